This design comes from an exercise in tuning for small area and a short achievable clock period on the open sky130 flow, not from production work.
At most, simulation tests tie the RTL to the original design; equivalence was not proved.
Order is by start time. A run may have started before the one above it ended, and the first run may already hold edits.
Not every run is shown, and edits may drop behaviour that the tests do not exercise.
No functional check of the RTL was part of runs 3 to 6, 8 and 16.
Power is estimated from default activity; no workload was simulated.

**flow/design.v**
```verilog
`default_nettype none
package deq_pkg;
  localparam int unsigned DATA_W   = 32;
  localparam int unsigned KIND_W   = 3;
  localparam int unsigned STATUS_W = 2;
  localparam int unsigned COUNT_W  = 5;
  localparam logic [KIND_W-1:0] KIND_PUSH_FRONT = 3'd0;
  localparam logic [KIND_W-1:0] KIND_PUSH_BACK  = 3'd1;
  localparam logic [KIND_W-1:0] KIND_POP_FRONT  = 3'd2;
  localparam logic [KIND_W-1:0] KIND_POP_BACK   = 3'd3;
  localparam logic [KIND_W-1:0] KIND_CLEAR      = 3'd4;
  localparam logic [STATUS_W-1:0] STATUS_DONE  = 2'd0;
  localparam logic [STATUS_W-1:0] STATUS_EMPTY = 2'd1;
  localparam logic [STATUS_W-1:0] STATUS_FULL  = 2'd2;
  typedef logic [2:0] cell_op_t;
  localparam cell_op_t CELL_HOLD       = 3'd0;
  localparam cell_op_t CELL_SHIFT_BACK = 3'd1;  
  localparam cell_op_t CELL_SHIFT_FRNT = 3'd2;  
  localparam cell_op_t CELL_FILL_TAIL  = 3'd3;  
  localparam cell_op_t CELL_DROP_TAIL  = 3'd4;  
  localparam cell_op_t CELL_CLEAR      = 3'd5;
  typedef struct packed {
    cell_op_t          op;
    logic [DATA_W-1:0] push_value;
  } cell_ctrl_t;
endpackage
`default_nettype wire
`default_nettype none
module deq_cell (
  input  wire                          clk,
  input  wire                          rst,
  input  wire  deq_pkg::cell_ctrl_t    ctrl,
  input  wire  [deq_pkg::DATA_W-1:0]   left_data,
  input  wire                          left_valid,
  input  wire  [deq_pkg::DATA_W-1:0]   right_data,
  input  wire                          right_valid,
  output logic [deq_pkg::DATA_W-1:0]   data,
  output logic                         valid
);
  always_ff @(posedge clk) begin
    if (rst) begin
      valid <= 1'b0;
    end else begin
      unique case (ctrl.op)
        deq_pkg::CELL_SHIFT_BACK: valid <= left_valid;
        deq_pkg::CELL_SHIFT_FRNT: valid <= right_valid;
        deq_pkg::CELL_FILL_TAIL: begin
          if (!valid && left_valid) valid <= 1'b1;
        end
        deq_pkg::CELL_DROP_TAIL: begin
          if (valid && !right_valid) valid <= 1'b0;
        end
        deq_pkg::CELL_CLEAR: valid <= 1'b0;
        default: valid <= valid;
      endcase
    end
  end
  always_ff @(posedge clk) begin
    unique case (ctrl.op)
      deq_pkg::CELL_SHIFT_BACK: data <= left_data;
      deq_pkg::CELL_SHIFT_FRNT: data <= right_data;
      deq_pkg::CELL_FILL_TAIL: begin
        if (!valid && left_valid) data <= ctrl.push_value;
      end
      default: data <= data;
    endcase
  end
endmodule
`default_nettype wire
`default_nettype none
module double_ended_queue #(
  parameter int unsigned DEPTH = 16
) (
  input  wire                            clk,
  input  wire                            rst,
  input  wire                            req_valid,
  output logic                           req_ready,
  input  wire  [deq_pkg::KIND_W-1:0]     kind,
  input  wire  signed [deq_pkg::DATA_W-1:0] push_value,
  output logic                           rsp_valid,
  input  wire                            rsp_ready,
  output logic signed [deq_pkg::DATA_W-1:0] popped_value,
  output logic [deq_pkg::STATUS_W-1:0]   status,
  output logic [deq_pkg::COUNT_W-1:0]    count
);
  localparam int unsigned CNT_W = $clog2(DEPTH + 1);
  logic [deq_pkg::DATA_W-1:0] cell_data  [DEPTH];
  logic              cell_valid [DEPTH];
  logic [deq_pkg::DATA_W-1:0] left_data  [DEPTH];
  logic              left_valid [DEPTH];
  logic [deq_pkg::DATA_W-1:0] right_data [DEPTH];
  logic              right_valid[DEPTH];
  deq_pkg::cell_ctrl_t        ctrl;
  logic              accept;
  logic              is_empty;
  logic              is_full;
  logic [deq_pkg::DATA_W-1:0] back_data;
  logic [CNT_W-1:0]  held;
  logic [CNT_W-1:0]  held_next;
  logic [deq_pkg::DATA_W-1:0] popped_next;
  logic [deq_pkg::STATUS_W-1:0] status_next;
  logic [CNT_W+deq_pkg::COUNT_W-1:0] held_wide;
  assign accept    = req_valid && req_ready;
  assign req_ready = !rsp_valid || rsp_ready;
  assign is_empty  = !cell_valid[0];
  assign is_full   = cell_valid[DEPTH-1];
  genvar gi;
  generate
    for (gi = 0; gi < DEPTH; gi++) begin : g_cell
      if (gi == 0) begin : g_first
        assign left_data[gi]  = ctrl.push_value;
        assign left_valid[gi] = 1'b1;
      end else begin : g_mid_left
        assign left_data[gi]  = cell_data[gi-1];
        assign left_valid[gi] = cell_valid[gi-1];
      end
      if (gi == DEPTH - 1) begin : g_last
        assign right_data[gi]  = '0;
        assign right_valid[gi] = 1'b0;
      end else begin : g_mid_right
        assign right_data[gi]  = cell_data[gi+1];
        assign right_valid[gi] = cell_valid[gi+1];
      end
      deq_cell u_cell (
        .clk         (clk),
        .rst         (rst),
        .ctrl        (ctrl),
        .left_data   (left_data[gi]),
        .left_valid  (left_valid[gi]),
        .right_data  (right_data[gi]),
        .right_valid (right_valid[gi]),
        .data        (cell_data[gi]),
        .valid       (cell_valid[gi])
      );
    end
  endgenerate
  always_comb begin
    back_data = '0;
    for (int i = 0; i < DEPTH; i++) begin
      if (cell_valid[i] && !right_valid[i]) back_data = back_data | cell_data[i];
    end
  end
  always_comb begin
    ctrl.op         = deq_pkg::CELL_HOLD;
    ctrl.push_value = push_value;
    held_next       = held;
    popped_next     = '0;
    status_next     = deq_pkg::STATUS_DONE;
    if (accept) begin
      priority if (kind == deq_pkg::KIND_PUSH_FRONT || kind == deq_pkg::KIND_PUSH_BACK) begin
        if (is_full) begin
          status_next = deq_pkg::STATUS_FULL;
        end else begin
          ctrl.op   = (kind == deq_pkg::KIND_PUSH_FRONT) ? deq_pkg::CELL_SHIFT_BACK : deq_pkg::CELL_FILL_TAIL;
          held_next = held + 1'b1;
        end
      end else if (kind == deq_pkg::KIND_POP_FRONT || kind == deq_pkg::KIND_POP_BACK) begin
        if (is_empty) begin
          status_next = deq_pkg::STATUS_EMPTY;
        end else begin
          ctrl.op     = (kind == deq_pkg::KIND_POP_FRONT) ? deq_pkg::CELL_SHIFT_FRNT : deq_pkg::CELL_DROP_TAIL;
          popped_next = (kind == deq_pkg::KIND_POP_FRONT) ? cell_data[0] : back_data;
          held_next   = held - 1'b1;
        end
      end else if (kind == deq_pkg::KIND_CLEAR) begin
        ctrl.op   = deq_pkg::CELL_CLEAR;
        held_next = '0;
      end else begin
        ctrl.op = deq_pkg::CELL_HOLD;
      end
    end
  end
  always_ff @(posedge clk) begin
    if (rst) begin
      held      <= '0;
      rsp_valid <= 1'b0;
    end else begin
      held <= held_next;
      if (accept) begin
        rsp_valid <= 1'b1;
      end else if (rsp_ready) begin
        rsp_valid <= 1'b0;
      end
    end
  end
  assign held_wide = {{deq_pkg::COUNT_W{1'b0}}, held_next};
  always_ff @(posedge clk) begin
    if (accept) begin
      popped_value <= popped_next;
      status       <= status_next;
      count        <= held_wide[deq_pkg::COUNT_W-1:0];
    end
  end
endmodule
`default_nettype wire
```
**flow/config.mk**
```make
export PLATFORM = sky130hd
export DESIGN_NAME = double_ended_queue
export DESIGN_NICKNAME = double_ended_queue
export VERILOG_FILES = /design/flow/design.v
export SDC_FILE = /design/flow/constraint.sdc
export NUM_CORES = 4
export LEC_CHECK = 0
export CAP_MARGIN = 20
export CORE_MARGIN = 2
export CORE_UTILIZATION = 40
export SLEW_MARGIN = 20
```
**flow/run.sh**
```bash
#!/bin/bash
# synth_recipe.tcl (not shown) runs the flow's synth.tcl, then flattens the netlist and writes it again
# the make line also repeats each setting of config.mk as NAME=value (left out here)
make -C /OpenROAD-flow-scripts/flow DESIGN_CONFIG=/design/flow/config.mk WORK_HOME=/design/flow/orfs CLKGATE_MAP_FILE= SYNTH_SCRIPT=/design/flow/synth_recipe.tcl finish
```
**flow/constraint.sdc**
```tcl
create_clock -name core_clock -period 4.2 [get_ports {clk}]
set_input_delay 0.8400 -clock core_clock [delete_from_list [all_inputs] [get_ports {clk}]]
set_output_delay 0.8400 -clock core_clock [all_outputs]
set_load 0.01 [all_outputs]
```
==> flow_results.org, run 1 <==
** Layout
- Seq. cell area :: 0.0170 mm²
- Summing all non-filler instances in the final layout gives an area of 0.0325 mm².
- In the final design database the tool counted 2,527 nets.
- Synthesis-to-layout area growth :: 14.8%
- Fraction of final layout cells sized beyond drive strength 1 :: 11.2%
- Filler Cell Count :: 6,344
- Multi-input gate area in the final layout :: 0.0104 mm²

** Synth
- Sorting the synthesized cells by area gives the leading types as edfxtp_1 58%, a22oi_1 16%, nand2_1 7.5%.
- Synthesized area divided by synthesized cell count :: 11.4 µm²
- Yosys warning total :: 12
- In this run, distinct cell masters in the synthesized netlist total 54.
- The cell count after synthesis came out at 2,489.
- Summed over all instances, the cell type with the most area after synthesis is edfxtp_1.
- When the netlist entered floorplanning its net count stood at 2,530.
- Number of flops mapped to enable cells by yosys :: 551
- The synthesized design devotes to its leading area cell type 58.4% of total area.
- Most frequently used flop master after synthesis :: edfxtp_1
- Proportion of synthesized chip area in sequential cells :: 60.0%
- Count of state elements after synthesis :: 573
- After synthesis the cells add up to 0.0283 mm².
- Counting flops with an async set or reset pin after synthesis yields a share of 0%.

** Drt
- Number of antenna-violating nets in the routed design :: 0
- Starting DRC count in detailed routing :: 3,814
- Post-DR wirelength/cell :: 28.6 µm
- DRC violation count after routing :: 0
- Routed vias/inst :: 6.71
- Number of iterations in the first detailed-routing pass :: 6
- The detailed router placed 23,347 vias in this run.
- Final WL :: 99,500 µm

** Critical path
- Slowest library cell on the worst path :: clkdlybuf4s50_1
- Kind of launch point of the worst setup path :: input port
- The worst setup path is of the input port to output pin kind.
- Buf/Inv on CP :: 3
- CP most frequent cell :: clkdlybuf4s50_1
- STA puts the critical path data required time at 3360 ps.
- Critical path peak fanout :: 8
- Crit path largest cell delay :: 580 ps
- Traced cell by cell, the critical path runs through clkdlybuf4s50_1 -> and2b_1 -> clkinv_1 -> clkdlybuf4s50_1.
- STA classifies the critical path endpoint as an output pin.
- Grouping stages by cell kind, the critical path spends the most delay in buffers and inverters.
- Critical Path AT :: 2410 ps

** Placed design
- Port-buffer cells :: 79
- After detailed placement, the total cell area comes to 0.0305 mm².
- Worst setup timing slack at the placement stage :: 548 ps
- Final estimated routing congestion in global placement :: 0.868
- Post-detailed-placement half-perimeter wirelength :: 57,100 µm

** Clock network
- Hold repair after CTS inserted 0 buffers.
- Gates resized during post-CTS repair numbered 0.
- Clk pin slew, worst setup/hold paths :: 60 ps
- CTS placed an instance of clkbuf_16 at the clock tree root.
- At the later pin of the worst-skew pair, clock insertion delay measures 640 ps.
- The clock passes through at most 3 buffers.
- CTS tree :: done
- Number of sinks on the clock net :: 573
- Number of buffers created by CTS :: 61
- Post-CTS repair timing setup buffer count :: 0
- The clock tree synthesis step divided the H-tree into 2 levels.

** GRT
- Entering global routing, the biggest net connects 152 pins.
- Overall fraction of global-route tracks in use :: 26.3%
- Via count of the first global-routing pass :: 21,498
- The first global-routing pass estimated 145,000 µm of wire.
- The initial antenna violation count was 0.
- Overflow left after global routing :: 0

** Timing
- In the post-route analysis, the smallest setup slack over all paths is 945 ps.
- Based on the critical path, the design can be clocked at up to 0.307 GHz.
- Setup repair after global routing left no endpoint under its margin.
- Accumulated negative setup slack :: 0 ps
- Finish-stage setup viols :: 0
- Final Hold Violating Endpoints :: 0
- Minimum period implied by the final worst setup slack :: 3250 ps
- Pins over their slew limit :: 0
- Headroom to the max-slew limit came out at 22.9%.
- Setup skew after layout :: 22.7 ps
- Actual transition at the worst max-transition pin :: 1150 ps
- After layout, the worst path uses 77.5% of the clock period.

** Die
- In this run the count of I/O pins placed on the die edge is 80.
- Once the floorplan was initialized, standard cells occupied 40.4% of the core.
- The floorplan has 97 rows.
- Full die area :: 0.0730 mm²
- Core area :: 0.0700 mm²
- Measured along the x axis, the die boundary spans 270 µm.
- In this run the vertical extent of the chip is 270 µm.

** Power and ir drop
- Leakage component of the power :: 12.6 nW
- IR analysis of the VDD net gives a maximum drop of 0.000343 V.
- Total power divided by cell area :: 409 mW/mm²
- The completed layout was analyzed and its total power is 13.3 mW.

** Flow run
- Max-cap violations in this run came to 0.

** Run status
- Result of the run :: finished clean

** Hold path
- Kind of path behind the tightest hold check :: flip-flop to flip-flop
-- cell families (layout without fill, tap and decap cells) --
| kind of cell | count (synthesis) | in the layout | synth area share [%] |
|---|---|---|---|
| compound gates | 870 | 870 | 22.4 |
| simple gates | 748 | 748 | 12.3 |
| buf+inv | 264 | 311 | 3.90 |
| fa+ha+maj | 2 | 2 | 0.0883 |
| flops | 573 | 573 | 60.0 |
| mux | 32 | 32 | 1.27 |
| other cells | 0 | 1 | 0 |
-- routing by layer --
| layer | up-vias | track usage, % | wire length, µm |
|---|---|---|---|
| met5 | - | 0 | 0 |
| met4 | 0 | 10.5 | 4340 |
| met3 | 301 | 5.30 | 11800 |
| met2 | 1756 | 40.0 | 44200 |
| met1 | 11536 | 36.8 | 39200 |
| li1 | 9754 | - | - |
-- worst reg2reg max path, delay by kind of cell (launching register included) --
family,cells,cell delay [ps]
buffers and inverters,1,610
and+or+nand+nor,2,830
DFF,1,730
AOI/OAI and AO/OA,2,630
-- cell usage after synthesis, types with 3 or more instances --
| cell | instances |
|---|---|
| inv_1 | 21 |
| nor2b_1 | 15 |
| nand2_2 | 5 |
| nand4_1 | 3 |
| a22oi_1 | 607 |
| nor3_1 | 21 |
| a31oi_1 | 31 |
| a2111oi_0 | 9 |
| o21ai_0 | 52 |
| edfxtp_1 | 551 |
| a21o_1 | 4 |
| a211oi_1 | 10 |
| and3_1 | 39 |
| o22ai_1 | 14 |
| nand2_1 | 564 |
| buf_4 | 16 |
| nand4b_1 | 4 |
| a2111o_1 | 4 |
| a22o_1 | 31 |
| nand3_1 | 5 |
| dfxtp_1 | 22 |
| o31a_1 | 13 |
| nand2_4 | 20 |
| and4_1 | 16 |
| a21oi_1 | 56 |
| o221a_2 | 3 |
| mux2_2 | 32 |
| buf_2 | 18 |
| a222oi_1 | 12 |
| a311oi_1 | 15 |
| nor2_1 | 5 |
| and3b_1 | 37 |
| clkbuf_1 | 203 |
| nor3b_1 | 3 |
| a221oi_1 | 3 |
-- through the flow --
stage          instances  hold WS, ps  util (%)
2_1_floorplan       2489          443         -
3_3_place_gp        3362          462      43.5
3_5_place_dp        3362          484      43.5
4_1_cts             3475          496      46.4
5_1_grt             3476          525      46.4
6_report            3477          508      46.4
-- path summary, 6_finish.rpt --
check,start,endpoint,slack (ps),depth (start not counted)
worst max-delay path,rsp_ready,req_ready,950,4
worst min-delay path,held[4]$_SDFF_PP0_,held[4]$_SDFF_PP0_,510,1
worst max register to register,g_cell[9].u_cell.valid$_SDFFE_PP0P_,popped_value[0]$_SDFFCE_PP0P_,1140,5
worst min register to register,held[4]$_SDFF_PP0_,held[4]$_SDFF_PP0_,510,1
-- power breakdown --
group,switching [mW],total [mW],internal [mW]
logic,0.776,1.22,0.444
registers,0.133,6.55,6.42
clock network,2.37,5.54,3.16
-- cell type report --
class,instances,share of cell area (%)
diodes,1,0.00770
clock buffers,74,4.84
clock inverters,39,1.31
inverters,22,0.254
multi-input cells,1652,32.1
flip-flops and latches,573,52.2
well taps,940,3.62
repair buffers,176,5.64
-- flip-flops by register name, summed over array words and instances, names as in the netlist --
register and cells:
status 2, count 5, held 5, rsp_valid 1, g_cell.u_cell.valid 16, popped_value 32, g_cell.u_cell.data 512
-- cell usage in the layout, fill, tap and decap left out, drive strengths merged, types with 9 or more instances in the layout --
master and instances:
a31oi 31, and3b 37, and4 16, clkdlybuf4s50 78, nor3 22, edfxtp 551
a2111oi 9, o21ai 52, buf 98, a311oi 15, a222oi 12, nand2 589
mux2 32, nor2b 15, inv 25, o31a 13, a21oi 56, clkinv 23
and3 39, a22o 31, a211oi 10, dfxtp 22, o22ai 14, clkbuf 74
a22oi 607
==> run 2: changes to the inputs <==
==> flow/design.v (replaced) <==
`default_nettype none
package deq_pkg;
  localparam int unsigned DATA_W   = 32;
  localparam int unsigned KIND_W   = 3;
  localparam int unsigned STATUS_W = 2;
  localparam int unsigned COUNT_W  = 5;
  localparam logic [KIND_W-1:0] KIND_PUSH_FRONT = 3'd0;
  localparam logic [KIND_W-1:0] KIND_PUSH_BACK  = 3'd1;
  localparam logic [KIND_W-1:0] KIND_POP_FRONT  = 3'd2;
  localparam logic [KIND_W-1:0] KIND_POP_BACK   = 3'd3;
  localparam logic [KIND_W-1:0] KIND_CLEAR      = 3'd4;
  localparam logic [STATUS_W-1:0] STATUS_DONE  = 2'd0;
  localparam logic [STATUS_W-1:0] STATUS_EMPTY = 2'd1;
  localparam logic [STATUS_W-1:0] STATUS_FULL  = 2'd2;
endpackage
`default_nettype wire
`default_nettype none
module deq_cell (
  input  wire                          clk,
  input  wire                          we,
  input  wire  [deq_pkg::DATA_W-1:0]   wdata,
  output logic [deq_pkg::DATA_W-1:0]   data
);
  always_ff @(posedge clk) begin
    if (we) data <= wdata;
  end
endmodule
`default_nettype wire
`default_nettype none
module double_ended_queue #(
  parameter int unsigned DEPTH = 16
) (
  input  wire                            clk,
  input  wire                            rst,
  input  wire                            req_valid,
  output logic                           req_ready,
  input  wire  [deq_pkg::KIND_W-1:0]     kind,
  input  wire  signed [deq_pkg::DATA_W-1:0] push_value,
  output logic                           rsp_valid,
  input  wire                            rsp_ready,
  output logic signed [deq_pkg::DATA_W-1:0] popped_value,
  output logic [deq_pkg::STATUS_W-1:0]   status,
  output logic [deq_pkg::COUNT_W-1:0]    count
);
  localparam int unsigned PTR_W = $clog2(DEPTH);
  logic [deq_pkg::DATA_W-1:0] slot [DEPTH];
  logic [DEPTH-1:0]           we;
  logic [DEPTH-1:0]           head_oh;
  logic [DEPTH-1:0]           tail_oh;
  logic [DEPTH-1:0]           rd_sel;
  logic [DEPTH-1:0]           rd_sel_next;
  logic [PTR_W-1:0]           head;
  logic [PTR_W-1:0]           tail;
  logic                       full;
  logic                       empty;
  logic                       accept;
  logic                       push_ok;
  logic                       pop_ok;
  logic [PTR_W-1:0]           head_next;
  logic [PTR_W-1:0]           tail_next;
  logic                       full_next;
  assign req_ready = !rsp_valid || rsp_ready;
  assign accept    = req_valid && req_ready;
  assign empty     = !full && (head == tail);
  assign push_ok = accept && (kind[2:1] == 2'b00) && !full;
  assign pop_ok  = (kind[2:1] == 2'b01) && !empty;
  always_comb begin
    for (int i = 0; i < DEPTH; i++) begin
      head_oh[i] = (head == PTR_W'(i));
      tail_oh[i] = (tail == PTR_W'(i));
    end
  end
  genvar gi;
  generate
    for (gi = 0; gi < DEPTH; gi++) begin : g_slot
      assign we[gi] = push_ok && (kind[0] ? tail_oh[gi] : head_oh[(gi + 1) % DEPTH]);
      assign rd_sel_next[gi] = pop_ok && (kind[0] ? tail_oh[(gi + 1) % DEPTH] : head_oh[gi]);
      deq_cell u_cell (
        .clk   (clk),
        .we    (we[gi]),
        .wdata (push_value),
        .data  (slot[gi])
      );
    end
  endgenerate
  always_comb begin
    head_next = head;
    tail_next = tail;
    full_next = full;
    if (accept) begin
      case (kind)
        deq_pkg::KIND_PUSH_FRONT: if (!full) begin
          head_next = head - 1'b1;
          full_next = (head_next == tail);
        end
        deq_pkg::KIND_PUSH_BACK: if (!full) begin
          tail_next = tail + 1'b1;
          full_next = (tail_next == head);
        end
        deq_pkg::KIND_POP_FRONT: if (!empty) begin
          head_next = head + 1'b1;
          full_next = 1'b0;
        end
        deq_pkg::KIND_POP_BACK: if (!empty) begin
          tail_next = tail - 1'b1;
          full_next = 1'b0;
        end
        deq_pkg::KIND_CLEAR: begin
          tail_next = head;
          full_next = 1'b0;
        end
        default: ;
      endcase
    end
  end
  always_ff @(posedge clk) begin
    if (rst) begin
      head      <= '0;
      tail      <= '0;
      full      <= 1'b0;
      rsp_valid <= 1'b0;
    end else begin
      head <= head_next;
      tail <= tail_next;
      full <= full_next;
      if (accept) begin
        rsp_valid <= 1'b1;
      end else if (rsp_ready) begin
        rsp_valid <= 1'b0;
      end
    end
  end
  always_ff @(posedge clk) begin
    if (accept) begin
      rd_sel    <= rd_sel_next;
      status[1] <= (kind[2:1] == 2'b00) && full;
      status[0] <= (kind[2:1] == 2'b01) && empty;
    end
  end
  always_comb begin
    popped_value = '0;
    for (int i = 0; i < DEPTH; i++) begin
      popped_value = popped_value | (slot[i] & {deq_pkg::DATA_W{rd_sel[i]}});
    end
  end
  assign count = {full, tail - head};
endmodule
`default_nettype wire
==> flow_results.org, run 2 <==
** Critical path
- Critical path peak fanout :: 17 (+9)
- Kind of launch point of the worst setup path :: flip-flop
- The path depth of the worst reg2reg path came to 6 (+1).
- Category of the critical setup timing path :: flip-flop to output pin
- The worst endpoint data arrival time was 3130 ps (+720 ps).
- The endpoint required time on the critical path came to 3360 ps (about the same).
- STA classifies the critical path endpoint as an output pin.

** Die
- Initial Util :: 40.7% (+0.21 points)
- The die height is 228 µm (-16%).
- Site row count :: 81 (-16%)
- The die boundary width is 228 µm (-16%).
- The number of primary I/O pins was 80 (unchanged).
- Full die area :: 0.0518 mm² (-29%)
- The core outline area was 0.0492 mm² (-30%).

** Drt
- The total length of routed wires was 53,100 µm (-47%).
- The count of routing violations after the opening detailed-route iteration is 1,210 (-68%).
- The residual antenna-violating net count after detailed routing was 0 (unchanged).
- The total number of vias came to 11,425 (-51%).
- The per-cell via count in the routed design was 6.00 (-11%).
- The final routed wire length divided by cell count was 27.8 µm (-2.7%).
- Number of iterations in the first detailed-routing pass :: 5 (-1)
- The residual DRC count was 0 (unchanged).

** Timing
- Final Hold Violating Endpoints :: 0 (unchanged)
- The final-report max-slew violation count was 0 (unchanged).
- The worst setup slack after layout came to 227 ps (-719 ps).
- The minimum clock period is 3970 ps (+719 ps).
- Setup repair after global routing left no endpoint under its margin.
- The worst max-slew margin expressed relative to the limit was 22.6% (-0.28 points).
- Accumulated negative setup slack :: 0 ps (unchanged)
- The achievable frequency was 0.252 GHz (-18%).
- The fraction of the cycle the final worst path needs was 94.6% (+17 points).
- The final setup violation count came to 0 (unchanged).
- The actual slew at the worst max-slew pin was 1160 ps (+6.70 ps).
- Setup skew after layout :: 15.3 ps (-7.33 ps)

** Layout
- The net count reported at finish is 1,253 (-50%).
- The share of final-layout standard cells stronger than drive strength 1 came to 11.9% (+0.62 points).
- The library cell used most frequently in the layout, excluding fill and tap cells, is edfxtp_1.
- The top cell types in the final layout, fill and taps aside, are 530 x edfxtp_1, 128 x a22o_1, 128 x a221oi_1.
- Flip-flop count of the largest register after layout :: 512 (unchanged)
- Largest registers :: g_slot.u_cell.data x512, rd_sel x16
- Final cell utilization of the core :: 48.6% (+2.1 points)
- Register name with the most flops :: g_slot.u_cell.data
- Relative to the synthesized area, the layout overhead comes to 19.4%.

** Synth
- The total of flip-flops plus latches after synthesis was 540 (-5.8%).
- Gate Count Post-Synth :: 1,077 (-57%)
- Share of Yosys cell area claimed by the top area cell type :: 79.6% (+21 points)
- Syn nets :: 1,130 (-55%)
- Most instantiated library cell after synthesis :: edfxtp_1
- The mean area per synthesized cell is 18.6 µm² (+63%).
- The portion of the post-synthesis area used by sequential elements was 80.6% (+21 points).
- The commonest cells after synthesis are 530 x edfxtp_1, 128 x a221oi_1, 128 x a22o_1.
- The number of warnings issued by yosys was 3 (-9).
- Share of flip-flops with an asynchronous set or reset :: 0% (unchanged)
- Number of flops mapped to enable cells by yosys :: 530 (-3.8%)
- In the post-synthesis netlist, the biggest area contributors are edfxtp_1 80%, a221oi_1 5.6%, a22o_1 5.6%.
- Count of different cell masters after synthesis :: 43 (-20%)
- Cell area after technology mapping :: 0.0200 mm² (-29%)
- The most used flip-flop cell after synthesis is edfxtp_1.
- Largest area contributor in the synthesized netlist :: edfxtp_1

** Power and ir drop
- Leakage component of the power :: 7.46 nW (-41%)
- Worst ir drop on vdd :: 0.000296 V (-13%)
- The power density relative to cell area was 465 mW/mm² (+14%).

** Clock network
- Number of sinks on the clock net :: 540 (-5.8%)
- The clock insertion delay at the later pin of the skew report is 600 ps (-40 ps).
- The clock transition at the registers of the reported paths came to 60 ps (about the same).
- The cts-stage hold buffer count came to 0 (unchanged).
- The H-tree level count was 2 (unchanged).
- The largest buffer count on any clock path came to 3 (unchanged).
- Quantity of gates resized following cts :: 0 (unchanged)
- Number of buffers created by CTS :: 54 (-11%)
- Root buffer cell :: clkbuf_16
- TritonCTS built the clock tree.
- The number of setup buffers added after CTS was 0 (unchanged).

** GRT
- Met1 track demand over resource :: 29.5% (-7.3 points)
- Pin count of the biggest net entering global routing :: 33 (-78%)
- The global-route wire length before repair is 76,600 µm (-47%).
- The met2 track utilization from global routing was 33.0% (-7.0 points).
- The fraction of met3 tracks used by global routing is 3.64% (-1.7 points).
- The initial antenna violation count came to 2 (+2).
- Via count of the first global-routing pass :: 11,410 (-47%)
- Overflow left after global routing :: 0 (unchanged)
- The global routing stage identified its most utilized layer as met2.
- The aggregate global-route resource usage was 20.7% (-5.6 points).

** Run status
- Result of the run :: finished clean

** Placed design
- Worst setup timing slack at the placement stage :: 692 ps (+144 ps)
- The detailed-placement wirelength estimate was 28,200 µm (-51%).
- Final estimated routing congestion in global placement :: 0.804 (-7.3%)
- The count of buffers inserted at the top-level ports was 79 (unchanged).

** Flow run
- The number of max-cap violations came to 0 (unchanged).

** Hold path
- The number of stages on the worst hold path was 2 (+1).
- In this run the worst hold path is classified as flip-flop to flip-flop.
[run 2: changes by cell type after synthesis, sizes merged, moves of 32 or more]
cell | previous run | this run
a22oi | 607 | 0
nand2 | 589 | 19
clkbuf | 203 | 58
a221oi | 3 | 128
a22o | 31 | 128
o21ai | 52 | 6
and3 | 39 | 1
and3b | 37 | 1
buf | 39 | 6
nand4 | 3 | 36
mux2 | 32 | 0
[run 2: area by class of cell]
type | instances | area [µm²]
clock buffers | 62 | 1380
repair buffers | 131 | 1450
well taps | 664 | 831
inverters | 11 | 41.3
fillers | 4077 | 25300
multi-input cells | 462 | 3750
diodes | 1 | 2.50
clock inverters | 34 | 290
flip-flops and latches | 540 | 16100
[run 2: where the power goes]
| part | switching, mW | internal (mW) |
|---|---|---|
| clock network | 1.98 | 2.60 |
| logic | 0.323 | 0.194 |
| registers | 0.0487 | 5.95 |
[run 2: layer usage]
metal	routed length, µm	share of wire (%)	vias to the layer above
met4	814	1.5	2
met1	23200	44	6009
met5	11	0.021	-
met2	25200	47	499
li1	-	-	4860
met3	3870	7.3	55
[run 2: logic make-up (layout without fill, tap and decap cells)]
family	after synthesis	in the layout	share of synthesized area, %
compound gates	320	320	13.1
xor+xnor	14	14	0.651
fa+ha+maj	14	14	0.914
buf+inv	75	238	1.48
flops	540	540	80.6
mux	3	3	0.150
other cells	0	1	0
simple gates	111	111	3.09
[run 2: stage by stage]
step                hold slack, ps  instances  total power [mW]  area [µm²]
floorplan                      553       1077              6.33       20000
global placement               585       1807              6.62       22200
detailed placement             597       1808              6.63       22200
CTS                            604       1904              11.2       23900
global route                   660       1905              11.4       23900
finish                         602       1905              11.1       23900
[run 2: critical path, stage by stage (launching register included)]
cell and delay [ps]:
edfxtp_1 860, buf_4 410, a22o_1 220, a221oi_1 270, nand4_1 230, clkdlybuf4s50_1 540
[run 2: path summary, 6_finish.rpt]
| kind | from | to | slack [ps] |
|---|---|---|---|
| worst max-delay path | rd_sel[0]$_DFFE_PP_ | popped_value[2] | 230 |
| worst min-delay path | rsp_valid$_SDFFE_PP0P_ | rsp_valid$_SDFFE_PP0P_ | 600 |
| worst max register to register | head[2]$_SDFFE_PP0P_ | rd_sel[14]$_DFFE_PP_ | 1660 |
| worst min register to register | rsp_valid$_SDFFE_PP0P_ | rsp_valid$_SDFFE_PP0P_ | 600 |
==> run 3: changes to the inputs <==
==> flow/design.v (replaced) <==
`default_nettype none
package deq_pkg;
  localparam int unsigned DATA_W   = 32;
  localparam int unsigned KIND_W   = 3;
  localparam int unsigned STATUS_W = 2;
  localparam int unsigned COUNT_W  = 5;
  localparam logic [KIND_W-1:0] KIND_PUSH_FRONT = 3'd0;
  localparam logic [KIND_W-1:0] KIND_PUSH_BACK  = 3'd1;
  localparam logic [KIND_W-1:0] KIND_POP_FRONT  = 3'd2;
  localparam logic [KIND_W-1:0] KIND_POP_BACK   = 3'd3;
  localparam logic [KIND_W-1:0] KIND_CLEAR      = 3'd4;
  localparam logic [STATUS_W-1:0] STATUS_DONE  = 2'd0;
  localparam logic [STATUS_W-1:0] STATUS_EMPTY = 2'd1;
  localparam logic [STATUS_W-1:0] STATUS_FULL  = 2'd2;
endpackage
`default_nettype wire
`default_nettype none
module deq_cell (
  input  wire                          clk,
  input  wire                          we,
  input  wire  [deq_pkg::DATA_W-1:0]   wdata,
  output logic [deq_pkg::DATA_W-1:0]   data
);
  always_ff @(posedge clk) begin
    if (we) data <= wdata;
  end
endmodule
`default_nettype wire
`default_nettype none
module double_ended_queue #(
  parameter int unsigned DEPTH = 16
) (
  input  wire                            clk,
  input  wire                            rst,
  input  wire                            req_valid,
  output logic                           req_ready,
  input  wire  [deq_pkg::KIND_W-1:0]     kind,
  input  wire  signed [deq_pkg::DATA_W-1:0] push_value,
  output logic                           rsp_valid,
  input  wire                            rsp_ready,
  output logic signed [deq_pkg::DATA_W-1:0] popped_value,
  output logic [deq_pkg::STATUS_W-1:0]   status,
  output logic [deq_pkg::COUNT_W-1:0]    count
);
  localparam int unsigned PTR_W = $clog2(DEPTH);
  localparam int unsigned CNT_W = $clog2(DEPTH + 1);
  logic [deq_pkg::DATA_W-1:0] slot [DEPTH];
  logic [DEPTH-1:0]           we;
  logic [DEPTH-1:0]           head_oh;
  logic [DEPTH-1:0]           tail_oh;
  logic [DEPTH-1:0]           rd_sel;
  logic [PTR_W-1:0]           head;
  logic [PTR_W-1:0]           tail;
  logic [CNT_W-1:0]           held;
  logic                       full;
  logic                       empty;
  logic                       accept;
  logic                       is_push;
  logic                       is_pop;
  logic                       push_ok;
  logic                       pop_ok;
  logic [deq_pkg::DATA_W-1:0] popped_next;
  assign req_ready = !rsp_valid || rsp_ready;
  assign accept    = req_valid && req_ready;
  assign full      = held[CNT_W-1];
  assign empty     = (held == '0);
  assign is_push = (kind[2:1] == 2'b00);
  assign is_pop  = (kind[2:1] == 2'b01);
  assign push_ok = is_push && !full;
  assign pop_ok  = is_pop && !empty;
  always_comb begin
    for (int i = 0; i < DEPTH; i++) begin
      head_oh[i] = (head == PTR_W'(i));
      tail_oh[i] = (tail == PTR_W'(i));
    end
  end
  genvar gi;
  generate
    for (gi = 0; gi < DEPTH; gi++) begin : g_slot
      assign we[gi] = accept && push_ok && (kind[0] ? tail_oh[gi] : head_oh[(gi + 1) % DEPTH]);
      assign rd_sel[gi] = pop_ok && (kind[0] ? tail_oh[(gi + 1) % DEPTH] : head_oh[gi]);
      deq_cell u_cell (
        .clk   (clk),
        .we    (we[gi]),
        .wdata (push_value),
        .data  (slot[gi])
      );
    end
  endgenerate
  always_comb begin
    popped_next = '0;
    for (int i = 0; i < DEPTH; i++) begin
      popped_next = popped_next | (slot[i] & {deq_pkg::DATA_W{rd_sel[i]}});
    end
  end
  always_ff @(posedge clk) begin
    if (rst) begin
      head      <= '0;
      tail      <= '0;
      held      <= '0;
      rsp_valid <= 1'b0;
    end else begin
      if (accept) begin
        rsp_valid <= 1'b1;
        if (push_ok) begin
          held <= held + 1'b1;
          if (kind[0]) tail <= tail + 1'b1;
          else         head <= head - 1'b1;
        end else if (pop_ok) begin
          held <= held - 1'b1;
          if (kind[0]) tail <= tail - 1'b1;
          else         head <= head + 1'b1;
        end else if (kind == deq_pkg::KIND_CLEAR) begin
          held <= '0;
          tail <= head;
        end
      end else if (rsp_ready) begin
        rsp_valid <= 1'b0;
      end
    end
  end
  always_ff @(posedge clk) begin
    if (accept) begin
      popped_value <= popped_next;
      status[1]    <= is_push && full;
      status[0]    <= is_pop && empty;
      count        <= push_ok ? held + 1'b1 :
                      pop_ok  ? held - 1'b1 :
                      (kind == deq_pkg::KIND_CLEAR) ? '0 : held;
    end
  end
endmodule
`default_nettype wire
--- a/flow/config.mk
+++ b/flow/config.mk
@@ -8,4 +8,5 @@
 export CAP_MARGIN = 20
 export CORE_MARGIN = 2
 export CORE_UTILIZATION = 40
+export SETUP_SLACK_MARGIN = 1.8
 export SLEW_MARGIN = 20
==> flow_results.org, run 3 <==
** Run status
- The run finished with no timing, DRC or antenna violations.

** Critical path
- The worst setup path is of the flip-flop to flip-flop kind.
- Start of the worst register-to-register path :: held[1]$_SDFFE_PP0P_
- The maximum net fanout on the critical path is 26 (+9).
- R2R Path End :: popped_value[15]$_DFFE_PP_
- Grouping stages by cell kind, the critical path spends the most delay in simple AND/OR/NAND/NOR gates.
- Crit path cell chain :: inv_4 -> ha_4 -> nor4b_4 -> buf_6 -> buf_12 -> buf_12 -> a211oi_4 -> buf_12 -> a22oi_1 -> nand2_1 -> or4_4
- In this run the worst setup path begins at held[1]$_SDFFE_PP0P_.
- Worst endpoint required time :: 4530 ps (+1170 ps)
- The count of buffer and inverter cells on the critical path came to 5 (+3).
- CP most frequent cell :: buf_12
- Kind of launch point of the worst setup path :: flip-flop
- The slowest stage of the critical path belongs to the cell or4_4.
- R2R Setup Slk :: 1630 ps (-30 ps)
- Crit path largest cell delay :: 540 ps (-320 ps)
- The worst setup path is captured at a flip-flop.
- Critical Path AT :: 2900 ps (-230 ps)
- Path depth of the worst reg2reg path :: 11 (+5)

** Power and ir drop
- Total power divided by cell area :: 445 mW/mm² (-4.4%)
- The static power due to leakage came to 8.52 nW (+14%).
- The highest ir drop seen on vdd was 0.000306 V (+3.1%).

** Drt
- Routed vias/inst :: 5.96 (-0.59%)
- Starting DRC count in detailed routing :: 1,600 (+32%)
- The residual antenna-violating net count after detailed routing is 0 (unchanged).
- WL met1 :: 24,700 µm (+6.7%)
- Highest routed metal layer :: met4
- DRC violation count after routing :: 0 (unchanged)
- Number of iterations in the first detailed-routing pass :: 5 (unchanged)
- Met2 Routed Length :: 28,900 µm (+15%)
- The total number of vias came to 12,526 (+9.6%).
- The total length of routed wires is 61,700 µm (+16%).
- The detailed-routed wire length on met3 was 5800 µm (+50%).
- Post-DR wirelength/cell :: 29.3 µm (+5.4%)

** Die
- Height of the die :: 233 µm (+2.6%)
- The floorplan die area was 0.0545 mm² (+5.3%).
- The initial cell density of the core is 40.2% (-0.41 points).
- Number of primary I/O pins :: 80 (unchanged)
- Core area :: 0.0523 mm² (+6.5%)
- The die boundary width was 233 µm (+2.6%).
- Site row count :: 84 (+3.7%)

** Layout
- Post-layout net count :: 1,416 (+13%)
- Post-route standard cell area excluding fillers :: 0.0269 mm² (+13%)
- Register name with the most flops :: g_slot.u_cell.data
- Seq. cell area :: 0.0168 mm² (+4.5%)
- Filler Cell Count :: 4,195 (+2.9%)
- Synthesis-to-layout area growth :: 27.7%
- The flip-flop count of the largest register, all copies and words added came to 512 (unchanged).
- Multi-input gate area in the final layout :: 0.00470 mm² (+25%)
- The share of final-layout standard cells stronger than drive strength 1 was 23.2% (+11 points).
- In the layout the commonest cells are 551 x edfxtp_1, 175 x a22oi_1, 69 x nand2_1.
- Most frequent standard cell in the layout excluding fill and tap cells :: edfxtp_1
- The largest registers in the layout are g_slot.u_cell.data x512, popped_value x32.

** Placed design
- Port-buffer cells :: 79 (unchanged)
- Total cell area at the placement stage :: 0.0236 mm² (+6.4%)
- Post-detailed-placement half-perimeter wirelength :: 28,100 µm (-0.49%)
- The final estimated routing congestion in global placement was 0.769 (-4.4%).

** Synth
- The number of warnings issued by yosys came to 3 (unchanged).
- Count of state elements after synthesis :: 565 (+4.6%)
- The commonest cells after synthesis are 551 x edfxtp_1, 215 x a22oi_1, 72 x nand2_1.
- The cell area after synthesis is 0.0211 mm² (+5.4%).
- The post-synthesis cell type count was 52 (+21%).
- The portion of the post-synthesis area used by sequential elements came to 79.9% (-0.77 points).
- The number of cells produced by synthesis was 1,185 (+10%).
- Summed over all instances, the cell type with the most area after synthesis is edfxtp_1.
- The most used flip-flop cell after synthesis is edfxtp_1.
- Ranking of synthesized cells by area :: edfxtp_1 79%, a22oi_1 7.7%, dfxtp_1 1.3%
- Number of flops mapped to enable cells by yosys :: 551 (+4.0%)
- Share of Yosys cell area claimed by the top area cell type :: 78.5% (-1.1 points)
- The mean area per synthesized cell was 17.8 µm² (-4.2%).
- Share of flip-flops with an asynchronous set or reset :: 0% (unchanged)
- The synthesized netlist net count is 1,237 (+9.5%).
- By instance count, the leading cell after synthesis is edfxtp_1.

** Clock network
- Number of sinks on the clock net :: 565 (+4.6%)
- The clock insertion delay at the later pin of the skew report came to 650 ps (+50 ps).
- TritonCTS built the clock tree.
- Maximum root-to-sink buffer count :: 3 (unchanged)
- H-tree lvl count :: 2 (unchanged)
- The cts-stage hold buffer count is 0 (unchanged).
- Clock tree synthesis selected as its root buffer the cell clkbuf_16.
- The clock transition at the registers of the reported paths came to 60 ps (about the same).
- The total clock buffers created by CTS is 55 (+1.9%).

** Timing
- The fraction of the cycle the final worst path needs is 61.2% (-33 points).
- The setup clock skew after layout was 54.8 ps (+39.5 ps).
- F_max :: 0.389 GHz (+55%)
- Accumulated negative setup slack :: 0 ps (unchanged)
- Minimum period implied by the final worst setup slack :: 2570 ps (-1400 ps)
- Actual transition at the worst max-transition pin :: 649 ps (-512 ps)
- The final setup violation count came to 0 (unchanged).
- Setup repair after global routing missed its margin :: yes
- Pins over their slew limit :: 0 (unchanged)
- Final Hold Violating Endpoints :: 0 (unchanged)
- Worst slew slack as a fraction of its limit :: 56.6% (+34 points)

** GRT
- Pin count of the biggest net entering global routing :: 44 (+33%)
- The global-route wire length before repair was 86,900 µm (+13%).
- The initial antenna violation count is 2 (unchanged).
- Overall fraction of global-route tracks in use :: 22.6% (+1.9 points)
- Overflow left after global routing :: 0 (unchanged)
- The via count of the first global-routing pass is 12,194 (+6.9%).

** Flow run
- Max-capacitance violation count :: 0 (unchanged)

** Hold path
- The path with the worst hold slack has its endpoint at tail[1]$_SDFFE_PP0P_.
- The worst hold path begins at tail[1]$_SDFFE_PP0P_.
- Hold Path Depth :: 2 (unchanged)
- The path class of the tightest hold or removal check is flip-flop to flip-flop.
==> run 3: cell types whose count changed after synthesis, moves of 13 or more <==
cell / previous run / this run
a22oi_1: 0 / 215
nand3_1: 18 / 3
edfxtp_1: 530 / 551
and4_1: 0 / 17
clkbuf_1: 58 / 34
nand2_1: 19 / 72
nand4b_1: 1 / 14
a21oi_1: 42 / 27
buf_2: 0 / 31
a221oi_1: 128 / 21
a22o_1: 128 / 21
==> run 3: worst max path at each step <==
stage / end / depth (start not counted)
2_1_floorplan: g_slot[5].u_cell.data[0]$_DFFE_PP_ / 6
3_3_place_gp: popped_value[17]$_DFFE_PP_ / 8
3_5_place_dp: popped_value[17]$_DFFE_PP_ / 8
4_1_cts: popped_value[15]$_DFFE_PP_ / 8
5_1_grt: popped_value[8]$_DFFE_PP_ / 12
6_report: popped_value[15]$_DFFE_PP_ / 11
==> run 3: kinds of logic (layout without fill, tap and decap cells) <==
logic type	after synthesis	in the layout	synth area share, %
adders and majority gates	13	13	0.772
and+or+nand+nor	192	193	5.64
buffers and inverters	80	304	1.70
other	0	3	0
AOI/OAI and AO/OA	330	330	11.8
xor gates and xnor gates	4	4	0.166
muxes	1	1	0.0475
DFF	565	565	79.9
==> run 3: routing by layer <==
layer  GRT usage (%)  vias up
met2            35.7      638
li1                -     5319
met5               0        -
met1            30.5     6435
met3            5.69      134
met4            7.97        0
==> run 3: final cells by class <==
| type | count | share of cell area (%) |
|---|---|---|
| clock buffers | 58 | 5.16 |
| well taps | 688 | 3.20 |
| inverters | 9 | 0.158 |
| clock inverters | 45 | 1.93 |
| repair buffers | 192 | 9.44 |
| diodes | 3 | 0.0279 |
| multi-input cells | 541 | 17.5 |
| flip-flops and latches | 565 | 62.6 |
==> run 3: worst register-to-register path, stage by stage, from the launching register on <==
cell and delay [ps]:
dfxtp_4 350, inv_4 60, ha_4 140, nor4b_4 190
buf_6 150, buf_12 160, buf_12 120, a211oi_4 40
buf_12 190, a22oi_1 240, nand2_1 120, or4_4 540
==> run 3: power breakdown <==
group / internal, mW / leakage [nW] / switching, mW
logic: 0.235 / 2.47 / 0.302
registers: 6.24 / 5.12 / 0.0340
clock network: 3.02 / 0.923 / 2.14
total: 9.49 / 8.52 / 2.47
==> run 3: stage by stage <==
step	util, %	setup WS (ps)	hold slack (ps)	total power, mW	instances
6_report	51.4	1630	515	12.0	2101
5_1_grt	51.4	1580	548	12.3	2099
4_1_cts	50.7	1690	520	12.0	2086
3_5_place_dp	45.1	690	526	6.83	1935
3_3_place_gp	45.1	727	519	6.82	1935
2_1_floorplan	-	1300	486	6.59	1185
==> run 3: what timing repair did <==
item,CTS,global route
gates cloned,15,2
resized for setup,95,55
setup endpoints to repair,255,301
setup buffers,33,10
pin swaps,15,12
==> run 4: changes to the inputs <==
--- a/flow/config.mk
+++ b/flow/config.mk
@@ -8,5 +8,4 @@
 export CAP_MARGIN = 20
 export CORE_MARGIN = 2
 export CORE_UTILIZATION = 40
-export SETUP_SLACK_MARGIN = 1.8
 export SLEW_MARGIN = 20
==> flow_results.org, run 4 <==
** Run status
- Result of the run :: finished clean

** Critical path
- The worst endpoint data arrival time was 3500 ps (+600 ps).
- The worst setup path is captured at a flip-flop.
- The maximum net fanout on the critical path is 16 (-38%).
- Kind of launch point of the worst setup path :: input port
- For this design, the slowest cell found on the critical path is a211oi_4.
- The critical path is of the input port to flip-flop type.
- Among the stages of the critical path, the cell type that occurs most often is buf_4.
- Crit path cell chain :: clkdlybuf4s50_1 -> buf_4 -> nand4b_1 -> a211oi_4 -> buf_4 -> a22oi_1 -> and4_1 -> nand4_1
- Crit path largest cell delay :: 810 ps (+270 ps)
- The endpoint required time on the critical path was 4680 ps (+150 ps).

** Synth
- The cell area after synthesis was 0.0211 mm² (unchanged).
- Proportion of synthesized chip area in sequential cells :: 79.9% (unchanged)
- Synthesized area divided by synthesized cell count :: 17.8 µm² (unchanged)
- The synthesized netlist net count is 1,237 (unchanged).
- Yosys warning total :: 3 (unchanged)
- Share of Yosys cell area claimed by the top area cell type :: 78.5% (unchanged)
- Summed over all instances, the cell type with the most area after synthesis is edfxtp_1.
- The commonest cells after synthesis are 551 x edfxtp_1, 215 x a22oi_1, 72 x nand2_1.
- The number of flops mapped to enable cells by yosys came to 551 (unchanged).
- Most frequently used flop master after synthesis :: edfxtp_1
- After synthesis, the cell types taking the most area are edfxtp_1 79%, a22oi_1 7.7%, dfxtp_1 1.3%.
- The number of cells produced by synthesis was 1,185 (unchanged).
- Count of different cell masters after synthesis :: 52 (unchanged)
- Most instantiated library cell after synthesis :: edfxtp_1
- The total of flip-flops plus latches after synthesis came to 565 (unchanged).
- Share of flip-flops with an asynchronous set or reset :: 0% (unchanged)

** Clock network
- TritonCTS built the clock tree.
- H-tree lvl count :: 2 (unchanged)
- Root buffer cell :: clkbuf_16
- Clock Latency Late Sink :: 630 ps (-20 ps)
- Maximum root-to-sink buffer count :: 3 (unchanged)
- Hold-fix buffers at CTS :: 0 (unchanged)
- The number of setup buffers added after CTS was 0 (-100%).
- Quantity of gates resized following cts :: 0 (-100%)
- Number of sinks on the clock net :: 565 (unchanged)
- Clk pin slew, worst setup/hold paths :: 60 ps (about the same)
- The total clock buffers created by CTS came to 56 (+1.8%).

** Layout
- Multi-input gate area in the final layout :: 0.00424 mm² (-9.8%)
- The library cell used most frequently in the layout, excluding fill and tap cells, is edfxtp_1.
- Ranked by flip-flop count, first place goes to g_slot.u_cell.data.
- The footprint of the flip-flops and latches was 0.0168 mm² (-0.13%).
- The final standard cell area without fillers came to 0.0253 mm² (-6.0%).
- The share of final-layout standard cells stronger than drive strength 1 came to 13.3% (-9.9 points).
- The antenna diode count is 0 (-3).
- Filler Cell Count :: 4,323 (+3.1%)
- In the layout the commonest cells are 551 x edfxtp_1, 215 x a22oi_1, 79 x clkdlybuf4s50_1.
- Synthesis-to-layout area growth :: 20.0%
- The final core utilization is 48.3% (-3.1 points).
- Flip-flop count of the largest register after layout :: 512 (unchanged)
- The net count reported at finish came to 1,362 (-3.8%).
- Largest registers :: g_slot.u_cell.data x512, popped_value x32

** Die
- Site row count :: 84 (unchanged)
- Number of primary I/O pins :: 80 (unchanged)
- The die boundary width is 233 µm (unchanged).
- The die height is 233 µm (unchanged).
- The core outline area came to 0.0523 mm² (unchanged).
- The floorplan die area is 0.0545 mm² (unchanged).
- The initial cell density of the core was 40.2% (unchanged).

** Power and ir drop
- Worst ir drop on vdd :: 0.000338 V (+11%)
- Pwr Total :: 11.6 mW (-2.9%)
- Leakage component of the power :: 7.86 nW (-7.8%)
- Total power divided by cell area :: 460 mW/mm² (+3.3%)

** Timing
- The final hold violation count is 0 (unchanged).
- The setup clock skew after layout is 26.8 ps (-28.0 ps).
- The achievable frequency was 0.331 GHz (-15%).
- The actual slew at the worst max-slew pin came to 980 ps (+331 ps).
- The worst setup slack after layout was 1180 ps (-453 ps).
- Minimum period implied by the final worst setup slack :: 3020 ps (+453 ps)
- Pins over their slew limit :: 0 (unchanged)
- Setup repair after global routing left no endpoint under its margin.
- The worst max-slew margin expressed relative to the limit came to 34.4% (-22 points).
- Finish-stage setup viols :: 0 (unchanged)
- Crit share post-route :: 72.0% (+11 points)

** Drt
- The count of routing violations after the opening detailed-route iteration came to 1,234 (-23%).
- The total number of vias is 11,892 (-5.1%).
- Post-DR wirelength/cell :: 26.7 µm (-9.2%)
- The per-cell via count in the routed design was 5.82 (-2.4%).
- Final WL :: 54,500 µm (-12%)
- The residual antenna-violating net count after detailed routing is 0 (unchanged).
- Number of iterations in the first detailed-routing pass :: 5 (unchanged)
- DRC violation count after routing :: 0 (unchanged)

** Placed design
- Post-detailed-placement half-perimeter wirelength :: 28,500 µm (+1.4%)
- The placement-stage cell area was 0.0235 mm² (-0.63%).
- Final estimated routing congestion in global placement :: 0.768 (about the same)
- Worst setup timing slack at the placement stage :: 571 ps (-119 ps)
- Port-buffer cells :: 79 (unchanged)

** GRT
- Wire length of the first global-routing pass :: 80,100 µm (-7.8%)
- The aggregate global-route resource usage came to 20.2% (-2.4 points).
- Met3 usage in global routing :: 3.69% (-2.0 points)
- The maximum number of pins on one net before global-route repair came to 44 (unchanged).
- The met2 track utilization from global routing is 33.6% (-2.1 points).
- Overflow left after global routing :: 0 (unchanged)
- Most utilized layer in the global route result :: met2
- Antenna violations before repair :: 1 (-1)
- The via count of the first global-routing pass was 11,962 (-1.9%).
- The met1 usage in global routing is 27.0% (-3.5 points).

** Flow run
- Max-capacitance violation count :: 0 (unchanged)

** Hold path
- Kind of path behind the tightest hold check :: flip-flop to flip-flop
-- run 4: per-layer routing --
layer | routed length, µm | vias up | share of wire [%]
li1 | - | 5204 | -
met1 | 22600 | 6134 | 41
met2 | 26700 | 463 | 49
met3 | 3740 | 89 | 6.9
met4 | 1460 | 2 | 2.7
met5 | 13 | - | 0.024
-- run 4: worst max-delay path: cells and delay by family --
family / cells / cell delay, ps
AND/OR/NAND/NOR: 3 / 550
AO/OA/AOI/OAI: 2 / 890
buffers and inverters: 3 / 1200
-- run 4: where the power goes --
group / switching (mW) / total (mW) / internal [mW]
sequential: 0.0312 / 6.27 / 6.24
clock: 2.10 / 4.93 / 2.82
combinational: 0.262 / 0.418 / 0.157
total: 2.39 / 11.6 / 9.22
-- run 4: through the flow --
stage | TNS, ps | hold slack [ps] | instances
6_report | 0 | 535 | 2044
5_1_grt | 0 | 572 | 2044
4_1_cts | 0 | 538 | 2044
3_5_place_dp | 0 | 525 | 1940
3_3_place_gp | 0 | 513 | 1940
2_1_floorplan | -160650 | 486 | 1185
-- run 4: cell type report --
class / count / share of cell area [%]
Timing Repair Buffer: 138 / 5.97
Tap cell: 688 / 3.41
Inverter: 9 / 0.134
Sequential cell: 565 / 66.6
Clock inverter: 38 / 1.47
Multi-Input combinational cell: 540 / 16.8
Clock buffer: 66 / 5.69
-- run 4: worst paths after layout --
path,startpoint,end,slack (ps),depth (start not counted)
setup / recovery,kind[0],popped_value[5]$_DFFE_PP_,1180,8
hold / removal,tail[1]$_SDFFE_PP0P_,tail[1]$_SDFFE_PP0P_,530,2
setup reg to reg,held[0]$_SDFFE_PP0P_,popped_value[16]$_DFFE_PP_,1230,9
hold reg to reg,tail[1]$_SDFFE_PP0P_,tail[1]$_SDFFE_PP0P_,530,2
-- run 4: logic make-up after synthesis --
group	count (synthesis)	share of synthesized area (%)
AOI/OAI and AO/OA	330	11.8
xor gates and xnor gates	4	0.166
adders and majority gates	13	0.772
buffers and inverters	80	1.70
DFF	565	79.9
muxes	1	0.0475
and+or+nand+nor	192	5.64
==> run 5: changes to the inputs <==
--- a/flow/design.v
+++ b/flow/design.v
@@ -52,6 +52,7 @@
   logic [PTR_W-1:0]           head;
   logic [PTR_W-1:0]           tail;
   logic [CNT_W-1:0]           held;
+  logic [CNT_W-1:0]           held_next;
   logic                       full;
   logic                       empty;
   logic                       accept;
@@ -59,15 +60,23 @@
   logic                       is_pop;
   logic                       push_ok;
   logic                       pop_ok;
+  logic                       is_clear;
+  logic                       wr_front;
+  logic                       wr_back;
+  logic                       rd_front;
+  logic                       rd_back;
   logic [deq_pkg::DATA_W-1:0] popped_next;
   assign req_ready = !rsp_valid || rsp_ready;
   assign accept    = req_valid && req_ready;
-  assign full      = held[CNT_W-1];
-  assign empty     = (held == '0);
-  assign is_push = (kind[2:1] == 2'b00);
-  assign is_pop  = (kind[2:1] == 2'b01);
-  assign push_ok = is_push && !full;
-  assign pop_ok  = is_pop && !empty;
+  assign is_push  = (kind[2:1] == 2'b00);
+  assign is_pop   = (kind[2:1] == 2'b01);
+  assign is_clear = (kind == deq_pkg::KIND_CLEAR);
+  assign push_ok  = is_push && !full;
+  assign pop_ok   = is_pop && !empty;
+  assign wr_front = accept && push_ok && !kind[0];
+  assign wr_back  = accept && push_ok && kind[0];
+  assign rd_front = pop_ok && !kind[0];
+  assign rd_back  = pop_ok && kind[0];
   always_comb begin
     for (int i = 0; i < DEPTH; i++) begin
       head_oh[i] = (head == PTR_W'(i));
@@ -77,7 +86,7 @@
   genvar gi;
   generate
     for (gi = 0; gi < DEPTH; gi++) begin : g_slot
-      assign we[gi] = accept && push_ok && (kind[0] ? tail_oh[gi] : head_oh[(gi + 1) % DEPTH]);
+      assign we[gi] = (wr_front && head_oh[(gi + 1) % DEPTH]) || (wr_back && tail_oh[gi]);
       assign rd_sel[gi] = pop_ok && (kind[0] ? tail_oh[(gi + 1) % DEPTH] : head_oh[gi]);
       deq_cell u_cell (
         .clk   (clk),
@@ -93,25 +102,33 @@
       popped_next = popped_next | (slot[i] & {deq_pkg::DATA_W{rd_sel[i]}});
     end
   end
+  always_comb begin
+    held_next = held;
+    if (push_ok)       held_next = held + 1'b1;
+    else if (pop_ok)   held_next = held - 1'b1;
+    else if (is_clear) held_next = '0;
+  end
   always_ff @(posedge clk) begin
     if (rst) begin
       head      <= '0;
       tail      <= '0;
       held      <= '0;
+      empty     <= 1'b1;
+      full      <= 1'b0;
       rsp_valid <= 1'b0;
     end else begin
       if (accept) begin
         rsp_valid <= 1'b1;
+        held      <= held_next;
+        empty     <= (held_next == '0);
+        full      <= held_next[CNT_W-1];
         if (push_ok) begin
-          held <= held + 1'b1;
           if (kind[0]) tail <= tail + 1'b1;
           else         head <= head - 1'b1;
         end else if (pop_ok) begin
-          held <= held - 1'b1;
           if (kind[0]) tail <= tail - 1'b1;
           else         head <= head + 1'b1;
-        end else if (kind == deq_pkg::KIND_CLEAR) begin
-          held <= '0;
+        end else if (is_clear) begin
           tail <= head;
         end
       end else if (rsp_ready) begin
@@ -124,9 +141,7 @@
       popped_value <= popped_next;
       status[1]    <= is_push && full;
       status[0]    <= is_pop && empty;
-      count        <= push_ok ? held + 1'b1 :
-                      pop_ok  ? held - 1'b1 :
-                      (kind == deq_pkg::KIND_CLEAR) ? '0 : held;
+      count        <= held_next;
     end
   end
 endmodule
--- a/flow/config.mk
+++ b/flow/config.mk
@@ -8,4 +8,5 @@
 export CAP_MARGIN = 20
 export CORE_MARGIN = 2
 export CORE_UTILIZATION = 40
+export SETUP_SLACK_MARGIN = 1.8
 export SLEW_MARGIN = 20
==> flow_results.org, run 5 <==
** Run status
- Result of the run :: finished clean

** Timing
- The minimum clock period is 2430 ps (-592 ps).
- Worst slew slack as a fraction of its limit :: 46.9% (+12 points)
- Hold WS :: 525 ps (-10.2 ps)
- F_max :: 0.411 GHz (+24%)
- Pins over their slew limit :: 0 (unchanged)
- Setup skew after layout :: 20.1 ps (-6.73 ps)
- Setup repair after global routing could not meet its margin everywhere.
- Setup slack of the critical path after layout :: 1770 ps (+592 ps)
- The final setup violation count was 0 (unchanged).
- Final Hold Violating Endpoints :: 0 (unchanged)
- Accumulated negative setup slack :: 0 ps (unchanged)
- The fraction of the cycle the final worst path needs came to 57.9% (-14 points).
- Actual transition at the worst max-transition pin :: 794 ps (-187 ps)

** Critical path
- Critical path peak fanout :: 16 (unchanged)
- Critical Path AT :: 2880 ps (-620 ps)
- The signal on the critical path passes through buf_2 -> buf_12 -> buf_4 -> or4b_4 -> a21oi_4 -> bufbuf_16 -> a22oi_1 -> and4_1 -> nand4_1.
- The register-to-register setup slack came to 1810 ps (+580 ps).
- Worst endpoint required time :: 4640 ps (-40 ps)
- Category of the critical setup timing path :: input port to flip-flop
- Crit path largest cell delay :: 540 ps (-270 ps)
- The worst setup path is captured at a flip-flop.
- STA classifies the critical path startpoint as an input port.
- Slowest library cell on the worst path :: or4b_4

** Clock network
- Maximum root-to-sink buffer count :: 3 (unchanged)
- H-tree lvl count :: 2 (unchanged)
- TritonCTS built the clock tree.
- Clock Latency Late Sink :: 600 ps (-30 ps)
- Clk pin slew, worst setup/hold paths :: 60 ps (about the same)
- Hold-fix buffers at CTS :: 0 (unchanged)
- The total clock buffers created by CTS is 55 (-1.8%).
- The root buffer cell chosen for the clock tree is clkbuf_16.
- The TritonCTS sink count is 566 (+0.18%).

** Synth
- The number of warnings issued by yosys was 3 (unchanged).
- Count of state elements after synthesis :: 566 (+0.18%)
- The most common cell in the synthesized netlist is edfxtp_1.
- The mean area per synthesized cell came to 17.8 µm² (about the same).
- The synthesized netlist net count came to 1,237 (unchanged).
- The cell area after synthesis is 0.0211 mm² (+0.14%).
- Most common library cells after synthesis :: 551 x edfxtp_1, 181 x a22oi_1, 75 x nand2_1
- The portion of the post-synthesis area used by sequential elements came to 79.9% (about the same).
- In the synthesized netlist the dominant register cell turns out to be edfxtp_1.
- The largest total area in the synthesized netlist belongs to edfxtp_1.
- The fraction of synthesized cell area taken by the top area cell type was 78.4% (-0.11 points).
- The number of cells produced by synthesis is 1,186 (+0.084%).
- Number of flops mapped to enable cells by yosys :: 551 (unchanged)
- The post-synthesis cell type count came to 54 (+3.8%).
- The fraction of registers with async set or reset after synthesis is 0% (unchanged).
- After synthesis, the cell types taking the most area are edfxtp_1 78%, a22oi_1 6.4%, a22o_1 1.6%.

** GRT
- Pin count of the biggest net entering global routing :: 45 (+2.3%)
- Antenna violations before repair :: 3 (+2)
- Via count of the first global-routing pass :: 12,136 (+1.5%)
- Overall fraction of global-route tracks in use :: 21.0% (+0.77 points)
- Wire length of the first global-routing pass :: 82,300 µm (+2.7%)
- The global-route congestion overflow total was 0 (unchanged).

** Layout
- The antenna diode count came to 0 (unchanged).
- The largest registers in the layout are g_slot.u_cell.data x512, popped_value x32.
- Register name with the most flops :: g_slot.u_cell.data
- Post-layout net count :: 1,435 (+5.4%)
- Filler Cell Count :: 4,202 (-2.8%)
- Flip-flop count of the largest register after layout :: 512 (unchanged)
- Fraction of final layout cells sized beyond drive strength 1 :: 26.1% (+13 points)
- The library cell used most frequently in the layout, excluding fill and tap cells, is edfxtp_1.
- Seq. cell area :: 0.0169 mm² (+0.26%)
- Leaving out fill and tap cells, the most frequent cells in the layout are 551 x edfxtp_1, 135 x a22oi_1, 76 x buf_4.
- From synthesis to final layout, the design area changed by 26.7%.
- Multi-input gate area in the final layout :: 0.00486 mm² (+15%)

** Die
- Number of primary I/O pins :: 80 (unchanged)
- The die boundary width came to 234 µm (about the same).
- The core outline area came to 0.0523 mm² (unchanged).
- The total number of placement rows was 84 (unchanged).
- The floorplan die area came to 0.0546 mm² (+0.13%).
- Height of the die :: 234 µm (about the same)
- The initial cell density of the core is 40.3% (+0.055 points).

** Power and ir drop
- Pwr Total :: 11.5 mW (-0.88%)
- Total power divided by cell area :: 431 mW/mm² (-6.2%)
- The net switching share of the total power is 19.9% (-0.71 points).
- Share of power burned in combinational logic :: 3.5% (about the same)
- Internal power summed over all cells :: 9.22 mW (about the same)
- The sequential group share of total power was 54.5% (+0.5 points).
- Clock power frac :: 42.1% (-0.3 points)
- The power dissipated by switching net loads is 2.29 mW (-4.3%).
- Leakage component of the power :: 8.54 nW (+8.7%)
- The highest ir drop seen on vdd was 0.000341 V (+0.73%).

** Drt
- Via count :: 12,408 (+4.3%)
- The per-cell via count in the routed design came to 5.88 (+1.0%).
- Number of antenna-violating nets in the routed design :: 0 (unchanged)
- Number of iterations in the first detailed-routing pass :: 5 (unchanged)
- Starting DRC count in detailed routing :: 1,377 (+12%)
- Post-DR wirelength/cell :: 27.3 µm (+2.6%)
- Final WL :: 57,700 µm (+6.0%)
- DRC violation count after routing :: 0 (unchanged)

** Hold path
- Kind of path behind the tightest hold check :: flip-flop to flip-flop

** Placed design
- Final estimated routing congestion in global placement :: 0.775 (+0.94%)
- The count of buffers inserted at the top-level ports is 79 (unchanged).
- Worst setup timing slack at the placement stage :: 486 ps (-84.6 ps)
- The detailed-placement wirelength estimate is 30,600 µm (+7.4%).

** Flow run
- Max-capacitance violation count :: 0 (unchanged)
==> run 5: cell count changes after synthesis, moves of 4 or more <==
cell      before  now
and4_1        17    7
a21oi_2        0    8
a22o_1        21   38
a222oi_1       0    8
or4b_2         5    1
a221oi_1      21   30
a211oi_1      15    5
a21oi_1       27   42
a211oi_2       5    0
a22oi_1      215  181
clkbuf_1      34   29
o211ai_1       1    6
==> run 5: final timing paths <==
kind,start,end,cells past startpoint
max reg2reg,head[0]$_SDFFE_PP0P_,popped_value[31]$_DFFE_PP_,9
min,held[2]$_SDFFE_PP0P_,held[2]$_SDFFE_PP0P_,2
max,kind[0],popped_value[21]$_DFFE_PP_,9
min reg2reg,held[2]$_SDFFE_PP0P_,held[2]$_SDFFE_PP0P_,2
==> run 5: repair_timing <==
item / in CTS / in global routing
cloned: 5 / 2
setup endpoints to repair: 486 / 143
endpoints found under the hold margin: 0 / 0
gates resized for setup: 78 / 62
setup buffers: 45 / 16
pin swaps: 15 / 18
==> run 5: power by group through the flow <==
stage          clock network (mW)  registers, mW  logic [mW]
3_3_place_gp                    0           6.39       0.348
6_report                     4.84           6.27       0.402
5_1_grt                      5.15           6.27       0.429
4_1_cts                      4.93           6.27       0.384
2_1_floorplan                   0           6.39       0.147
3_5_place_dp                    0           6.39       0.355
==> run 5: layout make-up <==
cell class,count,share of cell area (%)
clock buffer,64,5.28
clock inverter,32,1.27
inverter,10,0.169
multi-input combinational,542,18.2
sequential,566,63.1
tap,688,3.22
timing repair buffer,209,8.73
==> run 5: through the flow <==
stage | utilization, % | cells | instance area (µm²)
6_report | 51.1 | 2111 | 26700
4_1_cts | 50.3 | 2093 | 26300
3_3_place_gp | 45.3 | 1947 | 23700
5_1_grt | 51.1 | 2111 | 26700
3_5_place_dp | 45.3 | 1947 | 23700
2_1_floorplan | - | 1186 | 22000
==> run 5: critical path, delay by kind of cell <==
kind | cells | cell delay [ps]
compound gates | 2 | 320
buf+inv | 4 | 810
simple gates | 3 | 880
==> run 5: metal layers <==
layer  vias up  wire length, µm  global-route usage [%]
li1       5358                -                       -
met5         -               27                       0
met1      6416            24500                    29.2
met4         4             1520                    6.59
met2       524            27700                    34.2
met3       106             4020                    3.11
==> run 5: cell families after synthesis <==
family | synth area share [%]
muxes | 0.148
and+or+nand+nor | 5.23
buffers and inverters | 1.77
adders and majority gates | 0.712
AOI/OAI and AO/OA | 12.1
xor gates and xnor gates | 0.166
DFF | 79.9
==> run 6: changes to the inputs <==
--- a/flow/config.mk
+++ b/flow/config.mk
@@ -8,5 +8,6 @@
 export CAP_MARGIN = 20
 export CORE_MARGIN = 2
 export CORE_UTILIZATION = 40
+export CTS_BUF_LIST = sky130_fd_sc_hd__clkbuf_4 sky130_fd_sc_hd__clkbuf_8
 export SETUP_SLACK_MARGIN = 1.8
 export SLEW_MARGIN = 20
==> flow_results.org, run 6 <==
** Run status
- The run finished with no timing, DRC or antenna violations.

** Layout
- Count of inserted antenna diode cells :: 0 (unchanged)
- The largest registers in the layout are g_slot.u_cell.data x512, popped_value x32.
- Register name with the most flops :: g_slot.u_cell.data
- Leading cell types in the layout, fill and taps excluded :: 551 x edfxtp_1, 135 x a22oi_1, 96 x clkbuf_8
- Post-route standard cell area excluding fillers :: 0.0267 mm² (about the same)
- Most frequent standard cell in the layout excluding fill and tap cells :: edfxtp_1
- The final core utilization came to 51.0% (about the same).
- The flip-flop count of the largest register, all copies and words added came to 512 (unchanged).
- Synthesis-to-layout area growth :: 26.7% (about the same)
- The net count reported at finish came to 1,478 (+3.0%).
- Fraction of final layout cells sized beyond drive strength 1 :: 29.0% (+2.9 points)

** Critical path
- Critical Path AT :: 2820 ps (-60 ps)
- Start of the worst register-to-register path :: head[1]$_SDFFE_PP0P_
- The endpoint required time on the critical path came to 4590 ps (-50 ps).
- The maximum net fanout on the critical path came to 8 (-8).
- The most critical setup path has its startpoint at head[1]$_SDFFE_PP0P_.
- Category of the critical setup timing path :: flip-flop to flip-flop
- The worst setup path is launched from a flip-flop.
- STA classifies the critical path endpoint as a flip-flop.
- R2R Setup Slk :: 1770 ps (-40 ps)
- The endpoint identified for the worst register-to-register timing path is popped_value[26]$_DFFE_PP_.
- The path depth of the worst reg2reg path came to 8 (-1).

** Hold path
- Hold Path Depth :: 2 (unchanged)
- Hold Path Sink :: held[2]$_SDFFE_PP0P_
- In this run the worst hold path is classified as flip-flop to flip-flop.
- Worst min-delay path startpoint :: held[2]$_SDFFE_PP0P_

** Placed design
- The pre-CTS setup slack came to 486 ps (unchanged).
- Total cell area at the placement stage :: 0.0237 mm² (unchanged)
- Final estimated routing congestion in global placement :: 0.775 (unchanged)
- The count of buffers inserted at the top-level ports was 79 (unchanged).
- Post-detailed-placement half-perimeter wirelength :: 30,600 µm (unchanged)

** GRT
- Overall fraction of global-route tracks in use :: 21.3% (+0.32 points)
- The initial antenna violation count was 2 (-1).
- The global-route congestion overflow total came to 0 (unchanged).
- The global-route wire length before repair came to 83,100 µm (+1.1%).
- Pin count of the biggest net entering global routing :: 45 (unchanged)
- The via count of the first global-routing pass came to 12,601 (+3.8%).

** Timing
- Actual transition at the worst max-transition pin :: 795 ps (+1.31 ps)
- F_max :: 0.412 GHz (+0.16%)
- Minimum period implied by the final worst setup slack :: 2430 ps (-3.80 ps)
- The aggregate negative setup slack is 0 ps (unchanged).
- Final Hold Violating Endpoints :: 0 (unchanged)
- Worst slew slack as a fraction of its limit :: 46.8% (-0.088 points)
- The final-report max-slew violation count is 0 (unchanged).
- Setup skew after layout :: 22.4 ps (+2.28 ps)
- Setup repair after global routing missed its margin :: yes
- Setup slack of the critical path after layout :: 1770 ps (+3.80 ps)
- The final setup violation count was 0 (unchanged).
- Crit share post-route :: 57.8% (-0.090 points)

** Drt
- The residual DRC count was 0 (unchanged).
- The iteration count of the initial detailed-routing pass was 6 (+1).
- Number of antenna-violating nets in the routed design :: 0 (unchanged)
- The total length of routed wires came to 58,300 µm (+1.0%).
- Via count :: 12,700 (+2.4%)
- Starting DRC count in detailed routing :: 1,401 (+1.7%)
- The final routed wire length divided by cell count came to 26.7 µm (-2.5%).
- The per-cell via count in the routed design is 5.81 (-1.2%).

** Synth
- After synthesis, the most frequently instantiated cells are 551 x edfxtp_1, 181 x a22oi_1, 75 x nand2_1.
- The cell area after synthesis is 0.0211 mm² (unchanged).
- Number of flops mapped to enable cells by yosys :: 551 (unchanged)
- Count of different cell masters after synthesis :: 54 (unchanged)
- Proportion of synthesized chip area in sequential cells :: 79.9% (unchanged)
- The number of warnings issued by yosys is 3 (unchanged).
- By area the synthesized netlist is led by edfxtp_1 78%, a22oi_1 6.4%, a22o_1 1.6%.
- Share of flip-flops with an asynchronous set or reset :: 0% (unchanged)
- In the synthesized netlist the dominant register cell turns out to be edfxtp_1.
- Largest area contributor in the synthesized netlist :: edfxtp_1
- The synthesized netlist net count is 1,237 (unchanged).
- Synthesized area divided by synthesized cell count :: 17.8 µm² (unchanged)
- The total of flip-flops plus latches after synthesis is 566 (unchanged).
- Most instantiated library cell after synthesis :: edfxtp_1
- The fraction of synthesized cell area taken by the top area cell type is 78.4% (unchanged).
- The number of cells produced by synthesis is 1,186 (unchanged).

** Die
- Full die area :: 0.0546 mm² (unchanged)
- The initial cell density of the core is 40.3% (unchanged).
- The total number of placement rows came to 84 (unchanged).
- The die height is 234 µm (unchanged).
- The die boundary width came to 234 µm (unchanged).
- Number of primary I/O pins :: 80 (unchanged)
- The core outline area is 0.0523 mm² (unchanged).

** Flow run
- Max-capacitance violation count :: 0 (unchanged)

** Clock network
- TritonCTS built the clock tree.
- CTS placed an instance of clkbuf_8 at the clock tree root.
- The largest buffer count on any clock path came to 3 (unchanged).
- Clock Latency Late Sink :: 670 ps (+70 ps)
- H-tree lvl count :: 3 (+1)
- The clock transition at the registers of the reported paths came to 60 ps (about the same).
- The total clock buffers created by CTS was 92 (+67%).
- The TritonCTS sink count was 566 (unchanged).

** Power and ir drop
- The power density relative to cell area is 419 mW/mm² (-2.8%).
- The static power due to leakage is 8.69 nW (+1.8%).
- Worst ir drop on vdd :: 0.000186 V (-46%)
- The post-layout total power was 11.2 mW (-2.9%).
[run 6: area by class of cell]
cell class | instances | area [µm²]
fill | 4275 | 25600
sequential | 566 | 16900
multi-input combinational | 542 | 4850
timing repair buffer | 215 | 2340
clock buffer | 126 | 1540
tap | 688 | 861
clock inverter | 40 | 211
inverter | 10 | 45.0
[run 6: worst max-delay path: stages, from the launching register on]
cell and delay (ps):
dfxtp_4 410, inv_1 130, ha_4 220, or4b_4 270
a21oi_4 80, buf_4 200, a22oi_2 180, nand2_1 90
or4_1 570
[run 6: how the worst max path moves through the flow]
stage / to / slack [ps] / cells after the start
6_report: popped_value[26]$_DFFE_PP_ / 1770 / 8
4_1_cts: popped_value[31]$_DFFE_PP_ / 1790 / 9
5_1_grt: popped_value[11]$_DFFE_PP_ / 1740 / 8
3_3_place_gp: popped_value[21]$_DFFE_PP_ / 520 / 7
3_5_place_dp: popped_value[21]$_DFFE_PP_ / 490 / 7
2_1_floorplan: g_slot[3].u_cell.data[0]$_DFFE_PP_ / 1270 / 6
[run 6: cells by family (layout without fill, tap and decap cells)]
logic type / Yosys count / count (layout) / share of synthesized area, %
AO/OA/AOI/OAI: 337 / 337 / 12.1
XOR/XNOR: 4 / 4 / 0.166
adder cells (fa/ha/maj): 12 / 12 / 0.712
buffers and inverters: 78 / 391 / 1.77
flip-flops: 566 / 566 / 79.9
multiplexers: 3 / 3 / 0.148
AND/OR/NAND/NOR: 186 / 186 / 5.23
[run 6: per-layer routing]
metal / track usage [%] / vias to the layer above / wire (µm)
li1: - / 5473 / -
met1: 28.7 / 6568 / 24400
met2: 34.3 / 555 / 27700
met3: 4.36 / 100 / 4450
met4: 7.85 / 4 / 1680
met5: 0 / - / 23
[run 6: timing repair]
action,4_1_cts,5_1_grt
hold endpoints to repair,0,0
setup buffers,47,19
gates resized for setup,122,34
gates cloned,6,2
setup endpoints to repair,448,212
pin swaps,21,20
hold buffers,0,0
[run 6: report_power, final]
part / switching (mW) / leakage [nW] / internal (mW)
clock: 2.10 / 0.922 / 2.43
sequential: 0.0279 / 5.13 / 6.25
combinational: 0.233 / 2.64 / 0.146
[run 6: per-stage QoR]
stage,std cells,hold WS [ps]
floorplan,1186,477
global placement,1947,503
detailed placement,1947,518
CTS,2166,528
global route,2187,512
finish,2187,528
==> run 7: changes to the inputs <==
--- a/flow/design.v
+++ b/flow/design.v
@@ -42,15 +42,16 @@
   output logic [deq_pkg::STATUS_W-1:0]   status,
   output logic [deq_pkg::COUNT_W-1:0]    count
 );
-  localparam int unsigned PTR_W = $clog2(DEPTH);
   localparam int unsigned CNT_W = $clog2(DEPTH + 1);
   logic [deq_pkg::DATA_W-1:0] slot [DEPTH];
   logic [DEPTH-1:0]           we;
-  logic [DEPTH-1:0]           head_oh;
-  logic [DEPTH-1:0]           tail_oh;
   logic [DEPTH-1:0]           rd_sel;
-  logic [PTR_W-1:0]           head;
-  logic [PTR_W-1:0]           tail;
+  logic [DEPTH-1:0]           front_oh;
+  logic [DEPTH-1:0]           back_oh;
+  logic [DEPTH-1:0]           front_dn;    
+  logic [DEPTH-1:0]           front_up;    
+  logic [DEPTH-1:0]           back_dn;
+  logic [DEPTH-1:0]           back_up;
   logic [CNT_W-1:0]           held;
   logic [CNT_W-1:0]           held_next;
   logic                       full;
@@ -58,36 +59,31 @@
   logic                       accept;
   logic                       is_push;
   logic                       is_pop;
+  logic                       is_clear;
   logic                       push_ok;
   logic                       pop_ok;
-  logic                       is_clear;
   logic                       wr_front;
   logic                       wr_back;
-  logic                       rd_front;
-  logic                       rd_back;
   logic [deq_pkg::DATA_W-1:0] popped_next;
   assign req_ready = !rsp_valid || rsp_ready;
   assign accept    = req_valid && req_ready;
   assign is_push  = (kind[2:1] == 2'b00);
   assign is_pop   = (kind[2:1] == 2'b01);
   assign is_clear = (kind == deq_pkg::KIND_CLEAR);
+  assign full     = held[CNT_W-1];
   assign push_ok  = is_push && !full;
   assign pop_ok   = is_pop && !empty;
   assign wr_front = accept && push_ok && !kind[0];
   assign wr_back  = accept && push_ok && kind[0];
-  assign rd_front = pop_ok && !kind[0];
-  assign rd_back  = pop_ok && kind[0];
-  always_comb begin
-    for (int i = 0; i < DEPTH; i++) begin
-      head_oh[i] = (head == PTR_W'(i));
-      tail_oh[i] = (tail == PTR_W'(i));
-    end
-  end
+  assign front_dn = {front_oh[0], front_oh[DEPTH-1:1]};
+  assign front_up = {front_oh[DEPTH-2:0], front_oh[DEPTH-1]};
+  assign back_dn  = {back_oh[0], back_oh[DEPTH-1:1]};
+  assign back_up  = {back_oh[DEPTH-2:0], back_oh[DEPTH-1]};
   genvar gi;
   generate
     for (gi = 0; gi < DEPTH; gi++) begin : g_slot
-      assign we[gi] = (wr_front && head_oh[(gi + 1) % DEPTH]) || (wr_back && tail_oh[gi]);
-      assign rd_sel[gi] = pop_ok && (kind[0] ? tail_oh[(gi + 1) % DEPTH] : head_oh[gi]);
+      assign we[gi]     = (wr_front && front_dn[gi]) || (wr_back && back_up[gi]);
+      assign rd_sel[gi] = pop_ok && (kind[0] ? back_oh[gi] : front_oh[gi]);
       deq_cell u_cell (
         .clk   (clk),
         .we    (we[gi]),
@@ -110,26 +106,24 @@
   end
   always_ff @(posedge clk) begin
     if (rst) begin
-      head      <= '0;
-      tail      <= '0;
+      front_oh  <= DEPTH'(1);
+      back_oh   <= DEPTH'(1) << (DEPTH - 1);
       held      <= '0;
       empty     <= 1'b1;
-      full      <= 1'b0;
       rsp_valid <= 1'b0;
     end else begin
       if (accept) begin
         rsp_valid <= 1'b1;
         held      <= held_next;
         empty     <= (held_next == '0);
-        full      <= held_next[CNT_W-1];
         if (push_ok) begin
-          if (kind[0]) tail <= tail + 1'b1;
-          else         head <= head - 1'b1;
+          if (kind[0]) back_oh  <= back_up;
+          else         front_oh <= front_dn;
         end else if (pop_ok) begin
-          if (kind[0]) tail <= tail - 1'b1;
-          else         head <= head + 1'b1;
+          if (kind[0]) back_oh  <= back_dn;
+          else         front_oh <= front_up;
         end else if (is_clear) begin
-          tail <= head;
+          back_oh <= front_dn;
         end
       end else if (rsp_ready) begin
         rsp_valid <= 1'b0;
@@ -141,8 +135,8 @@
       popped_value <= popped_next;
       status[1]    <= is_push && full;
       status[0]    <= is_pop && empty;
-      count        <= held_next;
     end
   end
+  assign count = held;
 endmodule
 `default_nettype wire
--- a/flow/config.mk
+++ b/flow/config.mk
@@ -8,6 +8,5 @@
 export CAP_MARGIN = 20
 export CORE_MARGIN = 2
 export CORE_UTILIZATION = 40
-export CTS_BUF_LIST = sky130_fd_sc_hd__clkbuf_4 sky130_fd_sc_hd__clkbuf_8
-export SETUP_SLACK_MARGIN = 1.8
+export SETUP_SLACK_MARGIN = 2.2
 export SLEW_MARGIN = 20
==> flow_results.org, run 7 <==
** Timing
- The worst max-slew margin expressed relative to the limit came to 43.7% (-3.1 points).
- The final hold violation count was 0 (unchanged).
- The setup clock skew after layout came to 18.5 ps (-3.90 ps).
- Setup repair after global routing could not meet its margin everywhere.
- Finish-stage setup viols :: 0 (unchanged)
- Crit share post-route :: 54.8% (-3.0 points)
- Pins over their slew limit :: 0 (unchanged)
- Actual transition at the worst max-transition pin :: 845 ps (+50.1 ps)
- The minimum clock period was 2300 ps (-127 ps).
- Accumulated negative setup slack :: 0 ps (unchanged)
- The achievable frequency is 0.435 GHz (+5.5%).

** Clock network
- Number of buffers created by CTS :: 59 (-36%)
- Number of sinks on the clock net :: 585 (+3.4%)
- Clock Latency Late Sink :: 630 ps (-40 ps)
- The H-tree level count was 2 (-1).
- The clock transition at the registers of the reported paths is 60 ps (about the same).
- CTS tree :: done
- The largest buffer count on any clock path came to 3 (unchanged).
- CTS placed an instance of clkbuf_16 at the clock tree root.

** Layout
- Count of inserted antenna diode cells :: 0 (unchanged)
- Compared with the post-synthesis result, the final layout area differs by 28.4%.
- The top cell types in the final layout, fill and taps aside, are 546 x edfxtp_1, 151 x a22oi_1, 144 x nand2_1.
- Most frequent standard cell in the layout excluding fill and tap cells :: edfxtp_1
- The fill cell total of the finished layout was 4,262 (-0.30%).
- The flip-flop count of the largest register, all copies and words added is 512 (unchanged).
- The share of final-layout standard cells stronger than drive strength 1 was 28.4% (-0.60 points).
- Register name with the most flops :: g_slot.u_cell.data
- Largest registers :: g_slot.u_cell.data x512, popped_value x32
- The net count reported at finish is 1,579 (+6.8%).
- The filler-free cell count of the finished design is 2,283 (+4.4%).

** Run status
- Result of the run :: finished clean

** Power and ir drop
- Sw Pwr :: 2.56 mW (+8.3%)
- Internal power summed over all cells :: 9.45 mW (+7.1%)
- Total power divided by cell area :: 428 mW/mm² (+2.2%)
- The static power due to leakage was 9.11 nW (+4.8%).
- The post-layout total power was 12.0 mW (+7.3%).
- Share of power burned in combinational logic :: 4.0% (+0.6 points)
- Fraction of power consumed by sequential logic :: 53.9% (-2.2 points)
- The part of the power in the clock network is 42.1% (+1.6 points).
- The highest ir drop seen on vdd came to 0.000347 V (+87%).
- Switching part of the total :: 21.3% (+0.19 points)

** Critical path
- Kind of end point of the critical path :: flip-flop
- The critical path is of the input port to flip-flop type.
- The worst endpoint data arrival time is 2650 ps (-170 ps).
- The endpoint required time on the critical path came to 4550 ps (-40 ps).
- Critical path peak fanout :: 16 (+8)
- Kind of launch point of the worst setup path :: input port

** Drt
- The total number of vias was 13,828 (+8.9%).
- The residual DRC count is 0 (unchanged).
- The residual antenna-violating net count after detailed routing is 0 (unchanged).
- Routed vias/inst :: 6.06 (+4.3%)
- Starting DRC count in detailed routing :: 1,664 (+19%)
- The iteration count of the initial detailed-routing pass was 5 (-1).
- Post-DR wirelength/cell :: 29.7 µm (+11%)
- The total length of routed wires is 67,800 µm (+16%).

** Synth
- The total of flip-flops plus latches after synthesis came to 585 (+3.4%).
- The most used flip-flop cell after synthesis is edfxtp_1.
- The number of flops mapped to enable cells by yosys came to 546 (-0.91%).
- Yosys warning total :: 3 (unchanged)
- Gate Count Post-Synth :: 1,312 (+11%)
- The post-synthesis mux area share was 0.0916% (-0.057 points).
- By area, the combinational part of the netlist is dominated by compound AO/OA/AOI/OAI gates.
- The post-synthesis cell type count came to 47 (-13%).
- The fraction of registers with async set or reset after synthesis came to 0% (unchanged).
- The mean area per synthesized cell came to 16.7 µm² (-6.3%).
- The portion of the post-synthesis area used by sequential elements came to 78.6% (-1.3 points).
- The cell area after synthesis was 0.0219 mm² (+3.6%).
- By instance count, the leading cell after synthesis is edfxtp_1.
- Syn nets :: 1,353 (+9.4%)
- Share of Yosys cell area claimed by the top area cell type :: 75.0% (-3.4 points)
- After synthesis, the cell types taking the most area are edfxtp_1 75%, a22oi_1 7.7%, dfxtp_1 3.6%.
- Post-synthesis xor/xnor area fraction :: 0% (-0.17 points)
- The fraction of the mapped netlist area in simple logic gates is 6.23% (+1.0 points).
- Post-synthesis compound-gate area fraction :: 12.6% (+0.53 points)
- Most common library cells after synthesis :: 546 x edfxtp_1, 223 x a22oi_1, 162 x nand2_1
- The biggest area contributor in the post-synthesis netlist is edfxtp_1.
- The synthesized-area fraction occupied by adder cells came to 0.114% (-0.60 points).

** Flow run
- Max-capacitance violation count :: 0 (unchanged)

** Placed design
- The count of buffers inserted at the top-level ports is 79 (unchanged).
- The detailed-placement wirelength estimate was 30,000 µm (-1.8%).
- The number of instances in the placed design was 2,065 (+6.1%).
- Final estimated routing congestion in global placement :: 0.794 (+2.4%)

** Die
- The number of primary I/O pins was 80 (unchanged).
- Initial Util :: 40.5% (+0.23 points)
- The die boundary width is 238 µm (+1.8%).
- The die height was 238 µm (+1.8%).
- The floorplan die area came to 0.0565 mm² (+3.5%).
- The total number of placement rows came to 85 (+1.2%).
- The core outline area came to 0.0539 mm² (+3.0%).

** Hold path
- Kind of path behind the tightest hold check :: flip-flop to flip-flop

** GRT
- The global-route congestion overflow total came to 0 (unchanged).
- The aggregate global-route resource usage is 22.9% (+1.6 points).
- Wire length of the first global-routing pass :: 92,700 µm (+11%)
- Pin count of the biggest net entering global routing :: 40 (-11%)
- Via count of the first global-routing pass :: 12,870 (+2.1%)
- The initial antenna violation count was 2 (unchanged).
## run 7: cell count changes after synthesis, sizes merged, moves of 12 or more
cell,previous run,this run
a311oi,0,18
buf,39,59
nor2,11,24
nand2,75,162
dfxtp,15,39
a22o,38,17
a22oi,181,223
nand2b,3,18
nand4bb,12,0
## run 7: power groups by stage
stage               clock (mW)  combinational (mW)  sequential, mW
finish                    5.05               0.483            6.48
global route              5.33               0.515            6.48
CTS                       5.10               0.451            6.47
detailed placement           0               0.405            6.60
global placement             0               0.396            6.60
floorplan                    0               0.182            6.60
## run 7: kinds of logic after synthesis
kind of cell,after synthesis
DFF,585
AOI/OAI and AO/OA,360
and+or+nand+nor,281
buffers and inverters,82
muxes,2
adders and majority gates,2
## run 7: final cells by class
cell class	count	area (µm²)	area share, %
Clock inverter	39	275	0.981
Sequential cell	585	17200	61.3
Tap cell	696	871	3.10
Multi-Input combinational cell	645	4970	17.7
Inverter	4	18.8	0.0669
Timing Repair Buffer	243	3160	11.3
Clock buffer	71	1560	5.57
## run 7: repair_timing
| item | in CTS | in global routing |
|---|---|---|
| pin swaps | 43 | 15 |
| resized for setup | 299 | 53 |
| hold buffers | 0 | 0 |
| cloned | 17 | 17 |
| setup buffers | 56 | 18 |
| setup endpoints to repair | 654 | 364 |
## run 7: routing by layer
layer	part of all wire (%)	GRT usage, %
met1	41	33.4
met3	9.7	3.86
met5	0.035	0
met2	47	35.6
met4	2.4	6.40
## run 7: worst paths after layout
kind / to / slack, ps / depth (start not counted) / start
max: popped_value[2]$_DFFE_PP_ / 1900 / 10 / kind[1]
min: rsp_valid$_SDFFE_PP0P_ / 500 / 2 / rsp_valid$_SDFFE_PP0P_
min reg2reg: rsp_valid$_SDFFE_PP0P_ / 500 / 2 / rsp_valid$_SDFFE_PP0P_
max reg2reg: popped_value[23]$_DFFE_PP_ / 1920 / 9 / empty$_SDFFE_PP1P_
## run 7: critical path, stage by stage
cell and delay (ps):
buf_6 90, or3b_4 290, buf_12 130, buf_16 130, buf_12 100, a21oi_4 60, clkbuf_16 240, a22oi_2 150
nand2_1 70, or4_1 530
## run 7: per-stage QoR
step | area, µm² | util (%) | setup WS (ps) | hold WS [ps]
2_1_floorplan | 22600 | - | 1310 | 463
3_3_place_gp | 24200 | 45.0 | 703 | 488
3_5_place_dp | 24200 | 45.0 | 668 | 488
4_1_cts | 27300 | 50.7 | 1930 | 472
5_1_grt | 28100 | 52.1 | 1900 | 498
6_report | 28100 | 52.1 | 1900 | 500
==> run 8: changes to the inputs <==
==> flow/design.v: back to that of run 5 <==
==> flow_results.org, run 8 <==
** Drt
- Via count :: 12,941 (-6.4%)
- The met1 layer wirelength in the final routing came to 25,100 µm (-9.6%).
- Number of iterations in the first detailed-routing pass :: 6 (+1)
- Met2 Routed Length :: 30,200 µm (-4.8%)
- The residual antenna-violating net count after detailed routing is 0 (unchanged).
- The per-cell via count in the routed design was 5.89 (-2.8%).
- The final routed wire length divided by cell count is 28.5 µm (-4.1%).
- The count of routing violations after the opening detailed-route iteration was 1,789 (+7.5%).
- The residual DRC count came to 0 (unchanged).
- The detailed-routed wire length on met3 is 5140 µm (-22%).
- Final WL :: 62,600 µm (-7.7%)
- Highest routed metal layer :: met5

** Layout
- From synthesis to final layout, the design area changed by 33.3%.
- Count of inserted antenna diode cells :: 0 (unchanged)
- Seq. cell area :: 0.0169 mm² (-1.9%)
- Fraction of final layout cells sized beyond drive strength 1 :: 34.0% (+5.6 points)
- The fill cell total of the finished layout came to 3,970 (-6.9%).
- Post-layout net count :: 1,515 (-4.1%)
- The library cell used most frequently in the layout, excluding fill and tap cells, is edfxtp_1.
- The largest registers in the layout are g_slot.u_cell.data x512, popped_value x32.
- The flip-flop count of the largest register, all copies and words added is 512 (unchanged).
- Register name with the most flops :: g_slot.u_cell.data
- Multi-input gate area in the final layout :: 0.00512 mm² (+3.0%)
- In the layout the commonest cells are 551 x edfxtp_1, 116 x a22oi_1, 86 x buf_4.

** GRT
- Antenna violations before repair :: 3 (+1)
- The aggregate global-route resource usage came to 22.1% (-0.80 points).
- The global-route wire length before repair was 85,700 µm (-7.6%).
- Via count of the first global-routing pass :: 12,448 (-3.3%)
- The global-route congestion overflow total is 0 (unchanged).
- Pin count of the biggest net entering global routing :: 45 (+13%)

** Power and ir drop
- The highest ir drop seen on vdd was 0.000318 V (-8.4%).
- Sw Pwr :: 2.36 mW (-7.7%)
- The net switching share of the total power was 20.7% (-0.55 points).
- Internal power summed over all cells :: 9.02 mW (-4.6%)
- The logic gate share of total power was 3.7% (-0.3 points).
- The sequential group share of total power is 55.2% (+1.3 points).
- The part of the power in the clock network came to 41.1% (-1.0 points).
- Pwr Total :: 11.4 mW (-5.3%)
- The power density relative to cell area came to 405 mW/mm² (-5.4%).
- Leakage component of the power :: 9.15 nW (+0.53%)

** Synth
- Proportion of synthesized chip area in sequential cells :: 79.9% (+1.3 points)
- The total of flip-flops plus latches after synthesis is 566 (-3.2%).
- edfxtp_1 is the most common cell in the netlist.
- Count of different cell masters after synthesis :: 54 (+15%)
- The number of flops mapped to enable cells by yosys was 551 (+0.92%).
- The fraction of synthesized cell area taken by the top area cell type is 78.4% (+3.4 points).
- Gate Count Post-Synth :: 1,186 (-9.6%)
- Syn nets :: 1,237 (-8.6%)
- Synthesized area divided by synthesized cell count :: 17.8 µm² (+6.8%)
- Most common library cells after synthesis :: 551 x edfxtp_1, 181 x a22oi_1, 75 x nand2_1
- Yosys warning total :: 3 (unchanged)
- The fraction of registers with async set or reset after synthesis is 0% (unchanged).
- Most frequently used flop master after synthesis :: edfxtp_1
- Largest area contributor in the synthesized netlist :: edfxtp_1
- The cell area after synthesis was 0.0211 mm² (-3.5%).
- Yosys attributes the largest share of cell area to edfxtp_1 78%, a22oi_1 6.4%, a22o_1 1.6%.

** Placed design
- The final estimated routing congestion in global placement is 0.776 (-2.3%).
- The count of buffers inserted at the top-level ports came to 79 (unchanged).
- The detailed-placement wirelength estimate came to 29,900 µm (-0.32%).

** Critical path
- Critical path peak fanout :: 23 (+7)
- The count of buffer and inverter cells on the critical path is 1 (-4).
- Kind of end point of the critical path :: flip-flop
- The critical path goes through ha_2 -> or4b_1 -> a21oi_4 -> buf_12 -> a22oi_1 -> and4_1 -> nand4_1.
- The endpoint required time on the critical path was 4650 ps (+100 ps).
- Kind of launch point of the worst setup path :: flip-flop
- The largest stage delay on the critical path is 590 ps (+60 ps).
- The worst endpoint data arrival time is 2810 ps (+160 ps).
- Category of the critical setup timing path :: flip-flop to flip-flop
- On the critical path the largest part of the delay comes from simple AND/OR/NAND/NOR gates.
- Slowest library cell on the worst path :: or4b_1

** Die
- Initial Util :: 40.3% (-0.23 points)
- Full die area :: 0.0546 mm² (-3.4%)
- Height of the die :: 234 µm (-1.7%)
- Die X :: 234 µm (-1.7%)
- The total number of placement rows was 84 (-1.2%).
- The number of primary I/O pins was 80 (unchanged).
- The core outline area is 0.0523 mm² (-2.9%).

** Run status
- Result of the run :: finished clean

** Clock network
- CTS tree :: done
- Clock Latency Late Sink :: 620 ps (about the same)
- The H-tree level count is 2 (unchanged).
- Hold-fix buffers at CTS :: 0 (unchanged)
- The TritonCTS sink count was 566 (-3.2%).
- Root buffer cell :: clkbuf_16
- The clock transition at the registers of the reported paths came to 70 ps (about the same).
- Number of buffers created by CTS :: 56 (-5.1%)
- The largest buffer count on any clock path is 3 (unchanged).

** Hold path
- Kind of path behind the tightest hold check :: flip-flop to flip-flop

** Timing
- The minimum clock period is 2360 ps (+58.0 ps).
- The fraction of the cycle the final worst path needs came to 56.2% (+1.4 points).
- Setup repair after global routing missed its margin :: yes
- The achievable frequency is 0.424 GHz (-2.5%).
- Hold WS :: 504 ps (+3.85 ps)
- The final setup violation count is 0 (unchanged).
- The setup clock skew after layout came to 32.9 ps (+14.4 ps).
- The aggregate negative setup slack is 0 ps (unchanged).
- The actual slew at the worst max-slew pin is 751 ps (-94.3 ps).
- The worst max-slew margin expressed relative to the limit is 49.8% (+6.1 points).
- Pins over their slew limit :: 0 (unchanged)
- The final hold violation count came to 0 (unchanged).

** Flow run
- The number of max-cap violations is 0 (unchanged).
[run 8: cell types whose count changed after synthesis, sizes merged, moves of 12 or more]
| cell | before | now |
|---|---|---|
| nand4bb | 0 | 12 |
| nand2 | 162 | 75 |
| a22oi | 223 | 181 |
| a22o | 17 | 38 |
| a311oi | 18 | 0 |
| nand2b | 18 | 3 |
| dfxtp | 39 | 15 |
| buf | 59 | 39 |
| nor2 | 24 | 11 |
[run 8: power groups by stage]
stage	sequential [mW]	combinational, mW	clock [mW]
final	6.27	0.423	4.68
after global routing	6.28	0.452	4.95
after CTS	6.27	0.394	4.74
after detailed placement	6.39	0.349	0
after global placement	6.39	0.343	0
after floorplan	6.39	0.148	0
[run 8: per-stage QoR]
step           cell area, µm²  cells  worst slack, ps  util [%]
6_report                28100   2198             1840      53.7
5_1_grt                 28100   2198             1780      53.7
4_1_cts                 27200   2151             1890      52.0
3_5_place_dp            23700   1938              517      45.4
3_3_place_gp            23700   1938              558      45.4
2_1_floorplan           22000   1186             1270         -
[run 8: final timing paths]
path	startpoint	end	slack, ps	cells after the start
max	head[1]$_SDFFE_PP0P_	popped_value[18]$_DFFE_PP_	1840	7
max reg2reg	head[1]$_SDFFE_PP0P_	popped_value[18]$_DFFE_PP_	1840	7
min	rsp_valid$_SDFFE_PP0P_	rsp_valid$_SDFFE_PP0P_	500	2
min reg2reg	rsp_valid$_SDFFE_PP0P_	rsp_valid$_SDFFE_PP0P_	500	2
[run 8: kinds of logic (layout without fill, tap and decap cells)]
group                      Yosys count  after routing  synth area share (%)
and+or+nand+nor                    186            189                  5.23
xor gates and xnor gates             4              4                 0.166
buffers and inverters               78            399                  1.77
AOI/OAI and AO/OA                  337            337                  12.1
DFF                                566            566                  79.9
muxes                                3              3                 0.148
adders and majority gates           12             12                 0.712
[run 8: what timing repair did]
| item | CTS | global route |
|---|---|---|
| gates resized for setup | 340 | 65 |
| gates cloned | 20 | 14 |
| hold endpoints to repair | 0 | 0 |
| endpoints found under the setup margin | 641 | 422 |
| pin swaps | 57 | 36 |
| setup buffers | 89 | 33 |
[run 8: final cells by class]
cell class                 instances  area share [%]
tap                              688            3.06
sequential                       566            60.0
clock buffer                      72            5.27
clock inverter                    32           0.725
multi-input combinational        545            18.2
inverter                          10           0.196
timing repair buffer             285            12.5
[run 8: tightest hold or removal path: stages (launching register included)]
cell and delay [ps]:
dfxtp_2 330, nand2b_4 70, a21oi_1 60
[run 8: layer usage]
metal  track usage (%)  vias up
li1                  -     5539
met1              29.6     6605
met2              36.0      659
met3              4.14      132
met4              8.03        6
met5                 0        -
==> run 9: changes to the inputs <==
==> flow/design.v: back to that of run 7 <==
--- a/flow/config.mk
+++ b/flow/config.mk
@@ -5,8 +5,8 @@
 export SDC_FILE = /design/flow/constraint.sdc
 export NUM_CORES = 4
 export LEC_CHECK = 0
-export CAP_MARGIN = 20
+export CAP_MARGIN = 0
 export CORE_MARGIN = 2
 export CORE_UTILIZATION = 40
 export SETUP_SLACK_MARGIN = 2.2
-export SLEW_MARGIN = 20
+export SLEW_MARGIN = 0
==> flow_results.org, run 9 <==
** Timing
- Final Hold Violating Endpoints :: 0 (unchanged)
- Crit share post-route :: 54.8% (-1.4 points)
- The final-report max-slew violation count is 0 (unchanged).
- The aggregate negative setup slack is 0 ps (unchanged).
- The setup clock skew after layout is 18.5 ps (-14.4 ps).
- The final-layout worst hold slack is 500 ps (-3.85 ps).
- The worst max-slew margin expressed relative to the limit is 43.7% (-6.1 points).
- Setup repair after global routing could not meet its margin everywhere.
- The final setup violation count was 0 (unchanged).
- F_max :: 0.435 GHz (+2.5%)
- Actual transition at the worst max-transition pin :: 845 ps (+94.3 ps)
- Minimum period implied by the final worst setup slack :: 2300 ps (-58.0 ps)

** GRT
- The global-route congestion overflow total is 0 (unchanged).
- The global-route wire length before repair is 92,700 µm (+8.2%).
- The via count of the first global-routing pass came to 12,870 (+3.4%).
- The maximum number of pins on one net before global-route repair is 40 (-11%).
- The initial antenna violation count was 2 (-1).
- The aggregate global-route resource usage came to 22.9% (+0.80 points).

** Flow run
- Max-capacitance violation count :: 0 (unchanged)

** Critical path
- The slowest stage of the critical path belongs to the cell or4_1.
- Path depth of the worst reg2reg path :: 9 (+2)
- Delay-heaviest family, CP :: simple AND/OR/NAND/NOR gates
- Crit path cell chain :: buf_6 -> or3b_4 -> buf_12 -> buf_16 -> buf_12 -> a21oi_4 -> clkbuf_16 -> a22oi_2 -> nand2_1 -> or4_1
- The depth of the critical timing path with buffers and inverters included came to 10 (+3).
- The worst setup path is of the input port to flip-flop kind.
- CP most frequent cell :: buf_12
- The register-to-register setup slack is 1920 ps (+80 ps).
- The maximum net fanout on the critical path came to 16 (-30%).
- The worst setup path is captured at a flip-flop.
- The startpoint identified for the worst register-to-register timing path is empty$_SDFFE_PP1P_.
- Crit path largest cell delay :: 530 ps (-60 ps)
- The endpoint required time on the critical path is 4550 ps (-100 ps).
- Buf/Inv on CP :: 5 (+4)
- In this run the critical register-to-register path is captured at popped_value[23]$_DFFE_PP_.
- Critical Path AT :: 2650 ps (-160 ps)
- The worst setup path is launched from an input port.

** Die
- Full die area :: 0.0565 mm² (+3.5%)
- Die X :: 238 µm (+1.8%)
- The number of primary I/O pins is 80 (unchanged).
- Core area :: 0.0539 mm² (+3.0%)
- Site row count :: 85 (+1.2%)
- The die height came to 238 µm (+1.8%).
- The initial cell density of the core was 40.5% (+0.23 points).

** Layout
- Synthesis-to-layout area growth :: 28.4%
- Fraction of final layout cells sized beyond drive strength 1 :: 28.4% (-5.6 points)
- Filler Cell Count :: 4,262 (+7.4%)
- Count of inserted antenna diode cells :: 0 (unchanged)
- The flip-flop count of the largest register, all copies and words added was 512 (unchanged).
- Seq. cell area :: 0.0172 mm² (+1.9%)
- Multi-input gate area in the final layout :: 0.00497 mm² (-2.9%)
- Most frequent standard cell in the layout excluding fill and tap cells :: edfxtp_1
- The final core utilization came to 52.1% (-1.7 points).
- The register with the most flip-flops in the final layout is g_slot.u_cell.data.
- The top cell types in the final layout, fill and taps aside, are 546 x edfxtp_1, 151 x a22oi_1, 144 x nand2_1.
- Largest registers :: g_slot.u_cell.data x512, popped_value x32
- The net count reported at finish was 1,579 (+4.2%).

** Synth
- Most instantiated library cell after synthesis :: edfxtp_1
- Number of flops mapped to enable cells by yosys :: 546 (-0.91%)
- By area the synthesized netlist is led by edfxtp_1 75%, a22oi_1 7.7%, dfxtp_1 3.6%.
- The fraction of registers with async set or reset after synthesis is 0% (unchanged).
- Gate Count Post-Synth :: 1,312 (+11%)
- The synthesized design spends more area on one cell type than any other, namely edfxtp_1.
- Synthesized area divided by synthesized cell count :: 16.7 µm² (-6.3%)
- Share of Yosys cell area claimed by the top area cell type :: 75.0% (-3.4 points)
- The portion of the post-synthesis area used by sequential elements is 78.6% (-1.3 points).
- The number of warnings issued by yosys was 3 (unchanged).
- The cell area after synthesis was 0.0219 mm² (+3.6%).
- Count of different cell masters after synthesis :: 47 (-13%)
- Ranked by instance count, the synthesized netlist is headed by 546 x edfxtp_1, 223 x a22oi_1, 162 x nand2_1.
- The total of flip-flops plus latches after synthesis was 585 (+3.4%).
- Most frequently used flop master after synthesis :: edfxtp_1
- Syn nets :: 1,353 (+9.4%)

** Clock network
- The H-tree level count was 2 (unchanged).
- The TritonCTS sink count was 585 (+3.4%).
- Number of buffers created by CTS :: 59 (+5.4%)
- The clock insertion delay at the later pin of the skew report was 630 ps (about the same).
- CTS tree :: done
- Clock tree synthesis selected as its root buffer the cell clkbuf_16.
- The largest buffer count on any clock path is 3 (unchanged).
- Hold-fix buffers at CTS :: 0 (unchanged)
- The clock transition at the registers of the reported paths came to 60 ps (about the same).

** Drt
- The final routed wire length divided by cell count came to 29.7 µm (+4.3%).
- DRC violation count after routing :: 0 (unchanged)
- The total length of routed wires came to 67,800 µm (+8.3%).
- The count of routing violations after the opening detailed-route iteration came to 1,664 (-7.0%).
- The iteration count of the initial detailed-routing pass was 5 (-1).
- The per-cell via count in the routed design is 6.06 (+2.9%).
- Via count :: 13,828 (+6.9%)
- The residual antenna-violating net count after detailed routing came to 0 (unchanged).

** Placed design
- Final estimated routing congestion in global placement :: 0.794 (+2.4%)
- The detailed-placement wirelength estimate is 30,000 µm (+0.32%).
- The count of buffers inserted at the top-level ports came to 79 (unchanged).

** Power and ir drop
- Clock power frac :: 42.1% (+1.0 points)
- Switching part of the total :: 21.3% (+0.55 points)
- The sequential group share of total power was 53.9% (-1.3 points).
- The total internal power is 9.45 mW (+4.8%).
- Total power divided by cell area :: 428 mW/mm² (+5.7%)
- The power dissipated by switching net loads came to 2.56 mW (+8.4%).
- The static power due to leakage is 9.11 nW (-0.53%).
- Worst ir drop on vdd :: 0.000347 V (+9.1%)
- The logic gate share of total power came to 4.0% (+0.3 points).

** Run status
- Result of the run :: finished clean

** Hold path
- The worst hold path begins at rsp_valid$_SDFFE_PP0P_.
- The path class of the tightest hold or removal check is flip-flop to flip-flop.
- Hold Path Depth :: 2 (unchanged)
- Hold Path Sink :: rsp_valid$_SDFFE_PP0P_
## run 9: changes by cell type in the layout (fill, tap and decap cells not counted), moves of 11 or more
cell      before  now
a22o_1        38   17
nor2_1        11   23
a22oi_1      116  151
nand4b_1      12    1
a221oi_2      25    4
buf_4         86   54
a311oi_1       0   18
dfxtp_1        4   32
nand2_1       67  144
## run 9: per-stage QoR
step / instances / setup WS [ps] / instance area, µm² / total power, mW
after floorplan: 1312 / 1310 / 22600 / 6.78
final: 2283 / 1900 / 28100 / 12.0
after global placement: 2065 / 703 / 24200 / 7.00
after detailed placement: 2065 / 668 / 24200 / 7.01
after CTS: 2248 / 1930 / 27300 / 12.0
after global routing: 2283 / 1900 / 28100 / 12.3
## run 9: how the worst max path moves through the flow
stage | from | end | slack [ps]
global route | kind[1] | popped_value[10]$_DFFE_PP_ | 1900
CTS | kind[1] | popped_value[10]$_DFFE_PP_ | 1930
finish | kind[1] | popped_value[2]$_DFFE_PP_ | 1900
global placement | kind[1] | popped_value[31]$_DFFE_PP_ | 700
floorplan | rsp_ready | g_slot[2].u_cell.data[0]$_DFFE_PP_ | 1310
detailed placement | kind[1] | popped_value[17]$_DFFE_PP_ | 670
## run 9: layout make-up
type / instances / share of cell area [%]
clock inverters: 39 / 0.981
flip-flops and latches: 585 / 61.3
repair buffers: 243 / 11.3
clock buffers: 71 / 5.57
multi-input cells: 645 / 17.7
inverters: 4 / 0.0669
well taps: 696 / 3.10
## run 9: tightest hold or removal path: cells and delay by family, from the launching register on
kind / cells / cell delay (ps)
flip-flops: 1 / 330
AND/OR/NAND/NOR: 1 / 70
AO/OA/AOI/OAI: 1 / 60
## run 9: routing by layer
layer,vias up,track usage [%],part of all wire [%]
li1,5796,-,-
met1,7127,33.4,41
met2,791,35.6,47
met3,110,3.86,9.7
met4,4,6.40,2.4
met5,-,0,0.035
## run 9: power groups by stage
stage / clock [mW] / combinational [mW] / sequential, mW
after floorplan: 0 / 0.182 / 6.60
after global placement: 0 / 0.396 / 6.60
after detailed placement: 0 / 0.405 / 6.60
after CTS: 5.10 / 0.451 / 6.47
after global routing: 5.33 / 0.515 / 6.48
final: 5.05 / 0.483 / 6.48
## run 9: timing repair
item,in CTS,in global routing
pin swaps,43,15
setup buffers,56,18
gates resized for setup,299,53
cloned,17,17
setup endpoints to repair,654,364
## run 9: logic make-up after synthesis
group	after synthesis	share of synthesized area [%]
DFF	585	78.6
and+or+nand+nor	281	6.23
adders and majority gates	2	0.114
buffers and inverters	82	2.34
muxes	2	0.0916
AOI/OAI and AO/OA	360	12.6
==> run 10: changes to the inputs <==
--- a/flow/config.mk
+++ b/flow/config.mk
@@ -5,8 +5,11 @@
 export SDC_FILE = /design/flow/constraint.sdc
 export NUM_CORES = 4
 export LEC_CHECK = 0
-export CAP_MARGIN = 0
+export CAP_MARGIN = 20
 export CORE_MARGIN = 2
 export CORE_UTILIZATION = 40
+export CTS_CLUSTER_DIAMETER = 80
+export CTS_CLUSTER_SIZE = 30
 export SETUP_SLACK_MARGIN = 2.2
-export SLEW_MARGIN = 0
+export SLEW_MARGIN = 20
+export TNS_END_PERCENT = 0
==> flow_results.org, run 10 <==
** Run status
- Result of the run :: finished clean

** Timing
- Finish-stage setup viols :: 0 (unchanged)
- The achievable frequency came to 0.425 GHz (-2.2%).
- Setup repair after global routing could not meet its margin everywhere.
- Pins over their slew limit :: 0 (unchanged)
- The worst max-slew margin expressed relative to the limit came to 43.7% (+0.072 points).
- Accumulated negative setup slack :: 0 ps (unchanged)
- The minimum clock period came to 2350 ps (+50.7 ps).
- Final Hold Violating Endpoints :: 0 (unchanged)
- The setup clock skew after layout was 38.9 ps (+20.4 ps).
- Crit share post-route :: 56.0% (+1.2 points)
- Actual transition at the worst max-transition pin :: 844 ps (-1.07 ps)

** Placed design
- Final estimated routing congestion in global placement :: 0.816 (+2.7%)
- The placement-stage cell area was 0.0240 mm² (-0.86%).
- Post-detailed-placement half-perimeter wirelength :: 31,000 µm (+3.1%)
- Port-buffer cells :: 79 (unchanged)

** Critical path
- Kind of end point of the critical path :: flip-flop
- The maximum net fanout on the critical path was 7 (-9).
- The worst endpoint data arrival time came to 2690 ps (+40 ps).
- Delay-heaviest family, CP :: simple AND/OR/NAND/NOR gates
- Worst endpoint required time :: 4540 ps (about the same)
- Crit path cell chain :: buf_6 -> or3b_4 -> buf_6 -> buf_6 -> buf_6 -> a21oi_4 -> buf_12 -> buf_12 -> buf_12 -> a22oi_2 -> nand2_1 -> or4_1
- CP most frequent cell :: buf_6
- Buf/Inv on CP :: 7 (+2)
- The critical path is of the input port to flip-flop type.
- The slowest stage of the critical path is the or4_1 cell.
- The worst setup path is launched from an input port.
- Crit path largest cell delay :: 500 ps (-30 ps)

** Power and ir drop
- The highest ir drop seen on vdd was 0.000328 V (-5.6%).
- Leakage component of the power :: 8.31 nW (-8.7%)
- Total power divided by cell area :: 391 mW/mm² (-8.5%)
- The post-layout total power was 10.2 mW (-15%).

** Clock network
- H-tree lvl count :: 1 (-1)
- The clock transition at the registers of the reported paths was 100 ps (+40 ps).
- Hold-fix buffers at CTS :: 0 (unchanged)
- The clock insertion delay at the later pin of the skew report came to 620 ps (about the same).
- The TritonCTS sink count came to 585 (unchanged).
- Maximum root-to-sink buffer count :: 3 (unchanged)
- Number of buffers created by CTS :: 28 (-53%)
- Root buffer cell :: clkbuf_16
- CTS tree :: done

** Drt
- The per-cell via count in the routed design came to 6.02 (-0.53%).
- DRC violation count after routing :: 0 (unchanged)
- Post-DR wirelength/cell :: 28.1 µm (-5.2%)
- The count of routing violations after the opening detailed-route iteration was 1,578 (-5.2%).
- The iteration count of the initial detailed-routing pass was 7 (+2).
- Final WL :: 61,600 µm (-9.1%)
- The residual antenna-violating net count after detailed routing came to 0 (unchanged).
- Via count :: 13,194 (-4.6%)

** GRT
- Wire length of the first global-routing pass :: 88,900 µm (-4.1%)
- Via count of the first global-routing pass :: 12,848 (-0.17%)
- The maximum number of pins on one net before global-route repair was 40 (unchanged).
- Overall fraction of global-route tracks in use :: 21.7% (-1.2 points)
- The global-route congestion overflow total is 0 (unchanged).
- Antenna violations before repair :: 3 (+1)

** Die
- The core outline area was 0.0539 mm² (unchanged).
- The number of primary I/O pins is 80 (unchanged).
- Full die area :: 0.0565 mm² (unchanged)
- The die boundary width came to 238 µm (unchanged).
- Site row count :: 85 (unchanged)
- The initial cell density of the core is 40.5% (unchanged).
- Height of the die :: 238 µm (unchanged)

** Synth
- The fraction of registers with async set or reset after synthesis came to 0% (unchanged).
- Yosys warning total :: 3 (unchanged)
- Most common library cells after synthesis :: 546 x edfxtp_1, 223 x a22oi_1, 162 x nand2_1
- The number of flops mapped to enable cells by yosys was 546 (unchanged).
- Largest area contributor in the synthesized netlist :: edfxtp_1
- Ranking of synthesized cells by area :: edfxtp_1 75%, a22oi_1 7.7%, dfxtp_1 3.6%
- The total of flip-flops plus latches after synthesis is 585 (unchanged).
- Count of different cell masters after synthesis :: 47 (unchanged)
- Yosys instantiated no cell more often than edfxtp_1.
- The fraction of synthesized cell area taken by the top area cell type came to 75.0% (unchanged).
- Proportion of synthesized chip area in sequential cells :: 78.6% (unchanged)
- Synthesized area divided by synthesized cell count :: 16.7 µm² (unchanged)
- Gate Count Post-Synth :: 1,312 (unchanged)
- The cell area after synthesis was 0.0219 mm² (unchanged).
- For this run, the leading register cell type out of synthesis is edfxtp_1.
- The synthesized netlist net count was 1,353 (unchanged).

** Hold path
- Kind of path behind the tightest hold check :: flip-flop to flip-flop

** Layout
- More flip-flops sit in one register than any other, and that register is g_slot.u_cell.data.
- Fraction of final layout cells sized beyond drive strength 1 :: 18.3% (-10 points)
- The net count reported at finish was 1,517 (-3.9%).
- The area growth from synthesis to layout is 19.4%.
- The final standard cell area without fillers was 0.0261 mm² (-7.0%).
- Leaving out fill and tap cells, the most frequent cell in the layout is edfxtp_1.
- The largest registers in the layout are g_slot.u_cell.data x512, popped_value x32.
- In the layout the commonest cells are 546 x edfxtp_1, 208 x a22oi_1, 144 x nand2_1.
- The flip-flop count of the largest register, all copies and words added came to 512 (unchanged).

** Flow run
- The number of max-cap violations came to 0 (unchanged).
==> run 10: cell counts after synthesis <==
No cell type changed its count.
==> run 10: final timing paths <==
path         depth (start not counted)                         end  slack, ps                    start
max                                 12  popped_value[24]$_DFFE_PP_       1850                  kind[1]
min                                  2     back_oh[4]$_SDFFE_PP0P_        520  back_oh[4]$_SDFFE_PP0P_
max reg2reg                         11  popped_value[24]$_DFFE_PP_       1890       empty$_SDFFE_PP1P_
min reg2reg                          2     back_oh[4]$_SDFFE_PP0P_        520  back_oh[4]$_SDFFE_PP0P_
==> run 10: cell families after synthesis <==
family                     share of synthesized area (%)
AOI/OAI and AO/OA                                   12.6
adders and majority gates                          0.114
buffers and inverters                               2.34
DFF                                                 78.6
muxes                                             0.0916
and+or+nand+nor                                     6.23
==> run 10: cell type report <==
type / instances / area (µm²)
diodes: 2 / 5.00
clock buffers: 28 / 701
flip-flops and latches: 585 / 17200
fillers: 4404 / 27800
well taps: 696 / 871
repair buffers: 211 / 2440
multi-input cells: 646 / 4620
clock inverters: 18 / 239
inverters: 4 / 18.8
==> run 10: where the power goes <==
| group | internal [mW] | switching, mW | total, mW |
|---|---|---|---|
| combinational | 0.149 | 0.268 | 0.417 |
| clock | 1.37 | 1.95 | 3.33 |
| sequential | 6.42 | 0.0424 | 6.47 |
| total | 7.95 | 2.27 | 10.2 |
==> run 10: what timing repair did <==
item,in CTS,in global routing
cloned,8,0
resized for setup,160,2
pin swaps,24,1
endpoints found under the setup margin,657,642
setup buffers,62,0
==> run 10: metal layers <==
| metal | GRT usage (%) | share of wire, % | up-vias |
|---|---|---|---|
| met4 | 5.81 | 2.9 | 4 |
| met5 | 0 | 0.042 | - |
| met2 | 35.2 | 47 | 586 |
| met3 | 3.70 | 8.2 | 95 |
| met1 | 30.3 | 42 | 6889 |
| li1 | - | - | 5620 |
==> run 10: metrics by stage <==
stage               util [%]  worst slack, ps  hold WS [ps]  cells
floorplan                  -             1310           463   1312
finish                  48.4             1850           521   2190
global route            48.4             1810           534   2188
global placement        44.5              395           482   2071
detailed placement      44.6              367           487   2072
CTS                     48.4             1920           516   2188
==> run 10: worst reg2reg max path: stages (launching register included) <==
cell and delay, ps:
dfxtp_4 380, or3b_4 200, buf_6 130, buf_6 90, buf_6 90, a21oi_4 30, buf_12 150, buf_12 130
buf_12 140, a22oi_2 150, nand2_1 60, or4_1 500
==> run 11: changes to the inputs <==
--- a/flow/config.mk
+++ b/flow/config.mk
@@ -12,4 +12,3 @@
 export CTS_CLUSTER_SIZE = 30
 export SETUP_SLACK_MARGIN = 2.2
 export SLEW_MARGIN = 20
-export TNS_END_PERCENT = 0
==> flow_results.org, run 11 <==
** Critical path
- Worst endpoint required time :: 4690 ps (+150 ps)
- Category of the critical setup timing path :: input port to flip-flop
- Delay-heaviest family, CP :: buffers and inverters
- Slowest library cell on the worst path :: or3b_4
- Buf/Inv on CP :: 5 (-2)
- Counting stages on the worst path, the most repeated cell is buf_12.
- Crit path largest cell delay :: 420 ps (-80 ps)
- Critical path peak fanout :: 8 (+1)
- Walking the worst path, the cells encountered are buf_2 -> or3b_4 -> buf_12 -> buf_12 -> a21oi_4 -> clkbuf_16 -> buf_12 -> a22oi_2 -> and4_1 -> nand4_1.
- Critical Path AT :: 2750 ps (+60 ps)
- Kind of end point of the critical path :: flip-flop
- The worst setup path is launched from an input port.

** Clock network
- Number of sinks on the clock net :: 585 (unchanged)
- Clock Latency Late Sink :: 630 ps (about the same)
- Root buffer cell :: clkbuf_16
- The H-tree level count was 1 (unchanged).
- The total clock buffers created by CTS is 31 (+11%).
- Maximum root-to-sink buffer count :: 3 (unchanged)
- CTS tree :: done
- Clk pin slew, worst setup/hold paths :: 110 ps (about the same)
- The cts-stage hold buffer count came to 0 (unchanged).

** Die
- The die boundary width came to 238 µm (unchanged).
- Number of primary I/O pins :: 80 (unchanged)
- Height of the die :: 238 µm (unchanged)
- The core outline area came to 0.0539 mm² (unchanged).
- The floorplan die area is 0.0565 mm² (unchanged).
- The total number of placement rows was 85 (unchanged).
- Initial Util :: 40.5% (unchanged)

** Drt
- The total number of vias was 13,516 (+2.4%).
- The per-cell via count in the routed design is 6.09 (+1.1%).
- Number of iterations in the first detailed-routing pass :: 6 (-1)
- Number of antenna-violating nets in the routed design :: 0 (unchanged)
- The residual DRC count is 0 (unchanged).
- The final routed wire length divided by cell count was 29.4 µm (+4.5%).
- Final WL :: 65,300 µm (+5.9%)
- The count of routing violations after the opening detailed-route iteration was 1,801 (+14%).

** GRT
- Overall fraction of global-route tracks in use :: 22.5% (+0.83 points)
- The global-route wire length before repair was 92,300 µm (+3.9%).
- Pin count of the biggest net entering global routing :: 40 (unchanged)
- The global-route congestion overflow total came to 0 (unchanged).
- The initial antenna violation count came to 1 (-2).
- Via count of the first global-routing pass :: 12,781 (-0.52%)

** Timing
- F_max :: 0.441 GHz (+3.7%)
- Setup skew after layout :: 34.6 ps (-4.27 ps)
- Pins over their slew limit :: 0 (unchanged)
- The aggregate negative setup slack is 0 ps (unchanged).
- Actual transition at the worst max-transition pin :: 835 ps (-8.78 ps)
- Worst slew slack as a fraction of its limit :: 44.3% (+0.59 points)
- The minimum clock period came to 2270 ps (-84.5 ps).
- The final setup violation count came to 0 (unchanged).
- Setup repair after global routing could not meet its margin everywhere.
- The fraction of the cycle the final worst path needs came to 54.0% (-2.0 points).
- The final hold violation count is 0 (unchanged).

** Layout
- The net count reported at finish is 1,541 (+1.6%).
- Flip-flop count of the largest register after layout :: 512 (unchanged)
- Most frequent standard cell in the layout excluding fill and tap cells :: edfxtp_1
- The largest registers in the layout are g_slot.u_cell.data x512, popped_value x32.
- The share of final-layout standard cells stronger than drive strength 1 was 27.0% (+8.7 points).
- Register name with the most flops :: g_slot.u_cell.data
- Synthesis-to-layout area growth :: 23.8%
- Leading cell types in the layout, fill and taps excluded :: 546 x edfxtp_1, 157 x a22oi_1, 145 x nand2_1

** Synth
- For this run, the leading register cell type out of synthesis is edfxtp_1.
- Count of different cell masters after synthesis :: 47 (unchanged)
- The number of flops mapped to enable cells by yosys is 546 (unchanged).
- Most instantiated library cell after synthesis :: edfxtp_1
- The number of warnings issued by yosys is 3 (unchanged).
- Proportion of synthesized chip area in sequential cells :: 78.6% (unchanged)
- By count the netlist is led by 546 x edfxtp_1, 223 x a22oi_1, 162 x nand2_1.
- Gate Count Post-Synth :: 1,312 (unchanged)
- Share of Yosys cell area claimed by the top area cell type :: 75.0% (unchanged)
- Synthesized area divided by synthesized cell count :: 16.7 µm² (unchanged)
- Share of flip-flops with an asynchronous set or reset :: 0% (unchanged)
- The synthesized netlist net count was 1,353 (unchanged).
- Sorting the synthesized cells by area gives the leading types as edfxtp_1 75%, a22oi_1 7.7%, dfxtp_1 3.6%.
- Largest area contributor in the synthesized netlist :: edfxtp_1
- Count of state elements after synthesis :: 585 (unchanged)
- The cell area after synthesis is 0.0219 mm² (unchanged).

** Placed design
- Post-detailed-placement half-perimeter wirelength :: 30,000 µm (-3.0%)
- Port-buffer cells :: 79 (unchanged)
- The final estimated routing congestion in global placement is 0.794 (-2.7%).

** Power and ir drop
- The static power due to leakage was 8.67 nW (+4.3%).
- Pwr Total :: 10.5 mW (+3.1%)
- The power density relative to cell area was 389 mW/mm² (-0.57%).
- Worst ir drop on vdd :: 0.000301 V (-8.1%)

** Flow run
- The number of max-cap violations was 0 (unchanged).

** Hold path
- Kind of path behind the tightest hold check :: flip-flop to flip-flop

** Run status
- The flow ran to the end and the layout has no timing, DRC or antenna violations.
run 11: cell types whose count changed in the layout (fill, tap and decap cells not counted), moves of 9 or more:
| cell | before | now |
|---|---|---|
| a22oi_2 | 15 | 66 |
| buf_6 | 18 | 30 |
| clkbuf_16 | 28 | 37 |
| dlygate4sd2_1 | 39 | 1 |
| buf_2 | 1 | 39 |
| buf_4 | 69 | 60 |
| a22oi_1 | 208 | 157 |
run 11: logic make-up after synthesis:
family,Yosys count,share of synthesized area (%)
buffers and inverters,82,2.34
DFF,585,78.6
and+or+nand+nor,281,6.23
AOI/OAI and AO/OA,360,12.6
muxes,2,0.0916
adders and majority gates,2,0.114
run 11: per-stage QoR:
stage / instance area (µm²) / hold slack, ps / std cells / worst slack (ps) / utilization (%)
floorplan: 22600 / 463 / 1312 / 1310 / -
global placement: 24200 / 488 / 2065 / 703 / 45.0
detailed placement: 24200 / 488 / 2065 / 668 / 45.0
CTS: 26700 / 504 / 2204 / 1960 / 49.5
global route: 27000 / 527 / 2217 / 1920 / 50.2
finish: 27000 / 509 / 2218 / 1930 / 50.2
run 11: layout make-up:
cell class              instances  area, µm²
inverters                       4       18.8
diodes                          1       2.50
flip-flops and latches        585      17200
clock inverters                22        313
well taps                     696        871
repair buffers                233       2840
fillers                      4360      26900
multi-input cells             645       5020
clock buffers                  32        779
run 11: where the power goes:
| part | internal, mW | total (mW) | switching (mW) |
|---|---|---|---|
| clock network | 1.49 | 3.59 | 2.10 |
| logic | 0.177 | 0.466 | 0.288 |
| registers | 6.42 | 6.47 | 0.0421 |
run 11: worst paths after layout:
kind	start	endpoint	slack (ps)	depth (start not counted)
hold reg to reg	back_oh[14]$_SDFFE_PP0P_	back_oh[14]$_SDFFE_PP0P_	510	2
hold / removal	back_oh[14]$_SDFFE_PP0P_	back_oh[14]$_SDFFE_PP0P_	510	2
setup reg to reg	empty$_SDFFE_PP1P_	popped_value[13]$_DFFE_PP_	1940	9
setup / recovery	kind[2]	popped_value[13]$_DFFE_PP_	1930	10
run 11: what timing repair did:
action	4_1_cts	5_1_grt
pin swaps	41	10
gates resized for setup	301	41
setup endpoints to repair	654	322
cloned	16	7
setup buffers	69	6
run 11: layer usage:
| metal | wire (µm) | track usage [%] |
|---|---|---|
| met2 | 30100 | 35.6 |
| met3 | 6030 | 3.34 |
| met5 | 11 | 0 |
| met4 | 1640 | 5.18 |
| met1 | 27400 | 33.1 |
run 11: worst register-to-register path: cells and delay by family, from the launching register on:
kind | cells | cell delay [ps]
AND/OR/NAND/NOR | 3 | 640
buffers and inverters | 4 | 720
AO/OA/AOI/OAI | 2 | 430
flip-flops | 1 | 350
==> run 12: changes to the inputs <==
--- a/flow/design.v
+++ b/flow/design.v
@@ -83,7 +83,7 @@
   generate
     for (gi = 0; gi < DEPTH; gi++) begin : g_slot
       assign we[gi]     = (wr_front && front_dn[gi]) || (wr_back && back_up[gi]);
-      assign rd_sel[gi] = pop_ok && (kind[0] ? back_oh[gi] : front_oh[gi]);
+      assign rd_sel[gi] = kind[0] ? back_oh[gi] : front_oh[gi];
       deq_cell u_cell (
         .clk   (clk),
         .we    (we[gi]),
@@ -97,6 +97,7 @@
     for (int i = 0; i < DEPTH; i++) begin
       popped_next = popped_next | (slot[i] & {deq_pkg::DATA_W{rd_sel[i]}});
     end
+    popped_next = popped_next & {deq_pkg::DATA_W{pop_ok}};
   end
   always_comb begin
     held_next = held;
==> flow_results.org, run 12 <==
** Synth
- The mean area per synthesized cell came to 17.4 µm² (+4.4%).
- The total of flip-flops plus latches after synthesis came to 585 (unchanged).
- Most instantiated library cell after synthesis :: edfxtp_1
- Count of different cell masters after synthesis :: 49 (+4.3%)
- Share of Yosys cell area claimed by the top area cell type :: 74.1% (-0.96 points)
- The number of flops mapped to enable cells by yosys came to 546 (unchanged).
- Gate Count Post-Synth :: 1,273 (-3.0%)
- Ranking of synthesized cells by area :: edfxtp_1 74%, dfxtp_1 3.5%, a22oi_1 3.4%
- Largest area contributor in the synthesized netlist :: edfxtp_1
- The commonest cells after synthesis are 546 x edfxtp_1, 100 x a22oi_1, 89 x nand2_1.
- The fraction of registers with async set or reset after synthesis is 0% (unchanged).
- The portion of the post-synthesis area used by sequential elements was 77.6% (-1.0 points).
- The most used flip-flop cell after synthesis is edfxtp_1.
- The cell area after synthesis came to 0.0221 mm² (+1.3%).
- The number of warnings issued by yosys was 3 (unchanged).
- The synthesized netlist net count is 1,314 (-2.9%).

** Die
- Die X :: 239 µm (+0.64%)
- The die height came to 239 µm (+0.64%).
- The core outline area came to 0.0549 mm² (+1.8%).
- The number of primary I/O pins is 80 (unchanged).
- Initial Util :: 40.3% (-0.19 points)
- The total number of placement rows is 86 (+1.2%).
- Full die area :: 0.0572 mm² (+1.3%)

** GRT
- The aggregate global-route resource usage was 25.1% (+2.6 points).
- Antenna violations before repair :: 2 (+1)
- Pin count of the biggest net entering global routing :: 40 (unchanged)
- Wire length of the first global-routing pass :: 99,800 µm (+8.1%)
- Via count of the first global-routing pass :: 12,862 (+0.63%)
- Overflow left after global routing :: 0 (unchanged)

** Drt
- Starting DRC count in detailed routing :: 2,040 (+13%)
- Post-DR wirelength/cell :: 33.5 µm (+14%)
- Number of iterations in the first detailed-routing pass :: 5 (-1)
- The residual antenna-violating net count after detailed routing is 0 (unchanged).
- DRC violation count after routing :: 0 (unchanged)
- Via count :: 13,936 (+3.1%)
- Routed vias/inst :: 6.37 (+4.5%)
- Final WL :: 73,300 µm (+12%)

** Layout
- In the final layout, the registers with the most flip-flops are g_slot.u_cell.data x512, popped_value x32.
- Leaving out fill and tap cells, the most frequent cell in the layout is edfxtp_1.
- Synthesis-to-layout area growth :: 22.4%
- Post-layout net count :: 1,501 (-2.6%)
- The fill cell total of the finished layout is 4,497 (+3.1%).
- g_slot.u_cell.data holds more flip-flops than any other register.
- Post-route standard cell area excluding fillers :: 0.0271 mm² (+0.17%)
- In the layout the commonest cells are 546 x edfxtp_1, 87 x nand2_1, 81 x a22oi_1.
- The flip-flop count of the largest register, all copies and words added is 512 (unchanged).
- The share of final-layout standard cells stronger than drive strength 1 was 27.1% (+0.086 points).

** Clock network
- Number of buffers created by CTS :: 29 (-6.5%)
- The clock transition at the registers of the reported paths came to 110 ps (about the same).
- The TritonCTS sink count is 585 (unchanged).
- Hold-fix buffers at CTS :: 0 (unchanged)
- TritonCTS built the clock tree.
- The largest buffer count on any clock path came to 3 (unchanged).
- H-tree lvl count :: 1 (unchanged)
- In this run the clock root is driven by a clkbuf_16.
- The clock insertion delay at the later pin of the skew report is 640 ps (about the same).

** Hold path
- The tightest min-delay check is of the input port to flip-flop type.

** Power and ir drop
- The part of the power in the clock network came to 31.9% (-2.2 points).
- The sequential group share of total power came to 59.9% (-1.5 points).
- Sw Pwr :: 2.60 mW (+7.0%)
- Share of power burned in combinational logic :: 8.3% (+3.9 points)
- The highest ir drop seen on vdd came to 0.000317 V (+5.2%).
- The total internal power was 8.24 mW (+1.9%).
- Leakage component of the power :: 8.63 nW (-0.54%)
- Switching part of the total :: 24.0% (+0.88 points)
- Total power divided by cell area :: 400 mW/mm² (+2.9%)
- Pwr Total :: 10.8 mW (+3.0%)

** Critical path
- Buf/Inv on CP :: 1 (-4)
- The critical path is of the flip-flop to output pin type.
- The maximum net fanout on the critical path was 1 (-7).
- The slowest stage of the critical path is the edfxtp_1 cell.
- Crit path cell chain :: buf_6
- The worst endpoint data arrival time is 1320 ps (-1430 ps).
- Grouping stages by cell kind, the critical path spends the most delay in flip-flops.
- Kind of end point of the critical path :: output pin
- Worst endpoint required time :: 3360 ps (-1330 ps)
- Crit path largest cell delay :: 520 ps (+100 ps)
- Kind of launch point of the worst setup path :: flip-flop

** Placed design
- The placement-stage cell area was 0.0241 mm² (-0.61%).
- Post-detailed-placement half-perimeter wirelength :: 27,400 µm (-8.8%)
- Final estimated routing congestion in global placement :: 0.738 (-7.1%)
- The count of buffers inserted at the top-level ports was 79 (unchanged).

** Timing
- Actual transition at the worst max-transition pin :: 639 ps (-196 ps)
- The final setup violation count is 0 (unchanged).
- Setup repair after global routing missed its margin :: yes
- Final Hold Violating Endpoints :: 0 (unchanged)
- The achievable frequency is 0.463 GHz (+4.9%).
- Minimum period implied by the final worst setup slack :: 2160 ps (-105 ps)
- Crit share post-route :: 51.5% (-2.5 points)
- The aggregate negative setup slack was 0 ps (unchanged).
- Pins over their slew limit :: 0 (unchanged)
- The worst max-slew margin expressed relative to the limit came to 57.2% (+13 points).
- The setup clock skew after layout came to 45.1 ps (+10.5 ps).

** Run status
- Result of the run :: finished clean

** Flow run
- Max-capacitance violation count :: 0 (unchanged)
-- run 12: cell count changes after synthesis, moves of 26 or more --
cell      previous run  this run
a22o_1              17        78
and3_1               2        28
nand2_1            162        89
a221oi_2             0        30
nor2_1              24        52
a22oi_1            223       100
a221oi_1            19        49
-- run 12: cells by family (layout without fill, tap and decap cells) --
logic type	count (synthesis)	in the layout	synth area share (%)
flip-flops	585	585	77.6
multiplexers	32	61	1.74
adder cells (fa/ha/maj)	2	2	0.113
AND/OR/NAND/NOR	213	214	4.52
other	0	1	0
buffers and inverters	87	267	2.60
AO/OA/AOI/OAI	354	354	13.4
-- run 12: through the flow --
stage | worst slack, ps | utilization, % | hold slack (ps) | instances
floorplan | 1400 | - | 471 | 1273
global placement | 820 | 43.9 | 493 | 2001
finish | 2040 | 49.4 | 545 | 2188
CTS | 2040 | 48.2 | 554 | 2147
global route | 2030 | 49.4 | 547 | 2187
detailed placement | 832 | 43.9 | 505 | 2001
-- run 12: final cells by class --
| cell class | instances | area [µm²] | share of cell area, % |
|---|---|---|---|
| antenna | 1 | 2.50 | 0.00924 |
| tap | 704 | 881 | 3.25 |
| sequential | 585 | 17200 | 63.5 |
| timing repair buffer | 209 | 2300 | 8.50 |
| multi-input combinational | 631 | 5680 | 20.9 |
| inverter | 4 | 18.8 | 0.0693 |
| clock inverter | 23 | 272 | 1.00 |
| clock buffer | 31 | 743 | 2.74 |
-- run 12: worst register-to-register path: cells and delay by family, from the launching register on --
kind	cells	cell delay, ps
compound gates	3	450
mux	1	470
flops	1	500
buf+inv	1	190
simple gates	1	200
-- run 12: timing repair --
item,in CTS,in global routing
pin swaps,37,36
endpoints found under the setup margin,655,74
gates resized for setup,253,34
cloned,31,5
setup buffers,61,35
-- run 12: power groups by stage --
stage	registers, mW	logic, mW	clock network, mW
2_1_floorplan	6.60	0.399	0
3_3_place_gp	6.60	0.650	0
3_5_place_dp	6.60	0.659	0
4_1_cts	6.48	0.820	3.48
5_1_grt	6.50	0.932	3.67
6_report	6.49	0.895	3.46
-- run 12: metal layers --
metal | track usage [%] | wire length (µm) | vias up | part of all wire [%]
met1 | 35.2 | 28200 | 7253 | 38
li1 | - | - | 5632 | -
met3 | 6.32 | 9120 | 111 | 12
met4 | 6.55 | 2120 | 4 | 2.9
met2 | 39.2 | 33900 | 936 | 46
met5 | 0 | 27 | - | 0.037
-- run 12: path summary, 6_finish.rpt --
kind / to / cells past startpoint / start / slack, ps
setup / recovery: popped_value[9] / 1 / popped_value[9]$_DFFE_PP_ / 2040
hold / removal: rsp_valid$_SDFFE_PP0P_ / 3 / rsp_ready / 550
setup reg to reg: popped_value[19]$_DFFE_PP_ / 6 / front_oh[15]$_SDFFE_PP0P_ / 2150
hold reg to reg: rsp_valid$_SDFFE_PP0P_ / 2 / rsp_valid$_SDFFE_PP0P_ / 550
==> run 13: changes to the inputs <==
--- a/flow/config.mk
+++ b/flow/config.mk
@@ -10,5 +10,5 @@
 export CORE_UTILIZATION = 40
 export CTS_CLUSTER_DIAMETER = 80
 export CTS_CLUSTER_SIZE = 30
-export SETUP_SLACK_MARGIN = 2.2
+export SETUP_SLACK_MARGIN = 2.5
 export SLEW_MARGIN = 20
==> flow_results.org, run 13 <==
** Run status
- The flow ran to the end and the layout has no timing, DRC or antenna violations.

** Clock network
- Clk pin slew, worst setup/hold paths :: 120 ps (about the same)
- Root buffer cell :: clkbuf_16
- The H-tree level count was 1 (unchanged).
- Number of sinks on the clock net :: 585 (unchanged)
- The cts-stage hold buffer count is 0 (unchanged).
- The clock insertion delay at the later pin of the skew report came to 650 ps (about the same).
- TritonCTS built the clock tree.
- Number of buffers created by CTS :: 28 (-3.4%)
- The largest buffer count on any clock path came to 3 (unchanged).

** Synth
- Simple-gate area share of the yosys netlist :: 4.52% (unchanged)
- The post-synthesis cell type count was 49 (unchanged).
- Number of flops mapped to enable cells by yosys :: 546 (unchanged)
- Most common library cells after synthesis :: 546 x edfxtp_1, 100 x a22oi_1, 89 x nand2_1
- Ranking of synthesized cells by area :: edfxtp_1 74%, dfxtp_1 3.5%, a22oi_1 3.4%
- Post-synthesis compound-gate area fraction :: 13.4% (unchanged)
- Syn nets :: 1,314 (unchanged)
- Gate Count Post-Synth :: 1,273 (unchanged)
- Largest area contributor in the synthesized netlist :: edfxtp_1
- In the post-synthesis netlist, the cell with the most instances is edfxtp_1.
- Share of Yosys cell area claimed by the top area cell type :: 74.1% (unchanged)
- Post-synthesis xor/xnor area fraction :: 0% (unchanged)
- Most frequently used flop master after synthesis :: edfxtp_1
- The number of warnings issued by yosys is 3 (unchanged).
- Fraction of synthesized area in multiplexers :: 1.74% (unchanged)
- Synthesized area divided by synthesized cell count :: 17.4 µm² (unchanged)
- The total of flip-flops plus latches after synthesis came to 585 (unchanged).
- After synthesis, the largest family of logic cells by area is compound AO/OA/AOI/OAI gates.
- Share of flip-flops with an asynchronous set or reset :: 0% (unchanged)
- The portion of the post-synthesis area used by sequential elements was 77.6% (unchanged).
- The cell area after synthesis came to 0.0221 mm² (unchanged).
- Adder-cell share of the synthesized area :: 0.113% (unchanged)

** Hold path
- The worst hold path begins at back_oh[12]$_SDFFE_PP0P_.
- The number of stages on the worst hold path came to 2 (-1).
- In this run the worst hold path is classified as flip-flop to flip-flop.
- The path with the worst hold slack has its endpoint at back_oh[12]$_SDFFE_PP0P_.

** Critical path
- Worst endpoint required time :: 3360 ps (about the same)
- The register-to-register setup slack is 2230 ps (+80 ps).
- Among all stages on the critical path, the largest delay is contributed by edfxtp_1.
- The path depth of the worst reg2reg path is 5 (-1).
- In this run the critical register-to-register path is launched from back_oh[9]$_SDFFE_PP0P_.
- Critical path peak fanout :: 1 (unchanged)
- The worst setup path is of the flip-flop to output pin kind.
- STA classifies the critical path endpoint as an output pin.
- Crit. path cell count :: 1 (unchanged)
- Among cell families on the critical path, the largest total delay comes from flip-flops.
- Crit path largest cell delay :: 510 ps (about the same)
- The critical path goes through buf_2.
- The worst register-to-register path ends at popped_value[4]$_DFFE_PP_.
- Buf/Inv on CP :: 1 (unchanged)
- The worst setup path is launched from a flip-flop.
- Critical Path AT :: 1330 ps (about the same)

** Die
- The initial cell density of the core came to 40.3% (unchanged).
- Die X :: 239 µm (unchanged)
- The number of primary I/O pins is 80 (unchanged).
- The core outline area is 0.0549 mm² (unchanged).
- The floorplan die area came to 0.0572 mm² (unchanged).
- Height of the die :: 239 µm (unchanged)
- Site row count :: 86 (unchanged)

** Flow run
- Max-capacitance violation count :: 0 (unchanged)

** Layout
- The share of final-layout standard cells stronger than drive strength 1 came to 38.6% (+11 points).
- Largest registers :: g_slot.u_cell.data x512, popped_value x32
- The footprint of the flip-flops and latches came to 0.0172 mm² (+0.19%).
- Filler Cell Count :: 4,023 (-11%)
- Register name with the most flops :: g_slot.u_cell.data
- Synthesis-to-layout area growth :: 38.0%
- Leaving out fill and tap cells, the most frequent cell in the layout is edfxtp_1.
- The top cell types in the final layout, fill and taps aside, are 546 x edfxtp_1, 87 x nand2_1, 78 x a22o_1.
- The flip-flop count of the largest register, all copies and words added was 512 (unchanged).
- Post-layout net count :: 1,671 (+11%)
- Multi-input gate area in the final layout :: 0.00617 mm² (+8.7%)

** Timing
- Actual transition at the worst max-transition pin :: 773 ps (+134 ps)
- The achievable frequency is 0.461 GHz (-0.28%).
- Setup repair after global routing missed its margin :: yes
- Crit share post-route :: 51.6% (+0.14 points)
- Minimum period implied by the final worst setup slack :: 2170 ps (+6.09 ps)
- The final setup violation count was 0 (unchanged).
- Final Hold Violating Endpoints :: 0 (unchanged)
- Pins over their slew limit :: 0 (unchanged)
- Worst slew slack as a fraction of its limit :: 48.3% (-9.0 points)
- The aggregate negative setup slack is 0 ps (unchanged).
- Setup skew after layout :: 70.8 ps (+25.7 ps)

** GRT
- Wire length of the first global-routing pass :: 116,000 µm (+16%)
- The initial antenna violation count is 2 (unchanged).
- The fraction of met3 tracks used by global routing was 9.12% (+2.8 points).
- The via count of the first global-routing pass was 14,422 (+12%).
- The met1 usage in global routing is 38.0% (+2.8 points).
- Met2 demand-to-capacity share in global routing :: 43.4% (+4.2 points)
- The aggregate global-route resource usage is 29.4% (+4.3 points).
- The maximum number of pins on one net before global-route repair is 40 (unchanged).
- After global routing, the most crowded layer is met2.
- The global-route congestion overflow total is 0 (unchanged).

** Drt
- Number of iterations in the first detailed-routing pass :: 6 (+1)
- The total number of vias came to 16,049 (+15%).
- The final routed wire length divided by cell count is 38.9 µm (+16%).
- Number of antenna-violating nets in the routed design :: 0 (unchanged)
- DRC violation count after routing :: 0 (unchanged)
- Final WL :: 91,700 µm (+25%)
- Starting DRC count in detailed routing :: 2,615 (+28%)
- The per-cell via count in the routed design came to 6.81 (+6.9%).

** Placed design
- The detailed-placement wirelength estimate came to 28,900 µm (+5.4%).
- The count of buffers inserted at the top-level ports came to 79 (unchanged).
- Final estimated routing congestion in global placement :: 0.752 (+1.9%)

** Power and ir drop
- The static power due to leakage is 10.1 nW (+17%).
- Switching part of the total :: 24.7% (+0.76 points)
- Total power divided by cell area :: 360 mW/mm² (-10%)
- Worst ir drop on vdd :: 0.000334 V (+5.6%)
- Pwr Total :: 11.0 mW (+1.5%)
- Internal power summed over all cells :: 8.28 mW (+0.46%)
- The sequential group share of total power came to 59.1% (-0.8 points).
- The part of the power in the clock network came to 31.0% (-0.9 points).
- Sw Pwr :: 2.72 mW (+4.7%)
- Share of power burned in combinational logic :: 9.9% (+1.6 points)
-- run 13: cell types whose count changed in the layout (fill, tap and decap cells not counted), sizes merged --
cell	previous run	this run
buf	171	312
clkbuf	34	47
clkinv	9	11
clkinvlp	4	3
diode	1	3
inv	13	9
mux2	45	57
nand2	89	90
or3	2	6
or3b	2	1
-- run 13: what timing repair did --
item	CTS	global route
pin swaps	83	96
endpoints found under the setup margin	657	645
resized for setup	430	121
cloned	83	26
setup buffers	142	46
-- run 13: area by class of cell --
type	count	share of cell area (%)
clock buffer	30	2.32
tap	704	2.88
clock inverter	20	0.803
antenna	3	0.0246
inverter	4	0.0614
multi-input combinational	647	20.2
sequential	585	56.4
timing repair buffer	364	17.3
-- run 13: power by group through the flow --
stage                     logic (mW)  registers (mW)  clock network [mW]
after floorplan                0.399            6.60                   0
after global placement         0.647            6.60                   0
after detailed placement       0.658            6.60                   0
after CTS                      0.934            6.49                3.36
after global routing            1.11            6.50                3.57
final                           1.09            6.50                3.41
-- run 13: worst max path at each step --
stage | startpoint | end
finish | popped_value[9]$_DFFE_PP_ | popped_value[9]
global route | popped_value[9]$_DFFE_PP_ | popped_value[9]
CTS | popped_value[9]$_DFFE_PP_ | popped_value[9]
detailed placement | kind[2] | empty$_SDFFE_PP1P_
global placement | kind[2] | empty$_SDFFE_PP1P_
floorplan | rsp_ready | g_slot[0].u_cell.data[0]$_DFFE_PP_
-- run 13: worst register-to-register path, delay by kind of cell, from the launching register on --
kind / cells / cell delay [ps]
buffers and inverters: 1 / 180
DFF: 1 / 490
muxes: 1 / 470
AOI/OAI and AO/OA: 2 / 360
and+or+nand+nor: 1 / 230
-- run 13: per-stage QoR --
stage                     worst slack, ps  instances  util [%]  area, µm²  hold WS (ps)
final                                2030       2357      55.7      30600           526
after CTS                            2060       2282      52.9      29000           532
after global placement                797       2007      43.9      24100           496
after global routing                 2020       2354      55.7      30500           572
after detailed placement              753       2007      43.9      24100           498
after floorplan                      1400       1273         -      22800           471
-- run 13: layer usage --
metal / up-vias / routed length (µm)
li1: 6040 / -
met1: 8004 / 31200
met2: 1576 / 39000
met3: 429 / 13700
met4: 0 / 7830
met5: - / 0
-- run 13: logic make-up after synthesis --
| kind of cell | Yosys count |
|---|---|
| flip-flops | 585 |
| AO/OA/AOI/OAI | 354 |
| AND/OR/NAND/NOR | 213 |
| buffers and inverters | 87 |
| multiplexers | 32 |
| adder cells (fa/ha/maj) | 2 |
==> run 14: changes to the inputs <==
--- a/flow/config.mk
+++ b/flow/config.mk
@@ -10,5 +10,6 @@
 export CORE_UTILIZATION = 40
 export CTS_CLUSTER_DIAMETER = 80
 export CTS_CLUSTER_SIZE = 30
-export SETUP_SLACK_MARGIN = 2.5
+export SETUP_SLACK_MARGIN = 2.2
 export SLEW_MARGIN = 20
+export TNS_END_PERCENT = 5
==> flow_results.org, run 14 <==
** Clock network
- Clock Latency Late Sink :: 640 ps (about the same)
- The TritonCTS sink count came to 585 (unchanged).
- The root buffer cell chosen for the clock tree is clkbuf_16.
- Hold-fix buffers at CTS :: 0 (unchanged)
- The H-tree level count is 1 (unchanged).
- Clk pin slew, worst setup/hold paths :: 110 ps (about the same)
- Number of buffers created by CTS :: 26 (-7.1%)
- Maximum root-to-sink buffer count :: 3 (unchanged)
- TritonCTS built the clock tree.

** Layout
- Post-layout net count :: 1,443 (-14%)
- The antenna diode count was 0 (-3).
- The filler-free cell count of the finished design is 2,117 (-10%).
- In the final layout, the registers with the most flip-flops are g_slot.u_cell.data x512, popped_value x32.
- Register name with the most flops :: g_slot.u_cell.data
- The area growth from synthesis to layout is 17.4%.
- Final cell utilization of the core :: 47.4% (-8.3 points)
- The share of final-layout standard cells stronger than drive strength 1 came to 19.4% (-19 points).
- Filler Cell Count :: 4,542 (+13%)
- Post-route standard cell area excluding fillers :: 0.0260 mm² (-15%)
- Flip-flop count of the largest register after layout :: 512 (unchanged)
- Most frequent standard cell in the layout excluding fill and tap cells :: edfxtp_1
- The top cell types in the final layout, fill and taps aside, are 546 x edfxtp_1, 100 x a22oi_1, 87 x nand2_1.

** Die
- Core area :: 0.0549 mm² (unchanged)
- The die height came to 239 µm (unchanged).
- The floorplan die area was 0.0572 mm² (unchanged).
- The total number of placement rows was 86 (unchanged).
- Number of primary I/O pins :: 80 (unchanged)
- Die X :: 239 µm (unchanged)
- The initial cell density of the core is 40.3% (unchanged).

** Hold path
- Kind of path behind the tightest hold check :: flip-flop to flip-flop
- The number of stages on the worst hold path was 2 (unchanged).

** GRT
- The aggregate global-route resource usage came to 23.9% (-5.5 points).
- Pin count of the biggest net entering global routing :: 40 (unchanged)
- The initial antenna violation count is 1 (-1).
- Wire length of the first global-routing pass :: 97,000 µm (-16%)
- The via count of the first global-routing pass was 12,781 (-11%).
- Overflow left after global routing :: 0 (unchanged)

** Critical path
- Traced cell by cell, the critical path runs through buf_2.
- Delay-heaviest family, CP :: flip-flops
- The largest stage delay on the critical path came to 470 ps (-40 ps).
- The worst endpoint data arrival time came to 1280 ps (-50 ps).
- Path depth of the worst reg2reg path :: 5 (unchanged)
- The maximum net fanout on the critical path came to 1 (unchanged).
- Kind of end point of the critical path :: output pin
- The endpoint required time on the critical path was 3360 ps (about the same).
- The slowest stage of the critical path is the edfxtp_1 cell.
- The depth of the critical timing path with buffers and inverters included came to 1 (unchanged).
- The worst setup path is launched from a flip-flop.
- The critical path in this run is classified as flip-flop to output pin.
- Buf/Inv on CP :: 1 (unchanged)

** Synth
- The fraction of registers with async set or reset after synthesis was 0% (unchanged).
- The total of flip-flops plus latches after synthesis came to 585 (unchanged).
- Ranking of synthesized cells by area :: edfxtp_1 74%, dfxtp_1 3.5%, a22oi_1 3.4%
- Syn nets :: 1,314 (unchanged)
- The cell area after synthesis came to 0.0221 mm² (unchanged).
- Proportion of synthesized chip area in sequential cells :: 77.6% (unchanged)
- By count the netlist is led by 546 x edfxtp_1, 100 x a22oi_1, 89 x nand2_1.
- The largest total area in the synthesized netlist belongs to edfxtp_1.
- Share of Yosys cell area claimed by the top area cell type :: 74.1% (unchanged)
- The most common cell in the synthesized netlist is edfxtp_1.
- The mean area per synthesized cell is 17.4 µm² (unchanged).
- Gate Count Post-Synth :: 1,273 (unchanged)
- The most used flip-flop cell after synthesis is edfxtp_1.
- Yosys warning total :: 3 (unchanged)
- The post-synthesis cell type count came to 49 (unchanged).
- The number of flops mapped to enable cells by yosys was 546 (unchanged).

** Drt
- Final WL :: 70,800 µm (-23%)
- The final routed wire length divided by cell count is 33.5 µm (-14%).
- Starting DRC count in detailed routing :: 2,008 (-23%)
- Routed vias/inst :: 6.41 (-5.9%)
- Number of iterations in the first detailed-routing pass :: 6 (unchanged)
- The residual DRC count came to 0 (unchanged).
- The residual antenna-violating net count after detailed routing came to 0 (unchanged).
- The total number of vias came to 13,561 (-16%).

** Timing
- F_max :: 0.472 GHz (+2.4%)
- Hold WS :: 523 ps (-3.22 ps)
- Setup repair after global routing could not meet its margin everywhere.
- Finish-stage setup viols :: 0 (unchanged)
- Worst slew slack as a fraction of its limit :: 47.1% (-1.1 points)
- The worst setup slack after layout is 2080 ps (+50.9 ps).
- The setup clock skew after layout is 45.1 ps (-25.7 ps).
- Final Hold Violating Endpoints :: 0 (unchanged)
- Pins over their slew limit :: 0 (unchanged)
- The fraction of the cycle the final worst path needs came to 50.4% (-1.2 points).
- The aggregate negative setup slack came to 0 ps (unchanged).
- Minimum period implied by the final worst setup slack :: 2120 ps (-50.9 ps)
- Actual transition at the worst max-transition pin :: 793 ps (+19.6 ps)

** Power and ir drop
- The net switching share of the total power was 23.3% (-1.4 points).
- Total power divided by cell area :: 401 mW/mm² (+11%)
- Fraction of power consumed by sequential logic :: 62.3% (+3.2 points)
- Pwr Total :: 10.4 mW (-5.3%)
- Leakage component of the power :: 8.12 nW (-20%)
- The logic gate share of total power came to 7.7% (-2.2 points).
- Clock power frac :: 30.1% (-0.9 points)
- Internal power summed over all cells :: 7.99 mW (-3.6%)
- The power dissipated by switching net loads is 2.43 mW (-11%).
- The highest ir drop seen on vdd came to 0.000308 V (-7.8%).

** Run status
- Result of the run :: finished clean

** Placed design
- Worst setup timing slack at the placement stage :: 753 ps (-0.764 ps)
- Total cell area at the placement stage :: 0.0238 mm² (-1.2%)
- Post-detailed-placement half-perimeter wirelength :: 28,100 µm (-2.6%)
- Port-buffer cells :: 79 (unchanged)
- The final estimated routing congestion in global placement was 0.748 (-0.55%).
- The number of instances in the placed design was 2,003 (-0.20%).

** Flow run
- The number of max-cap violations is 0 (unchanged).
## run 14: final timing paths
kind | to | slack [ps] | startpoint
worst max-delay path | popped_value[1] | 2080 | popped_value[1]$_DFFE_PP_
worst min-delay path | held[3]$_SDFFE_PP0P_ | 520 | held[3]$_SDFFE_PP0P_
worst max register to register | popped_value[28]$_DFFE_PP_ | 2130 | front_oh[8]$_SDFFE_PP0P_
worst min register to register | held[3]$_SDFFE_PP0P_ | 520 | held[3]$_SDFFE_PP0P_
## run 14: what timing repair did
action / in CTS / in global routing
pin swaps: 14 / 12
endpoints found under the setup margin: 657 / 181
setup buffers: 31 / 10
gates resized for setup: 153 / 65
cloned: 28 / 6
## run 14: kinds of logic after synthesis
| group | share of synthesized area [%] |
|---|---|
| buffers and inverters | 2.60 |
| AND/OR/NAND/NOR | 4.52 |
| multiplexers | 1.74 |
| flip-flops | 77.6 |
| AO/OA/AOI/OAI | 13.4 |
| adder cells (fa/ha/maj) | 0.113 |
## run 14: power by group through the flow
stage / sequential (mW) / combinational (mW) / clock [mW]
finish: 6.49 / 0.798 / 3.13
global route: 6.49 / 0.833 / 3.32
CTS: 6.48 / 0.756 / 3.13
detailed placement: 6.60 / 0.644 / 0
global placement: 6.60 / 0.632 / 0
floorplan: 6.60 / 0.359 / 0
## run 14: cell type report
| type | count | area (µm²) | area share, % |
|---|---|---|---|
| clock buffers | 27 | 654 | 2.52 |
| repair buffers | 158 | 1790 | 6.87 |
| inverters | 4 | 18.8 | 0.0722 |
| clock inverters | 12 | 178 | 0.684 |
| flip-flops and latches | 585 | 17200 | 66.2 |
| multi-input cells | 627 | 5270 | 20.3 |
| well taps | 704 | 881 | 3.39 |
## run 14: routing by layer
metal | vias to the layer above | wire length (µm) | GRT usage, %
met5 | - | 13 | 0
met4 | 2 | 3020 | 9.02
met3 | 167 | 7480 | 4.24
met2 | 880 | 33500 | 39.0
met1 | 7001 | 26800 | 32.1
li1 | 5511 | - | -
==> run 15: changes to the inputs <==
--- a/flow/config.mk
+++ b/flow/config.mk
@@ -12,4 +12,4 @@
 export CTS_CLUSTER_SIZE = 30
 export SETUP_SLACK_MARGIN = 2.2
 export SLEW_MARGIN = 20
-export TNS_END_PERCENT = 5
+export TNS_END_PERCENT = 20
==> flow_results.org, run 15 <==
** Critical path
- Kind of end point of the critical path :: output pin
- Buf/Inv on CP :: 1 (unchanged)
- Worst endpoint required time :: 3360 ps (about the same)
- The critical path in this run is classified as flip-flop to output pin.
- The register-to-register setup slack came to 2180 ps (+50 ps).
- Critical path peak fanout :: 1 (unchanged)
- Kind of launch point of the worst setup path :: flip-flop
- Delay-heaviest family, CP :: flip-flops
- Crit path cell chain :: buf_2
- Critical Path AT :: 1280 ps (about the same)
- Worst setup startpoint :: popped_value[9]$_DFFE_PP_
- Start of the worst register-to-register path :: back_oh[14]$_SDFFE_PP0P_
- The largest stage delay on the critical path came to 480 ps (about the same).
- The slowest stage of the critical path belongs to the cell edfxtp_1.

** Placed design
- The final estimated routing congestion in global placement came to 0.748 (unchanged).
- The detailed-placement wirelength estimate came to 28,100 µm (unchanged).
- Worst setup timing slack at the placement stage :: 753 ps (unchanged)
- Placed insts :: 2,003 (unchanged)
- The placement-stage cell area came to 0.0238 mm² (unchanged).
- The count of buffers inserted at the top-level ports came to 79 (unchanged).

** Die
- The core outline area came to 0.0549 mm² (unchanged).
- The die boundary width was 239 µm (unchanged).
- Number of primary I/O pins :: 80 (unchanged)
- Height of the die :: 239 µm (unchanged)
- The floorplan die area is 0.0572 mm² (unchanged).
- The initial cell density of the core came to 40.3% (unchanged).
- The total number of placement rows is 86 (unchanged).

** Timing
- The final-layout worst hold slack is 524 ps (+1.52 ps).
- The final setup violation count is 0 (unchanged).
- Actual transition at the worst max-transition pin :: 801 ps (+8.08 ps)
- Setup slack of the critical path after layout :: 2080 ps (-3.02 ps)
- The achievable frequency was 0.472 GHz (-0.14%).
- The final-report max-slew violation count came to 0 (unchanged).
- Setup skew after layout :: 29.7 ps (-15.4 ps)
- Setup repair after global routing could not meet its margin everywhere.
- Minimum period implied by the final worst setup slack :: 2120 ps (+3.02 ps)
- The final hold violation count is 0 (unchanged).
- The aggregate negative setup slack is 0 ps (unchanged).
- The fraction of the cycle the final worst path needs was 50.5% (+0.072 points).
- Worst slew slack as a fraction of its limit :: 46.6% (-0.54 points)

** Layout
- The library cell used most frequently in the layout, excluding fill and tap cells, is edfxtp_1.
- Final cell utilization of the core :: 47.4% (about the same)
- Synthesis-to-layout area growth :: 17.5% (about the same)
- The flip-flop count of the largest register, all copies and words added is 512 (unchanged).
- The final standard cell area without fillers is 0.0260 mm² (about the same).
- The largest registers in the layout are g_slot.u_cell.data x512, popped_value x32.
- Filler Cell Count :: 4,546 (+0.088%)
- The filler-free cell count of the finished design came to 2,120 (+0.14%).
- Post-layout net count :: 1,446 (+0.21%)
- The library cells used most frequently in the layout, excluding fill and tap cells, are 546 x edfxtp_1, 100 x a22oi_1, 87 x nand2_1.
- The register with the most flip-flops in the final layout is g_slot.u_cell.data.
- The antenna diode count is 0 (unchanged).
- The share of final-layout standard cells stronger than drive strength 1 came to 20.4% (+1.0 points).

** Power and ir drop
- Worst ir drop on vdd :: 0.000306 V (-0.86%)
- Total power divided by cell area :: 401 mW/mm² (about the same)
- Pwr Total :: 10.4 mW (about the same)
- Leakage component of the power :: 8.14 nW (+0.27%)

** GRT
- The global-route congestion overflow total came to 0 (unchanged).
- The via count of the first global-routing pass is 12,866 (+0.67%).
- The maximum number of pins on one net before global-route repair came to 40 (unchanged).
- The aggregate global-route resource usage was 24.3% (+0.44 points).
- The initial antenna violation count is 1 (unchanged).
- The global-route wire length before repair is 98,500 µm (+1.6%).

** Clock network
- Root buffer cell :: clkbuf_16
- CTS tree :: done
- Clk pin slew, worst setup/hold paths :: 110 ps (about the same)
- The largest buffer count on any clock path is 3 (unchanged).
- H-tree lvl count :: 1 (unchanged)
- The TritonCTS sink count is 585 (unchanged).
- The clock insertion delay at the later pin of the skew report was 620 ps (-20 ps).
- The total clock buffers created by CTS was 26 (unchanged).

** Synth
- In the synthesized netlist, the cells that appear most often are 546 x edfxtp_1, 100 x a22oi_1, 89 x nand2_1.
- Proportion of synthesized chip area in sequential cells :: 77.6% (unchanged)
- Count of state elements after synthesis :: 585 (unchanged)
- Most instantiated library cell after synthesis :: edfxtp_1
- Yosys warning total :: 3 (unchanged)
- Syn nets :: 1,314 (unchanged)
- Largest area contributor in the synthesized netlist :: edfxtp_1
- Cell area after technology mapping :: 0.0221 mm² (unchanged)
- Most frequently used flop master after synthesis :: edfxtp_1
- The number of cells produced by synthesis is 1,273 (unchanged).
- Count of different cell masters after synthesis :: 49 (unchanged)
- Synthesized area divided by synthesized cell count :: 17.4 µm² (unchanged)
- The fraction of registers with async set or reset after synthesis is 0% (unchanged).
- The fraction of synthesized cell area taken by the top area cell type is 74.1% (unchanged).
- Yosys attributes the largest share of cell area to edfxtp_1 74%, dfxtp_1 3.5%, a22oi_1 3.4%.
- Number of flops mapped to enable cells by yosys :: 546 (unchanged)

** Drt
- Number of antenna-violating nets in the routed design :: 0 (unchanged)
- Post-DR wirelength/cell :: 33.7 µm (+0.68%)
- The total number of vias was 13,663 (+0.75%).
- Number of iterations in the first detailed-routing pass :: 5 (-1)
- DRC violation count after routing :: 0 (unchanged)
- Routed vias/inst :: 6.44 (+0.61%)
- Starting DRC count in detailed routing :: 2,122 (+5.7%)
- The total length of routed wires is 71,400 µm (+0.82%).

** Flow run
- Max-capacitance violation count :: 0 (unchanged)

** Hold path
- The tightest min-delay check is of the flip-flop to flip-flop type.
- The startpoint identified for the worst hold timing path is held[4]$_SDFFE_PP0P_.

** Run status
- Result of the run :: finished clean
run 15: tightest hold or removal path: stages, from the launching register on:
cell,delay (ps)
dfxtp_4,390
nand2_1,60
a21oi_1,50
run 15: timing repair:
action	4_1_cts	5_1_grt
pin swaps	17	11
gates cloned	31	4
setup buffers	34	9
endpoints found under the setup margin	657	179
gates resized for setup	166	75
hold buffers	0	0
run 15: logic make-up (layout without fill, tap and decap cells):
logic type | after synthesis | in the layout | share of synthesized area, %
fa+ha+maj | 2 | 2 | 0.113
simple gates | 213 | 213 | 4.52
mux | 32 | 59 | 1.74
flops | 585 | 585 | 77.6
buf+inv | 87 | 203 | 2.60
compound gates | 354 | 354 | 13.4
run 15: where the power goes:
part           internal [mW]  switching [mW]  total [mW]
Clock                   1.26            1.87        3.13
Sequential              6.42          0.0616        6.49
Combinational          0.308           0.501       0.809
Total                   7.99            2.43        10.4
run 15: routing by layer:
metal  up-vias  GRT usage [%]  wire length, µm
met5         -              0               13
met4         2           9.45             3170
met3       178           4.41             7550
met2       855           39.6            33600
met1      7108           32.6            27000
li1       5520              -                -
run 15: worst paths after layout:
check,cells after the start,endpoint
setup / recovery,1,popped_value[9]
hold / removal,2,held[4]$_SDFFE_PP0P_
setup reg to reg,5,popped_value[3]$_DFFE_PP_
hold reg to reg,2,held[4]$_SDFFE_PP0P_
run 15: cell type report:
class	count	area, µm²	share of cell area [%]
clock buffer	27	654	2.52
multi-input combinational	628	5310	20.4
inverter	4	18.8	0.0722
sequential	585	17200	66.1
tap	704	881	3.39
clock inverter	12	178	0.683
timing repair buffer	160	1770	6.79
==> run 16: changes to the inputs <==
--- a/flow/design.v
+++ b/flow/design.v
@@ -64,6 +64,9 @@
   logic                       pop_ok;
   logic                       wr_front;
   logic                       wr_back;
+  logic                       last_back;
+  logic                       last_pop;
+  logic                       rd_ok;
   logic [deq_pkg::DATA_W-1:0] popped_next;
   assign req_ready = !rsp_valid || rsp_ready;
   assign accept    = req_valid && req_ready;
@@ -83,7 +86,8 @@
   generate
     for (gi = 0; gi < DEPTH; gi++) begin : g_slot
       assign we[gi]     = (wr_front && front_dn[gi]) || (wr_back && back_up[gi]);
-      assign rd_sel[gi] = kind[0] ? back_oh[gi] : front_oh[gi];
+      assign rd_sel[gi] = accept ? (kind[0] ? back_oh[gi] : front_oh[gi])
+                                 : (last_back ? back_up[gi] : front_dn[gi]);
       deq_cell u_cell (
         .clk   (clk),
         .we    (we[gi]),
@@ -97,7 +101,7 @@
     for (int i = 0; i < DEPTH; i++) begin
       popped_next = popped_next | (slot[i] & {deq_pkg::DATA_W{rd_sel[i]}});
     end
-    popped_next = popped_next & {deq_pkg::DATA_W{pop_ok}};
+    popped_next = popped_next & {deq_pkg::DATA_W{rd_ok}};
   end
   always_comb begin
     held_next = held;
@@ -131,9 +135,14 @@
       end
     end
   end
+  assign rd_ok = accept ? pop_ok : last_pop;
+  always_ff @(posedge clk) begin
+    popped_value <= popped_next;
+  end
   always_ff @(posedge clk) begin
     if (accept) begin
-      popped_value <= popped_next;
+      last_back    <= kind[0];
+      last_pop     <= pop_ok;
       status[1]    <= is_push && full;
       status[0]    <= is_pop && empty;
     end
==> flow_results.org, run 16 <==
** Power and ir drop
- The static power due to leakage is 9.30 nW (+14%).
- The highest ir drop seen on vdd is 0.000334 V (+9.1%).
- Total power divided by cell area :: 389 mW/mm² (-2.9%)
- Pwr Total :: 11.0 mW (+5.5%)

** Timing
- Setup repair after global routing could not meet its margin everywhere.
- The worst setup slack after layout was 1880 ps (-201 ps).
- Worst slew slack as a fraction of its limit :: 55.9% (+9.3 points)
- The final-report max-slew violation count came to 0 (unchanged).
- Crit share post-route :: 55.3% (+4.8 points)
- Actual transition at the worst max-transition pin :: 659 ps (-142 ps)
- Accumulated negative setup slack :: 0 ps (unchanged)
- The achievable frequency was 0.431 GHz (-8.7%).
- Final Hold Violating Endpoints :: 0 (unchanged)
- The setup clock skew after layout was 59.9 ps (+30.1 ps).
- The minimum clock period is 2320 ps (+201 ps).
- The final setup violation count came to 0 (unchanged).

** Synth
- The biggest area contributor in the post-synthesis netlist is edfxtp_1.
- Gate Count Post-Synth :: 1,348 (+5.9%)
- Count of different cell masters after synthesis :: 46 (-6.1%)
- Share of flip-flops with an asynchronous set or reset :: 0% (unchanged)
- Yosys instantiated no cell more often than edfxtp_1.
- Most frequently used flop master after synthesis :: edfxtp_1
- Ranking of synthesized cells by area :: edfxtp_1 71%, dfxtp_1 6.6%, a22oi_1 5.9%
- Number of flops mapped to enable cells by yosys :: 515 (-5.7%)
- The synthesized netlist net count came to 1,389 (+5.7%).
- Count of state elements after synthesis :: 587 (+0.34%)
- Cell area after technology mapping :: 0.0218 mm² (-1.7%)
- The fraction of synthesized cell area taken by the top area cell type came to 71.0% (-3.0 points).
- Proportion of synthesized chip area in sequential cells :: 77.7% (+0.087 points)
- Synthesized area divided by synthesized cell count :: 16.1 µm² (-7.2%)
- The commonest cells after synthesis are 515 x edfxtp_1, 170 x a22oi_1, 91 x nand2_1.
- Yosys warning total :: 3 (unchanged)

** Placed design
- The pre-CTS setup slack is 264 ps (-489 ps).
- The count of buffers inserted at the top-level ports came to 79 (unchanged).
- Placed insts :: 2,098 (+4.7%)
- The final estimated routing congestion in global placement came to 0.816 (+9.1%).
- Post-detailed-placement half-perimeter wirelength :: 32,300 µm (+15%)

** GRT
- Overflow left after global routing :: 0 (unchanged)
- The via count of the first global-routing pass came to 13,662 (+6.2%).
- The aggregate global-route resource usage is 23.4% (-0.98 points).
- The maximum number of pins on one net before global-route repair was 49 (+23%).
- The global-route wire length before repair is 95,500 µm (-3.1%).
- Antenna violations before repair :: 4 (+3)

** Clock network
- The TritonCTS sink count was 587 (+0.34%).
- TritonCTS built the clock tree.
- Root buffer cell :: clkbuf_16
- The total clock buffers created by CTS came to 26 (unchanged).
- Clock Latency Late Sink :: 630 ps (about the same)
- The largest buffer count on any clock path came to 3 (unchanged).
- Clk pin slew, worst setup/hold paths :: 110 ps (about the same)
- H-tree lvl count :: 1 (unchanged)
- Hold-fix buffers at CTS :: 0 (unchanged)

** Flow run
- Max-capacitance violation count :: 0 (unchanged)

** Drt
- Number of iterations in the first detailed-routing pass :: 5 (unchanged)
- The final routed wire length divided by cell count is 30.3 µm (-10%).
- The total number of vias is 14,246 (+4.3%).
- The per-cell via count in the routed design came to 6.21 (-3.7%).
- The residual DRC count is 0 (unchanged).
- Final WL :: 69,600 µm (-2.6%)
- The residual antenna-violating net count after detailed routing came to 0 (unchanged).
- Starting DRC count in detailed routing :: 2,176 (+2.5%)

** Critical path
- Category of the critical setup timing path :: flip-flop to flip-flop
- Kind of end point of the critical path :: flip-flop
- The worst endpoint data arrival time was 2870 ps (+1590 ps).
- Critical path peak fanout :: 11 (+10)
- Kind of launch point of the worst setup path :: flip-flop
- The endpoint required time on the critical path is 4750 ps (+1390 ps).

** Die
- Number of primary I/O pins :: 80 (unchanged)
- The initial cell density of the core was 40.4% (+0.10 points).
- The core outline area is 0.0538 mm² (-1.9%).
- Die X :: 237 µm (-0.83%)
- Height of the die :: 237 µm (-0.83%)
- Site row count :: 85 (-1.2%)
- Full die area :: 0.0563 mm² (-1.7%)

** Layout
- Synthesis-to-layout area growth :: 29.9%
- The register with the most flip-flops in the final layout is g_slot.u_cell.data.
- Leading cell types in the layout, fill and taps excluded :: 515 x edfxtp_1, 154 x a22oi_1, 89 x buf_4
- Post-layout net count :: 1,617 (+12%)
- Most frequent standard cell in the layout excluding fill and tap cells :: edfxtp_1
- In the final layout, the registers with the most flip-flops are g_slot.u_cell.data x512, popped_value x32.
- The flip-flop count of the largest register, all copies and words added came to 512 (unchanged).
- The share of final-layout standard cells stronger than drive strength 1 is 25.4% (+5.0 points).
- The filler-free cell count of the finished design is 2,295 (+8.3%).

** Hold path
- Kind of path behind the tightest hold check :: flip-flop to flip-flop

** Run status
- Result of the run :: finished clean
==> run 16: path summary, 6_finish.rpt <==
| kind | from | endpoint | slack [ps] | depth (start not counted) |
|---|---|---|---|---|
| max | last_back$_DFFE_PN_ | popped_value[9]$_DFF_P_ | 1880 | 10 |
| min | held[3]$_SDFFE_PP0N_ | held[3]$_SDFFE_PP0N_ | 530 | 2 |
| max reg2reg | last_back$_DFFE_PN_ | popped_value[9]$_DFF_P_ | 1880 | 10 |
| min reg2reg | held[3]$_SDFFE_PP0N_ | held[3]$_SDFFE_PP0N_ | 530 | 2 |
==> run 16: what timing repair did <==
action	in CTS	in global routing
cloned	26	12
pin swaps	29	36
hold endpoints to repair	0	0
setup endpoints to repair	624	604
setup buffers	77	31
resized for setup	268	74
==> run 16: cells by family after synthesis <==
| logic type | Yosys count | share of synthesized area (%) |
|---|---|---|
| AOI/OAI and AO/OA | 384 | 13.5 |
| adders and majority gates | 2 | 0.115 |
| buffers and inverters | 96 | 1.90 |
| DFF | 587 | 77.7 |
| muxes | 9 | 0.414 |
| and+or+nand+nor | 270 | 6.37 |
==> run 16: routing by layer <==
layer / vias to the layer above / GRT usage (%) / share of wire, %
met5: - / 0 / 0
met4: 0 / 5.97 / 3.3
met3: 125 / 4.25 / 9.0
met2: 722 / 38.6 / 47
met1: 7425 / 32.1 / 40
li1: 5974 / - / -
==> run 16: cell type report <==
| cell class | count | area, µm² |
|---|---|---|
| fill | 4262 | 25500 |
| sequential | 587 | 16900 |
| multi-input combinational | 666 | 5610 |
| timing repair buffer | 286 | 3840 |
| tap | 696 | 871 |
| clock buffer | 39 | 731 |
| clock inverter | 9 | 199 |
| inverter | 8 | 58.8 |
| timing repair inverter | 1 | 16.3 |
| antenna | 3 | 7.51 |
==> run 16: report_power, final <==
part           internal, mW  switching [mW]
Combinational         0.554           0.735
Sequential             6.39          0.0475
Clock                  1.41            1.87
Total                  8.35            2.65
==> run 16: metrics by stage <==
stage | util, % | area (µm²) | hold slack [ps]
final | 52.5 | 28300 | 529
after global routing | 52.5 | 28300 | 546
after CTS | 50.7 | 27300 | 520
after detailed placement | 44.8 | 24100 | 541
after global placement | 44.8 | 24100 | 524
after floorplan | - | 22000 | 476
==> run 16: worst max-delay path: stages, from the launching register on <==
cell      delay, ps
edfxtp_1        450
buf_12          190
buf_4           150
nor2b_2         160
a221oi_4         60
a31oi_4         350
buf_12          210
buf_4           190
a22oi_1          70
and4_1          180
a41oi_2         250
==> run 17: changes to the inputs <==
--- a/flow/design.v
+++ b/flow/design.v
@@ -64,9 +64,6 @@
   logic                       pop_ok;
   logic                       wr_front;
   logic                       wr_back;
-  logic                       last_back;
-  logic                       last_pop;
-  logic                       rd_ok;
   logic [deq_pkg::DATA_W-1:0] popped_next;
   assign req_ready = !rsp_valid || rsp_ready;
   assign accept    = req_valid && req_ready;
@@ -86,8 +83,7 @@
   generate
     for (gi = 0; gi < DEPTH; gi++) begin : g_slot
       assign we[gi]     = (wr_front && front_dn[gi]) || (wr_back && back_up[gi]);
-      assign rd_sel[gi] = accept ? (kind[0] ? back_oh[gi] : front_oh[gi])
-                                 : (last_back ? back_up[gi] : front_dn[gi]);
+      assign rd_sel[gi] = kind[0] ? back_oh[gi] : front_oh[gi];
       deq_cell u_cell (
         .clk   (clk),
         .we    (we[gi]),
@@ -101,7 +97,7 @@
     for (int i = 0; i < DEPTH; i++) begin
       popped_next = popped_next | (slot[i] & {deq_pkg::DATA_W{rd_sel[i]}});
     end
-    popped_next = popped_next & {deq_pkg::DATA_W{rd_ok}};
+    popped_next = popped_next & {deq_pkg::DATA_W{pop_ok}};
   end
   always_comb begin
     held_next = held;
@@ -135,14 +131,9 @@
       end
     end
   end
-  assign rd_ok = accept ? pop_ok : last_pop;
-  always_ff @(posedge clk) begin
-    popped_value <= popped_next;
-  end
   always_ff @(posedge clk) begin
     if (accept) begin
-      last_back    <= kind[0];
-      last_pop     <= pop_ok;
+      popped_value <= popped_next;
       status[1]    <= is_push && full;
       status[0]    <= is_pop && empty;
     end
--- a/flow/config.mk
+++ b/flow/config.mk
@@ -7,9 +7,10 @@
 export LEC_CHECK = 0
 export CAP_MARGIN = 20
 export CORE_MARGIN = 2
-export CORE_UTILIZATION = 40
+export CORE_UTILIZATION = 58
 export CTS_CLUSTER_DIAMETER = 80
 export CTS_CLUSTER_SIZE = 30
+export PLACE_DENSITY = 0.82
 export SETUP_SLACK_MARGIN = 2.2
 export SLEW_MARGIN = 20
 export TNS_END_PERCENT = 20
==> flow_results.org, run 17 <==
** Run status
- The flow ran to the end and the layout has no timing, DRC or antenna violations.

** Critical path
- The critical path in this run is classified as flip-flop to output pin.
- The worst register-to-register path ends at popped_value[29]$_DFFE_PP_.
- Kind of end point of the critical path :: output pin
- Worst endpoint required time :: 3360 ps (-1390 ps)
- Delay-heaviest family, CP :: flip-flops
- Slowest library cell on the worst path :: edfxtp_1
- The worst endpoint data arrival time is 1270 ps (-1600 ps).
- The most critical setup path has its startpoint at popped_value[17]$_DFFE_PP_.
- The register-to-register setup slack was 2140 ps (+260 ps).
- Start of the worst register-to-register path :: front_oh[1]$_SDFFE_PP0P_
- Critical path peak fanout :: 1 (-10)
- Path depth of the worst reg2reg path :: 5 (-5)
- STA classifies the critical path startpoint as a flip-flop.
- Crit path cell chain :: dlygate4sd2_1
- The count of buffer and inverter cells on the critical path was 1 (-3).
- Crit path largest cell delay :: 390 ps (-60 ps)

** GRT
- The maximum number of pins on one net before global-route repair is 49 (unchanged).
- The global-route wire length before repair came to 96,000 µm (+0.59%).
- The initial antenna violation count came to 2 (-2).
- Overflow left after global routing :: 0 (unchanged)
- The aggregate global-route resource usage was 34.5% (+11 points).
- The via count of the first global-routing pass is 13,691 (+0.21%).

** Placed design
- Port-buffer cells :: 79 (unchanged)
- The number of instances in the placed design came to 1,808 (-14%).
- Total cell area at the placement stage :: 0.0235 mm² (-2.6%)
- Worst setup timing slack at the placement stage :: 813 ps (+549 ps)
- Post-detailed-placement half-perimeter wirelength :: 27,100 µm (-16%)
- Final estimated routing congestion in global placement :: 0.807 (-1.1%)

** Drt
- Via count :: 14,145 (-0.71%)
- DRC violation count after routing :: 0 (unchanged)
- The total length of routed wires is 69,000 µm (-0.82%).
- The final routed wire length divided by cell count is 35.9 µm (+18%).
- The iteration count of the initial detailed-routing pass is 8 (+3).
- Starting DRC count in detailed routing :: 2,682 (+23%)
- The per-cell via count in the routed design was 7.36 (+19%).
- The residual antenna-violating net count after detailed routing came to 0 (unchanged).

** Clock network
- The clock insertion delay at the later pin of the skew report is 580 ps (-50 ps).
- Number of sinks on the clock net :: 585 (-0.34%)
- H-tree lvl count :: 1 (unchanged)
- Hold-fix buffers at CTS :: 0 (unchanged)
- The total clock buffers created by CTS was 24 (-7.7%).
- The clock transition at the registers of the reported paths came to 120 ps (about the same).
- Root buffer cell :: clkbuf_16
- Maximum root-to-sink buffer count :: 3 (unchanged)
- CTS tree :: done

** Die
- The total number of placement rows is 71 (-16%).
- Initial Util :: 58.8% (+18 points)
- Height of the die :: 199 µm (-16%)
- The number of primary I/O pins is 80 (unchanged).
- The die boundary width came to 199 µm (-16%).
- The floorplan die area is 0.0398 mm² (-29%).
- The core outline area was 0.0377 mm² (-30%).

** Layout
- Largest registers :: g_slot.u_cell.data x512, popped_value x32
- Fraction of final layout cells sized beyond drive strength 1 :: 18.7% (-6.8 points)
- Most frequent standard cell in the layout excluding fill and tap cells :: edfxtp_1
- Register name with the most flops :: g_slot.u_cell.data
- The final standard cell area without fillers came to 0.0255 mm² (-9.6%).
- The filler-free cell count of the finished design came to 1,921 (-16%).
- Synthesis-to-layout area growth :: 15.4%
- The final core utilization came to 67.8% (+15 points).
- The flip-flop count of the largest register, all copies and words added was 512 (unchanged).
- The top cell types in the final layout, fill and taps aside, are 546 x edfxtp_1, 99 x a22oi_1, 87 x nand2_1.
- Post-layout net count :: 1,439 (-11%)

** Synth
- The cell area after synthesis came to 0.0221 mm² (+1.7%).
- Number of flops mapped to enable cells by yosys :: 546 (+6.0%)
- Count of state elements after synthesis :: 585 (-0.34%)
- Most frequently used flop master after synthesis :: edfxtp_1
- Most common library cells after synthesis :: 546 x edfxtp_1, 100 x a22oi_1, 89 x nand2_1
- Synthesized area divided by synthesized cell count :: 17.4 µm² (+7.7%)
- Yosys warning total :: 3 (unchanged)
- The fraction of synthesized cell area taken by the top area cell type came to 74.1% (+3.0 points).
- Most instantiated library cell after synthesis :: edfxtp_1
- Of all cell types, the one taking the most synthesized area is edfxtp_1.
- The portion of the post-synthesis area used by sequential elements came to 77.6% (-0.087 points).
- Gate Count Post-Synth :: 1,273 (-5.6%)
- The post-synthesis cell type count came to 49 (+6.5%).
- Syn nets :: 1,314 (-5.4%)
- By area the synthesized netlist is led by edfxtp_1 74%, dfxtp_1 3.5%, a22oi_1 3.4%.
- Share of flip-flops with an asynchronous set or reset :: 0% (unchanged)

** Hold path
- The number of stages on the worst hold path came to 2 (unchanged).
- Worst min-delay path startpoint :: held[2]$_SDFFE_PP0P_
- Hold Path Sink :: held[2]$_SDFFE_PP0P_
- Kind of path behind the tightest hold check :: flip-flop to flip-flop

** Timing
- Actual transition at the worst max-transition pin :: 725 ps (+66.4 ps)
- The final setup violation count was 0 (unchanged).
- The final hold violation count was 0 (unchanged).
- The final-report max-slew violation count is 0 (unchanged).
- The aggregate negative setup slack came to 0 ps (unchanged).
- Setup repair after global routing could not meet its margin everywhere.
- F_max :: 0.473 GHz (+9.8%)
- The worst setup slack after layout came to 2090 ps (+208 ps).
- The final-layout worst hold slack came to 514 ps (-14.4 ps).
- Minimum period implied by the final worst setup slack :: 2110 ps (-208 ps)
- The worst max-slew margin expressed relative to the limit is 51.5% (-4.4 points).
- Crit share post-route :: 50.3% (-4.9 points)
- Setup skew after layout :: 24.4 ps (-35.4 ps)

** Power and ir drop
- The highest ir drop seen on vdd is 0.000313 V (-6.2%).
- The static power due to leakage was 8.05 nW (-13%).
- Pwr Total :: 10.2 mW (-7.7%)
- The power density relative to cell area is 397 mW/mm² (+2.1%).

** Flow run
- The number of max-cap violations is 0 (unchanged).
## run 17: worst max path at each step
stage / end / slack [ps] / depth (start not counted)
final: popped_value[17] / 2090 / 1
after global routing: popped_value[17] / 2080 / 1
after CTS: popped_value[27] / 2090 / 1
after detailed placement: popped_value[1]$_DFFE_PP_ / 810 / 7
after global placement: popped_value[2]$_DFFE_PP_ / 840 / 6
after floorplan: g_slot[0].u_cell.data[0]$_DFFE_PP_ / 1400 / 6
## run 17: per-layer routing
layer	global-route usage, %	share of wire (%)
met3	10.3	15
met4	20.1	6.8
met5	0	0.019
met1	44.4	32
met2	52.7	46
## run 17: layout make-up
class	count	area, µm²
fill	2355	12100
clock buffer	31	648
inverter	4	18.8
tap	511	639
clock inverter	6	57.6
timing repair buffer	161	1830
sequential	585	17200
multi-input combinational	622	5150
antenna	1	2.50
## run 17: cells by family (layout without fill, tap and decap cells)
| kind of cell | count (synthesis) | count (layout) | synth area share (%) |
|---|---|---|---|
| buffers and inverters | 87 | 202 | 2.60 |
| other | 0 | 1 | 0 |
| adders and majority gates | 2 | 2 | 0.113 |
| and+or+nand+nor | 213 | 213 | 4.52 |
| DFF | 585 | 585 | 77.6 |
| muxes | 32 | 53 | 1.74 |
| AOI/OAI and AO/OA | 354 | 354 | 13.4 |
## run 17: power breakdown
group	switching [mW]	total (mW)	internal, mW	leakage (nW)
Clock	1.75	2.88	1.13	0.346
Combinational	0.491	0.788	0.297	2.43
Sequential	0.0620	6.49	6.43	5.27
Total	2.30	10.2	7.85	8.05
## run 17: timing repair
item	CTS	global route
hold endpoints to repair	0	0
pin swaps	11	6
setup endpoints to repair	657	139
cloned	26	4
setup buffers	36	9
gates resized for setup	173	58
==> run 18: changes to the inputs <==
--- a/flow/config.mk
+++ b/flow/config.mk
@@ -7,10 +7,10 @@
 export LEC_CHECK = 0
 export CAP_MARGIN = 20
 export CORE_MARGIN = 2
-export CORE_UTILIZATION = 58
+export CORE_UTILIZATION = 50
 export CTS_CLUSTER_DIAMETER = 80
 export CTS_CLUSTER_SIZE = 30
-export PLACE_DENSITY = 0.82
-export SETUP_SLACK_MARGIN = 2.2
+export PLACE_DENSITY = 0.75
+export SETUP_SLACK_MARGIN = 2.35
 export SLEW_MARGIN = 20
-export TNS_END_PERCENT = 20
+export TNS_END_PERCENT = 10
==> flow_results.org, run 18 <==
** Placed design
- The pre-CTS setup slack came to 753 ps (-59.7 ps).
- Post-detailed-placement half-perimeter wirelength :: 27,300 µm (+0.54%)
- The count of buffers inserted at the top-level ports is 79 (unchanged).
- Total cell area at the placement stage :: 0.0236 mm² (+0.75%)
- The final estimated routing congestion in global placement came to 0.759 (-5.9%).
- The number of instances in the placed design came to 1,889 (+4.5%).

** Timing
- The worst max-slew margin expressed relative to the limit was 24.2% (-27 points).
- Setup repair after global routing could not meet its margin everywhere.
- F_max :: 0.472 GHz (-0.22%)
- Actual transition at the worst max-transition pin :: 1140 ps (+410 ps)
- The final-report max-slew violation count came to 0 (unchanged).
- The worst setup slack after layout was 2080 ps (-4.66 ps).
- Final Hold Violating Endpoints :: 0 (unchanged)
- The final setup violation count is 0 (unchanged).
- The setup clock skew after layout was 23.7 ps (-0.677 ps).
- The aggregate negative setup slack is 0 ps (unchanged).
- Crit share post-route :: 50.4% (+0.11 points)
- The minimum clock period came to 2120 ps (+4.66 ps).

** Synth
- After synthesis, the cell types taking the most area are edfxtp_1 74%, dfxtp_1 3.5%, a22oi_1 3.4%.
- Fraction of synthesized area in multiplexers :: 1.74% (unchanged)
- Number of flops mapped to enable cells by yosys :: 546 (unchanged)
- The number of cells produced by synthesis is 1,273 (unchanged).
- Largest family of logic cells by synthesized area :: compound AO/OA/AOI/OAI gates
- Yosys instantiated no cell more often than edfxtp_1.
- The total of flip-flops plus latches after synthesis was 585 (unchanged).
- The most used flip-flop cell after synthesis is edfxtp_1.
- Adder-cell share of the synthesized area :: 0.113% (unchanged)
- Cell area after technology mapping :: 0.0221 mm² (unchanged)
- Syn nets :: 1,314 (unchanged)
- The fraction of registers with async set or reset after synthesis was 0% (unchanged).
- The post-synthesis xor/xnor area fraction is 0% (unchanged).
- The number of warnings issued by yosys came to 3 (unchanged).
- The portion of the post-synthesis area used by sequential elements was 77.6% (unchanged).
- Share of Yosys cell area claimed by the top area cell type :: 74.1% (unchanged)
- Largest area contributor in the synthesized netlist :: edfxtp_1
- The complex-gate fraction of the synthesized area was 13.4% (unchanged).
- Simple-gate area share of the yosys netlist :: 4.52% (unchanged)
- The post-synthesis cell type count was 49 (unchanged).
- Synthesized area divided by synthesized cell count :: 17.4 µm² (unchanged)
- Most common library cells after synthesis :: 546 x edfxtp_1, 100 x a22oi_1, 89 x nand2_1

** Critical path
- STA classifies the critical path endpoint as an output pin.
- In this run the critical register-to-register path is launched from back_oh[11]$_SDFFE_PP0P_.
- Crit path largest cell delay :: 500 ps (+110 ps)
- Category of the critical setup timing path :: flip-flop to output pin
- Grouping stages by cell kind, the critical path spends the most delay in flip-flops.
- The worst endpoint data arrival time came to 1280 ps (about the same).
- Buf/Inv on CP :: 1 (unchanged)
- The most critical setup path has its startpoint at popped_value[8]$_DFFE_PP_.
- The endpoint required time on the critical path is 3360 ps (about the same).
- Kind of launch point of the worst setup path :: flip-flop
- The maximum net fanout on the critical path came to 1 (unchanged).
- The largest individual stage delay along the critical path comes from the cell edfxtp_1.
- Crit path cell chain :: buf_2

** Layout
- The library cell used most frequently in the layout, excluding fill and tap cells, is edfxtp_1.
- Register name with the most flops :: g_slot.u_cell.data
- The area growth from synthesis to layout is 18.8%.
- Post-route standard cell area excluding fillers :: 0.0263 mm² (+3.0%)
- Largest registers :: g_slot.u_cell.data x512, popped_value x32
- The filler-free cell count of the finished design came to 2,054 (+6.9%).
- The share of final-layout standard cells stronger than drive strength 1 came to 25.5% (+6.8 points).
- Post-layout net count :: 1,496 (+4.0%)
- Flip-flop count of the largest register after layout :: 512 (unchanged)
- Leading cell types in the layout, fill and taps excluded :: 546 x edfxtp_1, 94 x a22oi_1, 87 x nand2_1

** Die
- The initial cell density of the core came to 50.4% (-8.4 points).
- Height of the die :: 214 µm (+7.6%)
- The number of primary I/O pins is 80 (unchanged).
- Site row count :: 77 (+8.5%)
- Core area :: 0.0439 mm² (+17%)
- The die boundary width was 214 µm (+7.6%).
- The floorplan die area is 0.0460 mm² (+16%).

** Clock network
- CTS tree :: done
- The largest buffer count on any clock path came to 3 (unchanged).
- H-tree lvl count :: 1 (unchanged)
- Hold-fix buffers at CTS :: 0 (unchanged)
- Clk pin slew, worst setup/hold paths :: 110 ps (about the same)
- The total clock buffers created by CTS is 24 (unchanged).
- In this run the clock root is driven by a clkbuf_16.
- The clock insertion delay at the later pin of the skew report was 590 ps (about the same).
- Number of sinks on the clock net :: 585 (unchanged)

** Hold path
- In this run the most critical hold path is launched from held[2]$_SDFFE_PP0P_.
- The path class of the tightest hold or removal check is flip-flop to flip-flop.

** Power and ir drop
- The highest ir drop seen on vdd was 0.000306 V (-2.1%).
- Leakage component of the power :: 8.41 nW (+4.4%)
- The power density relative to cell area came to 385 mW/mm² (-3.1%).
- The post-layout total power came to 10.1 mW (-0.19%).

** Drt
- Number of antenna-violating nets in the routed design :: 0 (unchanged)
- Routed vias/inst :: 6.96 (-5.5%)
- The iteration count of the initial detailed-routing pass was 9 (+1).
- The residual DRC count came to 0 (unchanged).
- The total number of vias came to 14,300 (+1.1%).
- The total length of routed wires came to 69,800 µm (+1.2%).
- Post-DR wirelength/cell :: 34.0 µm (-5.4%)
- The count of routing violations after the opening detailed-route iteration was 2,366 (-12%).

** GRT
- The global-route wire length before repair is 93,700 µm (-2.5%).
- The met2 track utilization from global routing is 44.6% (-8.1 points).
- The met1 usage in global routing is 36.1% (-8.3 points).
- The maximum number of pins on one net before global-route repair came to 40 (-18%).
- The via count of the first global-routing pass was 13,430 (-1.9%).
- Met3 usage in global routing :: 6.75% (-3.5 points)
- Most utilized layer in the global route result :: met2
- The global-route congestion overflow total is 0 (unchanged).
- Antenna violations before repair :: 2 (unchanged)
- The aggregate global-route resource usage is 28.1% (-6.4 points).

** Run status
- Result of the run :: finished clean

** Flow run
- Max-capacitance violation count :: 0 (unchanged)
run 18: cell types whose count changed in the layout (fill, tap and decap cells not counted), sizes merged, moves of 2 or more:
cell           before  now
clkinv              2    5
dlygate4sd2         7    1
mux2               37   42
buf                92  151
clkdlybuf4s15       9    0
inv                 7    5
bufbuf              4    2
run 18: cell families after synthesis:
group / Yosys count
adders and majority gates: 2
and+or+nand+nor: 213
muxes: 32
DFF: 585
AOI/OAI and AO/OA: 354
buffers and inverters: 87
run 18: area by class of cell:
| cell class | count | area (µm²) |
|---|---|---|
| fill | 3033 | 17600 |
| tap | 592 | 741 |
| clock buffer | 24 | 601 |
| clock inverter | 8 | 75.1 |
| antenna | 1 | 2.50 |
| timing repair buffer | 211 | 2280 |
| sequential | 585 | 17200 |
| multi-input combinational | 629 | 5360 |
| inverter | 4 | 18.8 |
run 18: worst paths after layout:
path / to / slack [ps] / cells after the start
max: popped_value[8] / 2080 / 1
min reg2reg: held[2]$_SDFFE_PP0P_ / 520 / 2
min: held[2]$_SDFFE_PP0P_ / 520 / 2
max reg2reg: popped_value[17]$_DFFE_PP_ / 2170 / 5
run 18: metal layers:
layer / wire (µm) / vias to the layer above
met3: 10500 / 316
met2: 31800 / 1357
met4: 4620 / 2
met1: 22900 / 7008
li1: - / 5617
met5: 13 / -
run 18: power by group:
part,leakage (nW),internal (mW),switching (mW)
registers,5.28,6.43,0.0678
clock network,0.328,1.07,1.71
logic,2.80,0.346,0.516
total,8.41,7.84,2.29
run 18: timing repair:
action,CTS,global route
resized for setup,204,121
setup buffers,46,48
cloned,27,11
endpoints found under the setup margin,657,620
pin swaps,22,28
run 18: through the flow:
stage | utilization, % | hold slack [ps]
finish | 59.9 | 525
global placement | 53.8 | 503
CTS | 58.2 | 502
global route | 59.9 | 548
floorplan | - | 471
detailed placement | 53.8 | 504
==> run 19: changes to the inputs <==
--- a/flow/config.mk
+++ b/flow/config.mk
@@ -11,6 +11,6 @@
 export CTS_CLUSTER_DIAMETER = 80
 export CTS_CLUSTER_SIZE = 30
 export PLACE_DENSITY = 0.75
-export SETUP_SLACK_MARGIN = 2.35
+export SETUP_SLACK_MARGIN = 1.95
 export SLEW_MARGIN = 20
-export TNS_END_PERCENT = 10
+export TNS_END_PERCENT = 20
==> flow_results.org, run 19 <==
** Clock network
- Maximum root-to-sink buffer count :: 3 (unchanged)
- In this run the clock root is driven by a clkbuf_16.
- Clock Latency Late Sink :: 590 ps (about the same)
- Number of sinks on the clock net :: 585 (unchanged)
- H-tree lvl count :: 1 (unchanged)
- Number of buffers created by CTS :: 24 (unchanged)
- Clk pin slew, worst setup/hold paths :: 110 ps (about the same)
- CTS tree :: done
- Hold-fix buffers at CTS :: 0 (unchanged)

** Critical path
- The signal on the critical path passes through clkdlybuf4s50_1.
- The endpoint required time on the critical path came to 3360 ps (about the same).
- Buf/Inv on CP :: 1 (unchanged)
- Category of the critical setup timing path :: flip-flop to output pin
- Critical Path AT :: 1460 ps (+180 ps)
- The worst setup path is captured at an output pin.
- The largest individual stage delay along the critical path comes from the cell clkdlybuf4s50_1.
- Kind of launch point of the worst setup path :: flip-flop
- The maximum net fanout on the critical path is 1 (unchanged).
- Crit path largest cell delay :: 530 ps (+30 ps)
- The cell family contributing the most delay on the critical path is buffers and inverters.

** Synth
- The number of cells produced by synthesis is 1,273 (unchanged).
- Count of different cell masters after synthesis :: 49 (unchanged)
- The portion of the post-synthesis area used by sequential elements came to 77.6% (unchanged).
- Count of state elements after synthesis :: 585 (unchanged)
- Largest area contributor in the synthesized netlist :: edfxtp_1
- By count the netlist is led by 546 x edfxtp_1, 100 x a22oi_1, 89 x nand2_1.
- Share of Yosys cell area claimed by the top area cell type :: 74.1% (unchanged)
- The number of flops mapped to enable cells by yosys was 546 (unchanged).
- Share of flip-flops with an asynchronous set or reset :: 0% (unchanged)
- Most instantiated library cell after synthesis :: edfxtp_1
- Yosys warning total :: 3 (unchanged)
- In the synthesized netlist the dominant register cell turns out to be edfxtp_1.
- The cell area after synthesis came to 0.0221 mm² (unchanged).
- Synthesized area divided by synthesized cell count :: 17.4 µm² (unchanged)
- Ranking of synthesized cells by area :: edfxtp_1 74%, dfxtp_1 3.5%, a22oi_1 3.4%
- Syn nets :: 1,314 (unchanged)

** Hold path
- In this run the worst hold path is classified as flip-flop to flip-flop.

** Layout
- Count of inserted antenna diode cells :: 0 (-1)
- Relative to the synthesized area, the layout overhead comes to 12.0%.
- Leading cell types in the layout, fill and taps excluded :: 546 x edfxtp_1, 100 x a22oi_1, 87 x nand2_1
- Ranked by flip-flop count, first place goes to g_slot.u_cell.data.
- In the final layout, the registers with the most flip-flops are g_slot.u_cell.data x512, popped_value x32.
- Post-layout net count :: 1,381 (-7.7%)
- The library cell used most frequently in the layout, excluding fill and tap cells, is edfxtp_1.
- Flip-flop count of the largest register after layout :: 512 (unchanged)
- Post-route standard cell area excluding fillers :: 0.0248 mm² (-5.8%)
- The share of final-layout standard cells stronger than drive strength 1 came to 12.0% (-13 points).

** GRT
- Via count of the first global-routing pass :: 12,284 (-8.5%)
- The initial antenna violation count is 1 (-1).
- The maximum number of pins on one net before global-route repair came to 40 (unchanged).
- Wire length of the first global-routing pass :: 81,600 µm (-13%)
- Overall fraction of global-route tracks in use :: 23.8% (-4.3 points)
- The global-route congestion overflow total came to 0 (unchanged).

** Drt
- Final WL :: 57,800 µm (-17%)
- The iteration count of the initial detailed-routing pass is 5 (-4).
- The residual DRC count was 0 (unchanged).
- The final routed wire length divided by cell count came to 29.8 µm (-12%).
- The residual antenna-violating net count after detailed routing is 0 (unchanged).
- Starting DRC count in detailed routing :: 1,863 (-21%)
- Routed vias/inst :: 6.61 (-5.1%)
- Via count :: 12,809 (-10%)

** Timing
- Accumulated negative setup slack :: 0 ps (unchanged)
- Setup repair after global routing could not meet its margin everywhere.
- The actual slew at the worst max-slew pin is 1060 ps (-79.4 ps).
- The worst max-slew margin expressed relative to the limit was 29.4% (+5.2 points).
- The fraction of the cycle the final worst path needs is 54.9% (+4.4 points).
- Setup skew after layout :: 38.8 ps (+15.1 ps)
- F_max :: 0.434 GHz (-8.1%)
- The final hold violation count was 0 (unchanged).
- The final-report max-slew violation count was 0 (unchanged).
- The final setup violation count is 0 (unchanged).
- Minimum period implied by the final worst setup slack :: 2300 ps (+187 ps)

** Power and ir drop
- The part of the power in the clock network is 27.8% (+0.4 points).
- Worst ir drop on vdd :: 0.000309 V (+0.82%)
- The power dissipated by switching net loads was 2.16 mW (-5.5%).
- Switching part of the total :: 21.8% (-0.77 points)
- Fraction of power consumed by sequential logic :: 65.3% (+1.2 points)
- Total power divided by cell area :: 400 mW/mm² (+3.8%)
- Share of power burned in combinational logic :: 6.9% (-1.6 points)
- The total internal power came to 7.75 mW (-1.2%).
- The static power due to leakage is 7.90 nW (-6.0%).

** Placed design
- The detailed-placement wirelength estimate was 27,300 µm (unchanged).
- The final estimated routing congestion in global placement came to 0.759 (unchanged).
- The count of buffers inserted at the top-level ports was 79 (unchanged).
- Total cell area at the placement stage :: 0.0236 mm² (unchanged)

** Die
- The initial cell density of the core is 50.4% (unchanged).
- Core area :: 0.0439 mm² (unchanged)
- The die height is 214 µm (unchanged).
- Number of primary I/O pins :: 80 (unchanged)
- Full die area :: 0.0460 mm² (unchanged)
- Die X :: 214 µm (unchanged)
- Site row count :: 77 (unchanged)

** Run status
- Result of the run :: finished clean

** Flow run
- Max-capacitance violation count :: 0 (unchanged)
-- run 19: cell type report --
| class | count | area, µm² |
|---|---|---|
| clock buffer | 24 | 601 |
| clock inverter | 8 | 75.1 |
| fill | 3267 | 19100 |
| inverter | 4 | 18.8 |
| multi-input combinational | 607 | 4740 |
| sequential | 585 | 17200 |
| tap | 592 | 741 |
| timing repair buffer | 118 | 1420 |
-- run 19: final timing paths --
path / endpoint / cells after the start / from / slack [ps]
worst max-delay path: popped_value[25] / 1 / popped_value[25]$_DFFE_PP_ / 1900
worst min-delay path: held[3]$_SDFFE_PP0P_ / 2 / held[3]$_SDFFE_PP0P_ / 510
worst max register to register: popped_value[26]$_DFFE_PP_ / 5 / front_oh[7]$_SDFFE_PP0P_ / 2080
worst min register to register: held[3]$_SDFFE_PP0P_ / 2 / held[3]$_SDFFE_PP0P_ / 510
-- run 19: per-layer routing --
metal / wire, µm / vias to the layer above / global-route usage, % / part of all wire (%)
met3: 6010 / 99 / 3.39 / 10
met1: 21700 / 6499 / 32.6 / 38
met5: 0 / - / 0 / 0
li1: - / 5342 / - / -
met2: 28400 / 869 / 39.9 / 49
met4: 1730 / 0 / 7.11 / 3.0
-- run 19: repair_timing --
item | CTS | global route
setup endpoints to repair | 623 | 262
gates cloned | 2 | 4
setup buffers | 7 | 4
resized for setup | 42 | 49
pin swaps | 4 | 1
-- run 19: through the flow --
| stage | hold WS (ps) | power (mW) | worst slack (ps) | utilization, % | instances |
|---|---|---|---|---|---|
| detailed placement | 504 | 7.24 | 753 | 53.8 | 1889 |
| global placement | 503 | 7.22 | 762 | 53.8 | 1889 |
| global route | 535 | 10.1 | 1870 | 56.4 | 1938 |
| CTS | 517 | 9.88 | 1750 | 55.9 | 1930 |
| finish | 506 | 9.91 | 1900 | 56.4 | 1938 |
| floorplan | 471 | 6.96 | 1400 | - | 1273 |
-- run 19: logic make-up after synthesis --
group / Yosys count / synth area share, %
flip-flops: 585 / 77.6
AO/OA/AOI/OAI: 354 / 13.4
AND/OR/NAND/NOR: 213 / 4.52
buffers and inverters: 87 / 2.60
multiplexers: 32 / 1.74
adder cells (fa/ha/maj): 2 / 0.113
-- run 19: power by group through the flow --
stage	clock network, mW	logic, mW	registers [mW]
2_1_floorplan	0	0.359	6.60
3_3_place_gp	0	0.618	6.60
3_5_place_dp	0	0.634	6.60
4_1_cts	2.76	0.653	6.47
5_1_grt	2.94	0.720	6.48
6_report	2.75	0.684	6.48
==> run 20: changes to the inputs <==
--- a/flow/config.mk
+++ b/flow/config.mk
@@ -11,6 +11,6 @@
 export CTS_CLUSTER_DIAMETER = 80
 export CTS_CLUSTER_SIZE = 30
 export PLACE_DENSITY = 0.75
-export SETUP_SLACK_MARGIN = 1.95
+export SETUP_SLACK_MARGIN = 2.2
 export SLEW_MARGIN = 20
 export TNS_END_PERCENT = 20
==> flow_results.org, run 20 <==
** GRT
- The via count of the first global-routing pass was 12,946 (+5.4%).
- The aggregate global-route resource usage was 26.6% (+2.8 points).
- Pin count of the biggest net entering global routing :: 40 (unchanged)
- The layer flagged by global routing as most heavily used is met2.
- Met2 demand-to-capacity share in global routing :: 43.4% (+3.5 points)
- Met1 track demand over resource :: 35.4% (+2.8 points)
- Met3 usage in global routing :: 4.70% (+1.3 points)
- Antenna violations before repair :: 0 (-1)
- The global-route wire length before repair was 89,500 µm (+9.7%).
- The global-route congestion overflow total was 0 (unchanged).

** Hold path
- Kind of path behind the tightest hold check :: flip-flop to flip-flop

** Drt
- Post-DR wirelength/cell :: 32.2 µm (+8.0%)
- The iteration count of the initial detailed-routing pass came to 6 (+1).
- DRC violation count after routing :: 0 (unchanged)
- Starting DRC count in detailed routing :: 2,040 (+9.5%)
- The residual antenna-violating net count after detailed routing is 0 (unchanged).
- Routed vias/inst :: 6.84 (+3.5%)
- The total number of vias is 13,674 (+6.8%).
- The total length of routed wires came to 64,400 µm (+11%).

** Layout
- More flip-flops sit in one register than any other, and that register is g_slot.u_cell.data.
- The library cells used most frequently in the layout, excluding fill and tap cells, are 546 x edfxtp_1, 99 x a22oi_1, 87 x nand2_1.
- Filler Cell Count :: 3,163 (-3.2%)
- Flip-flop count of the largest register after layout :: 512 (unchanged)
- The filler-free cell count of the finished design came to 1,999 (+3.1%).
- Most frequent standard cell in the layout excluding fill and tap cells :: edfxtp_1
- Synthesis-to-layout area growth :: 15.4%
- The largest registers in the layout are g_slot.u_cell.data x512, popped_value x32.
- Fraction of final layout cells sized beyond drive strength 1 :: 19.1% (+7.1 points)
- The net count reported at finish is 1,441 (+4.3%).

** Critical path
- Kind of launch point of the worst setup path :: flip-flop
- Crit path cell chain :: buf_2
- The largest stage delay on the critical path was 510 ps (-20 ps).
- Path depth of the worst reg2reg path :: 4 (-1)
- The worst endpoint data arrival time is 1290 ps (-170 ps).
- STA classifies the critical path endpoint as an output pin.
- Category of the critical setup timing path :: flip-flop to output pin
- Slowest library cell on the worst path :: edfxtp_1
- R2R Setup Slk :: 2150 ps (+70 ps)
- The count of buffer and inverter cells on the critical path is 1 (unchanged).
- Crit. path cell count :: 1 (unchanged)
- R2R Path End :: popped_value[1]$_DFFE_PP_
- Critical path peak fanout :: 1 (unchanged)
- Start of the worst register-to-register path :: front_oh[3]$_SDFFE_PP0P_
- The critical path starts at popped_value[8]$_DFFE_PP_.
- Worst endpoint required time :: 3360 ps (about the same)
- CP endpoint :: popped_value[8]
- The cell family contributing the most delay on the critical path is flip-flops.

** Clock network
- Number of sinks on the clock net :: 585 (unchanged)
- The total clock buffers created by CTS is 24 (unchanged).
- The H-tree level count came to 1 (unchanged).
- Hold-fix buffers at CTS :: 0 (unchanged)
- Clock Latency Late Sink :: 590 ps (about the same)
- Root buffer cell :: clkbuf_16
- The clock transition at the registers of the reported paths is 110 ps (about the same).
- CTS tree :: done
- The largest buffer count on any clock path came to 3 (unchanged).

** Synth
- Most frequently used flop master after synthesis :: edfxtp_1
- The synthesized netlist net count came to 1,314 (unchanged).
- Share of Yosys cell area claimed by the top area cell type :: 74.1% (unchanged)
- The biggest area contributor in the post-synthesis netlist is edfxtp_1.
- Most instantiated library cell after synthesis :: edfxtp_1
- The total of flip-flops plus latches after synthesis was 585 (unchanged).
- Yosys warning total :: 3 (unchanged)
- Yosys attributes the largest share of cell area to edfxtp_1 74%, dfxtp_1 3.5%, a22oi_1 3.4%.
- Number of flops mapped to enable cells by yosys :: 546 (unchanged)
- The mean area per synthesized cell came to 17.4 µm² (unchanged).
- The fraction of registers with async set or reset after synthesis is 0% (unchanged).
- The portion of the post-synthesis area used by sequential elements was 77.6% (unchanged).
- The cell area after synthesis came to 0.0221 mm² (unchanged).
- Most common library cells after synthesis :: 546 x edfxtp_1, 100 x a22oi_1, 89 x nand2_1
- Count of different cell masters after synthesis :: 49 (unchanged)
- Gate Count Post-Synth :: 1,273 (unchanged)

** Timing
- F_max :: 0.470 GHz (+8.4%)
- Setup skew after layout :: 32.5 ps (-6.28 ps)
- Worst slew slack as a fraction of its limit :: 24.6% (-4.8 points)
- Setup repair after global routing missed its margin :: yes
- The final setup violation count is 0 (unchanged).
- The fraction of the cycle the final worst path needs came to 50.6% (-4.3 points).
- Accumulated negative setup slack :: 0 ps (unchanged)
- Final Hold Violating Endpoints :: 0 (unchanged)
- Pins over their slew limit :: 0 (unchanged)
- Actual transition at the worst max-transition pin :: 1130 ps (+73.1 ps)
- The minimum clock period is 2130 ps (-179 ps).

** Die
- Number of primary I/O pins :: 80 (unchanged)
- The initial cell density of the core came to 50.4% (unchanged).
- Site row count :: 77 (unchanged)
- The die height came to 214 µm (unchanged).
- The floorplan die area was 0.0460 mm² (unchanged).
- The die boundary width came to 214 µm (unchanged).
- The core outline area came to 0.0439 mm² (unchanged).

** Power and ir drop
- Worst ir drop on vdd :: 0.000291 V (-5.8%)
- Leakage component of the power :: 8.01 nW (+1.5%)
- Total power divided by cell area :: 393 mW/mm² (-1.8%)

** Placed design
- Placed insts :: 1,889 (unchanged)
- The final estimated routing congestion in global placement was 0.759 (unchanged).
- Post-detailed-placement half-perimeter wirelength :: 27,300 µm (unchanged)
- The count of buffers inserted at the top-level ports came to 79 (unchanged).

** Run status
- The flow ran to the end and the layout has no timing, DRC or antenna violations.

** Flow run
- The number of max-cap violations came to 0 (unchanged).
## run 20: cell counts after synthesis
No cell type changed its count.
## run 20: layout make-up
type	count	area [µm²]	share of cell area, %
clock buffer	24	601	2.35
tap	592	741	2.90
multi-input combinational	621	5130	20.1
timing repair buffer	164	1790	6.99
sequential	585	17200	67.3
inverter	4	18.8	0.0735
clock inverter	8	75.1	0.294
antenna	1	2.50	0.00979
## run 20: kinds of logic after synthesis
group,after synthesis,synth area share [%]
buffers and inverters,87,2.60
flip-flops,585,77.6
multiplexers,32,1.74
AND/OR/NAND/NOR,213,4.52
adder cells (fa/ha/maj),2,0.113
AO/OA/AOI/OAI,354,13.4
## run 20: how the worst min path moves through the flow
stage,startpoint,end,slack [ps],depth (start not counted)
2_1_floorplan,back_oh[12]$_SDFFE_PP0P_,back_oh[12]$_SDFFE_PP0P_,470,2
3_3_place_gp,back_oh[2]$_SDFFE_PP0P_,back_oh[2]$_SDFFE_PP0P_,500,2
3_5_place_dp,back_oh[2]$_SDFFE_PP0P_,back_oh[2]$_SDFFE_PP0P_,500,2
4_1_cts,held[3]$_SDFFE_PP0P_,held[3]$_SDFFE_PP0P_,500,2
5_1_grt,held[3]$_SDFFE_PP0P_,held[3]$_SDFFE_PP0P_,540,2
6_report,held[3]$_SDFFE_PP0P_,held[3]$_SDFFE_PP0P_,510,2
## run 20: tightest hold or removal path, stage by stage, from the launching register on
cell and delay, ps:
dfxtp_2 360, nand2_1 60, a21oi_1 60
## run 20: per-layer routing
| layer | wire, µm | vias to the layer above |
|---|---|---|
| li1 | - | 5486 |
| met1 | 22200 | 6754 |
| met2 | 30300 | 1206 |
| met3 | 8370 | 228 |
| met4 | 3520 | 0 |
| met5 | 0 | - |
## run 20: what timing repair did
item	CTS	global route
resized for setup	170	66
setup endpoints to repair	657	224
gates cloned	19	5
pin swaps	11	9
setup buffers	36	17
## run 20: power by group
group	total, mW	internal, mW	leakage, nW	switching (mW)
clock network	2.76	1.07	0.328	1.69
logic	0.778	0.301	2.41	0.477
registers	6.49	6.43	5.27	0.0638
## run 20: per-stage QoR
step	area, µm²	worst slack, ps	utilization, %	hold slack [ps]	power [mW]
6_report	25600	2070	58.2	512	10.0
5_1_grt	25500	2060	58.2	538	10.3
4_1_cts	25200	2090	57.4	502	9.95
3_5_place_dp	23600	753	53.8	504	7.24
3_3_place_gp	23600	762	53.8	503	7.22
2_1_floorplan	22300	1400	-	471	6.96
==> run 21: changes to the inputs <==
--- a/flow/config.mk
+++ b/flow/config.mk
@@ -8,8 +8,8 @@
 export CAP_MARGIN = 20
 export CORE_MARGIN = 2
 export CORE_UTILIZATION = 50
-export CTS_CLUSTER_DIAMETER = 80
-export CTS_CLUSTER_SIZE = 30
+export CTS_CLUSTER_DIAMETER = 60
+export CTS_CLUSTER_SIZE = 22
 export PLACE_DENSITY = 0.75
 export SETUP_SLACK_MARGIN = 2.2
 export SLEW_MARGIN = 20
==> flow_results.org, run 21 <==
** Timing
- The final-report max-slew violation count came to 0 (unchanged).
- The worst max-slew margin expressed relative to the limit came to 27.2% (+2.6 points).
- Crit share post-route :: 52.0% (+1.4 points)
- Minimum period implied by the final worst setup slack :: 2180 ps (+58.3 ps)
- Setup skew after layout :: 25.0 ps (-7.55 ps)
- Final Hold Violating Endpoints :: 0 (unchanged)
- Setup repair after global routing missed its margin :: yes
- F_max :: 0.458 GHz (-2.7%)
- The aggregate negative setup slack came to 0 ps (unchanged).
- Finish-stage setup viols :: 0 (unchanged)
- Actual transition at the worst max-transition pin :: 1090 ps (-39.9 ps)

** Synth
- By count the netlist is led by 546 x edfxtp_1, 100 x a22oi_1, 89 x nand2_1.
- The number of cells produced by synthesis came to 1,273 (unchanged).
- The cell area after synthesis came to 0.0221 mm² (unchanged).
- The most used flip-flop cell after synthesis is edfxtp_1.
- The total of flip-flops plus latches after synthesis came to 585 (unchanged).
- Share of Yosys cell area claimed by the top area cell type :: 74.1% (unchanged)
- The synthesized netlist net count is 1,314 (unchanged).
- The mean area per synthesized cell was 17.4 µm² (unchanged).
- Yosys warning total :: 3 (unchanged)
- Most instantiated library cell after synthesis :: edfxtp_1
- Proportion of synthesized chip area in sequential cells :: 77.6% (unchanged)
- Ranked by total cell area, the synthesized netlist is headed by edfxtp_1 74%, dfxtp_1 3.5%, a22oi_1 3.4%.
- The post-synthesis cell type count was 49 (unchanged).
- The number of flops mapped to enable cells by yosys was 546 (unchanged).
- Share of flip-flops with an asynchronous set or reset :: 0% (unchanged)
- Largest area contributor in the synthesized netlist :: edfxtp_1

** Clock network
- The H-tree level count came to 2 (+1).
- Number of buffers created by CTS :: 35 (+46%)
- Clk pin slew, worst setup/hold paths :: 80 ps (-30 ps)
- Number of sinks on the clock net :: 585 (unchanged)
- The tree is rooted in a clkbuf_16.
- CTS tree :: done
- The cts-stage hold buffer count is 0 (unchanged).
- The clock insertion delay at the later pin of the skew report is 560 ps (-30 ps).
- The largest buffer count on any clock path came to 3 (unchanged).

** Placed design
- Post-detailed-placement half-perimeter wirelength :: 27,300 µm (unchanged)
- Final estimated routing congestion in global placement :: 0.759 (unchanged)
- Placed insts :: 1,889 (unchanged)
- Port-buffer cells :: 79 (unchanged)

** GRT
- The via count of the first global-routing pass came to 13,151 (+1.6%).
- Pin count of the biggest net entering global routing :: 40 (unchanged)
- Antenna violations before repair :: 2 (+2)
- Overall fraction of global-route tracks in use :: 27.8% (+1.2 points)
- The global-route congestion overflow total came to 0 (unchanged).
- Wire length of the first global-routing pass :: 92,300 µm (+3.2%)

** Drt
- The residual antenna-violating net count after detailed routing is 0 (unchanged).
- Post-DR wirelength/cell :: 34.8 µm (+8.0%)
- The total number of vias is 14,303 (+4.6%).
- The count of routing violations after the opening detailed-route iteration came to 2,494 (+22%).
- The residual DRC count is 0 (unchanged).
- Routed vias/inst :: 7.01 (+2.5%)
- Final WL :: 70,900 µm (+10%)
- Number of iterations in the first detailed-routing pass :: 8 (+2)

** Hold path
- The min-delay analysis places its worst path in the category flip-flop to flip-flop.

** Die
- The die height came to 214 µm (unchanged).
- The die boundary width was 214 µm (unchanged).
- Number of primary I/O pins :: 80 (unchanged)
- Core area :: 0.0439 mm² (unchanged)
- Full die area :: 0.0460 mm² (unchanged)
- Site row count :: 77 (unchanged)
- Initial Util :: 50.4% (unchanged)

** Critical path
- The worst setup path is launched from an input port.
- Category of the critical setup timing path :: input port to flip-flop
- The count of buffer and inverter cells on the critical path was 3 (+2).
- The worst setup path is captured at a flip-flop.
- Critical Path AT :: 2480 ps (+1190 ps)
- Walking the worst path, the cells encountered are clkbuf_16 -> buf_4 -> mux2_4 -> buf_12 -> a221oi_2 -> a31oi_1.
- The slowest stage of the critical path is the mux2_4 cell.
- The maximum net fanout on the critical path was 13 (+12).
- The largest stage delay on the critical path came to 460 ps (-50 ps).
- Delay-heaviest family, CP :: buffers and inverters
- Worst endpoint required time :: 4490 ps (+1130 ps)

** Layout
- Seq. cell area :: 0.0172 mm² (about the same)
- Non-filler instance count after layout :: 2,039 (+2.0%)
- Fraction of final layout cells sized beyond drive strength 1 :: 21.8% (+2.7 points)
- From synthesis to final layout, the design area changed by 19.5%.
- Filler Cell Count :: 3,028 (-4.3%)
- Post-layout net count :: 1,474 (+2.3%)
- Largest registers :: g_slot.u_cell.data x512, popped_value x32
- Leaving out fill and tap cells, the most frequent cell in the layout is edfxtp_1.
- Register name with the most flops :: g_slot.u_cell.data
- Multi-input gate area in the final layout :: 0.00537 mm² (+4.7%)
- Flip-flop count of the largest register after layout :: 512 (unchanged)
- The top cell types in the final layout, fill and taps aside, are 546 x edfxtp_1, 90 x a22oi_1, 87 x nand2_1.

** Run status
- The flow ran to the end and the layout has no timing, DRC or antenna violations.

** Power and ir drop
- Pwr Total :: 11.0 mW (+9.2%)
- The static power due to leakage was 8.43 nW (+5.2%).
- The power density relative to cell area is 414 mW/mm² (+5.5%).
- Worst ir drop on vdd :: 0.000287 V (-1.5%)

** Flow run
- The number of max-cap violations was 0 (unchanged).
[run 21: cell counts after synthesis]
Identical to the previous run, type by type.
[run 21: final timing paths]
kind | from | endpoint | slack [ps] | depth (start not counted)
setup / recovery | kind[0] | popped_value[0]$_DFFE_PP_ | 2020 | 6
hold / removal | held[3]$_SDFFE_PP0P_ | held[3]$_SDFFE_PP0P_ | 500 | 2
setup reg to reg | front_oh[2]$_SDFFE_PP0P_ | popped_value[0]$_DFFE_PP_ | 2110 | 5
hold reg to reg | held[3]$_SDFFE_PP0P_ | held[3]$_SDFFE_PP0P_ | 500 | 2
[run 21: tightest hold or removal path, stage by stage, from the launching register on]
cell,delay [ps]
dfxtp_2,350
nand2_1,60
a21oi_1,50
[run 21: area by class of cell]
type | instances | area share (%)
sequential | 585 | 65.0
multi-input combinational | 628 | 20.3
timing repair buffer | 179 | 7.73
clock buffer | 37 | 3.50
tap | 592 | 2.80
clock inverter | 11 | 0.553
inverter | 4 | 0.0709
antenna | 3 | 0.0284
[run 21: cells by family (layout without fill, tap and decap cells)]
group	count (synthesis)	in the layout	synth area share [%]
compound gates	354	354	13.4
fa+ha+maj	2	2	0.113
buf+inv	87	231	2.60
flops	585	585	77.6
mux	32	58	1.74
other cells	0	3	0
simple gates	213	214	4.52
[run 21: report_power, final]
part / internal [mW] / switching (mW)
combinational: 0.325 / 0.511
clock: 1.74 / 1.87
sequential: 6.42 / 0.0716
total: 8.49 / 2.46
[run 21: what timing repair did]
item                       in CTS  in global routing
setup buffers                  30                 36
pin swaps                       9                 20
gates resized for setup       169                 55
setup endpoints to repair     657                155
cloned                         20                 13
[run 21: metal layers]
layer / part of all wire, % / routed length, µm / up-vias / global-route usage, %
met3: 15 / 10800 / 339 / 6.64
met4: 7.8 / 5520 / 0 / 15.4
met1: 32 / 22900 / 6978 / 35.8
met5: 0 / 0 / - / 0
li1: - / - / 5578 / -
met2: 45 / 31700 / 1408 / 43.8
[run 21: per-stage QoR]
stage	hold slack (ps)	instance area [µm²]	utilization, %	setup slack [ps]
floorplan	471	22300	-	1400
global placement	503	23600	53.8	762
detailed placement	504	23600	53.8	753
CTS	499	25700	58.4	2110
global route	532	26400	60.2	2090
finish	500	26500	60.2	2020
==> run 22: changes to the inputs <==
--- a/flow/config.mk
+++ b/flow/config.mk
@@ -8,8 +8,9 @@
 export CAP_MARGIN = 20
 export CORE_MARGIN = 2
 export CORE_UTILIZATION = 50
-export CTS_CLUSTER_DIAMETER = 60
-export CTS_CLUSTER_SIZE = 22
+export CTS_CLUSTER_DIAMETER = 80
+export CTS_CLUSTER_SIZE = 30
+export GPL_ROUTABILITY_DRIVEN = 0
 export PLACE_DENSITY = 0.75
 export SETUP_SLACK_MARGIN = 2.2
 export SLEW_MARGIN = 20
==> flow_results.org, run 22 <==
** Run status
- The run finished with no timing, DRC or antenna violations.

** GRT
- The initial antenna violation count came to 0 (-2).
- The via count of the first global-routing pass is 12,946 (-1.6%).
- The maximum number of pins on one net before global-route repair is 40 (unchanged).
- Overflow left after global routing :: 0 (unchanged)
- Wire length of the first global-routing pass :: 89,500 µm (-3.1%)
- The aggregate global-route resource usage came to 26.6% (-1.2 points).

** Layout
- Flip-flop count of the largest register after layout :: 512 (unchanged)
- Leaving out fill and tap cells, the most frequent cells in the layout are 546 x edfxtp_1, 99 x a22oi_1, 87 x nand2_1.
- Most frequent standard cell in the layout excluding fill and tap cells :: edfxtp_1
- The footprint of the flip-flops and latches is 0.0172 mm² (about the same).
- The area occupied by multi-input gates was 0.00513 mm² (-4.5%).
- Register name with the most flops :: g_slot.u_cell.data
- Relative to the synthesized area, the layout overhead comes to 15.4%.
- Post-route standard cell area excluding fillers :: 0.0256 mm² (-3.4%)
- Post-layout net count :: 1,441 (-2.2%)
- The share of final-layout standard cells stronger than drive strength 1 came to 19.1% (-2.7 points).
- Filler Cell Count :: 3,163 (+4.5%)
- In the final layout, the registers with the most flip-flops are g_slot.u_cell.data x512, popped_value x32.

** Timing
- Accumulated negative setup slack :: 0 ps (unchanged)
- Setup slack of the critical path after layout :: 2070 ps (+58.3 ps)
- Worst slew slack as a fraction of its limit :: 24.6% (-2.6 points)
- The setup clock skew after layout is 32.5 ps (+7.55 ps).
- The achievable frequency came to 0.470 GHz (+2.7%).
- Setup repair after global routing could not meet its margin everywhere.
- The final-layout worst hold slack is 512 ps (+11.8 ps).
- The final setup violation count was 0 (unchanged).
- Actual transition at the worst max-transition pin :: 1130 ps (+39.9 ps)
- The final-report max-slew violation count was 0 (unchanged).
- Minimum period implied by the final worst setup slack :: 2130 ps (-58.3 ps)
- Crit share post-route :: 50.6% (-1.4 points)
- The final hold violation count came to 0 (unchanged).

** Synth
- Synthesized area divided by synthesized cell count :: 17.4 µm² (unchanged)
- In the post-synthesis netlist, the biggest area contributors are edfxtp_1 74%, dfxtp_1 3.5%, a22oi_1 3.4%.
- The number of warnings issued by yosys came to 3 (unchanged).
- The total of flip-flops plus latches after synthesis was 585 (unchanged).
- The number of cells produced by synthesis was 1,273 (unchanged).
- Share of flip-flops with an asynchronous set or reset :: 0% (unchanged)
- Proportion of synthesized chip area in sequential cells :: 77.6% (unchanged)
- Among all cell types in the netlist, the one instantiated most often is edfxtp_1.
- Share of Yosys cell area claimed by the top area cell type :: 74.1% (unchanged)
- Largest area contributor in the synthesized netlist :: edfxtp_1
- The cell area after synthesis came to 0.0221 mm² (unchanged).
- The synthesized netlist net count was 1,314 (unchanged).
- Count of different cell masters after synthesis :: 49 (unchanged)
- Number of flops mapped to enable cells by yosys :: 546 (unchanged)
- Most common library cells after synthesis :: 546 x edfxtp_1, 100 x a22oi_1, 89 x nand2_1
- In the synthesized netlist the dominant register cell turns out to be edfxtp_1.

** Drt
- Final WL :: 64,400 µm (-9.2%)
- Starting DRC count in detailed routing :: 2,040 (-18%)
- Post-DR wirelength/cell :: 32.2 µm (-7.4%)
- Number of iterations in the first detailed-routing pass :: 6 (-2)
- Number of antenna-violating nets in the routed design :: 0 (unchanged)
- The per-cell via count in the routed design is 6.84 (-2.5%).
- DRC violation count after routing :: 0 (unchanged)
- Via count :: 13,674 (-4.4%)

** Critical path
- For this design, the slowest cell found on the critical path is edfxtp_1.
- The most critical setup path has its endpoint at popped_value[8].
- The maximum net fanout on the critical path is 1 (-12).
- Among cell families on the critical path, the largest total delay comes from flip-flops.
- The worst setup path is launched from a flip-flop.
- The signal on the critical path passes through buf_2.
- In this run the critical register-to-register path is launched from front_oh[3]$_SDFFE_PP0P_.
- Buf/Inv on CP :: 1 (-2)
- The worst endpoint data arrival time is 1290 ps (-1190 ps).
- Path depth of the worst reg2reg path :: 4 (-1)
- The critical path starts at popped_value[8]$_DFFE_PP_.
- Worst endpoint required time :: 3360 ps (-1130 ps)
- R2R Path End :: popped_value[1]$_DFFE_PP_
- Kind of end point of the critical path :: output pin
- The register-to-register setup slack came to 2150 ps (+40 ps).
- Crit. path cell count :: 1 (-5)
- Category of the critical setup timing path :: flip-flop to output pin
- The largest stage delay on the critical path is 510 ps (+50 ps).

** Clock network
- Maximum root-to-sink buffer count :: 3 (unchanged)
- CTS tree :: done
- The total clock buffers created by CTS was 24 (-31%).
- The clock insertion delay at the later pin of the skew report was 590 ps (+30 ps).
- H-tree lvl count :: 1 (-1)
- CTS placed an instance of clkbuf_16 at the clock tree root.
- Clk pin slew, worst setup/hold paths :: 110 ps (+30 ps)
- The TritonCTS sink count came to 585 (unchanged).
- Hold-fix buffers at CTS :: 0 (unchanged)

** Placed design
- Total cell area at the placement stage :: 0.0236 mm² (unchanged)
- Worst setup timing slack at the placement stage :: 753 ps (unchanged)
- The detailed-placement wirelength estimate came to 27,300 µm (unchanged).
- Port-buffer cells :: 79 (unchanged)

** Die
- Core area :: 0.0439 mm² (unchanged)
- The initial cell density of the core is 50.4% (unchanged).
- Height of the die :: 214 µm (unchanged)
- The die boundary width is 214 µm (unchanged).
- Site row count :: 77 (unchanged)
- The floorplan die area was 0.0460 mm² (unchanged).
- The number of primary I/O pins is 80 (unchanged).

** Power and ir drop
- Total power divided by cell area :: 393 mW/mm² (-5.2%)
- The static power due to leakage came to 8.01 nW (-4.9%).
- Worst ir drop on vdd :: 0.000291 V (+1.5%)
- Pwr Total :: 10.0 mW (-8.4%)

** Hold path
- The path class of the tightest hold or removal check is flip-flop to flip-flop.

** Flow run
- The number of max-cap violations was 0 (unchanged).
[run 22: cell counts after synthesis]
Identical to the previous run, type by type.
[run 22: logic make-up (layout without fill, tap and decap cells)]
kind of cell	Yosys count	after routing	synth area share, %
AOI/OAI and AO/OA	354	354	13.4
adders and majority gates	2	2	0.113
buffers and inverters	87	200	2.60
DFF	585	585	77.6
muxes	32	51	1.74
other	0	1	0
and+or+nand+nor	213	214	4.52
[run 22: through the flow]
step           util (%)  instances
2_1_floorplan         -       1273
3_3_place_gp       53.8       1889
3_5_place_dp       53.8       1889
4_1_cts            57.4       1976
5_1_grt            58.2       1998
6_report           58.2       1999
[run 22: per-layer routing]
layer  routed length (µm)  GRT usage [%]  vias to the layer above
met5                    0              0                        -
met3                 8370           4.70                      228
li1                     -              -                     5486
met1                22200           35.4                     6754
met2                30300           43.4                     1206
met4                 3520           11.6                        0
[run 22: worst min path at each step]
| stage | startpoint | cells past startpoint | to |
|---|---|---|---|
| global placement | back_oh[2]$_SDFFE_PP0P_ | 2 | back_oh[2]$_SDFFE_PP0P_ |
| CTS | held[3]$_SDFFE_PP0P_ | 2 | held[3]$_SDFFE_PP0P_ |
| finish | held[3]$_SDFFE_PP0P_ | 2 | held[3]$_SDFFE_PP0P_ |
| floorplan | back_oh[12]$_SDFFE_PP0P_ | 2 | back_oh[12]$_SDFFE_PP0P_ |
| global route | held[3]$_SDFFE_PP0P_ | 2 | held[3]$_SDFFE_PP0P_ |
| detailed placement | back_oh[2]$_SDFFE_PP0P_ | 2 | back_oh[2]$_SDFFE_PP0P_ |
[run 22: where the power goes]
group | internal [mW] | leakage [nW] | total [mW] | switching (mW)
Sequential | 6.43 | 5.27 | 6.49 | 0.0638
Clock | 1.07 | 0.328 | 2.76 | 1.69
Combinational | 0.301 | 2.41 | 0.778 | 0.477
Total | 7.79 | 8.01 | 10.0 | 2.24
[run 22: area by class of cell]
type / instances / share of cell area [%]
Multi-Input combinational cell: 621 / 20.1
Antenna cell: 1 / 0.00979
Tap cell: 592 / 2.90
Clock buffer: 24 / 2.35
Inverter: 4 / 0.0735
Clock inverter: 8 / 0.294
Sequential cell: 585 / 67.3
Timing Repair Buffer: 164 / 6.99
[run 22: repair_timing]
item	CTS	global route
resized for setup	170	66
setup endpoints to repair	657	224
gates cloned	19	5
setup buffers	36	17
pin swaps	11	9
==> run 23: changes to the inputs <==
--- a/flow/config.mk
+++ b/flow/config.mk
@@ -8,9 +8,9 @@
 export CAP_MARGIN = 20
 export CORE_MARGIN = 2
 export CORE_UTILIZATION = 50
+export CTS_BUF_LIST = sky130_fd_sc_hd__clkbuf_16
 export CTS_CLUSTER_DIAMETER = 80
 export CTS_CLUSTER_SIZE = 30
-export GPL_ROUTABILITY_DRIVEN = 0
 export PLACE_DENSITY = 0.75
 export SETUP_SLACK_MARGIN = 2.2
 export SLEW_MARGIN = 20
==> flow_results.org, run 23 <==
** Run status
- Result of the run :: finished clean

** Critical path
- Critical path peak fanout :: 1 (unchanged)
- Crit path cell chain :: buf_2
- Buf/Inv on CP :: 1 (unchanged)
- The worst setup path is captured at an output pin.
- The worst endpoint data arrival time is 1290 ps (about the same).
- The register-to-register setup slack was 2150 ps (about the same).
- The largest stage delay on the critical path was 510 ps (about the same).
- The slowest stage of the critical path is the edfxtp_1 cell.
- The cell family contributing the most delay on the critical path is flip-flops.
- Worst endpoint required time :: 3360 ps (about the same)
- Kind of launch point of the worst setup path :: flip-flop
- Category of the critical setup timing path :: flip-flop to output pin

** Clock network
- The clock insertion delay at the later pin of the skew report came to 590 ps (about the same).
- Number of sinks on the clock net :: 585 (unchanged)
- CTS tree :: done
- CTS placed an instance of clkbuf_16 at the clock tree root.
- Number of buffers created by CTS :: 24 (unchanged)
- Maximum root-to-sink buffer count :: 3 (unchanged)
- Clk pin slew, worst setup/hold paths :: 110 ps (about the same)
- H-tree lvl count :: 1 (unchanged)

** Synth
- Proportion of synthesized chip area in sequential cells :: 77.6% (unchanged)
- Ranking of synthesized cells by area :: edfxtp_1 74%, dfxtp_1 3.5%, a22oi_1 3.4%
- Largest area contributor in the synthesized netlist :: edfxtp_1
- The number of cells produced by synthesis was 1,273 (unchanged).
- Syn nets :: 1,314 (unchanged)
- The post-synthesis cell type count is 49 (unchanged).
- Synthesized area divided by synthesized cell count :: 17.4 µm² (unchanged)
- Most frequently used flop master after synthesis :: edfxtp_1
- The total of flip-flops plus latches after synthesis came to 585 (unchanged).
- Number of flops mapped to enable cells by yosys :: 546 (unchanged)
- The number of warnings issued by yosys came to 3 (unchanged).
- In the synthesized netlist, the cells that appear most often are 546 x edfxtp_1, 100 x a22oi_1, 89 x nand2_1.
- Most instantiated library cell after synthesis :: edfxtp_1
- Share of flip-flops with an asynchronous set or reset :: 0% (unchanged)
- Cell area after technology mapping :: 0.0221 mm² (unchanged)
- Share of Yosys cell area claimed by the top area cell type :: 74.1% (unchanged)

** Layout
- Leaving out fill and tap cells, the most frequent cell in the layout is edfxtp_1.
- The area occupied by multi-input gates is 0.00513 mm² (unchanged).
- The largest registers in the layout are g_slot.u_cell.data x512, popped_value x32.
- Synthesis-to-layout area growth :: 15.4% (unchanged)
- Flip-flop count of the largest register after layout :: 512 (unchanged)
- The final core utilization was 58.2% (unchanged).
- The share of final-layout standard cells stronger than drive strength 1 is 19.1% (unchanged).
- More flip-flops sit in one register than any other, and that register is g_slot.u_cell.data.
- The footprint of the flip-flops and latches was 0.0172 mm² (unchanged).
- Leading cell types in the layout, fill and taps excluded :: 546 x edfxtp_1, 99 x a22oi_1, 87 x nand2_1
- Post-route standard cell area excluding fillers :: 0.0256 mm² (unchanged)
- The fill cell total of the finished layout came to 3,163 (unchanged).
- Post-layout net count :: 1,441 (unchanged)

** Power and ir drop
- Total power divided by cell area :: 393 mW/mm² (unchanged)
- Worst ir drop on vdd :: 0.000291 V (unchanged)
- Leakage component of the power :: 8.01 nW (unchanged)

** Timing
- Pins over their slew limit :: 0 (unchanged)
- The final hold violation count came to 0 (unchanged).
- The final-layout worst hold slack was 512 ps (unchanged).
- Finish-stage setup viols :: 0 (unchanged)
- Actual transition at the worst max-transition pin :: 1130 ps (unchanged)
- The aggregate negative setup slack was 0 ps (unchanged).
- Crit share post-route :: 50.6% (unchanged)
- The setup clock skew after layout is 32.5 ps (unchanged).
- The minimum clock period was 2130 ps (unchanged).
- The achievable frequency was 0.470 GHz (unchanged).
- Setup repair after global routing missed its margin :: yes
- Worst slew slack as a fraction of its limit :: 24.6% (unchanged)

** Drt
- Starting DRC count in detailed routing :: 2,040 (unchanged)
- In this run the top signal layer used is met4.
- WL met1 :: 22,200 µm (unchanged)
- The detailed route wirelength on metal2 was 30,300 µm (unchanged).
- The total number of vias came to 13,674 (unchanged).
- The per-cell via count in the routed design is 6.84 (unchanged).
- The final routed wire length divided by cell count is 32.2 µm (unchanged).
- The total length of routed wires was 64,400 µm (unchanged).
- The detailed-routed wire length on met3 came to 8370 µm (unchanged).
- Number of iterations in the first detailed-routing pass :: 6 (unchanged)
- DRC violation count after routing :: 0 (unchanged)
- The residual antenna-violating net count after detailed routing was 0 (unchanged).

** Die
- Site row count :: 77 (unchanged)
- Full die area :: 0.0460 mm² (unchanged)
- The die height was 214 µm (unchanged).
- Die X :: 214 µm (unchanged)
- Core area :: 0.0439 mm² (unchanged)
- The number of primary I/O pins is 80 (unchanged).
- Initial Util :: 50.4% (unchanged)

** GRT
- The global-route congestion overflow total was 0 (unchanged).
- The aggregate global-route resource usage is 26.6% (unchanged).
- Pin count of the biggest net entering global routing :: 40 (unchanged)
- Wire length of the first global-routing pass :: 89,500 µm (unchanged)
- The initial antenna violation count was 0 (unchanged).
- Via count of the first global-routing pass :: 12,946 (unchanged)

** Placed design
- Total cell area at the placement stage :: 0.0236 mm² (unchanged)
- The congestion estimate from routability-driven global placement came to 0.759.
- The detailed-placement wirelength estimate came to 27,300 µm (unchanged).
- Port-buffer cells :: 79 (unchanged)

** Flow run
- The number of max-cap violations is 0 (unchanged).

** Hold path
- Kind of path behind the tightest hold check :: flip-flop to flip-flop
## run 23: area by class of cell
type	count	area share [%]
Clock buffer	24	2.35
Multi-Input combinational cell	621	20.1
Sequential cell	585	67.3
Tap cell	592	2.90
Antenna cell	1	0.00979
Inverter	4	0.0735
Timing Repair Buffer	164	6.99
Clock inverter	8	0.294
## run 23: kinds of logic after synthesis
group / synth area share (%)
adders and majority gates: 0.113
AOI/OAI and AO/OA: 13.4
DFF: 77.6
and+or+nand+nor: 4.52
buffers and inverters: 2.60
muxes: 1.74
## run 23: where the power goes
| group | total [mW] | switching [mW] | internal, mW |
|---|---|---|---|
| clock network | 2.76 | 1.69 | 1.07 |
| registers | 6.49 | 0.0638 | 6.43 |
| logic | 0.778 | 0.477 | 0.301 |
| total | 10.0 | 2.24 | 7.79 |
## run 23: path summary, 6_finish.rpt
kind / from / to / cells after the start
worst max-delay path: popped_value[8]$_DFFE_PP_ / popped_value[8] / 1
worst min-delay path: held[3]$_SDFFE_PP0P_ / held[3]$_SDFFE_PP0P_ / 2
worst max register to register: front_oh[3]$_SDFFE_PP0P_ / popped_value[1]$_DFFE_PP_ / 4
worst min register to register: held[3]$_SDFFE_PP0P_ / held[3]$_SDFFE_PP0P_ / 2
## run 23: what timing repair did
| item | 4_1_cts | 5_1_grt |
|---|---|---|
| endpoints found under the hold margin | 0 | 0 |
| hold buffers | 0 | 0 |
| setup buffers | 36 | 17 |
| endpoints found under the setup margin | 657 | 224 |
| pin swaps | 11 | 9 |
| gates resized for setup | 170 | 66 |
| cloned | 19 | 5 |
## run 23: metal layers
metal	GRT usage, %	up-vias
met2	43.4	1206
li1	-	5486
met5	0	-
met4	11.6	0
met1	35.4	6754
met3	4.70	228
## run 23: per-stage QoR
| step | instances | worst slack (ps) | total power, mW |
|---|---|---|---|
| 6_report | 1999 | 2070 | 10.0 |
| 4_1_cts | 1976 | 2090 | 9.95 |
| 3_3_place_gp | 1889 | 762 | 7.22 |
| 2_1_floorplan | 1273 | 1400 | 6.96 |
| 5_1_grt | 1998 | 2060 | 10.3 |
| 3_5_place_dp | 1889 | 753 | 7.24 |
==> run 24: changes to the inputs <==
--- a/flow/config.mk
+++ b/flow/config.mk
@@ -8,9 +8,8 @@
 export CAP_MARGIN = 20
 export CORE_MARGIN = 2
 export CORE_UTILIZATION = 50
-export CTS_BUF_LIST = sky130_fd_sc_hd__clkbuf_16
-export CTS_CLUSTER_DIAMETER = 80
-export CTS_CLUSTER_SIZE = 30
+export CTS_CLUSTER_DIAMETER = 100
+export CTS_CLUSTER_SIZE = 26
 export PLACE_DENSITY = 0.75
 export SETUP_SLACK_MARGIN = 2.2
 export SLEW_MARGIN = 20
==> flow_results.org, run 24 <==
** Run status
- The flow ran to the end and the layout has no timing, DRC or antenna violations.

** Synth
- Gate Count Post-Synth :: 1,273 (unchanged)
- The fraction of synthesized cell area taken by the top area cell type was 74.1% (unchanged).
- Yosys warning total :: 3 (unchanged)
- Ranking of synthesized cells by area :: edfxtp_1 74%, dfxtp_1 3.5%, a22oi_1 3.4%
- Post-synthesis xor/xnor area fraction :: 0% (unchanged)
- Count of state elements after synthesis :: 585 (unchanged)
- Simple-gate area share of the yosys netlist :: 4.52% (unchanged)
- The portion of the post-synthesis area used by sequential elements is 77.6% (unchanged).
- Adder-cell share of the synthesized area :: 0.113% (unchanged)
- Synthesized area divided by synthesized cell count :: 17.4 µm² (unchanged)
- The synthesized netlist net count was 1,314 (unchanged).
- The cell area after synthesis is 0.0221 mm² (unchanged).
- Number of flops mapped to enable cells by yosys :: 546 (unchanged)
- The complex-gate fraction of the synthesized area is 13.4% (unchanged).
- The most used flip-flop cell after synthesis is edfxtp_1.
- After synthesis, the largest family of logic cells by area is compound AO/OA/AOI/OAI gates.
- The post-synthesis mux area share is 1.74% (unchanged).
- The most common cell in the synthesized netlist is edfxtp_1.
- The fraction of registers with async set or reset after synthesis came to 0% (unchanged).
- Count of different cell masters after synthesis :: 49 (unchanged)
- The synthesized design spends more area on one cell type than any other, namely edfxtp_1.
- Most common library cells after synthesis :: 546 x edfxtp_1, 100 x a22oi_1, 89 x nand2_1

** Drt
- The final routed wire length divided by cell count came to 31.5 µm (-2.1%).
- The total number of vias is 13,327 (-2.5%).
- The residual antenna-violating net count after detailed routing came to 0 (unchanged).
- The count of routing violations after the opening detailed-route iteration is 1,994 (-2.3%).
- The per-cell via count in the routed design was 6.76 (-1.2%).
- The total length of routed wires is 62,200 µm (-3.5%).
- Number of iterations in the first detailed-routing pass :: 8 (+2)
- DRC violation count after routing :: 0 (unchanged)

** GRT
- Overflow left after global routing :: 0 (unchanged)
- The via count of the first global-routing pass was 12,679 (-2.1%).
- The initial antenna violation count came to 0 (unchanged).
- The aggregate global-route resource usage came to 25.7% (-0.86 points).
- The global-route wire length before repair is 87,000 µm (-2.8%).
- Pin count of the biggest net entering global routing :: 40 (unchanged)

** Clock network
- The clock transition at the registers of the reported paths is 110 ps (about the same).
- Root buffer cell :: clkbuf_16
- TritonCTS built the clock tree.
- The total clock buffers created by CTS came to 26 (+8.3%).
- The H-tree level count came to 1 (unchanged).
- Number of sinks on the clock net :: 585 (unchanged)
- The cts-stage hold buffer count is 0 (unchanged).
- Maximum root-to-sink buffer count :: 3 (unchanged)
- The clock insertion delay at the later pin of the skew report was 600 ps (about the same).

** Critical path
- The kind of cell with the highest combined delay along the critical path is flip-flops.
- Path depth of the worst reg2reg path :: 5 (+1)
- The endpoint required time on the critical path is 3360 ps (about the same).
- Crit. path cell count :: 1 (unchanged)
- Crit path cell chain :: buf_2
- Category of the critical setup timing path :: flip-flop to output pin
- The count of buffer and inverter cells on the critical path is 1 (unchanged).
- The maximum net fanout on the critical path came to 1 (unchanged).
- Kind of end point of the critical path :: output pin
- The worst endpoint data arrival time is 1300 ps (about the same).
- STA classifies the critical path startpoint as a flip-flop.
- Crit path largest cell delay :: 500 ps (about the same)
- Slowest library cell on the worst path :: edfxtp_1

** Layout
- Post-layout net count :: 1,413 (-1.9%)
- Most frequent standard cell in the layout excluding fill and tap cells :: edfxtp_1
- Largest registers :: g_slot.u_cell.data x512, popped_value x32
- Final cell utilization of the core :: 57.4% (-0.81 points)
- Leaving out fill and tap cells, the most frequent cells in the layout are 546 x edfxtp_1, 100 x a22oi_1, 87 x nand2_1.
- The register with the most flip-flops in the final layout is g_slot.u_cell.data.
- Synthesis-to-layout area growth :: 13.8%
- Filler Cell Count :: 3,213 (+1.6%)
- Count of inserted antenna diode cells :: 0 (-1)
- The share of final-layout standard cells stronger than drive strength 1 is 16.2% (-3.0 points).
- The flip-flop count of the largest register, all copies and words added was 512 (unchanged).

** Hold path
- The number of stages on the worst hold path is 2 (unchanged).
- Kind of path behind the tightest hold check :: flip-flop to flip-flop

** Timing
- Setup repair after global routing could not meet its margin everywhere.
- Actual transition at the worst max-transition pin :: 1070 ps (-63.6 ps)
- Setup skew after layout :: 25.5 ps (-7.00 ps)
- Accumulated negative setup slack :: 0 ps (unchanged)
- Final Hold Violating Endpoints :: 0 (unchanged)
- Worst slew slack as a fraction of its limit :: 28.9% (+4.2 points)
- F_max :: 0.467 GHz (-0.63%)
- The final-report max-slew violation count is 0 (unchanged).
- The minimum clock period was 2140 ps (+13.6 ps).
- The final setup violation count was 0 (unchanged).
- Crit share post-route :: 50.9% (+0.32 points)

** Placed design
- Port-buffer cells :: 79 (unchanged)
- Post-detailed-placement half-perimeter wirelength :: 27,300 µm (unchanged)
- The final estimated routing congestion in global placement came to 0.759 (unchanged).

** Flow run
- The number of max-cap violations is 0 (unchanged).

** Power and ir drop
- Worst ir drop on vdd :: 0.000340 V (+17%)
- Leakage component of the power :: 7.85 nW (-2.0%)
- Pwr Total :: 10.1 mW (+0.50%)
- Total power divided by cell area :: 400 mW/mm² (+1.9%)

** Die
- The die boundary width came to 214 µm (unchanged).
- Full die area :: 0.0460 mm² (unchanged)
- Core area :: 0.0439 mm² (unchanged)
- Height of the die :: 214 µm (unchanged)
- Number of primary I/O pins :: 80 (unchanged)
- The total number of placement rows came to 77 (unchanged).
- The initial cell density of the core is 50.4% (unchanged).
==> run 24: changes by cell type in the layout (fill, tap and decap cells not counted), moves of 4 or more <==
cell,delta
a221oi_1,+8
a221oi_2,-8
buf_12,-7
buf_2,-5
buf_4,-19
clkbuf_1,+7
clkbuf_2,+6
mux2_4,-4
==> run 24: layer usage <==
metal | wire length (µm) | track usage [%]
met3 | 7990 | 4.57
met1 | 22100 | 35.1
met5 | 0 | 0
met2 | 29100 | 42.0
met4 | 2910 | 9.51
==> run 24: path summary, 6_finish.rpt <==
check	startpoint	endpoint	slack, ps
hold reg to reg	held[3]$_SDFFE_PP0P_	held[3]$_SDFFE_PP0P_	510
hold / removal	held[3]$_SDFFE_PP0P_	held[3]$_SDFFE_PP0P_	510
setup reg to reg	front_oh[14]$_SDFFE_PP0P_	popped_value[8]$_DFFE_PP_	2080
setup / recovery	popped_value[8]$_DFFE_PP_	popped_value[8]	2060
==> run 24: cell type report <==
| class | instances | area (µm²) | area share (%) |
|---|---|---|---|
| flip-flops and latches | 585 | 17200 | 68.3 |
| clock buffers | 33 | 677 | 2.69 |
| repair buffers | 141 | 1560 | 6.19 |
| clock inverters | 3 | 50.0 | 0.199 |
| multi-input cells | 614 | 4950 | 19.7 |
| inverters | 4 | 18.8 | 0.0745 |
| well taps | 592 | 741 | 2.94 |
==> run 24: timing repair <==
item                       in CTS  in global routing
gates resized for setup       137                 59
cloned                         14                  5
setup buffers                  22                  6
setup endpoints to repair     657                120
pin swaps                       8                  1
==> run 24: cell families (layout without fill, tap and decap cells) <==
family,count (synthesis),in the layout
buf+inv,87,181
simple gates,213,213
compound gates,354,354
fa+ha+maj,2,2
mux,32,45
flops,585,585
==> run 24: per-stage QoR <==
step	worst slack [ps]	cell area [µm²]	std cells	hold WS (ps)
floorplan	1400	22300	1273	471
global placement	762	23600	1889	503
detailed placement	753	23600	1889	504
CTS	2040	25100	1961	501
global route	2020	25200	1972	537
finish	2060	25200	1972	507
==> run 24: where the power goes <==
part / switching [mW] / internal, mW
Sequential: 0.0548 / 6.42
Combinational: 0.454 / 0.271
Clock: 1.70 / 1.18
Total: 2.20 / 7.88

-- port drivers added, routing unchanged --
In the flow no input, the clock included, has a driving cell. The finished layouts below were timed again as built, in two steps. Step 1 (the two cells are an assumption about what drives the block):
set clk [get_ports {clk}]
set_driving_cell -lib_cell sky130_fd_sc_hd__clkbuf_16 $clk
set_driving_cell -lib_cell sky130_fd_sc_hd__buf_2 [delete_from_list [all_inputs] $clk]
Step 2 times the ports against the registers' clock, not the clock port: input delays grow and output delays shrink by t, the midpoint of the rising clock arrivals with the driver on. Slacks: no drivers / after step 1 / after step 2; pairs: no drivers / after step 1.
| run | t, ns | setup slack, ns | hold slack, ns | cell pins on the clock port's net |
|---|---|---|---|---|
| run 1 | 0.697 | 0.945 / 0.921 / 0.469 | 0.508 / 0.508 / 0.508 | 1 |
| run 2 | 0.651 | 0.227 / 0.171 / 0.671 | 0.602 / 0.602 / 0.602 | 1 |
| run 3 | 0.675 | 1.629 / 1.629 / 1.000 | 0.515 / 0.515 / 0.515 | 1 |
| run 4 | 0.665 | 1.177 / 1.206 / 0.541 | 0.535 / 0.535 / 0.535 | 1 |
| run 5 | 0.643 | 1.769 / 1.797 / 1.162 | 0.525 / 0.525 / 0.525 | 1 |
| run 6 | 0.712 | 1.772 / 1.772 / 1.126 | 0.528 / 0.499 / 0.528 | 1 |
| run 7 | 0.678 | 1.900 / 1.920 / 1.247 | 0.500 / 0.488 / 0.500 | 1 |
| run 8 | 0.669 | 1.842 / 1.842 / 1.304 | 0.504 / 0.480 / 0.504 | 1 |
| run 9 | 0.678 | 1.900 / 1.920 / 1.247 | 0.500 / 0.488 / 0.500 | 1 |
| run 10 | 0.665 | 1.849 / 1.865 / 1.209 | 0.521 / 0.521 / 0.521 | 1 |
| run 11 | 0.671 | 1.933 / 1.945 / 1.300 | 0.509 / 0.509 / 0.509 | 1 |
| run 12 | 0.678 | 2.038 / 1.975 / 1.397 | 0.545 / 0.504 / 0.553 | 1 |
| run 13 | 0.677 | 2.032 / 1.955 / 1.278 | 0.526 / 0.526 / 0.526 | 1 |
| run 14 | 0.675 | 2.083 / 1.970 / 1.295 | 0.523 / 0.523 / 0.523 | 1 |
| run 15 | 0.667 | 2.080 / 1.971 / 1.304 | 0.524 / 0.524 / 0.524 | 1 |
| run 16 | 0.665 | 1.879 / 1.835 / 1.275 | 0.529 / 0.529 / 0.529 | 1 |
| run 17 | 0.629 | 2.087 / 2.032 / 1.419 | 0.514 / 0.514 / 0.514 | 1 |
| run 18 | 0.638 | 2.082 / 1.975 / 1.337 | 0.525 / 0.525 / 0.525 | 1 |
| run 19 | 0.629 | 1.896 / 1.838 / 1.316 | 0.506 / 0.506 / 0.506 | 1 |
| run 20 | 0.636 | 2.074 / 1.968 / 1.332 | 0.512 / 0.512 / 0.512 | 1 |
| run 21 | 0.615 | 2.016 / 1.864 / 1.249 | 0.500 / 0.500 / 0.500 | 1 |
| run 22 | 0.636 | 2.074 / 1.968 / 1.332 | 0.512 / 0.512 / 0.512 | 1 |
| run 23 | 0.636 | 2.074 / 1.968 / 1.332 | 0.512 / 0.512 / 0.512 | 1 |
| run 24 | 0.661 | 2.061 / 1.996 / 1.358 | 0.507 / 0.507 / 0.507 | 1 |
After both steps every run listed still meets setup and hold. The setup slack of run 14, which loses most, moves by -0.113 ns with the drivers and by -0.788 ns with both steps.
